What follows belongs to an exercise in optimizing a design on an open flow for a short achievable clock period; a production flow would make more cautious choices. At most, simulation tests tie the RTL to the original design; equivalence was not proved. Order is by start time. A run may have started before the one above it ended, and the first run may already hold edits. Not every run is shown, and edits may drop behaviour that the tests do not exercise. The RTL of runs 1, 2, 4, 9 and 17 was laid out without a check of its function. Power and IR drop assume default switching activity.

==> flow/design.v <==
module imem_loader #(
  parameter int unsigned        DATA_W    = 32,
  parameter int unsigned        DEPTH     = 64,
  parameter logic [DATA_W-1:0]  HALT_WORD = DATA_W'(32'h0000007F),
  localparam int unsigned       CNT_W     = $clog2(DEPTH) + 1
) (
  input  logic              clk,
  input  logic              rst_n,
  input  logic              ld_start,
  input  logic              ld_valid,
  input  logic [DATA_W-1:0] ld_data,
  input  logic              ld_last,
  output logic              ld_ready,
  input  logic              req,
  input  logic [31:0]       pc,
  output logic              rsp_valid,
  output logic [DATA_W-1:0] inst,
  output logic              fault,
  output logic [1:0]        fault_cause,
  output logic              mem_ready,
  output logic [CNT_W-1:0]  loaded_cnt,
  output logic              ovf
);
  localparam int unsigned AW     = $clog2(DEPTH);
  localparam int unsigned SEL_LO = 3;                  
  localparam int unsigned NLO    = 1 << SEL_LO;        
  localparam int unsigned NGRP   = DEPTH / NLO;        
  logic               st_load_q, st_ready_q;           
  logic               st_load_d, st_ready_d;
  logic [CNT_W-1:0]   ptr_q, ptr_d;
  logic               ovf_q, ovf_d;
  logic               rdy_out_q, rdy_out_d;            
  logic               full;
  logic               wr_ok;                           
  logic [DATA_W-1:0]  mem [DEPTH];
  always_comb begin
    full       = ptr_q[AW];
    st_load_d  = st_load_q;
    st_ready_d = st_ready_q;
    ptr_d      = ptr_q;
    ovf_d      = ovf_q;
    wr_ok      = 1'b0;
    if (ld_start) begin
      st_load_d  = 1'b1;
      st_ready_d = 1'b0;
      ptr_d      = '0;
      ovf_d      = 1'b0;
    end else if (st_load_q && ld_valid) begin
      if (!full) begin
        wr_ok = 1'b1;
        ptr_d = ptr_q + 1'b1;
      end else begin
        ovf_d = 1'b1;
      end
      if (ld_last) begin
        st_load_d  = 1'b0;
        st_ready_d = 1'b1;
      end
    end
    rdy_out_d = st_load_d && !ptr_d[AW];
  end
  always_ff @(posedge clk or negedge rst_n) begin
    if (!rst_n) begin
      st_load_q  <= 1'b0;
      st_ready_q <= 1'b0;
      ptr_q      <= '0;
      ovf_q      <= 1'b0;
      rdy_out_q  <= 1'b0;
    end else begin
      st_load_q  <= st_load_d;
      st_ready_q <= st_ready_d;
      ptr_q      <= ptr_d;
      ovf_q      <= ovf_d;
      rdy_out_q  <= rdy_out_d;
    end
  end
  logic               wr_cond;
  assign wr_cond = st_load_q && ld_valid && !ld_start;
  for (genvar i = 0; i < DEPTH; i++) begin : g_word
    logic sel_w;
    assign sel_w = (ptr_q == CNT_W'(i));
    always_ff @(posedge clk) begin
      if (wr_cond && sel_w) begin
        mem[i] <= ld_data;
      end
    end
  end
  logic [29:0]        idx;
  logic               in_range;
  logic               is_loaded;
  logic [1:0]         cause;
  logic               good;
  always_comb begin
    idx       = pc[31:2];
    in_range  = (idx < 30'(DEPTH));
    is_loaded = (idx < {{(30 - CNT_W){1'b0}}, ptr_q});
    cause     = 2'b00;
    if (pc[1:0] != 2'b00) begin
      cause = 2'b01;
    end else if (!in_range) begin
      cause = 2'b10;
    end else if (!st_ready_q || !is_loaded) begin
      cause = 2'b11;
    end
    good = (cause == 2'b00);
  end
  logic [DATA_W-1:0]  part_d [NGRP];
  always_comb begin
    for (int g = 0; g < NGRP; g++) begin
      part_d[g] = '0;
      for (int k = 0; k < NLO; k++) begin
        if (idx[SEL_LO-1:0] == SEL_LO'(k)) part_d[g] = part_d[g] | mem[g*NLO + k];
      end
    end
  end
  logic [NGRP-1:0]    gsel_d;
  always_comb begin
    for (int g = 0; g < NGRP; g++) begin
      gsel_d[g] = req && good && (idx[AW-1:SEL_LO] == (AW-SEL_LO)'(g));
    end
  end
  logic               rsp_valid_q;
  logic [NGRP-1:0]    gsel_q;
  logic               halt_q;
  logic               hold_q;
  logic [DATA_W-1:0]  part_q [NGRP];
  logic [DATA_W-1:0]  inst_hold_q;
  logic               fault_q;
  logic [1:0]         cause_q;
  always_ff @(posedge clk or negedge rst_n) begin
    if (!rst_n) begin
      rsp_valid_q <= 1'b0;
      gsel_q      <= '0;
      halt_q      <= 1'b0;
      hold_q      <= 1'b0;
      fault_q     <= 1'b0;
      cause_q     <= 2'b00;
    end else begin
      rsp_valid_q <= req;
      gsel_q      <= gsel_d;
      halt_q      <= req && !good;
      hold_q      <= !req;
      if (req) begin
        fault_q <= !good;
        cause_q <= cause;
      end
    end
  end
  always_ff @(posedge clk) begin
    for (int g = 0; g < NGRP; g++) part_q[g] <= part_d[g];
    inst_hold_q <= inst;
  end
  always_comb begin
    inst = hold_q ? inst_hold_q : '0;
    if (halt_q) inst = inst | HALT_WORD;
    for (int g = 0; g < NGRP; g++) begin
      if (gsel_q[g]) inst = inst | part_q[g];
    end
  end
  assign rsp_valid   = rsp_valid_q;
  assign fault       = fault_q;
  assign fault_cause = cause_q;
  assign mem_ready   = st_ready_q;
  assign loaded_cnt  = ptr_q;
  assign ld_ready    = rdy_out_q;
  assign ovf         = ovf_q;
endmodule
==> flow/run.sh <==
#!/bin/bash
# synth_recipe.tcl (not shown) runs the flow's synth.tcl, then flattens the netlist and writes it again
# the make line also repeats each setting of config.mk as NAME=value (left out here)
make -C /OpenROAD-flow-scripts/flow DESIGN_CONFIG=/design/flow/config.mk WORK_HOME=/design/flow/orfs CLKGATE_MAP_FILE= SYNTH_SCRIPT=/design/flow/synth_recipe.tcl finish
==> flow/config.mk <==
export PLATFORM = sky130hd
export DESIGN_NAME = imem_loader
export DESIGN_NICKNAME = imem_loader
export VERILOG_FILES = /design/flow/design.v
export SDC_FILE = /design/flow/constraint.sdc
export NUM_CORES = 4
export LEC_CHECK = 0
export ABC_CLOCK_PERIOD_IN_PS = 2200
export CAP_MARGIN = 20
export CORE_MARGIN = 2
export CORE_UTILIZATION = 35
export SETUP_SLACK_MARGIN = 0.8
export SLEW_MARGIN = 20
==> flow/constraint.sdc <==
create_clock -name core_clock -period 3.0 [get_ports {clk}]
set_input_delay 0.6000 -clock core_clock [delete_from_list [all_inputs] [get_ports {clk}]]
set_output_delay 0.6000 -clock core_clock [all_outputs]
set_load 0.01 [all_outputs]
==> impl_metrics.json, run 1 <==
{
  "crit_type": "reg -> out",
  "die_h_microns": 499,
  "grt_pass1_vias": 45600,
  "max_slew_margin_pct": 31.1,
  "crit_end": "inst[10]",
  "tns_ns": -1.56,
  "via_count": 47300,
  "fill_cells": 21100,
  "async_reset_ff_share_pct": 1.06,
  "dp.final_hpwl_microns": 150000,
  "check.faults": "antenna violations, negative setup slack",
  "yosysWarnings": 4,
  "layout.cells.non_filler": 8437,
  "io-pin-count": 116,
  "start_kind": "register",
  "tritoncts": "done",
  "wirelength_microns": 248000,
  "synthesis.area_sq_um": 85900,
  "drv_cap": 0,
  "synth-edff-count": 2048,
  "vias_per_cell": 5.61,
  "core_area_sq_um": 244000,
  "layout_common_cells": "edfxtp_1 (2048), dfxtp_1 (288), mux2i_1 (257)",
  "syn_avg_cell_area_sq_um": 18.6,
  "synth_seq_cells": 2361,
  "finalWorstSetupSlack_ns": -0.109,
  "antenna_found_initial": 8,
  "dp_cells": 7960,
  "die_area_sq_um": 249000,
  "io_buffers": 115,
  "setup_viol": 29,
  "final_common_cell": "edfxtp_1",
  "min_period_over_period_pct": 104,
  "ys.flop_type": "edfxtp_1",
  "syn2layout_area_growth_pct": 20.6,
  "dr.first_iter.drc_count": 6802,
  "power_mw": 69.1,
  "dp_slack_ns": -0.00577,
  "skew_ns": 0.0385,
  "seq_area_frac_synth_pct": 79.0,
  "yosysUniqueCellTypes": 54,
  "tightest_slew_ns": 1.03,
  "cts-buffers-inserted": 225,
  "max_clock_freq_ghz": 0.322,
  "synth_cells": 4614,
  "antenna_left": 1,
  "status": "finished with violations",
  "p_leak_nw": 34.4,
  "cp.arrival_ns": 2.51,
  "route.detailed.wl_per_inst_microns": 29.4,
  "grt_max_degree": 101,
  "die_w_microns": 499,
  "required_ns": 2.40,
  "timing.hold.ws_ns": 0.0371,
  "rr_worst_depth": 7,
  "overflow": 0,
  "layout-drive-gt1-share_pct": 23.4,
  "vdd_drop_max_v": 0.000511,
  "cts.htree.levels": 4,
  "cts_root_buf": "clkbuf_16",
  "maxSlewViolCount": 0,
  "r2r-end": "mem[37][5]",
  "drtPass1Iterations": 7,
  "finalHoldViolations": 0,
  "cellPowerDensity_nw_per_um2": 666,
  "nets": 5112,
  "drc": 0,
  "clk_pin_slew_ns": 0.06,
  "clock_latency_ns": 0.86,
  "start_util_pct": 35.3,
  "grt_pass1_wl_microns": 346000,
  "crit_path_start": "gsel_q[1]",
  "finalCriticalPeriod_ns": 3.11,
  "synth_fp_nets": 4694,
  "hold_path.class": "in -> reg",
  "grt_usage_pct": 19.3,
  "cts_sinks": 2361,
  "gp_congestion": 0.939,
  "regToRegStartpoint": "ptr_q[1]",
  "rows": 181,
  "clk_path_buf_depth": 3,
  "crit_path_end_kind": "output pin",
  "rsz0062_at_grt": "true",
  "regToRegSetupSlack_ns": 0.89,
  "cp_max_fo": 26
}
==> layer usage <==
metal	GRT usage (%)	vias to the layer above	part of all wire, %
met5	0	-	0
met4	5.69	0	3.2
met3	3.60	351	8.6
met2	29.5	2245	45
met1	28.1	24700	43
li1	-	20000	-
==> metrics by stage <==
| step | util (%) | cell area [sq um] |
|---|---|---|
| final | 42.5 | 104000 |
| after CTS | 42.4 | 103000 |
| after global routing | 42.5 | 104000 |
| after global placement | 38.7 | 94400 |
| after detailed placement | 38.7 | 94400 |
| after floorplan | - | 86100 |
==> Yosys cell counts, types with 2 or more instances <==
cell | instances | area share (%)
dfrtp_1 | 25 | 0.73
xnor2_1 | 4 | 0.041
o211ai_1 | 39 | 0.34
nand4_1 | 8 | 0.058
clkbuf_1 | 202 | 0.88
edfxtp_1 | 2048 | 72
o2111a_1 | 2 | 0.026
a21oi_1 | 228 | 1.3
buf_6 | 30 | 0.39
dfxtp_1 | 288 | 6.7
and2_1 | 3 | 0.022
a221oi_2 | 2 | 0.035
nor2_1 | 78 | 0.34
nor4_1 | 12 | 0.087
buf_1 | 30 | 0.13
nand3_1 | 35 | 0.20
a221oi_1 | 247 | 2.5
nor3_1 | 4 | 0.023
mux2_4 | 61 | 1.1
buf_2 | 29 | 0.17
ha_1 | 10 | 0.15
nor2b_1 | 2 | 0.015
or3_1 | 2 | 0.015
nand2_1 | 60 | 0.26
inv_1 | 9 | 0.039
a22o_1 | 32 | 0.33
nand3b_1 | 4 | 0.035
a21o_1 | 2 | 0.017
a31oi_1 | 3 | 0.022
mux2i_1 | 257 | 3.0
a22oi_1 | 117 | 1.0
a222oi_1 | 25 | 0.29
mux2_2 | 175 | 2.3
o2bb2ai_1 | 40 | 0.41
a221o_1 | 217 | 2.5
a2bb2oi_1 | 217 | 2.2
buf_4 | 31 | 0.27
mux2_1 | 20 | 0.26
==> worst min-delay path by stage <==
| stage | start | end | slack (ns) | cells after the start |
|---|---|---|---|---|
| after floorplan | rst_n | cause_q[0] | 0.30 | 0 |
| after global placement | mem[15][20] | part_q[1][20] | 0.45 | 1 |
| after detailed placement | mem[39][15] | part_q[4][15] | 0.46 | 1 |
| after CTS | ld_data[24] | mem[42][24] | 0.02 | 1 |
| after global routing | ld_data[24] | mem[42][24] | 0.04 | 1 |
| final | ld_data[24] | mem[42][24] | 0.04 | 1 |
==> worst max-delay path: stages, from the launching register on <==
cell and delay [ns]:
dfrtp_1 0.40, buf_12 0.17, a22o_4 0.32, a221oi_2 0.19
buf_4 0.19, nand3_4 0.14, buf_6 0.17
==> repair_timing <==
item                                    CTS  global route
hold buffers                              0             0
pin swaps                                31            25
cloned                                    1             2
endpoints found under the setup margin  341           342
setup buffers                            27            17
resized for setup                       315            33
==> report_power, final <==
part | internal, mW | switching, mW | total (mW)
Clock | 16.7 | 12.4 | 29.1
Combinational | 1.21 | 2.34 | 3.55
Sequential | 36.0 | 0.347 | 36.4
==> registers in the layout (all words and copies together), names as in the netlist <==
signal	flops
cause_q	2
fault_q	1
gsel_q	8
halt_q	1
hold_q	1
inst_hold_q	32
mem	2048
ovf_q	1
part_q	256
ptr_q	7
rdy_out_q	1
rsp_valid_q	1
st_load_q	1
st_ready_q	1
==> layout make-up <==
type / instances / area, sq um / share of cell area [%]
antenna: 8 / 20.0 / 0.0193
clock buffer: 300 / 6230 / 6.01
clock inverter: 122 / 1480 / 1.43
inverter: 9 / 33.8 / 0.0326
multi-input combinational: 1922 / 17700 / 17.1
sequential: 2361 / 67900 / 65.5
tap: 3202 / 4010 / 3.87
timing repair buffer: 513 / 6250 / 6.03
==> cell families after synthesis <==
group,count (synthesis),share of synthesized area (%)
compound gates,1177,11.1
xor+xnor,4,0.0408
fa+ha+maj,10,0.146
flops,2361,79.0
buf+inv,331,1.89
simple gates,218,1.16
mux,513,6.62
==> run 2: changes to the inputs <==
==> flow/design.v (replaced) <==
module imem_loader #(
  parameter int unsigned        DATA_W    = 32,
  parameter int unsigned        DEPTH     = 64,
  parameter logic [DATA_W-1:0]  HALT_WORD = DATA_W'(32'h0000007F),
  localparam int unsigned       CNT_W     = $clog2(DEPTH) + 1
) (
  input  logic              clk,
  input  logic              rst_n,
  input  logic              ld_start,
  input  logic              ld_valid,
  input  logic [DATA_W-1:0] ld_data,
  input  logic              ld_last,
  output logic              ld_ready,
  input  logic              req,
  input  logic [31:0]       pc,
  output logic              rsp_valid,
  output logic [DATA_W-1:0] inst,
  output logic              fault,
  output logic [1:0]        fault_cause,
  output logic              mem_ready,
  output logic [CNT_W-1:0]  loaded_cnt,
  output logic              ovf
);
  localparam int unsigned AW = $clog2(DEPTH);
  logic               st_load_q, st_load_d;
  logic               st_ready_q, st_ready_d;
  logic [CNT_W-1:0]   ptr_q, ptr_d;
  logic               ovf_q, ovf_d;
  logic               ld_ready_q, ld_ready_d;
  logic [DEPTH-1:0]   wsel_q, wsel_d;      
  logic               full;
  logic               take;                
  logic [DATA_W-1:0]  mem [DEPTH];
  always_comb begin
    full       = ptr_q[AW];
    take       = st_load_q && ld_valid && !ld_start;
    st_load_d  = st_load_q;
    st_ready_d = st_ready_q;
    ptr_d      = ptr_q;
    ovf_d      = ovf_q;
    wsel_d     = wsel_q;
    if (ld_start) begin
      st_load_d  = 1'b1;
      st_ready_d = 1'b0;
      ptr_d      = '0;
      ovf_d      = 1'b0;
      wsel_d     = DEPTH'(1);
    end else if (take) begin
      if (!full) begin
        ptr_d  = ptr_q + 1'b1;
        wsel_d = wsel_q << 1;
      end else begin
        ovf_d = 1'b1;
      end
      if (ld_last) begin
        st_load_d  = 1'b0;
        st_ready_d = 1'b1;
        wsel_d     = '0;
      end
    end
    ld_ready_d = st_load_d && !ptr_d[AW];
  end
  always_ff @(posedge clk or negedge rst_n) begin
    if (!rst_n) begin
      st_load_q  <= 1'b0;
      st_ready_q <= 1'b0;
      ptr_q      <= '0;
      ovf_q      <= 1'b0;
      ld_ready_q <= 1'b0;
      wsel_q     <= '0;
    end else begin
      st_load_q  <= st_load_d;
      st_ready_q <= st_ready_d;
      ptr_q      <= ptr_d;
      ovf_q      <= ovf_d;
      ld_ready_q <= ld_ready_d;
      wsel_q     <= wsel_d;
    end
  end
  for (genvar i = 0; i < DEPTH; i++) begin : g_word
    always_ff @(posedge clk) begin
      if (take && wsel_q[i]) begin
        mem[i] <= ld_data;
      end
    end
  end
  logic [29:0]        idx;
  logic               in_range;
  logic               is_loaded;
  logic [1:0]         cause;
  logic [DATA_W-1:0]  rd_word;
  always_comb begin
    idx       = pc[31:2];
    in_range  = (idx < 30'(DEPTH));
    is_loaded = (idx < {{(30 - CNT_W){1'b0}}, ptr_q});
    rd_word   = mem[idx[AW-1:0]];
    cause     = 2'b00;
    if (pc[1:0] != 2'b00) begin
      cause = 2'b01;
    end else if (!in_range) begin
      cause = 2'b10;
    end else if (!st_ready_q || !is_loaded) begin
      cause = 2'b11;
    end
  end
  logic               rsp_valid_q;
  logic [DATA_W-1:0]  inst_q;
  logic               fault_q;
  logic [1:0]         cause_q;
  always_ff @(posedge clk or negedge rst_n) begin
    if (!rst_n) begin
      rsp_valid_q <= 1'b0;
      inst_q      <= '0;
      fault_q     <= 1'b0;
      cause_q     <= 2'b00;
    end else begin
      rsp_valid_q <= req;
      if (req) begin
        inst_q  <= (cause == 2'b00) ? rd_word : HALT_WORD;
        fault_q <= (cause != 2'b00);
        cause_q <= cause;
      end
    end
  end
  assign rsp_valid   = rsp_valid_q;
  assign inst        = inst_q;
  assign fault       = fault_q;
  assign fault_cause = cause_q;
  assign mem_ready   = st_ready_q;
  assign loaded_cnt  = ptr_q;
  assign ld_ready    = ld_ready_q;
  assign ovf         = ovf_q;
endmodule
--- a/flow/config.mk
+++ b/flow/config.mk
@@ -5,9 +5,9 @@
 export SDC_FILE = /design/flow/constraint.sdc
 export NUM_CORES = 4
 export LEC_CHECK = 0
-export ABC_CLOCK_PERIOD_IN_PS = 2200
+export ABC_CLOCK_PERIOD_IN_PS = 1500
 export CAP_MARGIN = 20
 export CORE_MARGIN = 2
 export CORE_UTILIZATION = 35
-export SETUP_SLACK_MARGIN = 0.8
+export SETUP_SLACK_MARGIN = 1.3
 export SLEW_MARGIN = 20
==> run 2 against run 1 <==
- now clean on timing, DRC and antenna
- synthesized cell count fell by 3.2%
- area after synthesis is 7.5% lower
- design area is 7.1% higher
- sequential cell count is 202 lower
- critical endpoint is now inst_q[5]
==> impl_metrics.json, run 2 <==
{
  "regMostFlops": "mem",
  "crit_path_end_kind": "register",
  "cts_sinks": 2159,
  "regToRegSetupSlack_ns": 0.39,
  "drtPass1Iterations": 9,
  "p_leak_nw": 37.9,
  "grt-busiest-layer": "met2",
  "via_count": 61600,
  "die_area_sq_um": 231000,
  "overflow": 0,
  "synth_most_common_cell": "edfxtp_1",
  "grt_pass1_wl_microns": 527000,
  "use_met3_pct": 19.1,
  "syn_avg_cell_area_sq_um": 17.8,
  "clock_latency_ns": 0.95,
  "synthesis.area_sq_um": 79500,
  "skew_ns": 0.0926,
  "clk_pin_slew_ns": 0.06,
  "required_ns": 3.77,
  "crit_type": "in -> reg",
  "die_h_microns": 481,
  "dp_slack_ns": -0.643,
  "grt_usage_pct": 35.0,
  "hold_path.class": "in -> reg",
  "multi_input_area_sq_um": 14800,
  "netlist_top_cells_count": "edfxtp_1 (2048), a22oi_1 (613), nand2_1 (246), nand4_1 (137), a221oi_1 (131)",
  "p_switching_mw": 13.8,
  "core_area_sq_um": 225000,
  "fill_cells": 17800,
  "cp.arrival_ns": 3.42,
  "grt_max_degree": 80,
  "max_slew_margin_pct": 31.9,
  "tns_ns": 0,
  "layout.cells.non_filler": 9105,
  "p_seq_share_pct": 53.2,
  "rsz0062_at_grt": "true",
  "final_common_cell": "edfxtp_1",
  "io_buffers": 115,
  "finalHoldViolations": 0,
  "yosysWarnings": 2,
  "rows": 174,
  "synth_fp_nets": 4545,
  "gr-usage-met2_pct": 47.1,
  "setup_viol": 0,
  "antenna_left": 0,
  "synth-edff-count": 2048,
  "largest_register_ffs": 2048,
  "synth_top_area_share_pct": 77.3,
  "yosysUniqueCellTypes": 74,
  "syn2layout_area_growth_pct": 39.7,
  "drv_cap": 0,
  "use_met1_pct": 40.9,
  "synth_cells": 4468,
  "comb_power_share_pct": 4.2,
  "io-pin-count": 116,
  "cts_root_buf": "clkbuf_16",
  "route.detailed.wl_per_inst_microns": 47.1,
  "vias_per_cell": 6.76,
  "async_reset_ff_share_pct": 5.14,
  "grt_pass1_vias": 54500,
  "timing.hold.ws_ns": 0.0298,
  "layout_common_cells": "edfxtp_1 (2048), a22oi_1 (605), buf_4 (539)",
  "synth_top_cell_by_area": "edfxtp_1",
  "synth_seq_cells": 2159,
  "maxSlewViolCount": 0,
  "start_kind": "input pin",
  "wirelength_microns": 429000,
  "internal_power_mw": 48.3,
  "tritoncts": "done",
  "finalWorstSetupSlack_ns": 0.341,
  "antenna_found_initial": 31,
  "tightest_slew_ns": 1.02,
  "min_period_over_period_pct": 88.6,
  "cellPowerDensity_nw_per_um2": 559,
  "clk_path_buf_depth": 3,
  "cts-buffers-inserted": 210,
  "dp.final_hpwl_microns": 235000,
  "switching_share_pct": 22.2,
  "clockPowerShare_pct": 42.6,
  "seq_area_frac_synth_pct": 80.8,
  "vdd_drop_max_v": 0.000462,
  "status": "finished clean",
  "dr.first_iter.drc_count": 14400,
  "nets": 5971,
  "layout-drive-gt1-share_pct": 32.6,
  "drc": 0,
  "start_util_pct": 35.3,
  "finalCriticalPeriod_ns": 2.66,
  "gp_congestion": 1.02,
  "cp_max_fo": 8,
  "die_w_microns": 481,
  "seq_area_sq_um": 64300,
  "synth_area_leaders": "edfxtp_1 (77%), a22oi_1 (5.8%), dfrtp_1 (3.5%)",
  "top_regs": "mem (2048), wsel_q (64), inst_q (32)",
  "ys.flop_type": "edfxtp_1",
  "cts.htree.levels": 4,
  "max_clock_freq_ghz": 0.376,
  "dp_cells": 8110
}
run 2: area by class of cell:
type                    instances  share of cell area (%)
inverters                      10                  0.0338
diodes                         38                  0.0856
flip-flops and latches       2159                    57.9
well taps                    2992                    3.37
clock buffers                 286                    5.13
clock inverters               107                   0.920
multi-input cells            2039                    13.3
repair buffers               1474                    19.3
run 2: critical path, cell delays in order:
cell,delay (ns)
buf_2,0.23
buf_4,0.19
nand2b_1,0.18
buf_12,0.17
buf_12,0.12
nor3_4,0.12
buf_4,0.23
a22o_1,0.20
a221oi_1,0.31
nand4_1,0.35
nor4_1,0.55
a21oi_1,0.14
run 2: per-layer routing:
layer  part of all wire, %  vias up
met5                  0.49        -
met1                    31    30400
met3                    20     2151
met4                    10       40
li1                      -    21500
met2                    39     7467
run 2: what timing repair did:
action | CTS | global route
hold buffers | 2 | 0
cloned | 148 | 31
gates resized for setup | 703 | 164
pin swaps | 15 | 12
hold endpoints to repair | 83 | 0
setup endpoints to repair | 2050 | 2156
setup buffers | 285 | 97
run 2: stage by stage:
step	util, %	instance area (sq um)	power (mW)
after global routing	49.2	111000	63.0
final	49.3	111000	62.1
after detailed placement	41.2	92900	35.9
after CTS	48.1	108000	61.5
after floorplan	-	80100	34.4
after global placement	41.2	92900	35.8
run 2: worst paths after layout:
check | startpoint | cells after the start | end
hold reg to reg | wsel_q[52] | 2 | wsel_q[52]
setup / recovery | pc[4] | 12 | inst_q[5]
setup reg to reg | ptr_q[4] | 12 | inst_q[30]
max in group asynchronous | rst_n | 3 | inst_q[15]
min in group asynchronous | rst_n | 2 | wsel_q[22]
hold / removal | ld_data[19] | 1 | mem[58][19]
run 2: power by group through the flow:
stage | Sequential [mW] | Clock, mW | Combinational, mW
6_report | 33.0 | 26.5 | 2.64
5_1_grt | 33.0 | 27.3 | 2.63
4_1_cts | 33.0 | 26.1 | 2.40
3_5_place_dp | 33.7 | 0 | 2.21
3_3_place_gp | 33.7 | 0 | 2.18
2_1_floorplan | 33.7 | 0 | 0.689
run 2: kinds of logic after synthesis:
family / share of synthesized area [%]
AOI/OAI and AO/OA: 10.8
muxes: 1.17
DFF: 80.8
and+or+nand+nor: 5.31
adders and majority gates: 0.110
xor gates and xnor gates: 0.0551
buffers and inverters: 1.75
==> run 3: changes to the inputs <==
--- a/flow/design.v
+++ b/flow/design.v
@@ -25,29 +25,36 @@
   logic               st_load_q, st_load_d;
   logic               st_ready_q, st_ready_d;
   logic [CNT_W-1:0]   ptr_q, ptr_d;
+  logic [DEPTH-1:0]   th_q, th_d;          
+  logic [DEPTH-1:0]   wsel_q, wsel_d;      
+  logic [DEPTH-1:0]   lm_q, lm_d;          
   logic               ovf_q, ovf_d;
   logic               ld_ready_q, ld_ready_d;
-  logic [DEPTH-1:0]   wsel_q, wsel_d;      
   logic               full;
   logic               take;                
+  logic               wr_go;               
   logic [DATA_W-1:0]  mem [DEPTH];
   always_comb begin
-    full       = ptr_q[AW];
+    full       = th_q[DEPTH-1];
     take       = st_load_q && ld_valid && !ld_start;
+    wr_go      = ld_valid && !ld_start;    
     st_load_d  = st_load_q;
     st_ready_d = st_ready_q;
     ptr_d      = ptr_q;
+    th_d       = th_q;
+    wsel_d     = wsel_q;
     ovf_d      = ovf_q;
-    wsel_d     = wsel_q;
     if (ld_start) begin
       st_load_d  = 1'b1;
       st_ready_d = 1'b0;
       ptr_d      = '0;
+      th_d       = '0;
+      wsel_d     = DEPTH'(1);
       ovf_d      = 1'b0;
-      wsel_d     = DEPTH'(1);
     end else if (take) begin
       if (!full) begin
         ptr_d  = ptr_q + 1'b1;
+        th_d   = {th_q[DEPTH-2:0], 1'b1};
         wsel_d = wsel_q << 1;
       end else begin
         ovf_d = 1'b1;
@@ -58,49 +65,77 @@
         wsel_d     = '0;
       end
     end
-    ld_ready_d = st_load_d && !ptr_d[AW];
+    ld_ready_d = st_load_d && !th_d[DEPTH-1];
+    lm_d       = {DEPTH{st_ready_d}} & th_d;
   end
   always_ff @(posedge clk or negedge rst_n) begin
     if (!rst_n) begin
       st_load_q  <= 1'b0;
       st_ready_q <= 1'b0;
       ptr_q      <= '0;
+      th_q       <= '0;
+      wsel_q     <= '0;
+      lm_q       <= '0;
       ovf_q      <= 1'b0;
       ld_ready_q <= 1'b0;
-      wsel_q     <= '0;
     end else begin
       st_load_q  <= st_load_d;
       st_ready_q <= st_ready_d;
       ptr_q      <= ptr_d;
+      th_q       <= th_d;
+      wsel_q     <= wsel_d;
+      lm_q       <= lm_d;
       ovf_q      <= ovf_d;
       ld_ready_q <= ld_ready_d;
-      wsel_q     <= wsel_d;
     end
   end
   for (genvar i = 0; i < DEPTH; i++) begin : g_word
     always_ff @(posedge clk) begin
-      if (take && wsel_q[i]) begin
+      if (ld_start) begin
+        mem[i] <= '0;
+      end else if (wr_go && wsel_q[i]) begin
         mem[i] <= ld_data;
       end
     end
   end
-  logic [29:0]        idx;
+  localparam int unsigned LO = AW / 2;             
+  localparam int unsigned HI = AW - LO;            
+  logic               aligned;
   logic               in_range;
+  logic [(1<<LO)-1:0] dec_lo;
+  logic [(1<<HI)-1:0] dec_hi;
   logic               is_loaded;
+  logic               addr_ok;
+  logic               good;
   logic [1:0]         cause;
-  logic [DATA_W-1:0]  rd_word;
   always_comb begin
-    idx       = pc[31:2];
-    in_range  = (idx < 30'(DEPTH));
-    is_loaded = (idx < {{(30 - CNT_W){1'b0}}, ptr_q});
-    rd_word   = mem[idx[AW-1:0]];
-    cause     = 2'b00;
-    if (pc[1:0] != 2'b00) begin
-      cause = 2'b01;
-    end else if (!in_range) begin
-      cause = 2'b10;
-    end else if (!st_ready_q || !is_loaded) begin
-      cause = 2'b11;
+    aligned  = (pc[1:0] == 2'b00);
+    in_range = ~|pc[31:2+AW];
+    for (int k = 0; k < (1 << LO); k++) dec_lo[k] = (pc[2+LO-1:2] == LO'(k));
+    for (int j = 0; j < (1 << HI); j++) dec_hi[j] = (pc[2+AW-1:2+LO] == HI'(j));
+    is_loaded = 1'b0;
+    for (int i = 0; i < DEPTH; i++) is_loaded = is_loaded | (lm_q[i] && dec_lo[i % (1 << LO)] && dec_hi[i >> LO]);
+    addr_ok  = aligned && in_range;
+    good     = addr_ok && is_loaded;
+    if (!aligned)        cause = 2'b01;
+    else if (!in_range)  cause = 2'b10;
+    else if (!is_loaded) cause = 2'b11;
+    else                 cause = 2'b00;
+  end
+  logic [(1<<HI)-1:0] sel_hi;
+  logic [DATA_W-1:0]  grp [1<<HI];
+  logic [DATA_W-1:0]  inst_d;
+  always_comb begin
+    for (int j = 0; j < (1 << HI); j++) sel_hi[j] = req && addr_ok && st_ready_q && dec_hi[j];
+    for (int j = 0; j < (1 << HI); j++) begin
+      grp[j] = '0;
+      for (int k = 0; k < (1 << LO); k++) begin
+        grp[j] = grp[j] | ({DATA_W{dec_lo[k]}} & mem[j*(1<<LO) + k]);
+      end
+    end
+    inst_d = ({DATA_W{!req}} & inst_q) | ({DATA_W{req && !good}} & HALT_WORD);
+    for (int j = 0; j < (1 << HI); j++) begin
+      inst_d = inst_d | ({DATA_W{sel_hi[j]}} & grp[j]);
     end
   end
   logic               rsp_valid_q;
@@ -115,9 +150,9 @@
       cause_q     <= 2'b00;
     end else begin
       rsp_valid_q <= req;
+      inst_q      <= inst_d;
       if (req) begin
-        inst_q  <= (cause == 2'b00) ? rd_word : HALT_WORD;
-        fault_q <= (cause != 2'b00);
+        fault_q <= !good;
         cause_q <= cause;
       end
     end
==> flow/flow/run.sh (new file) <==
#!/bin/bash
# Standard layout, with the port buffers inserted as plain buf_4 cells
# (instead of the delay buffer buffer_ports picks by default) so that the
# timing repair can size them like any other buffer.
export BUFFER_PORTS_ARGS="-buffer_cell sky130_fd_sc_hd__buf_4"
bash standard.sh > standard.log 2>&1
==> flow/standard.sh (new file) <==
#!/bin/bash
# synth_recipe.tcl (not shown) runs the flow's synth.tcl, then flattens the netlist and writes it again
# the make line also repeats each setting of config.mk as NAME=value (left out here)
make -C /OpenROAD-flow-scripts/flow DESIGN_CONFIG=/design/flow/config.mk WORK_HOME=/design/flow/orfs CLKGATE_MAP_FILE= SYNTH_SCRIPT=/design/flow/synth_recipe.tcl "${@:-finish}"
--- a/flow/config.mk
+++ b/flow/config.mk
@@ -9,5 +9,7 @@
 export CAP_MARGIN = 20
 export CORE_MARGIN = 2
 export CORE_UTILIZATION = 35
+export CTS_CLUSTER_DIAMETER = 150
+export CTS_CLUSTER_SIZE = 25
 export SETUP_SLACK_MARGIN = 1.3
 export SLEW_MARGIN = 20
removed: flow/run.sh
==> run 3 against run 2 <==
- global-route usage down 6.2 points
- power down 16%
- via count up 49%
- clock-buffer cell count down 147
- first-iteration DRC count down 8.0%
- non-clock buffer count down 311
- sequential share of layout area down 18 points
- worst hold slack better by 0.023 ns
- combinational power up 67%
- synthesized cell count rose to 2.7 times the previous value
- clock skew down 0.032 ns
- largest power group unchanged
==> impl_metrics.json, run 3 <==
{
  "layout-drive-gt1-share_pct": 14.7,
  "start_kind": "register",
  "setup_viol": 0,
  "vias_per_cell": 5.77,
  "layout_common_cells": "nand2_1 (4468), nand3b_1 (2107), dfxtp_1 (2044)",
  "p_leak_nw": 51.1,
  "die_h_microns": 539,
  "ys.flop_type": "dfxtp_1",
  "grt-busiest-layer": "met2",
  "cts.htree.levels": 3,
  "synthesis.area_sq_um": 100000,
  "tritoncts": "done",
  "postLayoutCoreUtil_pct": 40.9,
  "status": "finished clean",
  "async_reset_ff_share_pct": 10.5,
  "cp.arrival_ns": 3.56,
  "final_common_cell": "nand2_1",
  "rr_worst_depth": 7,
  "largest_register_ffs": 2048,
  "clock_latency_ns": 0.86,
  "dp.final_hpwl_microns": 274000,
  "finalCriticalPeriod_ns": 2.82,
  "grt_pass1_vias": 84900,
  "io-pin-count": 116,
  "clk_pin_slew_ns": 0.11,
  "crit_path_end_kind": "register",
  "clk_path_buf_depth": 3,
  "grt_usage_pct": 28.7,
  "drtPass1Iterations": 8,
  "cts_root_buf": "clkbuf_16",
  "synth_area_leaders": "dfxtp_1 (41%), nand2_1 (17%), nand3b_1 (16%)",
  "gr-usage-met2_pct": 41.9,
  "synth_most_common_cell": "nand2_1",
  "syn2layout_area_growth_pct": 16.3,
  "skew_ns": 0.0609,
  "start_util_pct": 35.2,
  "cts-buffers-inserted": 102,
  "cellPowerDensity_nw_per_um2": 446,
  "synth_fp_nets": 12100,
  "core_area_sq_um": 285000,
  "dr.first_iter.drc_count": 13300,
  "crit_type": "reg -> reg",
  "syn_avg_cell_area_sq_um": 8.31,
  "required_ns": 3.74,
  "die_w_microns": 539,
  "use_met3_pct": 7.02,
  "drc": 0,
  "synth_cells": 12100,
  "netlist_top_cells_count": "nand2_1 (4502), nand3b_1 (2107), dfxtp_1 (2048), clkbuf_1 (985), a22oi_1 (413)",
  "die_area_sq_um": 290000,
  "regMostFlops": "mem",
  "hold_path.class": "in -> reg",
  "io_buffers": 115,
  "gp_congestion": 0.979,
  "seq_area_frac_synth_pct": 46.9,
  "synth_top_area_share_pct": 40.9,
  "cts_sinks": 2287,
  "synth-edff-count": 0,
  "via_count": 91800,
  "antenna_found_initial": 20,
  "grt_pass1_wl_microns": 623000,
  "dp_slack_ns": -0.880,
  "nets": 12200,
  "maxSlewViolCount": 0,
  "regToRegSetupSlack_ns": 0.18,
  "antenna_left": 0,
  "overflow": 0,
  "route.detailed.wl_per_inst_microns": 27.5,
  "use_met1_pct": 38.7,
  "finalWorstSetupSlack_ns": 0.177,
  "drv_cap": 0,
  "synth_top_cell_by_area": "dfxtp_1",
  "max_slew_margin_pct": 17.2,
  "vdd_drop_max_v": 0.000596,
  "fill_cells": 28300,
  "synth_seq_cells": 2287,
  "wirelength_microns": 437000,
  "rows": 196,
  "grt_max_degree": 260,
  "max_clock_freq_ghz": 0.354,
  "yosysWarnings": 3,
  "rsz0062_at_grt": "true",
  "cp_max_fo": 2,
  "yosysUniqueCellTypes": 79,
  "min_period_over_period_pct": 94.1,
  "hold_depth": 3,
  "tightest_slew_ns": 1.24,
  "finalHoldViolations": 0
}
-- run 3: cells by family after synthesis --
family	Yosys count	share of synthesized area, %
and+or+nand+nor	6946	34.6
DFF	2287	46.9
AOI/OAI and AO/OA	1262	9.36
buffers and inverters	1260	5.21
muxes	302	3.88
xor gates and xnor gates	3	0.0262
adders and majority gates	1	0.0125
-- run 3: final timing paths --
kind	start	end
max	st_ready_q	inst_q[26]
max reg2reg	st_ready_q	inst_q[26]
min in group asynchronous	rst_n	wsel_q[8]
min reg2reg	mem[43][26]	mem[43][26]
max in group asynchronous	rst_n	wsel_q[46]
min	ld_valid	ovf_q
-- run 3: critical path: stages (launching register included) --
cell and delay, ns:
dfrtp_2 0.41, and4bb_2 0.28, buf_6 0.13, and3_4 0.16
and3_4 0.25, a222oi_1 0.80, o221ai_1 0.32, or3_1 0.37
-- run 3: final cells by class --
| type | instances | area, sq um | share of cell area, % |
|---|---|---|---|
| antenna | 6 | 15.0 | 0.0129 |
| multi-input combinational | 8514 | 49800 | 42.8 |
| inverter | 11 | 48.8 | 0.0419 |
| sequential | 2287 | 47000 | 40.4 |
| timing repair buffer | 1163 | 12100 | 10.4 |
| clock inverter | 10 | 143 | 0.122 |
| clock buffer | 139 | 2690 | 2.31 |
| tap | 3762 | 4710 | 4.04 |
-- run 3: timing repair --
item / in CTS / in global routing
endpoints found under the hold margin: 58 / 0
setup buffers: 91 / 34
pin swaps: 56 / 30
resized for setup: 315 / 66
setup endpoints to repair: 121 / 133
gates cloned: 3 / 1
hold buffers: 2 / 0
-- run 3: report_power, final --
| group | total [mW] | internal (mW) | switching (mW) |
|---|---|---|---|
| registers | 30.5 | 30.5 | 0.0694 |
| logic | 4.42 | 1.54 | 2.88 |
| clock network | 17.0 | 6.39 | 10.6 |
| total | 51.9 | 38.4 | 13.6 |
-- run 3: layer usage --
metal,vias up,share of wire [%]
met5,-,0.034
met4,16,6.5
met3,971,11
met2,5253,42
met1,44800,41
li1,40700,-
-- run 3: per-stage QoR --
step	total power, mW	hold WS (ns)	cell area, sq um	TNS [ns]	cells
after floorplan	33.2	0.304	103000	0	12100
after global placement	35.3	0.452	111000	-12.59	15600
after detailed placement	35.3	0.457	111000	-12.58	15600
after CTS	51.8	0.0180	116000	0	15900
after global routing	53.0	0.0426	117000	0	15900
final	51.9	0.0527	117000	0	15900
==> run 4: changes to the inputs <==
--- a/flow/design.v
+++ b/flow/design.v
@@ -91,9 +91,7 @@
   end
   for (genvar i = 0; i < DEPTH; i++) begin : g_word
     always_ff @(posedge clk) begin
-      if (ld_start) begin
-        mem[i] <= '0;
-      end else if (wr_go && wsel_q[i]) begin
+      if (wr_go && wsel_q[i]) begin
         mem[i] <= ld_data;
       end
     end
@@ -104,6 +102,7 @@
   logic               in_range;
   logic [(1<<LO)-1:0] dec_lo;
   logic [(1<<HI)-1:0] dec_hi;
+  logic [DEPTH-1:0]   rsel;                        
   logic               is_loaded;
   logic               addr_ok;
   logic               good;
@@ -113,8 +112,9 @@
     in_range = ~|pc[31:2+AW];
     for (int k = 0; k < (1 << LO); k++) dec_lo[k] = (pc[2+LO-1:2] == LO'(k));
     for (int j = 0; j < (1 << HI); j++) dec_hi[j] = (pc[2+AW-1:2+LO] == HI'(j));
+    for (int i = 0; i < DEPTH; i++) rsel[i] = dec_lo[i % (1 << LO)] && lm_q[i];
     is_loaded = 1'b0;
-    for (int i = 0; i < DEPTH; i++) is_loaded = is_loaded | (lm_q[i] && dec_lo[i % (1 << LO)] && dec_hi[i >> LO]);
+    for (int i = 0; i < DEPTH; i++) is_loaded = is_loaded | (rsel[i] && dec_hi[i >> LO]);
     addr_ok  = aligned && in_range;
     good     = addr_ok && is_loaded;
     if (!aligned)        cause = 2'b01;
@@ -126,14 +126,14 @@
   logic [DATA_W-1:0]  grp [1<<HI];
   logic [DATA_W-1:0]  inst_d;
   always_comb begin
-    for (int j = 0; j < (1 << HI); j++) sel_hi[j] = req && addr_ok && st_ready_q && dec_hi[j];
+    for (int j = 0; j < (1 << HI); j++) sel_hi[j] = addr_ok && dec_hi[j];
     for (int j = 0; j < (1 << HI); j++) begin
       grp[j] = '0;
       for (int k = 0; k < (1 << LO); k++) begin
-        grp[j] = grp[j] | ({DATA_W{dec_lo[k]}} & mem[j*(1<<LO) + k]);
+        grp[j] = grp[j] | ({DATA_W{rsel[j*(1<<LO) + k]}} & mem[j*(1<<LO) + k]);
       end
     end
-    inst_d = ({DATA_W{!req}} & inst_q) | ({DATA_W{req && !good}} & HALT_WORD);
+    inst_d = {DATA_W{!good}} & HALT_WORD;
     for (int j = 0; j < (1 << HI); j++) begin
       inst_d = inst_d | ({DATA_W{sel_hi[j]}} & grp[j]);
     end
@@ -150,8 +150,8 @@
       cause_q     <= 2'b00;
     end else begin
       rsp_valid_q <= req;
-      inst_q      <= inst_d;
       if (req) begin
+        inst_q  <= inst_d;
         fault_q <= !good;
         cause_q <= cause;
       end
==> flow/flow/run.sh (replaced) <==
#!/bin/bash
# Standard layout with two changes to the cells the tools may pick:
# - the port buffers are plain buf_4 cells (buffer_ports otherwise picks a
#   delay buffer whose footprint the timing repair cannot resize), and
# - a222oi_1, which comes in a single weak size, is not used, so every gate
#   on the read path can be upsized by the timing repair.
# The platform's own don't-use list is kept and extended.
set -euo pipefail
plat_dont_use=$(awk '/^export DONT_USE_CELLS \+= /{on=1} on{print; if ($0 !~ /\\$/) exit}' \
  "$FLOW_HOME/platforms/sky130hd/config.mk" | grep -o 'sky130_fd_sc_hd__[a-z0-9_]*' | tr '\n' ' ')
echo "platform don't-use: $plat_dont_use" > run.log
bash standard.sh \
  "BUFFER_PORTS_ARGS=-buffer_cell sky130_fd_sc_hd__buf_4" \
  "DONT_USE_CELLS=$plat_dont_use sky130_fd_sc_hd__a222oi_1" \
  finish > standard.log 2>&1
==> run 4 against run 3 <==
- clock-buffer cell count is 46 higher
- sequential power is 14% higher
- setup slack better by 0.19 ns
- still clean on timing, DRC and antenna
- die area is 15% lower
- worst hold slack better by 0.097 ns
- critical path depth is 5 higher
- via count is 46% lower
- non-clock buffer count is 418 lower
==> impl_metrics.json, run 4 <==
{
  "rows": 180,
  "synth-edff-count": 2048,
  "syn2layout_area_growth_pct": 17.8,
  "finalHoldViolations": 0,
  "final_cell_area_sq_um": 99600,
  "worstHoldStart": "ld_valid",
  "yosysWarnings": 3,
  "p_seq_share_pct": 65.8,
  "timing.hold.ws_ns": 0.150,
  "async_reset_ff_share_pct": 10.5,
  "cts_root_buf": "clkbuf_16",
  "overflow": 0,
  "seq_area_frac_synth_pct": 79.8,
  "synthesis.area_sq_um": 84600,
  "io-pin-count": 116,
  "min_period_over_period_pct": 87.7,
  "required_ns": 3.69,
  "dp.final_hpwl_microns": 154000,
  "dp_cells": 8444,
  "cp.arrival_ns": 3.32,
  "cts-buffers-inserted": 103,
  "max_slew_margin_pct": 31.7,
  "setup_viol": 0,
  "grt_max_degree": 128,
  "wirelength_microns": 251000,
  "synth_seq_cells": 2287,
  "gp_congestion": 0.918,
  "clock_latency_ns": 0.82,
  "via_count": 49200,
  "regToRegStartpoint": "lm_q[27]",
  "finalWorstSetupSlack_ns": 0.370,
  "synth_top_cell_by_area": "edfxtp_1",
  "start_kind": "input pin",
  "internal_power_mw": 41.8,
  "comb_power_share_pct": 2.8,
  "clk_path_buf_depth": 3,
  "synth_cells": 4941,
  "crit_type": "in -> reg",
  "grt_usage_pct": 19.9,
  "antenna_left": 0,
  "syn_avg_cell_area_sq_um": 17.1,
  "synth_most_common_cell": "edfxtp_1",
  "fill_cells": 21300,
  "cts_sinks": 2287,
  "clk_pin_slew_ns": 0.10,
  "slowest_stage": "a221oi_2",
  "ys.flop_type": "edfxtp_1",
  "synth_area_leaders": "edfxtp_1 (73%), dfrtp_1 (7.1%), a22oi_1 (5.7%)",
  "yosysUniqueCellTypes": 64,
  "cp_cell_sequence": "buf_6, buf_12, buf_4, and4b_2, buf_4, buf_4, a22o_1, a221oi_2, nand3_1, a221oi_2, buf_4, a21oi_2",
  "placed_area_sq_um": 94000,
  "nets": 5524,
  "die_h_microns": 496,
  "start_util_pct": 35.2,
  "vias_per_cell": 5.63,
  "drc": 0,
  "cpMostUsedCell": "buf_4",
  "netlist_top_cells_count": "edfxtp_1 (2048), a22oi_1 (642), nand2_1 (282), dfrtp_1 (239), a22o_1 (206)",
  "finalCriticalPeriod_ns": 2.63,
  "synth_fp_nets": 5012,
  "core_area_sq_um": 240000,
  "skew_ns": 0.0786,
  "synth_top_area_share_pct": 72.7,
  "hold_path.class": "in -> reg",
  "p_switching_mw": 11.1,
  "crit_path_start": "pc[4]",
  "final_common_cell": "edfxtp_1",
  "maxSlewViolCount": 0,
  "antenna_found_initial": 16,
  "vdd_drop_max_v": 0.000511,
  "switching_share_pct": 21.0,
  "drv_cap": 0,
  "tritoncts": "done",
  "io_buffers": 115,
  "tightest_slew_ns": 1.02,
  "dp_slack_ns": -1.02,
  "postLayoutCoreUtil_pct": 41.5,
  "clockPowerShare_pct": 31.4,
  "route.detailed.wl_per_inst_microns": 28.7,
  "cellPowerDensity_nw_per_um2": 531,
  "layout_common_cells": "edfxtp_1 (2048), a22oi_1 (590), buf_4 (527)",
  "critPathMaxStageDelay_ns": 0.41,
  "cts.htree.levels": 3,
  "largest_register_ffs": 2048,
  "crit_path_end_kind": "register",
  "die_area_sq_um": 246000,
  "grt_pass1_wl_microns": 354000,
  "power_mw": 52.9,
  "drtPass1Iterations": 8,
  "layout-drive-gt1-share_pct": 22.7,
  "max_clock_freq_ghz": 0.380,
  "layout.cells.non_filler": 8738,
  "dr.first_iter.drc_count": 6268,
  "p_leak_nw": 32.7,
  "cp_max_fo": 15,
  "rsz0062_at_grt": "true",
  "regMostFlops": "mem",
  "status": "finished clean",
  "die_w_microns": 496,
  "tns_ns": 0,
  "grt_pass1_vias": 47600
}
## run 4: kinds of logic after synthesis
group	share of synthesized area, %
compound gates	12.4
xor+xnor	0.0518
fa+ha+maj	0.0148
buf+inv	2.10
flops	79.8
mux	0.345
simple gates	5.31
## run 4: power by group through the flow
stage	clock (mW)	combinational (mW)	sequential, mW
finish	16.6	1.47	34.8
global route	17.8	1.55	34.8
CTS	16.8	1.45	34.8
detailed placement	0	1.38	35.5
global placement	0	1.34	35.5
floorplan	0	0.330	35.5
## run 4: worst paths after layout
path                         endpoint  slack [ns]  cells after the start
max reg2reg                inst_q[12]        0.41                     11
min                             ovf_q        0.15                      3
min in group asynchronous    th_q[44]        0.34                      2
max in group asynchronous  cause_q[0]        1.73                      3
min reg2reg                wsel_q[63]        0.49                      2
max                        inst_q[12]        0.37                     12
## run 4: worst max-delay path, delay by kind of cell
kind,cells,cell delay [ns]
simple gates,2,0.52
buf+inv,6,1.22
compound gates,4,0.94
## run 4: cell type report
cell class	instances	area (sq um)	share of cell area, %
Inverter	68	255	0.256
Clock inverter	8	169	0.170
Clock buffer	185	2910	2.92
Sequential cell	2287	67500	67.8
Multi-Input combinational cell	2248	17300	17.3
Antenna cell	12	30.0	0.0301
Timing Repair Buffer	745	7500	7.53
Tap cell	3185	3990	4.00
## run 4: layer usage
metal	up-vias	track usage, %	wire (microns)
li1	21000	-	-
met1	25900	28.3	106000
met2	1965	31.6	118000
met3	298	2.19	16700
met4	4	7.57	10100
met5	-	0	27
## run 4: repair_timing
action,CTS,global route
resized for setup,326,71
setup buffers,74,9
hold buffers,1,0
cloned,4,1
pin swaps,138,71
endpoints found under the hold margin,40,0
setup endpoints to repair,94,167
==> run 5: changes to the inputs <==
--- a/flow/design.v
+++ b/flow/design.v
@@ -25,36 +25,30 @@
   logic               st_load_q, st_load_d;
   logic               st_ready_q, st_ready_d;
   logic [CNT_W-1:0]   ptr_q, ptr_d;
-  logic [DEPTH-1:0]   th_q, th_d;          
-  logic [DEPTH-1:0]   wsel_q, wsel_d;      
-  logic [DEPTH-1:0]   lm_q, lm_d;          
   logic               ovf_q, ovf_d;
   logic               ld_ready_q, ld_ready_d;
+  logic [DEPTH-1:0]   lm_q, lm_d;          
+  logic [DEPTH-1:0]   wsel_q, wsel_d;      
   logic               full;
   logic               take;                
-  logic               wr_go;               
   logic [DATA_W-1:0]  mem [DEPTH];
   always_comb begin
-    full       = th_q[DEPTH-1];
+    full       = ptr_q[AW];
     take       = st_load_q && ld_valid && !ld_start;
-    wr_go      = ld_valid && !ld_start;    
     st_load_d  = st_load_q;
     st_ready_d = st_ready_q;
     ptr_d      = ptr_q;
-    th_d       = th_q;
+    ovf_d      = ovf_q;
     wsel_d     = wsel_q;
-    ovf_d      = ovf_q;
     if (ld_start) begin
       st_load_d  = 1'b1;
       st_ready_d = 1'b0;
       ptr_d      = '0;
-      th_d       = '0;
+      ovf_d      = 1'b0;
       wsel_d     = DEPTH'(1);
-      ovf_d      = 1'b0;
     end else if (take) begin
       if (!full) begin
         ptr_d  = ptr_q + 1'b1;
-        th_d   = {th_q[DEPTH-2:0], 1'b1};
         wsel_d = wsel_q << 1;
       end else begin
         ovf_d = 1'b1;
@@ -65,33 +59,31 @@
         wsel_d     = '0;
       end
     end
-    ld_ready_d = st_load_d && !th_d[DEPTH-1];
-    lm_d       = {DEPTH{st_ready_d}} & th_d;
+    ld_ready_d = st_load_d && !ptr_d[AW];
+    for (int i = 0; i < DEPTH; i++) lm_d[i] = st_ready_d && (ptr_d > CNT_W'(i));
   end
   always_ff @(posedge clk or negedge rst_n) begin
     if (!rst_n) begin
       st_load_q  <= 1'b0;
       st_ready_q <= 1'b0;
       ptr_q      <= '0;
-      th_q       <= '0;
+      ovf_q      <= 1'b0;
+      ld_ready_q <= 1'b0;
       wsel_q     <= '0;
       lm_q       <= '0;
-      ovf_q      <= 1'b0;
-      ld_ready_q <= 1'b0;
     end else begin
       st_load_q  <= st_load_d;
       st_ready_q <= st_ready_d;
       ptr_q      <= ptr_d;
-      th_q       <= th_d;
+      ovf_q      <= ovf_d;
+      ld_ready_q <= ld_ready_d;
       wsel_q     <= wsel_d;
       lm_q       <= lm_d;
-      ovf_q      <= ovf_d;
-      ld_ready_q <= ld_ready_d;
     end
   end
   for (genvar i = 0; i < DEPTH; i++) begin : g_word
     always_ff @(posedge clk) begin
-      if (wr_go && wsel_q[i]) begin
+      if (take && wsel_q[i]) begin
         mem[i] <= ld_data;
       end
     end
@@ -102,7 +94,7 @@
   logic               in_range;
   logic [(1<<LO)-1:0] dec_lo;
   logic [(1<<HI)-1:0] dec_hi;
-  logic [DEPTH-1:0]   rsel;                        
+  logic [DEPTH-1:0]   wsel;                        
   logic               is_loaded;
   logic               addr_ok;
   logic               good;
@@ -112,9 +104,9 @@
     in_range = ~|pc[31:2+AW];
     for (int k = 0; k < (1 << LO); k++) dec_lo[k] = (pc[2+LO-1:2] == LO'(k));
     for (int j = 0; j < (1 << HI); j++) dec_hi[j] = (pc[2+AW-1:2+LO] == HI'(j));
-    for (int i = 0; i < DEPTH; i++) rsel[i] = dec_lo[i % (1 << LO)] && lm_q[i];
+    for (int i = 0; i < DEPTH; i++) wsel[i] = dec_lo[i % (1 << LO)] && lm_q[i];
     is_loaded = 1'b0;
-    for (int i = 0; i < DEPTH; i++) is_loaded = is_loaded | (rsel[i] && dec_hi[i >> LO]);
+    for (int i = 0; i < DEPTH; i++) is_loaded = is_loaded | (wsel[i] && dec_hi[i >> LO]);
     addr_ok  = aligned && in_range;
     good     = addr_ok && is_loaded;
     if (!aligned)        cause = 2'b01;
@@ -126,14 +118,14 @@
   logic [DATA_W-1:0]  grp [1<<HI];
   logic [DATA_W-1:0]  inst_d;
   always_comb begin
-    for (int j = 0; j < (1 << HI); j++) sel_hi[j] = addr_ok && dec_hi[j];
+    for (int j = 0; j < (1 << HI); j++) sel_hi[j] = req && addr_ok && dec_hi[j];
     for (int j = 0; j < (1 << HI); j++) begin
       grp[j] = '0;
       for (int k = 0; k < (1 << LO); k++) begin
-        grp[j] = grp[j] | ({DATA_W{rsel[j*(1<<LO) + k]}} & mem[j*(1<<LO) + k]);
+        grp[j] = grp[j] | ({DATA_W{wsel[j*(1<<LO) + k]}} & mem[j*(1<<LO) + k]);
       end
     end
-    inst_d = {DATA_W{!good}} & HALT_WORD;
+    inst_d = ({DATA_W{!req}} & inst_q) | ({DATA_W{req && !good}} & HALT_WORD);
     for (int j = 0; j < (1 << HI); j++) begin
       inst_d = inst_d | ({DATA_W{sel_hi[j]}} & grp[j]);
     end
@@ -150,8 +142,8 @@
       cause_q     <= 2'b00;
     end else begin
       rsp_valid_q <= req;
+      inst_q      <= inst_d;
       if (req) begin
-        inst_q  <= inst_d;
         fault_q <= !good;
         cause_q <= cause;
       end
==> run 5 against run 4 <==
- routed wire length is 20% higher
- die area is 3.3% lower
- worst hold slack worse by 0.094 ns
- core utilization is 3.6 points higher
- global-route usage is 2.1 points higher
- clock skew is 0.029 ns lower
- clock-buffer cell count is 8 lower
- via count is 9.0% higher
- synthesized cell count is 7.1% lower
- power is 1.8% lower
- critical path type is now reg -> reg
- largest cell class unchanged
- largest power group unchanged
==> impl_metrics.json, run 5 <==
{
  "final_cell_area_sq_um": 105000,
  "cpMostUsedCell": "buf_12",
  "vias_per_cell": 6.09,
  "synth_compound_area_share_pct": 13.0,
  "yosys.area_share.simple_pct": 4.33,
  "max_clock_freq_ghz": 0.370,
  "vdd_drop_max_v": 0.000456,
  "cts-buffers-inserted": 99,
  "synth_top_area_share_pct": 75.2,
  "synth-edff-count": 2048,
  "synth_fp_nets": 4663,
  "cts_root_buf": "clkbuf_16",
  "antenna_found_initial": 22,
  "dr.first_iter.drc_count": 9425,
  "dp_cells": 8027,
  "layout.cells.non_filler": 8809,
  "seq_area_frac_synth_pct": 80.5,
  "dp_slack_ns": -1.07,
  "largest_register_ffs": 2048,
  "gp_congestion": 0.927,
  "synth_cells": 4592,
  "required_ns": 3.66,
  "rr_worst_depth": 10,
  "io_buffers": 115,
  "postLayoutCoreUtil_pct": 45.1,
  "finalHoldViolations": 0,
  "synth_seq_cells": 2223,
  "synth_most_common_cell": "edfxtp_1",
  "maxSlewViolCount": 0,
  "clk_pin_slew_ns": 0.10,
  "regToRegSetupSlack_ns": 0.29,
  "finalCriticalPeriod_ns": 2.71,
  "clock_latency_ns": 0.84,
  "synth_top_cell_by_area": "edfxtp_1",
  "antenna_left": 0,
  "critPathMaxStageDelay_ns": 0.46,
  "yosysWarnings": 3,
  "wirelength_microns": 301000,
  "setup_viol": 0,
  "crit_end": "inst_q[23]",
  "synth_fa_ha_area_share_pct": 0.0153,
  "grt_pass1_wl_microns": 371000,
  "clk_path_buf_depth": 3,
  "synth_comb_area_leader": "compound AO/OA/AOI/OAI gates",
  "max_slew_margin_pct": 26.3,
  "cts.htree.levels": 3,
  "final_common_cell": "edfxtp_1",
  "syn2layout_area_growth_pct": 28.2,
  "tightest_slew_ns": 1.11,
  "regMostFlops": "mem",
  "grt_pass1_vias": 46400,
  "drc": 0,
  "tns_ns": 0,
  "ys.flop_type": "edfxtp_1",
  "slowest_stage": "a221oi_4",
  "synthesis.area_sq_um": 81800,
  "route.detailed.wl_per_inst_microns": 34.2,
  "status": "finished clean",
  "min_period_over_period_pct": 90.2,
  "dp.final_hpwl_microns": 169000,
  "finalWorstSetupSlack_ns": 0.294,
  "regToRegStartpoint": "lm_q[52]",
  "overflow": 0,
  "cp_cell_sequence": "and4bb_4, buf_12, buf_12, a22oi_2, nand4_1, a221oi_2, buf_4, o2bb2ai_4, a221oi_4, nand3_1",
  "layout-drive-gt1-share_pct": 33.8,
  "cts_sinks": 2223,
  "layout_common_cells": "edfxtp_1 (2048), buf_4 (665), a22oi_1 (564)",
  "top_regs": "mem (2048), lm_q (64), wsel_q (64)",
  "synth_area_leaders": "edfxtp_1 (75%), a22oi_1 (5.6%), dfrtp_1 (5.4%)",
  "netlist_top_cells_count": "edfxtp_1 (2048), a22oi_1 (608), a22o_1 (279), dfrtp_1 (175), clkbuf_1 (171)",
  "die_w_microns": 487,
  "start_kind": "register",
  "skew_ns": 0.0497,
  "syn_avg_cell_area_sq_um": 17.8,
  "synthXorXnorAreaFrac_pct": 0.0214,
  "drv_cap": 0,
  "async_reset_ff_share_pct": 7.87,
  "grt_usage_pct": 22.0,
  "placed_area_sq_um": 91200,
  "hold_path.class": "in -> reg",
  "cp.arrival_ns": 3.37,
  "start_util_pct": 35.2,
  "crit_type": "reg -> reg",
  "nets": 5747,
  "p_leak_nw": 34.6,
  "grt_max_degree": 69,
  "die_area_sq_um": 238000,
  "core_area_sq_um": 233000,
  "yosysUniqueCellTypes": 81,
  "via_count": 53600,
  "rows": 177,
  "rsz0062_at_grt": "true",
  "tritoncts": "done",
  "crit_path_end_kind": "register",
  "fill_cells": 19600,
  "cp_max_fo": 17,
  "io-pin-count": 116,
  "crit_path_start": "lm_q[52]",
  "r2r-end": "inst_q[23]",
  "drtPass1Iterations": 6,
  "die_h_microns": 487,
  "synth_mux_area_share_pct": 0.266,
  "cellPowerDensity_nw_per_um2": 495
}
run 5: changes by cell type in the layout (fill, tap and decap cells not counted), sizes merged, moves of 50 or more:
cell / previous run / this run
buf: 739 / 1173
nand2: 282 / 139
and2: 67 / 157
a21oi: 72 / 157
a22o: 206 / 279
dfrtp: 239 / 175
o21ai: 83 / 22
o21a: 62 / 3
nand2b: 67 / 12
nor2: 116 / 66
run 5: final cells by class:
class / instances / area [sq um] / share of cell area [%]
Antenna cell: 6 / 15.0 / 0.0143
Timing Repair inverter: 1 / 8.76 / 0.00835
Tap cell: 3043 / 3810 / 3.63
Inverter: 24 / 120 / 0.115
Timing Repair Buffer: 1199 / 13800 / 13.2
Clock buffer: 177 / 2790 / 2.66
Clock inverter: 8 / 143 / 0.136
Sequential cell: 2223 / 65900 / 62.8
Multi-Input combinational cell: 2128 / 18200 / 17.4
run 5: how the worst min path moves through the flow:
stage,cells past startpoint,endpoint,slack [ns],startpoint
6_report,2,rsp_valid_q,0.06,req
5_1_grt,2,rsp_valid_q,0.05,req
4_1_cts,2,rsp_valid_q,0.03,req
3_5_place_dp,1,wsel_q[63],0.50,wsel_q[63]
3_3_place_gp,1,wsel_q[63],0.49,wsel_q[63]
2_1_floorplan,0,cause_q[0],0.30,rst_n
run 5: cells by family (layout without fill, tap and decap cells):
family / Yosys count / in the layout
flip-flops: 2223 / 2223
AO/OA/AOI/OAI: 1394 / 1394
AND/OR/NAND/NOR: 624 / 716
buffers and inverters: 333 / 1409
multiplexers: 15 / 15
XOR/XNOR: 2 / 2
adder cells (fa/ha/maj): 1 / 1
other: 0 / 6
run 5: critical path: cells and delay by family, from the launching register on:
kind / cells / cell delay [ns]
AO/OA/AOI/OAI: 4 / 1.02
AND/OR/NAND/NOR: 3 / 0.60
buffers and inverters: 3 / 0.48
flip-flops: 1 / 0.43
run 5: per-layer routing:
metal,share of wire [%],track usage [%],vias to the layer above
li1,-,-,21400
met1,37,31.3,27700
met2,45,33.8,3985
met3,13,4.54,588
met4,4.5,6.56,10
met5,0.025,0,-
run 5: repair_timing:
item	CTS	global route
pin swaps	139	172
cloned	4	125
hold endpoints to repair	63	0
hold buffers	1	0
setup buffers	122	339
gates resized for setup	415	445
setup endpoints to repair	2261	2257
run 5: where the power goes:
group / switching, mW / total [mW] / internal, mW
logic: 1.31 / 1.83 / 0.518
registers: 0.0401 / 33.9 / 33.8
clock network: 9.74 / 16.2 / 6.45
run 5: per-stage QoR:
| stage | hold slack [ns] | total power [mW] |
|---|---|---|
| final | 0.0556 | 51.9 |
| after global routing | 0.0513 | 53.0 |
| after CTS | 0.0255 | 51.4 |
| after detailed placement | 0.498 | 35.9 |
| after global placement | 0.493 | 35.8 |
| after floorplan | 0.304 | 34.9 |
==> run 6: changes to the inputs <==
==> flow/design.v: back to that of run 3 <==
==> flow/run.sh (new file) <==
#!/bin/bash
# synth_recipe.tcl (not shown) runs the flow's synth.tcl, then flattens the netlist and writes it again
# the make line also repeats each setting of config.mk as NAME=value (left out here)
make -C /OpenROAD-flow-scripts/flow DESIGN_CONFIG=/design/flow/config.mk WORK_HOME=/design/flow/orfs CLKGATE_MAP_FILE= SYNTH_SCRIPT=/design/flow/synth_recipe.tcl finish
removed: flow/flow/run.sh
removed: flow/standard.sh
==> run 6 against run 5 <==
- still clean on timing, DRC and antenna
- synthesized cell count grew to 2.6 times the previous value
- via count is 73% higher
- non-clock buffer count is 105 higher
- routed wire length is 49% higher
- combinational power grew to 2.5 times the previous value
- first-iteration DRC count is 41% higher
- sequential share of layout area is 23 points lower
- largest cell class is now multi-input combinational cells
- largest power group unchanged
==> impl_metrics.json, run 6 <==
{
  "status": "finished clean",
  "grt_pass1_wl_microns": 640000,
  "max_slew_margin_pct": 25.9,
  "slowest_stage": "a222oi_1",
  "rsz0062_at_grt": "true",
  "synth_top_cell_by_area": "dfxtp_1",
  "seq_area_frac_synth_pct": 46.9,
  "required_ns": 3.71,
  "fill_cells": 28000,
  "setup_viol": 0,
  "crit_path_end_kind": "register",
  "dr.first_iter.drc_count": 13300,
  "regMostFlops": "mem",
  "cp_max_fo": 7,
  "synth_cells": 12100,
  "io_buffers": 115,
  "async_reset_ff_share_pct": 10.5,
  "grt_pass1_vias": 85800,
  "finalCriticalPeriod_ns": 2.52,
  "maxSlewViolCount": 0,
  "critPathMaxStageDelay_ns": 0.97,
  "skew_ns": 0.0734,
  "nets": 12300,
  "via_count": 92700,
  "tightest_slew_ns": 1.11,
  "finalHoldViolations": 0,
  "clk_pin_slew_ns": 0.11,
  "layout_common_cells": "nand2_1 (4467), nand3b_1 (2107), dfxtp_1 (2048)",
  "synth-edff-count": 0,
  "cp_cell_sequence": "buf_16, buf_12, buf_12, buf_8, buf_6, mux4_2, nor2_4, o21ai_2, buf_6, a222oi_1, nand3_2",
  "synth_most_common_cell": "nand2_1",
  "placed_area_sq_um": 112000,
  "die_area_sq_um": 290000,
  "route.detailed.wl_per_inst_microns": 28.0,
  "grt_max_degree": 220,
  "synth_fp_nets": 12100,
  "yosys.area_share.simple_pct": 34.6,
  "syn_avg_cell_area_sq_um": 8.31,
  "drc": 0,
  "start_util_pct": 35.2,
  "grt_usage_pct": 29.6,
  "overflow": 0,
  "hold_path.class": "in -> reg",
  "synthesis.area_sq_um": 100000,
  "synth_fa_ha_area_share_pct": 0.0125,
  "drtPass1Iterations": 10,
  "min_period_over_period_pct": 83.8,
  "tritoncts": "done",
  "power_mw": 52.2,
  "synth_compound_area_share_pct": 9.36,
  "core_area_sq_um": 285000,
  "die_w_microns": 539,
  "cts.htree.levels": 3,
  "final_common_cell": "nand2_1",
  "vias_per_cell": 5.78,
  "crit_type": "in -> reg",
  "max_clock_freq_ghz": 0.398,
  "rows": 196,
  "dp.final_hpwl_microns": 281000,
  "cts-buffers-inserted": 102,
  "p_leak_nw": 52.0,
  "vdd_drop_max_v": 0.000510,
  "synth_mux_area_share_pct": 3.88,
  "synth_comb_area_leader": "simple AND/OR/NAND/NOR gates",
  "final_cell_area_sq_um": 118000,
  "clk_path_buf_depth": 3,
  "yosysUniqueCellTypes": 79,
  "drv_cap": 0,
  "cts_sinks": 2287,
  "cellPowerDensity_nw_per_um2": 442,
  "die_h_microns": 539,
  "antenna_left": 0,
  "gp_congestion": 0.994,
  "netlist_top_cells_count": "nand2_1 (4502), nand3b_1 (2107), dfxtp_1 (2048), clkbuf_1 (985), a22oi_1 (413)",
  "clock_latency_ns": 0.90,
  "synth_top_area_share_pct": 40.9,
  "syn2layout_area_growth_pct": 18.1,
  "cts_root_buf": "clkbuf_16",
  "synth_area_leaders": "dfxtp_1 (41%), nand2_1 (17%), nand3b_1 (16%)",
  "largest_register_ffs": 2048,
  "io-pin-count": 116,
  "start_kind": "input pin",
  "cp.arrival_ns": 3.23,
  "synthXorXnorAreaFrac_pct": 0.0262,
  "layout-drive-gt1-share_pct": 15.5,
  "antenna_found_initial": 24,
  "synth_seq_cells": 2287,
  "wirelength_microns": 449000,
  "regToRegSetupSlack_ns": 0.56,
  "yosysWarnings": 3,
  "ys.flop_type": "dfxtp_1"
}
==> run 6: cell count changes after synthesis, sizes merged, moves of 64 or more <==
cell / previous run / this run
nand2: 139 / 4502
nand3b: 3 / 2107
dfxtp: 0 / 2048
edfxtp: 2048 / 0
clkbuf: 172 / 986
a22o: 279 / 77
a22oi: 608 / 413
mux2: 4 / 163
buf: 137 / 263
o21ai: 22 / 123
nand4: 134 / 39
mux2i: 6 / 87
dfrtp: 175 / 239
==> run 6: through the flow <==
stage                     setup TNS (ns)  cells  hold slack, ns  utilization (%)  worst slack [ns]
after floorplan                        0  12100           0.304                -             0.549
after global placement            -11.93  15700           0.456             39.3            -0.703
after detailed placement          -12.24  15700           0.457             39.3            -0.697
after CTS                              0  16000           0.125             41.3             0.633
after global routing                   0  16000          0.0921             41.5             0.538
final                                  0  16000          0.0925             41.5             0.485
==> run 6: what timing repair did <==
item	CTS	global route
endpoints found under the hold margin	167	0
resized for setup	547	61
endpoints found under the setup margin	1477	182
pin swaps	51	30
gates cloned	19	4
setup buffers	95	25
hold buffers	1	0
==> run 6: metal layers <==
metal	wire length, microns	vias to the layer above	share of wire, %	global-route usage (%)
met2	186000	5575	41	43.0
met5	54	-	0.012	0
met1	180000	45100	40	39.8
li1	-	41000	-	-
met4	29200	8	6.5	16.4
met3	54000	1018	12	7.63
==> run 6: logic make-up (layout without fill, tap and decap cells) <==
family                     after synthesis  count (layout)
DFF                                   2287            2287
adders and majority gates                1               1
and+or+nand+nor                       6946            6948
xor gates and xnor gates                 3               3
muxes                                  302             302
buffers and inverters                 1260            1458
AOI/OAI and AO/OA                     1262            1262
other                                    0              15
==> run 6: worst paths after layout <==
kind	from	to	cells past startpoint
min in group asynchronous	rst_n	wsel_q[54]	2
worst min-delay path	req	rsp_valid_q	2
max in group asynchronous	rst_n	wsel_q[37]	3
worst max register to register	st_ready_q	inst_q[13]	7
worst min register to register	mem[1][22]	mem[1][22]	2
worst max-delay path	pc[4]	inst_q[13]	11
==> run 6: worst max-delay path, delay by kind of cell <==
family / cells / cell delay, ns
buffers and inverters: 6 / 0.77
AND/OR/NAND/NOR: 2 / 0.28
multiplexers: 1 / 0.51
AO/OA/AOI/OAI: 2 / 1.04
==> run 6: report_power, final <==
part | leakage [nW] | internal [mW] | total (mW) | switching, mW
Combinational | 30.9 | 1.64 | 4.63 | 3.00
Sequential | 19.7 | 30.5 | 30.5 | 0.0703
Clock | 1.37 | 6.42 | 17.1 | 10.7
Total | 52.0 | 38.5 | 52.2 | 13.7
==> run 6: layout make-up <==
class,count,area (sq um),area share (%)
Sequential cell,2287,47000,39.8
Clock inverter,8,140,0.118
Timing Repair Buffer,1304,13900,11.7
Multi-Input combinational cell,8516,49800,42.1
Antenna cell,15,37.5,0.0317
Inverter,11,53.8,0.0455
Tap cell,3762,4710,3.98
Clock buffer,135,2700,2.28
==> run 7: changes to the inputs <==
==> flow/design.v: back to that of run 5 <==
--- a/flow/config.mk
+++ b/flow/config.mk
@@ -9,7 +9,7 @@
 export CAP_MARGIN = 20
 export CORE_MARGIN = 2
 export CORE_UTILIZATION = 35
-export CTS_CLUSTER_DIAMETER = 150
-export CTS_CLUSTER_SIZE = 25
+export CTS_CLUSTER_DIAMETER = 200
+export CTS_CLUSTER_SIZE = 28
 export SETUP_SLACK_MARGIN = 1.3
 export SLEW_MARGIN = 20
==> run 7 against run 6 <==
- still clean on timing, DRC and antenna
- setup slack improved by 0.095 ns
- clock skew fell by 0.028 ns
- combinational power fell by 58%
- critical path type is now reg -> reg
- largest cell class is now flip-flops and latches
- largest power group unchanged
==> impl_metrics.json, run 7 <==
{
  "syn_avg_cell_area_sq_um": 18.2,
  "yosysUniqueCellTypes": 80,
  "syn2layout_area_growth_pct": 37.8,
  "max_slew_margin_pct": 27.2,
  "die_h_microns": 487,
  "io_buffers": 115,
  "io-pin-count": 116,
  "layout_common_cells": "edfxtp_1 (2048), a22oi_1 (624), buf_4 (576)",
  "p_leak_nw": 38.1,
  "ys.flop_type": "edfxtp_1",
  "synth_fp_nets": 4548,
  "crit_path_start": "lm_q[41]",
  "core_area_sq_um": 232000,
  "crit_buf_inv": 3,
  "synth_top_cell_by_area": "edfxtp_1",
  "wirelength_microns": 314000,
  "cellPowerDensity_nw_per_um2": 455,
  "rr_worst_depth": 8,
  "vias_per_cell": 6.04,
  "grt_pass1_wl_microns": 418000,
  "maxSlewViolCount": 0,
  "crit_type": "reg -> reg",
  "synth_area_leaders": "edfxtp_1 (75%), a22oi_1 (6.0%), dfrtp_1 (5.4%)",
  "vdd_drop_max_v": 0.000434,
  "rows": 177,
  "start_kind": "register",
  "overflow": 0,
  "grt_usage_pct": 25.3,
  "regMostFlops": "mem",
  "cp_max_fo": 15,
  "synthesis.area_sq_um": 81500,
  "largest_register_ffs": 2048,
  "hold_path.class": "in -> async",
  "async_reset_ff_share_pct": 7.87,
  "seq_area_frac_synth_pct": 80.8,
  "cts_sinks": 2223,
  "grt_max_degree": 96,
  "netlist_top_cells_count": "edfxtp_1 (2048), a22oi_1 (653), a22o_1 (210), dfrtp_1 (175), nand4_1 (140)",
  "gp_congestion": 0.958,
  "drc": 0,
  "top_regs": "mem (2048), lm_q (64), wsel_q (64)",
  "synth_top_area_share_pct": 75.4,
  "yosysWarnings": 3,
  "crit_end": "inst_q[2]",
  "rsz0062_at_grt": "true",
  "via_count": 54600,
  "regToRegSetupSlack_ns": 0.58,
  "clk_pin_slew_ns": 0.12,
  "grt_pass1_vias": 50800,
  "start_util_pct": 35.1,
  "max_clock_freq_ghz": 0.413,
  "drv_cap": 0,
  "skew_ns": 0.0451,
  "status": "finished clean",
  "layout-drive-gt1-share_pct": 36.5,
  "placed_area_sq_um": 95200,
  "die_w_microns": 487,
  "critPathMaxStageDelay_ns": 0.44,
  "cp.depth": 8,
  "nets": 5987,
  "dp.final_hpwl_microns": 183000,
  "synth-edff-count": 2048,
  "tns_ns": 0,
  "cts_root_buf": "clkbuf_16",
  "required_ns": 3.67,
  "cts-buffers-inserted": 89,
  "finalHoldViolations": 0,
  "antenna_found_initial": 30,
  "finalCriticalPeriod_ns": 2.42,
  "regToRegStartpoint": "lm_q[41]",
  "tritoncts": "done",
  "path_delay_family": "compound AO/OA/AOI/OAI gates",
  "r2r-end": "inst_q[2]",
  "synth_seq_cells": 2223,
  "cts.htree.levels": 3,
  "slowest_stage": "a221oi_1",
  "final_common_cell": "edfxtp_1",
  "tightest_slew_ns": 1.09,
  "final_cell_area_sq_um": 112000,
  "die_area_sq_um": 237000,
  "dr.first_iter.drc_count": 9519,
  "antenna_left": 0,
  "synth_cells": 4477,
  "setup_viol": 0,
  "drtPass1Iterations": 9,
  "clk_path_buf_depth": 3,
  "cp_cell_sequence": "and4bb_2, buf_12, buf_4, a22oi_1, nand4_1, buf_12, a221oi_1, nand4_1",
  "min_period_over_period_pct": 80.7,
  "cp.arrival_ns": 3.09,
  "route.detailed.wl_per_inst_microns": 34.7,
  "crit_path_end_kind": "register",
  "power_mw": 51.2,
  "clock_latency_ns": 0.80,
  "synth_most_common_cell": "edfxtp_1"
}
run 7: cell types whose count changed after synthesis, sizes merged, moves of 133 or more:
cell and change:
a22oi +240, edfxtp +2048, a22o +133, mux2 -159
nand3b -2105, clkbuf -858, dfxtp -2048, nand2 -4389
run 7: cell type report:
| class | instances | area (sq um) |
|---|---|---|
| diodes | 10 | 25.0 |
| clock buffers | 161 | 2540 |
| clock inverters | 4 | 46.3 |
| fillers | 18600 | 120000 |
| inverters | 23 | 118 |
| multi-input cells | 1939 | 16500 |
| flip-flops and latches | 2223 | 65900 |
| well taps | 3043 | 3810 |
| repair buffers | 1640 | 23300 |
run 7: logic make-up (layout without fill, tap and decap cells):
kind of cell | Yosys count | in the layout | share of synthesized area [%]
xor gates and xnor gates | 2 | 2 | 0.0215
adders and majority gates | 1 | 1 | 0.0153
other | 0 | 10 | 0
buffers and inverters | 322 | 1828 | 1.86
and+or+nand+nor | 621 | 628 | 4.36
muxes | 14 | 14 | 0.255
DFF | 2223 | 2223 | 80.8
AOI/OAI and AO/OA | 1294 | 1294 | 12.7
run 7: how the worst min path moves through the flow:
stage                      end  depth (start not counted)
floorplan           cause_q[0]                          0
global placement         ovf_q                          1
detailed placement       ovf_q                          1
CTS                   ptr_q[3]                          2
global route          ptr_q[3]                          2
finish                ptr_q[3]                          2
run 7: where the power goes:
group,internal (mW),total [mW],switching [mW]
Combinational,0.663,1.95,1.29
Clock,5.86,15.3,9.46
Sequential,33.8,33.9,0.0516
Total,40.4,51.2,10.8
run 7: layer usage:
layer  share of wire (%)  GRT usage (%)  vias to the layer above
li1                    -              -                    21800
met1                  37           34.2                    28400
met2                  45           38.9                     3765
met3                  13           6.02                      654
met4                 5.8           10.9                       18
met5               0.043              0                        -
run 7: repair_timing:
item,in CTS,in global routing
setup buffers,389,121
setup endpoints to repair,2251,2262
pin swaps,113,158
hold endpoints to repair,56,0
gates resized for setup,832,301
hold buffers,1,0
gates cloned,184,28
run 7: metrics by stage:
| step | cells | utilization [%] | hold slack (ns) | setup WS, ns |
|---|---|---|---|---|
| floorplan | 4477 | - | 0.304 | 0.611 |
| global placement | 8144 | 41.0 | 0.492 | -0.319 |
| detailed placement | 8145 | 41.0 | 0.490 | -0.313 |
| CTS | 8884 | 47.0 | 0.186 | 0.573 |
| global route | 9035 | 48.4 | 0.224 | 0.551 |
| finish | 9043 | 48.4 | 0.229 | 0.580 |
==> run 8: changes to the inputs <==
==> flow/design.v (replaced) <==
module imem_loader #(
  parameter int unsigned        DATA_W    = 32,
  parameter int unsigned        DEPTH     = 64,
  parameter logic [DATA_W-1:0]  HALT_WORD = DATA_W'(32'h0000007F),
  localparam int unsigned       CNT_W     = $clog2(DEPTH) + 1
) (
  input  logic              clk,
  input  logic              rst_n,
  input  logic              ld_start,
  input  logic              ld_valid,
  input  logic [DATA_W-1:0] ld_data,
  input  logic              ld_last,
  output logic              ld_ready,
  input  logic              req,
  input  logic [31:0]       pc,
  output logic              rsp_valid,
  output logic [DATA_W-1:0] inst,
  output logic              fault,
  output logic [1:0]        fault_cause,
  output logic              mem_ready,
  output logic [CNT_W-1:0]  loaded_cnt,
  output logic              ovf
);
  localparam int unsigned AW = $clog2(DEPTH);
  logic               st_load_q, st_load_d;
  logic               st_ready_q, st_ready_d;
  logic [CNT_W-1:0]   ptr_q, ptr_d;
  logic [DEPTH-1:0]   th_q, th_d;          
  logic [DEPTH-1:0]   wsel_q, wsel_d;      
  logic [DEPTH-1:0]   lm_q, lm_d;          
  logic               ovf_q, ovf_d;
  logic               ld_ready_q, ld_ready_d;
  logic               full;
  logic               take;                
  logic               wr_go;               
  logic [DATA_W-1:0]  mem [DEPTH];
  always_comb begin
    full       = th_q[DEPTH-1];
    take       = st_load_q && ld_valid && !ld_start;
    wr_go      = ld_valid && !ld_start;    
    st_load_d  = st_load_q;
    st_ready_d = st_ready_q;
    ptr_d      = ptr_q;
    th_d       = th_q;
    wsel_d     = wsel_q;
    ovf_d      = ovf_q;
    if (ld_start) begin
      st_load_d  = 1'b1;
      st_ready_d = 1'b0;
      ptr_d      = '0;
      th_d       = '0;
      wsel_d     = DEPTH'(1);
      ovf_d      = 1'b0;
    end else if (take) begin
      if (!full) begin
        ptr_d  = ptr_q + 1'b1;
        th_d   = {th_q[DEPTH-2:0], 1'b1};
        wsel_d = wsel_q << 1;
      end else begin
        ovf_d = 1'b1;
      end
      if (ld_last) begin
        st_load_d  = 1'b0;
        st_ready_d = 1'b1;
        wsel_d     = '0;
      end
    end
    ld_ready_d = st_load_d && !th_d[DEPTH-1];
    lm_d       = {DEPTH{st_ready_d}} & th_d;
  end
  always_ff @(posedge clk or negedge rst_n) begin
    if (!rst_n) begin
      st_load_q  <= 1'b0;
      st_ready_q <= 1'b0;
      ptr_q      <= '0;
      th_q       <= '0;
      wsel_q     <= '0;
      lm_q       <= '0;
      ovf_q      <= 1'b0;
      ld_ready_q <= 1'b0;
    end else begin
      st_load_q  <= st_load_d;
      st_ready_q <= st_ready_d;
      ptr_q      <= ptr_d;
      th_q       <= th_d;
      wsel_q     <= wsel_d;
      lm_q       <= lm_d;
      ovf_q      <= ovf_d;
      ld_ready_q <= ld_ready_d;
    end
  end
  for (genvar i = 0; i < DEPTH; i++) begin : g_word
    always_ff @(posedge clk) begin
      if (wr_go && wsel_q[i]) begin
        mem[i] <= ld_data;
      end
    end
  end
  logic               aligned;
  logic               in_range;
  logic               is_loaded;
  logic               good;
  logic [1:0]         cause;
  logic [DATA_W-1:0]  rd_word;
  logic [DATA_W-1:0]  inst_d;
  always_comb begin
    aligned   = (pc[1:0] == 2'b00);
    in_range  = ~|pc[31:2+AW];
    is_loaded = lm_q[pc[2+AW-1:2]];
    rd_word   = mem[pc[2+AW-1:2]];
    good      = aligned && in_range && is_loaded;
    if (!aligned)        cause = 2'b01;
    else if (!in_range)  cause = 2'b10;
    else if (!is_loaded) cause = 2'b11;
    else                 cause = 2'b00;
    inst_d    = good ? rd_word : HALT_WORD;
  end
  logic               rsp_valid_q;
  logic [DATA_W-1:0]  inst_q;
  logic               fault_q;
  logic [1:0]         cause_q;
  always_ff @(posedge clk or negedge rst_n) begin
    if (!rst_n) begin
      rsp_valid_q <= 1'b0;
      inst_q      <= '0;
      fault_q     <= 1'b0;
      cause_q     <= 2'b00;
    end else begin
      rsp_valid_q <= req;
      if (req) begin
        inst_q  <= inst_d;
        fault_q <= !good;
        cause_q <= cause;
      end
    end
  end
  assign rsp_valid   = rsp_valid_q;
  assign inst        = inst_q;
  assign fault       = fault_q;
  assign fault_cause = cause_q;
  assign mem_ready   = st_ready_q;
  assign loaded_cnt  = ptr_q;
  assign ld_ready    = ld_ready_q;
  assign ovf         = ovf_q;
endmodule
==> run 8 against run 7 <==
- setup slack better by 0.13 ns
- clock-buffer cell count rose by 1
- power up 3.8%
- global-route usage rose by 1.9 points
- largest cell class unchanged
- core utilization is 4.1 points lower
- still clean
- sequential share of layout area up 5.4 points
- sequential cell count is 64 higher
- synthesized cell count grew 9.1%
- highest routed layer unchanged
==> impl_metrics.json, run 8 <==
{
  "drv_cap": 0,
  "largest_register_ffs": 2048,
  "status": "finished clean",
  "grt_pass1_wl_microns": 451000,
  "overflow": 0,
  "start_kind": "input pin",
  "cts_sinks": 2287,
  "async_reset_ff_share_pct": 10.5,
  "synth_fp_nets": 4954,
  "core_area_sq_um": 238000,
  "wirelength_microns": 341000,
  "clock_latency_ns": 0.82,
  "route.detailed.wl_per_inst_microns": 37.6,
  "yosysWarnings": 2,
  "synth_top_area_share_pct": 73.5,
  "antenna_left": 0,
  "vdd_drop_max_v": 0.000439,
  "synth_area_leaders": "edfxtp_1 (74%), a22oi_1 (7.4%), dfrtp_1 (7.2%)",
  "finalWorstSetupSlack_ns": 0.712,
  "synth_most_common_cell": "edfxtp_1",
  "tightest_slew_ns": 1.19,
  "nets": 5891,
  "p_leak_nw": 35.3,
  "syn_avg_cell_area_sq_um": 17.1,
  "cts-buffers-inserted": 91,
  "die_area_sq_um": 243000,
  "regMostFlops": "mem",
  "die_w_microns": 493,
  "crit_path_end_kind": "register",
  "grt_usage_pct": 27.2,
  "tritoncts": "done",
  "antenna_found_initial": 21,
  "io-pin-count": 116,
  "regToRegStartpoint": "mem[60][30]",
  "syn2layout_area_growth_pct": 26.0,
  "cts.htree.levels": 3,
  "synth_seq_cells": 2287,
  "synth_top_cell_by_area": "edfxtp_1",
  "regToRegSetupSlack_ns": 0.79,
  "synth-edff-count": 2048,
  "layout-drive-gt1-share_pct": 27.6,
  "drc": 0,
  "crit_buf_inv": 5,
  "clk_path_buf_depth": 3,
  "slowest_stage": "or4_4",
  "clk_pin_slew_ns": 0.11,
  "cts_root_buf": "clkbuf_16",
  "finalHoldViolations": 0,
  "vias_per_cell": 6.12,
  "min_period_over_period_pct": 76.3,
  "setup_viol": 0,
  "cpMostUsedCell": "buf_12",
  "required_ns": 3.66,
  "maxSlewViolCount": 0,
  "synthesis.area_sq_um": 83600,
  "final_common_cell": "edfxtp_1",
  "grt_max_degree": 93,
  "seq_area_frac_synth_pct": 80.7,
  "dp.final_hpwl_microns": 214000,
  "cellPowerDensity_nw_per_um2": 504,
  "layout_common_cells": "edfxtp_1 (2048), a22oi_1 (695), buf_4 (527)",
  "path_delay_family": "simple AND/OR/NAND/NOR gates",
  "synth_cells": 4883,
  "grt_pass1_vias": 52100,
  "fill_cells": 20700,
  "die_h_microns": 493,
  "skew_ns": 0.0451,
  "gp_congestion": 0.924,
  "cp_cell_sequence": "buf_12, buf_12, nand4b_1, buf_6, buf_4, nor2_4, buf_12, a22oi_2, nand4_1, or4_4, o32ai_2, o22ai_1",
  "drtPass1Iterations": 17,
  "ys.flop_type": "edfxtp_1",
  "crit_path_start": "pc[2]",
  "max_slew_margin_pct": 20.4,
  "via_count": 55500,
  "io_buffers": 115,
  "rows": 179,
  "max_clock_freq_ghz": 0.437,
  "worstHoldStart": "ld_data[12]",
  "cp_max_fo": 8,
  "hold_path.class": "in -> reg",
  "tns_ns": 0,
  "dp_slack_ns": -0.963,
  "yosysUniqueCellTypes": 61,
  "start_util_pct": 35.2,
  "crit_type": "in -> reg",
  "netlist_top_cells_count": "edfxtp_1 (2048), a22oi_1 (828), nand2_1 (287), dfrtp_1 (239), nand4_1 (185)",
  "critPathMaxStageDelay_ns": 0.57,
  "finalCriticalPeriod_ns": 2.29,
  "cp.arrival_ns": 2.95,
  "dr.first_iter.drc_count": 10800,
  "rsz0062_at_grt": "true"
}
run 8: changes by cell type in the layout (fill, tap and decap cells not counted), sizes merged, moves of 64 or more:
cell / previous run / this run
a221oi: 150 / 58
a222oi: 107 / 14
a22o: 210 / 66
a22oi: 653 / 828
buf: 1578 / 1081
dfrtp: 175 / 239
inv: 26 / 94
nand2: 113 / 287
nand3: 127 / 24
nor2: 75 / 186
run 8: worst paths after layout:
path                               to  cells past startpoint
max                        inst_q[16]                     12
min                        mem[0][12]                      1
max reg2reg                inst_q[30]                      7
min reg2reg                wsel_q[63]                      2
max in group asynchronous   st_load_q                      3
min in group asynchronous     th_q[5]                      2
run 8: cell families (layout without fill, tap and decap cells):
| kind of cell | count (synthesis) | count (layout) | synth area share [%] |
|---|---|---|---|
| flip-flops | 2287 | 2287 | 80.7 |
| AO/OA/AOI/OAI | 1228 | 1228 | 11.1 |
| AND/OR/NAND/NOR | 944 | 949 | 5.76 |
| buffers and inverters | 377 | 1385 | 1.94 |
| multiplexers | 40 | 40 | 0.479 |
| XOR/XNOR | 6 | 6 | 0.0628 |
| adder cells (fa/ha/maj) | 1 | 1 | 0.0150 |
| other | 0 | 7 | 0 |
run 8: layout make-up:
cell class                 instances  area, sq um  area share (%)
antenna                            7         17.5          0.0166
clock buffer                     162         2560            2.43
inverter                          90          338           0.321
tap                             3167         3960            3.76
sequential                      2287        67500            64.1
clock inverter                     7          125           0.119
timing repair buffer            1126        14000            13.2
multi-input combinational       2224        16900            16.0
run 8: power by group:
part,total (mW),switching [mW],internal (mW)
logic,2.56,1.61,0.945
clock network,15.8,9.87,5.97
registers,34.7,0.0167,34.7
run 8: repair_timing:
action | in CTS | in global routing
pin swaps | 214 | 160
endpoints found under the hold margin | 59 | 0
gates cloned | 15 | 11
setup buffers | 163 | 71
resized for setup | 565 | 157
setup endpoints to repair | 2265 | 2304
hold buffers | 2 | 0
run 8: metrics by stage:
step | utilization, % | std cells | total power, mW | area [sq um] | hold WS [ns]
6_report | 44.3 | 9070 | 53.1 | 105000 | 0.0990
5_1_grt | 44.3 | 9065 | 54.2 | 105000 | 0.0979
4_1_cts | 43.6 | 8981 | 53.0 | 104000 | 0.0712
3_5_place_dp | 40.9 | 8632 | 37.5 | 97400 | 0.475
3_3_place_gp | 40.9 | 8632 | 37.5 | 97400 | 0.463
2_1_floorplan | - | 4883 | 36.1 | 84700 | 0.304
run 8: routing by layer:
metal	up-vias	global-route usage, %	wire length [microns]
met5	-	0	155
met4	24	12.3	19300
met3	826	6.88	48400
met2	4548	41.2	150000
met1	28500	36.9	123000
li1	21500	-	-
==> run 9: changes to the inputs <==
--- a/flow/design.v
+++ b/flow/design.v
@@ -101,41 +101,45 @@
   logic               is_loaded;
   logic               good;
   logic [1:0]         cause;
-  logic [DATA_W-1:0]  rd_word;
-  logic [DATA_W-1:0]  inst_d;
+  logic [DATA_W-1:0]  rd_lo, rd_hi;              
+  logic [DATA_W-1:0]  inst_lo_d, inst_hi_d;
   always_comb begin
     aligned   = (pc[1:0] == 2'b00);
     in_range  = ~|pc[31:2+AW];
     is_loaded = lm_q[pc[2+AW-1:2]];
-    rd_word   = mem[pc[2+AW-1:2]];
+    rd_lo     = mem[{1'b0, pc[2+AW-2:2]}];
+    rd_hi     = mem[{1'b1, pc[2+AW-2:2]}];
     good      = aligned && in_range && is_loaded;
     if (!aligned)        cause = 2'b01;
     else if (!in_range)  cause = 2'b10;
     else if (!is_loaded) cause = 2'b11;
     else                 cause = 2'b00;
-    inst_d    = good ? rd_word : HALT_WORD;
+    inst_lo_d = (good && !pc[2+AW-1]) ? rd_lo : '0;
+    inst_hi_d = !good ? HALT_WORD : (pc[2+AW-1] ? rd_hi : '0);
   end
   logic               rsp_valid_q;
-  logic [DATA_W-1:0]  inst_q;
+  logic [DATA_W-1:0]  inst_lo_q, inst_hi_q;
   logic               fault_q;
   logic [1:0]         cause_q;
   always_ff @(posedge clk or negedge rst_n) begin
     if (!rst_n) begin
       rsp_valid_q <= 1'b0;
-      inst_q      <= '0;
+      inst_lo_q   <= '0;
+      inst_hi_q   <= '0;
       fault_q     <= 1'b0;
       cause_q     <= 2'b00;
     end else begin
       rsp_valid_q <= req;
       if (req) begin
-        inst_q  <= inst_d;
+        inst_lo_q <= inst_lo_d;
+        inst_hi_q <= inst_hi_d;
         fault_q <= !good;
         cause_q <= cause;
       end
     end
   end
   assign rsp_valid   = rsp_valid_q;
-  assign inst        = inst_q;
+  assign inst        = inst_lo_q | inst_hi_q;
   assign fault       = fault_q;
   assign fault_cause = cause_q;
   assign mem_ready   = st_ready_q;
==> run 9 against run 8 <==
- first-iteration DRC count up 7.6%
- cell count increased by 5.7%
- critical path depth decreased by 10
- design area is 3.8% higher
- synthesized cell count is 10% higher
- setup slack lost 0.078 ns
- routed wire length up 2.7%
- sequential cell count increased by 32
==> impl_metrics.json, run 9 <==
{
  "status": "finished clean",
  "dp.final_hpwl_microns": 212000,
  "grt_pass1_vias": 55400,
  "crit_type": "reg -> out",
  "io-pin-count": 116,
  "drv_cap": 0,
  "setup_viol": 0,
  "power_mw": 54.6,
  "core_area_sq_um": 246000,
  "critPathMaxStageDelay_ns": 0.52,
  "synth_area_leaders": "edfxtp_1 (71%), dfrtp_1 (7.8%), a22oi_1 (4.6%)",
  "max_clock_freq_ghz": 0.423,
  "cts_sinks": 2319,
  "skew_ns": 0.0454,
  "grt_usage_pct": 27.0,
  "tritoncts": "done",
  "gp_congestion": 0.894,
  "drc": 0,
  "clk_path_buf_depth": 3,
  "die_area_sq_um": 252000,
  "drtPass1Iterations": 6,
  "crit_path_start": "inst_lo_q[2]",
  "rsz0062_at_grt": "true",
  "syn_avg_cell_area_sq_um": 16.1,
  "cts.htree.levels": 3,
  "start_kind": "register",
  "final_common_cell": "edfxtp_1",
  "worstHoldStart": "ld_data[1]",
  "cts_root_buf": "clkbuf_16",
  "finalHoldViolations": 0,
  "slowest_stage": "dfrtp_2",
  "yosysUniqueCellTypes": 69,
  "async_reset_ff_share_pct": 11.7,
  "synth_top_area_share_pct": 70.8,
  "cp_max_fo": 2,
  "clk_pin_slew_ns": 0.11,
  "wirelength_microns": 350000,
  "timing.hold.ws_ns": 0.231,
  "overflow": 0,
  "nets": 6257,
  "synth_fp_nets": 5455,
  "dr.first_iter.drc_count": 11600,
  "postLayoutCoreUtil_pct": 44.4,
  "ys.flop_type": "edfxtp_1",
  "maxSlewViolCount": 0,
  "required_ns": 2.40,
  "yosysWarnings": 2,
  "io_buffers": 115,
  "via_count": 59700,
  "die_w_microns": 502,
  "synth_most_common_cell": "edfxtp_1",
  "route.detailed.wl_per_inst_microns": 36.5,
  "crit_buf_inv": 1,
  "regToRegStartpoint": "lm_q[39]",
  "layout-drive-gt1-share_pct": 28.2,
  "cp.arrival_ns": 1.77,
  "regMostFlops": "mem",
  "tns_ns": 0,
  "multi_input_area_sq_um": 20600,
  "synth_top_cell_by_area": "edfxtp_1",
  "vias_per_cell": 6.23,
  "layout_common_cells": "edfxtp_1 (2048), buf_4 (528), and3_1 (526)",
  "die_h_microns": 502,
  "cp_cell_sequence": "or2_4, buf_6",
  "seq_area_frac_synth_pct": 78.6,
  "crit_path_end_kind": "output pin",
  "netlist_top_cells_count": "edfxtp_1 (2048), a22oi_1 (538), and3_1 (537), clkbuf_1 (286), nand2_1 (286)",
  "path_delay_family": "flip-flops",
  "grt_pass1_wl_microns": 469000,
  "syn2layout_area_growth_pct": 25.8,
  "vdd_drop_max_v": 0.000539,
  "clock_latency_ns": 0.80,
  "max_slew_margin_pct": 27.4,
  "synth_cells": 5384,
  "synth_seq_cells": 2319,
  "start_util_pct": 35.3,
  "rows": 182,
  "hold_path.class": "in -> reg",
  "p_leak_nw": 39.0,
  "finalCriticalPeriod_ns": 2.37,
  "tightest_slew_ns": 1.09,
  "cellPowerDensity_nw_per_um2": 500,
  "synthesis.area_sq_um": 86900,
  "grt_max_degree": 70,
  "min_period_over_period_pct": 78.9,
  "placed_area_sq_um": 100000,
  "fill_cells": 21300,
  "antenna_left": 0,
  "final_cell_area_sq_um": 109000,
  "cts-buffers-inserted": 92,
  "largest_register_ffs": 2048,
  "seq_area_sq_um": 68300,
  "synth-edff-count": 2048,
  "antenna_found_initial": 33
}
-- run 9: cell count changes after synthesis, moves of 58 or more --
cell | previous run | this run
a22oi_1 | 828 | 538
clkbuf_1 | 137 | 286
nand2b_1 | 66 | 8
nand3_1 | 24 | 279
nand3b_1 | 0 | 66
a22o_1 | 66 | 3
and3_1 | 14 | 537
nand4_1 | 185 | 92
a2111oi_0 | 2 | 183
a21oi_1 | 20 | 125
nor2_1 | 179 | 97
-- run 9: worst paths after layout --
check | endpoint | slack [ns] | cells past startpoint
setup / recovery | inst[2] | 0.63 | 2
hold / removal | mem[11][1] | 0.23 | 1
setup reg to reg | inst_hi_q[14] | 0.83 | 9
hold reg to reg | th_q[14] | 0.50 | 2
max in group asynchronous | inst_lo_q[0] | 1.66 | 3
min in group asynchronous | fault_q | 0.37 | 2
-- run 9: what timing repair did --
| item | CTS | global route |
|---|---|---|
| endpoints found under the setup margin | 1510 | 212 |
| gates resized for setup | 747 | 307 |
| hold endpoints to repair | 55 | 0 |
| cloned | 20 | 2 |
| setup buffers | 156 | 58 |
| pin swaps | 186 | 201 |
| hold buffers | 1 | 0 |
-- run 9: worst register-to-register path: stages (launching register included) --
cell,delay (ns)
dfrtp_1,0.37
mux4_2,0.47
a22oi_2,0.18
o31ai_2,0.09
buf_4,0.17
o211ai_4,0.17
buf_12,0.18
buf_12,0.14
buf_16,0.17
o32ai_2,0.10
-- run 9: where the power goes --
group	internal (mW)	leakage, nW	switching, mW
Clock	6.02	1.27	9.96
Sequential	35.1	22.1	0.0198
Combinational	1.23	15.6	2.27
-- run 9: routing by layer --
metal  track usage [%]  up-vias  share of wire (%)
met5                 0        -              0.023
met4              11.6       14                5.2
met3              7.18      855                 15
met2              40.9     5002                 45
met1              36.5    30800                 35
li1                  -    23000                  -
-- run 9: area by class of cell --
type                            count  share of cell area (%)
Antenna cell                       15                  0.0343
Clock buffer                      159                    2.37
Clock inverter                      5                  0.0549
Inverter                           67                   0.320
Multi-Input combinational cell   2621                    18.9
Sequential cell                  2319                    62.5
Tap cell                         3312                    3.79
Timing Repair Buffer             1085                    12.1
-- run 9: cell families (layout without fill, tap and decap cells) --
kind of cell    Yosys count  count (layout)  share of synthesized area [%]
compound gates         1027            1027                           8.88
xor+xnor                  4               4                         0.0403
fa+ha+maj                 1               1                         0.0144
buf+inv                 446            1316                           2.10
flops                  2319            2319                           78.6
mux                      31              31                          0.511
other cells               0              15                              0
simple gates           1556            1558                           9.87
-- run 9: through the flow --
stage / setup slack, ns / instances
3_5_place_dp: -0.793 / 9167
4_1_cts: 0.603 / 9508
2_1_floorplan: 0.595 / 5384
3_3_place_gp: -0.968 / 9167
6_report: 0.634 / 9583
5_1_grt: 0.606 / 9573
==> run 10: changes to the inputs <==
--- a/flow/design.v
+++ b/flow/design.v
@@ -101,45 +101,41 @@
   logic               is_loaded;
   logic               good;
   logic [1:0]         cause;
-  logic [DATA_W-1:0]  rd_lo, rd_hi;              
-  logic [DATA_W-1:0]  inst_lo_d, inst_hi_d;
+  logic [DATA_W-1:0]  rd_word;
+  logic [DATA_W-1:0]  inst_d;
   always_comb begin
     aligned   = (pc[1:0] == 2'b00);
     in_range  = ~|pc[31:2+AW];
     is_loaded = lm_q[pc[2+AW-1:2]];
-    rd_lo     = mem[{1'b0, pc[2+AW-2:2]}];
-    rd_hi     = mem[{1'b1, pc[2+AW-2:2]}];
+    rd_word   = mem[pc[2+AW-1:2]];
     good      = aligned && in_range && is_loaded;
     if (!aligned)        cause = 2'b01;
     else if (!in_range)  cause = 2'b10;
     else if (!is_loaded) cause = 2'b11;
     else                 cause = 2'b00;
-    inst_lo_d = (good && !pc[2+AW-1]) ? rd_lo : '0;
-    inst_hi_d = !good ? HALT_WORD : (pc[2+AW-1] ? rd_hi : '0);
+    inst_d    = good ? rd_word : HALT_WORD;
   end
   logic               rsp_valid_q;
-  logic [DATA_W-1:0]  inst_lo_q, inst_hi_q;
+  logic [DATA_W-1:0]  inst_q;
   logic               fault_q;
   logic [1:0]         cause_q;
   always_ff @(posedge clk or negedge rst_n) begin
     if (!rst_n) begin
       rsp_valid_q <= 1'b0;
-      inst_lo_q   <= '0;
-      inst_hi_q   <= '0;
+      inst_q      <= '0;
       fault_q     <= 1'b0;
       cause_q     <= 2'b00;
     end else begin
       rsp_valid_q <= req;
       if (req) begin
-        inst_lo_q <= inst_lo_d;
-        inst_hi_q <= inst_hi_d;
+        inst_q  <= inst_d;
         fault_q <= !good;
         cause_q <= cause;
       end
     end
   end
   assign rsp_valid   = rsp_valid_q;
-  assign inst        = inst_lo_q | inst_hi_q;
+  assign inst        = inst_q;
   assign fault       = fault_q;
   assign fault_cause = cause_q;
   assign mem_ready   = st_ready_q;
==> flow/flow/run.sh (new file) <==
#!/bin/bash
# Standard layout (standard.sh, all steps), with more cells marked
# don't-use: the 4-high series stacks (or4*, nor4*, a2111o*, a2111oi*,
# o2111a*, o2111ai*) and a222oi_1 (one weak size only). They are slow on the
# read path's wide OR trees, and the timing repair cannot size them out.
# The platform's own don't-use list is kept and extended.
set -euo pipefail
cfg="$FLOW_HOME/platforms/sky130hd/config.mk"
lib="$FLOW_HOME/platforms/sky130hd/lib/sky130_fd_sc_hd__tt_025C_1v80.lib"
plat_dont_use=$(awk '/^export DONT_USE_CELLS \+= /{on=1} on{print; if ($0 !~ /\\$/) exit}' "$cfg" \
  | grep -o 'sky130_fd_sc_hd__[a-z0-9_]*' | tr '\n' ' ')
extra=$(grep -o 'cell ("*sky130_fd_sc_hd__\(or4\|nor4\|a2111o\|o2111a\|a222oi\)[a-z0-9_]*' "$lib" \
  | sed 's/cell ("*//' | sort -u | tr '\n' ' ')
{ echo "platform don't-use: $plat_dont_use"; echo "extra don't-use: $extra"; } > run.log
bash standard.sh "DONT_USE_CELLS=$plat_dont_use $extra" finish > standard.log 2>&1
==> flow/standard.sh (new file) <==
#!/bin/bash
# synth_recipe.tcl (not shown) runs the flow's synth.tcl, then flattens the netlist and writes it again
# the make line also repeats each setting of config.mk as NAME=value (left out here)
make -C /OpenROAD-flow-scripts/flow DESIGN_CONFIG=/design/flow/config.mk WORK_HOME=/design/flow/orfs CLKGATE_MAP_FILE= SYNTH_SCRIPT=/design/flow/synth_recipe.tcl "${@:-finish}"
removed: flow/run.sh
==> run 10 against run 9 <==
- clock skew rose by 0.013 ns
- synthesized cell count fell by 9.2%
- design area fell by 4.5%
- via count fell by 6.2%
- sequential cell count fell by 32
- critical path depth rose by 11
- die area fell by 3.1%
- power fell by 3.0%
- combinational power fell by 28%
- global-route usage rose by 0.16 points
- setup slack improved by 0.13 ns
- worst hold slack got worse by 0.058 ns
- largest cell class unchanged
==> impl_metrics.json, run 10 <==
{
  "min_period_over_period_pct": 74.6,
  "finalHoldViolations": 0,
  "comb_power_share_pct": 4.7,
  "cts.htree.levels": 3,
  "final_common_cell": "edfxtp_1",
  "tightest_slew_ns": 1.16,
  "crit_path_end_kind": "register",
  "rr_worst_depth": 9,
  "grt_pass1_vias": 52000,
  "syn2layout_area_growth_pct": 24.1,
  "die_area_sq_um": 244000,
  "setup_viol": 0,
  "yosysUniqueCellTypes": 62,
  "via_count": 56000,
  "p_switching_mw": 11.4,
  "largest_register_ffs": 2048,
  "antenna_found_initial": 18,
  "clk_path_buf_depth": 3,
  "hold_end": "mem[56][13]",
  "grt_max_degree": 77,
  "r2r-end": "inst_q[22]",
  "route.detailed.wl_per_inst_microns": 38.1,
  "drc": 0,
  "synth_seq_cells": 2287,
  "timing.hold.ws_ns": 0.172,
  "overflow": 0,
  "finalWorstSetupSlack_ns": 0.761,
  "synth_top_area_share_pct": 73.1,
  "regMostFlops": "mem",
  "synth-edff-count": 2048,
  "dp.final_hpwl_microns": 210000,
  "start_kind": "input pin",
  "cp.arrival_ns": 2.87,
  "hold_depth": 1,
  "drv_cap": 0,
  "ys.flop_type": "edfxtp_1",
  "cts-buffers-inserted": 91,
  "synth_most_common_cell": "edfxtp_1",
  "regToRegStartpoint": "lm_q[51]",
  "core_area_sq_um": 239000,
  "p_seq_share_pct": 65.5,
  "synthesis.area_sq_um": 84100,
  "clockPowerShare_pct": 29.7,
  "grt_usage_pct": 27.1,
  "switching_share_pct": 21.6,
  "start_util_pct": 35.3,
  "cts_root_buf": "clkbuf_16",
  "synth_fp_nets": 4957,
  "drtPass1Iterations": 6,
  "nets": 5808,
  "layout_common_cells": "edfxtp_1 (2048), a22oi_1 (811), buf_4 (461)",
  "wirelength_microns": 342000,
  "rsz0062_at_grt": "true",
  "synth_area_leaders": "edfxtp_1 (73%), a22oi_1 (7.9%), dfrtp_1 (7.1%)",
  "regToRegSetupSlack_ns": 0.84,
  "vdd_drop_max_v": 0.000478,
  "finalCriticalPeriod_ns": 2.24,
  "synth_cells": 4886,
  "tns_ns": 0,
  "placed_area_sq_um": 97100,
  "die_h_microns": 494,
  "io-pin-count": 116,
  "skew_ns": 0.0582,
  "crit_type": "in -> reg",
  "syn_avg_cell_area_sq_um": 17.2,
  "p_leak_nw": 34.5,
  "cp_max_fo": 12,
  "rows": 179,
  "synth_top_cell_by_area": "edfxtp_1",
  "gp_congestion": 0.934,
  "status": "finished clean",
  "max_clock_freq_ghz": 0.447,
  "grt_pass1_wl_microns": 451000,
  "dr.first_iter.drc_count": 10700,
  "required_ns": 3.63,
  "worstHoldStart": "ld_data[13]",
  "netlist_top_cells_count": "edfxtp_1 (2048), a22oi_1 (888), dfrtp_1 (239), nand2_1 (221), nor2_1 (220)",
  "seq_area_frac_synth_pct": 80.2,
  "cellPowerDensity_nw_per_um2": 507,
  "maxSlewViolCount": 0,
  "async_reset_ff_share_pct": 10.5,
  "clk_pin_slew_ns": 0.11,
  "final_cell_area_sq_um": 104000,
  "internal_power_mw": 41.5,
  "vias_per_cell": 6.23,
  "io_buffers": 115,
  "clock_latency_ns": 0.82,
  "die_w_microns": 494,
  "antenna_left": 0,
  "hold_path.class": "in -> reg",
  "yosysWarnings": 2,
  "max_slew_margin_pct": 22.4,
  "tritoncts": "done",
  "cts_sinks": 2287,
  "power_mw": 53.0,
  "dp_slack_ns": -0.599,
  "layout-drive-gt1-share_pct": 25.6
}
run 10: metal layers:
| metal | wire length (microns) | part of all wire [%] | vias up | global-route usage (%) |
|---|---|---|---|---|
| li1 | - | - | 21300 | - |
| met1 | 119000 | 35 | 28600 | 35.7 |
| met2 | 148000 | 43 | 4971 | 40.6 |
| met3 | 50100 | 15 | 1121 | 7.48 |
| met4 | 24200 | 7.1 | 8 | 15.2 |
| met5 | 53 | 0.016 | - | 0 |
run 10: power by group through the flow:
stage / logic, mW / clock network, mW / registers [mW]
floorplan: 0.717 / 0 / 35.4
global placement: 2.00 / 0 / 35.4
detailed placement: 2.04 / 0 / 35.4
CTS: 2.34 / 15.7 / 34.7
global route: 2.58 / 16.6 / 34.7
finish: 2.51 / 15.7 / 34.7
run 10: through the flow:
stage	utilization [%]	cells
after CTS	43.2	8917
after detailed placement	40.7	8549
after global placement	40.7	8549
after global routing	43.8	8971
final	43.8	8976
after floorplan	-	4886
run 10: kinds of logic after synthesis:
family | count (synthesis) | share of synthesized area (%)
buffers and inverters | 360 | 2.05
AND/OR/NAND/NOR | 972 | 6.47
AO/OA/AOI/OAI | 1223 | 10.8
XOR/XNOR | 6 | 0.0625
adder cells (fa/ha/maj) | 1 | 0.0149
flip-flops | 2287 | 80.2
multiplexers | 37 | 0.442
run 10: repair_timing:
action	in CTS	in global routing
hold buffers	1	0
pin swaps	132	102
gates resized for setup	520	134
hold endpoints to repair	49	0
cloned	20	6
setup endpoints to repair	1397	540
setup buffers	190	45
run 10: area by class of cell:
cell class / count / area, sq um
clock inverter: 5 / 72.6
timing repair buffer: 1038 / 13300
multi-input combinational: 2242 / 16700
sequential: 2287 / 67500
clock buffer: 152 / 2550
tap: 3167 / 3960
inverter: 77 / 289
fill: 20600 / 134000
antenna: 8 / 20.0
run 10: worst max-delay path by stage:
stage                     from    endpoint  cells after the start
floorplan                pc[7]   inst_q[7]                     10
global placement         pc[7]  inst_q[30]                     11
detailed placement       pc[5]  inst_q[28]                     12
CTS                 inst_q[10]    inst[10]                      1
global route          lm_q[35]   inst_q[3]                     10
finish                   pc[4]  inst_q[22]                     13
run 10: critical path, cell delays in order:
cell and delay (ns):
buf_6 0.13, buf_12 0.15, buf_4 0.14, nand4bb_4 0.14
buf_4 0.18, nor2_4 0.06, buf_4 0.14, buf_12 0.15
a22oi_2 0.31, and4_1 0.28, nand4_1 0.19, o31ai_2 0.28
o22ai_2 0.09
==> run 11: changes to the inputs <==
--- a/flow/config.mk
+++ b/flow/config.mk
@@ -9,7 +9,7 @@
 export CAP_MARGIN = 20
 export CORE_MARGIN = 2
 export CORE_UTILIZATION = 35
-export CTS_CLUSTER_DIAMETER = 200
-export CTS_CLUSTER_SIZE = 28
+export CTS_CLUSTER_DIAMETER = 150
+export CTS_CLUSTER_SIZE = 25
 export SETUP_SLACK_MARGIN = 1.3
 export SLEW_MARGIN = 20
==> run 11 against run 10 <==
- register-to-register slack better by 0.05 ns
- maximum frequency is 0.11% lower
- non-clock buffer count shrank 21
- largest cell class unchanged
- setup slack got worse by 0.0025 ns
- global-route usage up 0.066 points
- worst hold slack worse by 0.048 ns
==> impl_metrics.json, run 11 <==
{
  "dr.first_iter.drc_count": 10700,
  "tns_ns": 0,
  "antenna_left": 0,
  "worstHoldStart": "ld_valid",
  "start_util_pct": 35.3,
  "skew_ns": 0.0684,
  "regToRegStartpoint": "lm_q[47]",
  "placed_area_sq_um": 97100,
  "setup_viol": 0,
  "dp_slack_ns": -0.599,
  "gp_congestion": 0.934,
  "cts_sinks": 2287,
  "seq_area_frac_synth_pct": 80.2,
  "max_clock_freq_ghz": 0.446,
  "synth_fp_nets": 4957,
  "internal_power_mw": 42.2,
  "start_kind": "input pin",
  "async_reset_ff_share_pct": 10.5,
  "rows": 179,
  "cp_cell_sequence": "buf_12, buf_12, buf_6, nand4b_4, buf_6, nor2_4, buf_4, buf_12, a22oi_1, and4_1, nand4_1, nor3_2, o31ai_2",
  "clockPowerShare_pct": 30.9,
  "tightest_slew_ns": 1.19,
  "path_delay_family": "simple AND/OR/NAND/NOR gates",
  "syn2layout_area_growth_pct": 23.9,
  "regToRegSetupSlack_ns": 0.89,
  "cts-buffers-inserted": 101,
  "synth_area_leaders": "edfxtp_1 (73%), a22oi_1 (7.9%), dfrtp_1 (7.1%)",
  "crit_path_end_kind": "register",
  "rr_worst_depth": 9,
  "synth_cells": 4886,
  "cts_root_buf": "clkbuf_16",
  "synthesis.area_sq_um": 84100,
  "crit_type": "in -> reg",
  "comb_power_share_pct": 4.6,
  "clk_pin_slew_ns": 0.10,
  "synth_top_area_share_pct": 73.1,
  "p_switching_mw": 11.6,
  "final_cell_area_sq_um": 104000,
  "status": "finished clean",
  "vdd_drop_max_v": 0.000481,
  "die_h_microns": 494,
  "cp_max_fo": 8,
  "finalWorstSetupSlack_ns": 0.758,
  "finalHoldViolations": 0,
  "max_slew_margin_pct": 20.7,
  "vias_per_cell": 6.24,
  "grt_usage_pct": 27.2,
  "maxSlewViolCount": 0,
  "required_ns": 3.70,
  "p_seq_share_pct": 64.5,
  "nets": 5797,
  "crit_path_start": "pc[2]",
  "drtPass1Iterations": 6,
  "fill_cells": 20600,
  "synth_most_common_cell": "edfxtp_1",
  "cellPowerDensity_nw_per_um2": 516,
  "dp.final_hpwl_microns": 210000,
  "finalCriticalPeriod_ns": 2.24,
  "via_count": 56000,
  "drc": 0,
  "synth_seq_cells": 2287,
  "final_common_cell": "edfxtp_1",
  "synth-edff-count": 2048,
  "switching_share_pct": 21.6,
  "p_leak_nw": 34.4,
  "antenna_found_initial": 17,
  "layout-drive-gt1-share_pct": 25.0,
  "die_w_microns": 494,
  "hold_path.class": "in -> reg",
  "synth_top_cell_by_area": "edfxtp_1",
  "hold_depth": 3,
  "tritoncts": "done",
  "power_mw": 53.8,
  "syn_avg_cell_area_sq_um": 17.2,
  "rsz0062_at_grt": "true",
  "cp.arrival_ns": 2.94,
  "min_period_over_period_pct": 74.7,
  "netlist_top_cells_count": "edfxtp_1 (2048), a22oi_1 (888), dfrtp_1 (239), nand2_1 (221), nor2_1 (220)",
  "clk_path_buf_depth": 3,
  "core_area_sq_um": 239000,
  "grt_max_degree": 77,
  "io_buffers": 115,
  "critPathMaxStageDelay_ns": 0.36,
  "ys.flop_type": "edfxtp_1",
  "cpMostUsedCell": "buf_12",
  "crit_buf_inv": 6,
  "wirelength_microns": 341000,
  "r2r-end": "inst_q[27]",
  "route.detailed.wl_per_inst_microns": 38.0,
  "clock_latency_ns": 0.81,
  "grt_pass1_vias": 52300,
  "drv_cap": 0,
  "slowest_stage": "nor2_4",
  "yosysWarnings": 2,
  "hold_end": "ovf_q",
  "io-pin-count": 116,
  "postLayoutCoreUtil_pct": 43.7,
  "layout_common_cells": "edfxtp_1 (2048), a22oi_1 (812), buf_4 (460)",
  "regMostFlops": "mem",
  "yosysUniqueCellTypes": 62,
  "largest_register_ffs": 2048,
  "grt_pass1_wl_microns": 453000,
  "overflow": 0,
  "cts.htree.levels": 3,
  "die_area_sq_um": 244000
}
## run 11: cell counts after synthesis
No cell type changed its count.
## run 11: area by class of cell
| class | instances | area, sq um | share of cell area [%] |
|---|---|---|---|
| diodes | 9 | 22.5 | 0.0216 |
| clock buffers | 172 | 2860 | 2.74 |
| clock inverters | 6 | 105 | 0.101 |
| inverters | 77 | 289 | 0.277 |
| multi-input cells | 2242 | 16500 | 15.8 |
| flip-flops and latches | 2287 | 67500 | 64.8 |
| well taps | 3167 | 3960 | 3.80 |
| repair buffers | 1017 | 13000 | 12.5 |
## run 11: power groups by stage
stage          Clock [mW]  Sequential, mW  Combinational [mW]
6_report             16.6            34.7                2.47
3_5_place_dp            0            35.4                2.04
2_1_floorplan           0            35.4               0.717
5_1_grt              17.5            34.7                2.54
3_3_place_gp            0            35.4                2.00
4_1_cts              16.6            34.7                2.33
## run 11: worst register-to-register path, stage by stage (launching register included)
cell	delay [ns]
dfrtp_1	0.37
mux2i_1	0.25
nand2_1	0.11
nand2_1	0.12
o31ai_4	0.09
o211a_1	0.27
o21ai_4	0.22
buf_12	0.27
buf_4	0.22
o31ai_2	0.07
## run 11: repair_timing
item,CTS,global route
gates resized for setup,515,76
cloned,20,4
setup buffers,192,24
pin swaps,156,57
hold buffers,1,0
endpoints found under the setup margin,1292,322
hold endpoints to repair,49,0
## run 11: worst max path at each step
stage               slack (ns)  cells after the start          to
floorplan                 0.74                     10   inst_q[7]
global placement         -0.60                     11  inst_q[30]
detailed placement       -0.60                     12  inst_q[28]
CTS                       0.85                     13   inst_q[9]
global route              0.80                     12  inst_q[17]
finish                    0.76                     13  inst_q[27]
## run 11: logic make-up (layout without fill, tap and decap cells)
kind of cell / Yosys count / in the layout / synth area share, %
compound gates: 1223 / 1223 / 10.8
xor+xnor: 6 / 6 / 0.0625
fa+ha+maj: 1 / 1 / 0.0149
buf+inv: 360 / 1272 / 2.05
flops: 2287 / 2287 / 80.2
mux: 37 / 37 / 0.442
other cells: 0 / 9 / 0
simple gates: 972 / 975 / 6.47
## run 11: stage by stage
step / hold WS (ns) / instances
after floorplan: 0.304 / 4886
final: 0.124 / 8977
after CTS: 0.117 / 8940
after global placement: 0.466 / 8549
after global routing: 0.153 / 8971
after detailed placement: 0.483 / 8549
## run 11: layer usage
| metal | vias up | routed length (microns) | part of all wire, % | track usage, % |
|---|---|---|---|---|
| met1 | 28700 | 120000 | 35 | 35.8 |
| met4 | 10 | 24200 | 7.1 | 15.7 |
| met5 | - | 68 | 0.020 | 0 |
| met2 | 4850 | 147000 | 43 | 40.3 |
| met3 | 1129 | 49100 | 14 | 7.55 |
| li1 | 21300 | - | - | - |
==> run 12: changes to the inputs <==
==> flow/flow/run.sh (replaced) <==
#!/bin/bash
# Standard layout (standard.sh, all steps), with more cells marked
# don't-use: the 4-high series stacks (or4*, nor4*, a2111o*, a2111oi*, and4*, o41a*, a41o*,
# o2111a*, o2111ai*) and a222oi_1 (one weak size only). They are slow on the
# read path's wide OR trees, and the timing repair cannot size them out.
# The platform's own don't-use list is kept and extended.
set -euo pipefail
cfg="$FLOW_HOME/platforms/sky130hd/config.mk"
lib="$FLOW_HOME/platforms/sky130hd/lib/sky130_fd_sc_hd__tt_025C_1v80.lib"
plat_dont_use=$(awk '/^export DONT_USE_CELLS \+= /{on=1} on{print; if ($0 !~ /\\$/) exit}' "$cfg" \
  | grep -o 'sky130_fd_sc_hd__[a-z0-9_]*' | tr '\n' ' ')
extra=$(grep -o 'cell ("*sky130_fd_sc_hd__\(or4\|nor4\|a2111o\|o2111a\|a222oi\|and4\|o41a\|a41o\)[a-z0-9_]*' "$lib" \
  | sed 's/cell ("*//' | sort -u | tr '\n' ' ')
{ echo "platform don't-use: $plat_dont_use"; echo "extra don't-use: $extra"; } > run.log
bash standard.sh "DONT_USE_CELLS=$plat_dont_use $extra" finish > standard.log 2>&1
==> run 12 against run 11 <==
- combinational power rose by 3%
- setup slack got worse by 0.031 ns
- largest cell class unchanged
- critical path type unchanged
- worst hold slack got worse by 0.036 ns
==> impl_metrics.json, run 12 <==
{
  "status": "finished clean",
  "regToRegStartpoint": "lm_q[55]",
  "layout_common_cells": "edfxtp_1 (2048), a22oi_1 (575), buf_4 (575)",
  "io-pin-count": 116,
  "vdd_drop_max_v": 0.000413,
  "skew_ns": 0.0725,
  "clk_path_buf_depth": 3,
  "synth_seq_cells": 2287,
  "internal_power_mw": 42.1,
  "synth_fp_nets": 5067,
  "maxSlewViolCount": 0,
  "synth_area_leaders": "edfxtp_1 (73%), dfrtp_1 (7.1%), a22oi_1 (5.4%)",
  "start_util_pct": 35.2,
  "hold_depth": 1,
  "netlist_top_cells_count": "edfxtp_1 (2048), a22oi_1 (609), nand2_1 (254), dfrtp_1 (239), nand4_1 (208)",
  "max_slew_margin_pct": 19.1,
  "synth_top_cell_by_area": "edfxtp_1",
  "dp_cells": 8766,
  "max_clock_freq_ghz": 0.440,
  "rsz0062_at_grt": "true",
  "seq_area_frac_synth_pct": 79.6,
  "r2r-end": "inst_q[6]",
  "synth_cells": 4996,
  "fill_cells": 21000,
  "yosysWarnings": 2,
  "io_buffers": 115,
  "drv_cap": 0,
  "met2WireLength_microns": 147000,
  "die_h_microns": 496,
  "syn2layout_area_growth_pct": 23.6,
  "cts-buffers-inserted": 101,
  "required_ns": 3.74,
  "hold_end": "mem[5][24]",
  "top_layer_used": "met5",
  "yosysUniqueCellTypes": 65,
  "start_kind": "input pin",
  "grt_usage_pct": 26.8,
  "p_leak_nw": 35.1,
  "syn_avg_cell_area_sq_um": 17.0,
  "synth_most_common_cell": "edfxtp_1",
  "regToRegSetupSlack_ns": 0.81,
  "clk_pin_slew_ns": 0.10,
  "antenna_left": 0,
  "rr_worst_depth": 10,
  "clock_latency_ns": 0.86,
  "grt_pass1_vias": 52800,
  "dp.final_hpwl_microns": 217000,
  "vias_per_cell": 6.18,
  "wirelength_microns": 338000,
  "cp_max_fo": 16,
  "drc": 0,
  "synth_top_area_share_pct": 72.6,
  "dr.first_iter.drc_count": 10900,
  "hold_path.class": "in -> reg",
  "nets": 5930,
  "layout-drive-gt1-share_pct": 25.5,
  "tightest_slew_ns": 1.21,
  "cellPowerDensity_nw_per_um2": 514,
  "routedLengthMet1_microns": 123000,
  "synth-edff-count": 2048,
  "cp.arrival_ns": 3.01,
  "cts_sinks": 2287,
  "overflow": 0,
  "grt_pass1_wl_microns": 452000,
  "crit_type": "in -> reg",
  "drtPass1Iterations": 6,
  "largest_register_ffs": 2048,
  "dr_wl_met3_microns": 47800,
  "regMostFlops": "mem",
  "ys.flop_type": "edfxtp_1",
  "crit_path_end_kind": "register",
  "async_reset_ff_share_pct": 10.5,
  "min_period_over_period_pct": 75.8,
  "via_count": 56400,
  "clockPowerShare_pct": 30.9,
  "route.detailed.wl_per_inst_microns": 37.0,
  "cts.htree.levels": 3,
  "p_seq_share_pct": 64.4,
  "gp_congestion": 0.922,
  "tritoncts": "done",
  "worstHoldStart": "ld_data[24]",
  "p_switching_mw": 11.8,
  "switching_share_pct": 21.9,
  "cts_root_buf": "clkbuf_16",
  "synthesis.area_sq_um": 84700,
  "comb_power_share_pct": 4.7,
  "die_area_sq_um": 246000,
  "finalCriticalPeriod_ns": 2.27,
  "finalHoldViolations": 0,
  "rows": 180,
  "timing.hold.ws_ns": 0.0876,
  "final_common_cell": "edfxtp_1",
  "grt_max_degree": 128,
  "setup_viol": 0,
  "antenna_found_initial": 17,
  "die_w_microns": 496,
  "core_area_sq_um": 241000,
  "layout.cells.non_filler": 9134
}
-- run 12: cell count changes after synthesis, moves of 29 or more --
cell / change
a221oi_1: +96
a22o_1: +101
a22oi_1: -279
and4_1: -53
clkbuf_1: +29
nand2_1: +33
nand3_1: +39
nand3b_1: +30
nor3_1: +40
-- run 12: per-layer routing --
metal / vias up / global-route usage, %
li1: 21800 / -
met1: 29000 / 37.0
met2: 4745 / 40.3
met3: 922 / 6.33
met4: 20 / 12.4
met5: - / 0
-- run 12: cell families after synthesis --
logic type / share of synthesized area (%)
flops: 79.6
simple gates: 6.78
fa+ha+maj: 0.0148
xor+xnor: 0.0620
mux: 0.439
compound gates: 10.9
buf+inv: 2.15
-- run 12: cell type report --
cell class / count / area, sq um / share of cell area (%)
clock buffer: 178 / 2820 / 2.69
tap: 3185 / 3990 / 3.80
multi-input combinational: 2315 / 17400 / 16.6
inverter: 88 / 330 / 0.315
timing repair buffer: 1066 / 12500 / 12.0
clock inverter: 9 / 189 / 0.180
sequential: 2287 / 67500 / 64.4
antenna: 6 / 15.0 / 0.0143
-- run 12: power by group through the flow --
| stage | sequential (mW) | clock, mW | combinational [mW] |
|---|---|---|---|
| after global routing | 34.7 | 17.6 | 2.62 |
| after floorplan | 35.4 | 0 | 0.783 |
| after CTS | 34.7 | 16.6 | 2.42 |
| after detailed placement | 35.4 | 0 | 2.21 |
| final | 34.7 | 16.6 | 2.54 |
| after global placement | 35.4 | 0 | 2.17 |
-- run 12: how the worst max path moves through the flow --
stage | start | to | slack, ns | cells after the start
floorplan | pc[3] | inst_q[22] | 0.70 | 11
global placement | pc[2] | inst_q[12] | -0.96 | 13
detailed placement | pc[2] | inst_q[28] | -0.89 | 11
CTS | lm_q[55] | inst_q[11] | 0.83 | 10
global route | lm_q[55] | inst_q[11] | 0.74 | 10
finish | pc[3] | inst_q[17] | 0.73 | 14
-- run 12: stage by stage --
| step | total power, mW | area, sq um | worst slack [ns] | setup TNS, ns | util (%) |
|---|---|---|---|---|---|
| after CTS | 53.7 | 104000 | 0.829 | 0 | 43.2 |
| after floorplan | 36.2 | 85800 | 0.696 | 0 | - |
| after global routing | 54.9 | 105000 | 0.738 | 0 | 43.5 |
| after detailed placement | 37.6 | 98300 | -0.894 | -22.23 | 40.9 |
| final | 53.9 | 105000 | 0.727 | 0 | 43.5 |
| after global placement | 37.6 | 98200 | -0.963 | -24.24 | 40.8 |
-- run 12: what timing repair did --
action	in CTS	in global routing
resized for setup	436	79
cloned	11	2
setup endpoints to repair	1268	131
setup buffers	124	37
pin swaps	95	47
hold endpoints to repair	57	0
hold buffers	1	0
-- run 12: critical path, cell delays in order --
cell	delay [ns]
buf_12	0.13
buf_4	0.16
buf_4	0.14
nand4bb_4	0.14
buf_12	0.15
buf_4	0.11
buf_4	0.14
o32ai_1	0.09
buf_4	0.15
a221oi_2	0.39
and3_1	0.22
nand4b_1	0.18
nor3_1	0.30
o31ai_2	0.11
==> run 13: changes to the inputs <==
==> flow/flow/run.sh (replaced) <==
#!/bin/bash
# Standard layout (standard.sh, all steps), with more cells marked
# don't-use: the 4-high series stacks (or4*, nor4*, a2111o*, a2111oi*,
# o2111a*, o2111ai*) and a222oi_1 (one weak size only). They are slow on the
# read path's wide OR trees, and the timing repair cannot size them out.
# The platform's own don't-use list is kept and extended.
set -euo pipefail
cfg="$FLOW_HOME/platforms/sky130hd/config.mk"
lib="$FLOW_HOME/platforms/sky130hd/lib/sky130_fd_sc_hd__tt_025C_1v80.lib"
plat_dont_use=$(awk '/^export DONT_USE_CELLS \+= /{on=1} on{print; if ($0 !~ /\\$/) exit}' "$cfg" \
  | grep -o 'sky130_fd_sc_hd__[a-z0-9_]*' | tr '\n' ' ')
extra=$(grep -o 'cell ("*sky130_fd_sc_hd__\(or4\|nor4\|a2111o\|o2111a\|a222oi\)[a-z0-9_]*' "$lib" \
  | sed 's/cell ("*//' | sort -u | tr '\n' ' ')
{ echo "platform don't-use: $plat_dont_use"; echo "extra don't-use: $extra"; } > run.log
bash standard.sh "DONT_USE_CELLS=$plat_dont_use $extra" finish > standard.log 2>&1
--- a/flow/config.mk
+++ b/flow/config.mk
@@ -8,7 +8,7 @@
 export ABC_CLOCK_PERIOD_IN_PS = 1500
 export CAP_MARGIN = 20
 export CORE_MARGIN = 2
-export CORE_UTILIZATION = 35
+export CORE_UTILIZATION = 45
 export CTS_CLUSTER_DIAMETER = 150
 export CTS_CLUSTER_SIZE = 25
 export SETUP_SLACK_MARGIN = 1.3
==> run 13 against run 12 <==
- still clean
- sequential power hardly changed
- first-iteration DRC count is 6.6% lower
- non-clock buffer count is 10 lower
- register-to-register slack better by 0.17 ns
- critical path depth is 1 higher
- area after synthesis is 0.70% lower
- critical endpoint is now inst_q[30]
- largest cell class unchanged
- highest routed layer unchanged
==> impl_metrics.json, run 13 <==
{
  "dp_slack_ns": -0.639,
  "netlist_top_cells_count": "edfxtp_1 (2048), a22oi_1 (888), dfrtp_1 (239), nand2_1 (221), nor2_1 (220)",
  "start_kind": "input pin",
  "clockPowerShare_pct": 30.8,
  "max_clock_freq_ghz": 0.455,
  "synth_top_area_share_pct": 73.1,
  "rsz0062_at_grt": "true",
  "via_count": 55600,
  "maxSlewViolCount": 0,
  "vdd_drop_max_v": 0.000533,
  "die_w_microns": 436,
  "grt_pass1_wl_microns": 442000,
  "min_period_over_period_pct": 73.3,
  "crit_path_end_kind": "register",
  "io_buffers": 115,
  "regToRegStartpoint": "lm_q[60]",
  "drtPass1Iterations": 6,
  "cts.htree.levels": 3,
  "cp.arrival_ns": 2.87,
  "dr.first_iter.drc_count": 10200,
  "max_slew_margin_pct": 22.2,
  "tightest_slew_ns": 1.17,
  "p_leak_nw": 34.7,
  "core_area_sq_um": 186000,
  "async_reset_ff_share_pct": 10.5,
  "switching_share_pct": 21.6,
  "grt_max_degree": 128,
  "crit_type": "in -> reg",
  "antenna_found_initial": 14,
  "placed_area_sq_um": 96100,
  "cts-buffers-inserted": 101,
  "wirelength_microns": 333000,
  "clk_pin_slew_ns": 0.10,
  "syn2layout_area_growth_pct": 24.2,
  "layout_common_cells": "edfxtp_1 (2048), a22oi_1 (784), buf_4 (448)",
  "nets": 5834,
  "crit_path_start": "pc[5]",
  "setup_viol": 0,
  "die_h_microns": 436,
  "yosysUniqueCellTypes": 62,
  "synth_area_leaders": "edfxtp_1 (73%), a22oi_1 (7.9%), dfrtp_1 (7.1%)",
  "rows": 158,
  "layout-drive-gt1-share_pct": 26.6,
  "die_area_sq_um": 190000,
  "comb_power_share_pct": 4.4,
  "final_common_cell": "edfxtp_1",
  "synthesis.area_sq_um": 84100,
  "synth_top_cell_by_area": "edfxtp_1",
  "synth_seq_cells": 2287,
  "start_util_pct": 45.3,
  "grt_usage_pct": 34.3,
  "io-pin-count": 116,
  "tritoncts": "done",
  "drc": 0,
  "largest_register_ffs": 2048,
  "cellPowerDensity_nw_per_um2": 512,
  "finalWorstSetupSlack_ns": 0.802,
  "use_met3_pct": 7.75,
  "final_cell_area_sq_um": 105000,
  "vias_per_cell": 6.67,
  "grt-busiest-layer": "met2",
  "gr-usage-met2_pct": 51.5,
  "grt_pass1_vias": 51400,
  "synth_cells": 4886,
  "cts_sinks": 2287,
  "tns_ns": 0,
  "required_ns": 3.67,
  "finalHoldViolations": 0,
  "postLayoutCoreUtil_pct": 56.3,
  "skew_ns": 0.106,
  "yosysWarnings": 2,
  "ys.flop_type": "edfxtp_1",
  "regMostFlops": "mem",
  "clock_latency_ns": 0.85,
  "syn_avg_cell_area_sq_um": 17.2,
  "p_seq_share_pct": 64.8,
  "hold_path.class": "in -> reg",
  "overflow": 0,
  "dp.final_hpwl_microns": 210000,
  "internal_power_mw": 42.0,
  "gp_congestion": 0.941,
  "seq_area_frac_synth_pct": 80.2,
  "clk_path_buf_depth": 3,
  "cp_max_fo": 6,
  "use_met1_pct": 45.2,
  "synth_fp_nets": 4957,
  "p_switching_mw": 11.6,
  "cts_root_buf": "clkbuf_16",
  "synth-edff-count": 2048,
  "status": "finished clean",
  "worstHoldStart": "ld_data[23]",
  "power_mw": 53.6,
  "drv_cap": 0,
  "synth_most_common_cell": "edfxtp_1",
  "route.detailed.wl_per_inst_microns": 40.0,
  "antenna_left": 0,
  "finalCriticalPeriod_ns": 2.20
}
run 13: changes by cell type in the layout (fill, tap and decap cells not counted), sizes merged, moves of 33 or more:
cell	change
nand3	-39
nor3	-36
and4	+53
nor2	+50
a22oi	+279
a221oi	-96
nand2	-33
a22o	-101
run 13: timing repair:
item | CTS | global route
hold buffers | 1 | 0
endpoints found under the setup margin | 1456 | 169
resized for setup | 538 | 157
pin swaps | 180 | 121
setup buffers | 218 | 48
endpoints found under the hold margin | 46 | 0
cloned | 15 | 6
run 13: final cells by class:
| type | count | area (sq um) |
|---|---|---|
| diodes | 14 | 35.0 |
| multi-input cells | 2240 | 16800 |
| fillers | 14100 | 81100 |
| well taps | 2480 | 3100 |
| repair buffers | 1056 | 13800 |
| flip-flops and latches | 2287 | 67500 |
| clock inverters | 8 | 195 |
| inverters | 77 | 289 |
| clock buffers | 168 | 2780 |
run 13: final timing paths:
path                                to  slack [ns]  depth (start not counted)
min in group asynchronous     ptr_q[1]        0.28                          2
max reg2reg                 inst_q[26]        0.98                         10
min                        mem[27][23]        0.16                          1
min reg2reg                 wsel_q[33]        0.51                          2
max                         inst_q[30]        0.80                         15
max in group asynchronous   inst_q[28]        1.87                          3
run 13: power by group through the flow:
| stage | Sequential (mW) | Clock [mW] | Combinational (mW) |
|---|---|---|---|
| after detailed placement | 35.4 | 0 | 1.94 |
| after global routing | 34.7 | 17.5 | 2.42 |
| after CTS | 34.7 | 16.5 | 2.19 |
| after floorplan | 35.4 | 0 | 0.717 |
| after global placement | 35.4 | 0 | 1.91 |
| final | 34.7 | 16.5 | 2.35 |
run 13: logic make-up after synthesis:
logic type      synth area share (%)
compound gates                  10.8
xor+xnor                      0.0625
fa+ha+maj                     0.0149
buf+inv                         2.05
flops                           80.2
mux                            0.442
simple gates                    6.47
run 13: per-stage QoR:
stage	cells	hold slack [ns]
final	8330	0.163
after detailed placement	7851	0.494
after global routing	8316	0.179
after floorplan	4886	0.304
after global placement	7851	0.477
after CTS	8261	0.224
run 13: critical path: stages:
cell,delay [ns]
buf_8,0.09
buf_12,0.11
buf_8,0.12
or2_4,0.19
buf_12,0.14
nor3_4,0.05
buf_4,0.13
buf_6,0.12
buf_16,0.13
buf_4,0.12
a22o_1,0.20
a221oi_2,0.17
nand4_1,0.24
o31ai_2,0.30
o22ai_1,0.14
run 13: routing by layer:
layer | wire length [microns] | up-vias
met4 | 26400 | 10
met1 | 116000 | 28300
met5 | 76 | -
met3 | 43700 | 1119
met2 | 147000 | 4763
li1 | - | 21400
==> run 14: changes to the inputs <==
--- a/flow/config.mk
+++ b/flow/config.mk
@@ -8,7 +8,7 @@
 export ABC_CLOCK_PERIOD_IN_PS = 1500
 export CAP_MARGIN = 20
 export CORE_MARGIN = 2
-export CORE_UTILIZATION = 45
+export CORE_UTILIZATION = 55
 export CTS_CLUSTER_DIAMETER = 150
 export CTS_CLUSTER_SIZE = 25
 export SETUP_SLACK_MARGIN = 1.3
==> run 14 against run 13 <==
- via count decreased by 0.21%
- non-clock buffer count is 61 lower
- register-to-register slack got worse by 0.13 ns
- worst hold slack gained 0.078 ns
- clock power barely moved
- sequential share of layout area is 1.5 points higher
- maximum frequency increased by 0.82%
- synthesized cell count did not move
- sequential power barely moved
- design area shrank 2.2%
- routed wire length down 0.19%
- critical path type unchanged
- largest cell class unchanged
- highest routed layer unchanged
==> impl_metrics.json, run 14 <==
{
  "clk_pin_slew_ns": 0.10,
  "synth_most_common_cell": "edfxtp_1",
  "max_clock_freq_ghz": 0.459,
  "maxSlewViolCount": 0,
  "route.detailed.wl_per_inst_microns": 42.5,
  "start_kind": "input pin",
  "ys.flop_type": "edfxtp_1",
  "die_w_microns": 395,
  "gp_congestion": 0.945,
  "syn_avg_cell_area_sq_um": 17.2,
  "overflow": 0,
  "final_common_cell": "edfxtp_1",
  "drtPass1Iterations": 6,
  "cp.arrival_ns": 2.86,
  "crit_path_start": "pc[3]",
  "drv_cap": 0,
  "dp_slack_ns": -0.566,
  "finalCriticalPeriod_ns": 2.18,
  "dr.first_iter.drc_count": 10800,
  "drc": 0,
  "setup_viol": 0,
  "antenna_left": 0,
  "io_buffers": 115,
  "dp_cells": 7445,
  "regMostFlops": "mem",
  "netlist_top_cells_count": "edfxtp_1 (2048), a22oi_1 (888), dfrtp_1 (239), nand2_1 (221), nor2_1 (220)",
  "die_area_sq_um": 156000,
  "cellPowerDensity_nw_per_um2": 524,
  "max_slew_margin_pct": 23.7,
  "synth_fp_nets": 4957,
  "power_mw": 53.5,
  "synth_cells": 4886,
  "syn2layout_area_growth_pct": 21.4,
  "largest_register_ffs": 2048,
  "skew_ns": 0.0412,
  "dp.final_hpwl_microns": 209000,
  "hold_path.class": "in -> reg",
  "rows": 143,
  "multi_input_area_sq_um": 16700,
  "antenna_found_initial": 6,
  "nets": 5774,
  "rr_worst_depth": 9,
  "cts-buffers-inserted": 101,
  "seq_area_frac_synth_pct": 80.2,
  "cts_sinks": 2287,
  "tns_ns": 0,
  "synth_top_area_share_pct": 73.1,
  "via_count": 55400,
  "min_period_over_period_pct": 72.7,
  "crit_end": "inst_q[17]",
  "synth_seq_cells": 2287,
  "async_reset_ff_share_pct": 10.5,
  "regToRegStartpoint": "lm_q[53]",
  "cp_max_fo": 26,
  "crit_path_end_kind": "register",
  "grt_pass1_vias": 51800,
  "worstHoldStart": "ld_data[24]",
  "clk_path_buf_depth": 3,
  "wirelength_microns": 333000,
  "core_area_sq_um": 152000,
  "start_util_pct": 55.4,
  "cts_root_buf": "clkbuf_16",
  "required_ns": 3.68,
  "die_h_microns": 395,
  "cts.htree.levels": 3,
  "clock_latency_ns": 0.78,
  "layout_common_cells": "edfxtp_1 (2048), a22oi_1 (825), buf_4 (484)",
  "timing.hold.ws_ns": 0.241,
  "yosysUniqueCellTypes": 62,
  "seq_area_sq_um": 67500,
  "synthesis.area_sq_um": 84100,
  "regToRegSetupSlack_ns": 0.85,
  "fill_cells": 10300,
  "r2r-end": "inst_q[15]",
  "layout.cells.non_filler": 7821,
  "synth-edff-count": 2048,
  "tritoncts": "done",
  "finalHoldViolations": 0,
  "vias_per_cell": 7.09,
  "finalWorstSetupSlack_ns": 0.820,
  "synth_area_leaders": "edfxtp_1 (73%), a22oi_1 (7.9%), dfrtp_1 (7.1%)",
  "vdd_drop_max_v": 0.000429,
  "grt_pass1_wl_microns": 444000,
  "yosysWarnings": 2,
  "grt_usage_pct": 42.3,
  "status": "finished clean",
  "p_leak_nw": 34.2,
  "tightest_slew_ns": 1.14,
  "synth_top_cell_by_area": "edfxtp_1",
  "rsz0062_at_grt": "true",
  "crit_type": "in -> reg",
  "io-pin-count": 116,
  "layout-drive-gt1-share_pct": 24.8,
  "grt_max_degree": 75
}
## run 14: worst max-delay path, stage by stage
cell	delay (ns)
buf_12	0.16
bufbuf_16	0.31
nand4_4	0.18
buf_4	0.21
nor2_4	0.17
buf_12	0.31
a22oi_1	0.21
nand4_1	0.12
nor2_1	0.06
and4_1	0.23
o31ai_4	0.24
## run 14: logic make-up after synthesis
| group | share of synthesized area, % |
|---|---|
| xor+xnor | 0.0625 |
| buf+inv | 2.05 |
| fa+ha+maj | 0.0149 |
| mux | 0.442 |
| compound gates | 10.8 |
| simple gates | 6.47 |
| flops | 80.2 |
## run 14: how the worst min path moves through the flow
| stage | cells after the start | to | slack (ns) |
|---|---|---|---|
| after floorplan | 0 | cause_q[0] | 0.30 |
| after global placement | 2 | wsel_q[63] | 0.46 |
| after detailed placement | 2 | wsel_q[63] | 0.47 |
| after CTS | 1 | mem[53][24] | 0.21 |
| after global routing | 1 | mem[53][24] | 0.24 |
| final | 1 | mem[53][24] | 0.24 |
## run 14: repair_timing
| item | CTS | global route |
|---|---|---|
| resized for setup | 485 | 86 |
| cloned | 18 | 3 |
| pin swaps | 121 | 94 |
| hold buffers | 1 | 0 |
| setup buffers | 127 | 36 |
| setup endpoints to repair | 1926 | 134 |
| endpoints found under the hold margin | 66 | 0 |
## run 14: power breakdown
part,internal (mW),switching [mW]
Sequential,34.7,0.0151
Combinational,0.815,1.57
Clock,6.56,9.87
Total,42.1,11.4
## run 14: area by class of cell
cell class | instances | share of cell area [%]
multi-input combinational | 2241 | 16.3
tap | 2030 | 2.49
sequential | 2287 | 66.1
timing repair buffer | 995 | 12.0
clock inverter | 6 | 0.0600
antenna | 7 | 0.0171
clock buffer | 178 | 2.80
inverter | 77 | 0.283
## run 14: metal layers
layer / share of wire (%) / up-vias / track usage [%]
li1: - / 21300 / -
met1: 35 / 28200 / 58.2
met2: 44 / 4962 / 62.3
met3: 15 / 1037 / 11.0
met4: 7.1 / 10 / 23.2
met5: 0.032 / - / 0
## run 14: per-stage QoR
stage	cell area, sq um	util [%]
6_report	102000	67.3
3_3_place_gp	95700	63.0
4_1_cts	101000	66.7
3_5_place_dp	95700	63.0
2_1_floorplan	85000	-
5_1_grt	102000	67.3
==> run 15: changes to the inputs <==
--- a/flow/config.mk
+++ b/flow/config.mk
@@ -8,8 +8,8 @@
 export ABC_CLOCK_PERIOD_IN_PS = 1500
 export CAP_MARGIN = 20
 export CORE_MARGIN = 2
-export CORE_UTILIZATION = 55
+export CORE_UTILIZATION = 45
 export CTS_CLUSTER_DIAMETER = 150
 export CTS_CLUSTER_SIZE = 25
-export SETUP_SLACK_MARGIN = 1.3
+export SETUP_SLACK_MARGIN = 1.0
 export SLEW_MARGIN = 20
==> run 15 against run 14 <==
- still clean
- clock power about the same
- cell count up 6.9%
- design area up 1.9%
- largest power group unchanged
==> impl_metrics.json, run 15 <==
{
  "tns_ns": 0,
  "finalCriticalPeriod_ns": 2.18,
  "nets": 5855,
  "setup_viol": 0,
  "antenna_left": 0,
  "yosysUniqueCellTypes": 62,
  "grt_usage_pct": 34.5,
  "max_slew_margin_pct": 21.0,
  "antenna_found_initial": 14,
  "route.detailed.wl_per_inst_microns": 40.0,
  "final_cell_area_sq_um": 104000,
  "internal_power_mw": 42.1,
  "comb_power_share_pct": 4.4,
  "rsz0062_at_grt": "true",
  "required_ns": 3.69,
  "io-pin-count": 116,
  "placed_area_sq_um": 97300,
  "ys.flop_type": "edfxtp_1",
  "tightest_slew_ns": 1.18,
  "clk_pin_slew_ns": 0.10,
  "syn2layout_area_growth_pct": 23.8,
  "synth_most_common_cell": "edfxtp_1",
  "finalHoldViolations": 0,
  "drv_cap": 0,
  "overflow": 0,
  "switching_share_pct": 21.4,
  "cp_max_fo": 8,
  "crit_path_end_kind": "register",
  "seq_area_sq_um": 67500,
  "dp.final_hpwl_microns": 219000,
  "die_h_microns": 436,
  "largest_register_ffs": 2048,
  "synth_top_area_share_pct": 73.1,
  "clock_latency_ns": 0.82,
  "skew_ns": 0.0410,
  "grt_pass1_vias": 51800,
  "clockPowerShare_pct": 30.8,
  "power_mw": 53.6,
  "vias_per_cell": 6.63,
  "regMostFlops": "mem",
  "max_clock_freq_ghz": 0.459,
  "p_leak_nw": 34.7,
  "start_util_pct": 45.3,
  "core_area_sq_um": 186000,
  "vdd_drop_max_v": 0.000490,
  "die_area_sq_um": 190000,
  "synth_cells": 4886,
  "min_period_over_period_pct": 72.7,
  "synth_fp_nets": 4957,
  "final_common_cell": "edfxtp_1",
  "p_seq_share_pct": 64.8,
  "start_kind": "register",
  "tritoncts": "done",
  "drc": 0,
  "die_w_microns": 436,
  "clk_path_buf_depth": 3,
  "dr.first_iter.drc_count": 10500,
  "synth-edff-count": 2048,
  "multi_input_area_sq_um": 16600,
  "maxSlewViolCount": 0,
  "gp_congestion": 0.978,
  "crit_type": "reg -> reg",
  "synthesis.area_sq_um": 84100,
  "status": "finished clean",
  "yosysWarnings": 2,
  "cts-buffers-inserted": 101,
  "cts.htree.levels": 3,
  "fill_cells": 14100,
  "cts_root_buf": "clkbuf_16",
  "via_count": 55400,
  "synth_area_leaders": "edfxtp_1 (73%), a22oi_1 (7.9%), dfrtp_1 (7.1%)",
  "seq_area_frac_synth_pct": 80.2,
  "p_switching_mw": 11.5,
  "cellPowerDensity_nw_per_um2": 514,
  "synth_seq_cells": 2287,
  "cts_sinks": 2287,
  "rows": 158,
  "syn_avg_cell_area_sq_um": 17.2,
  "netlist_top_cells_count": "edfxtp_1 (2048), a22oi_1 (888), dfrtp_1 (239), nand2_1 (221), nor2_1 (220)",
  "layout-drive-gt1-share_pct": 26.1,
  "wirelength_microns": 335000,
  "cp.arrival_ns": 2.87,
  "grt_max_degree": 128,
  "grt_pass1_wl_microns": 447000,
  "synth_top_cell_by_area": "edfxtp_1",
  "hold_path.class": "in -> reg",
  "layout_common_cells": "edfxtp_1 (2048), a22oi_1 (823), buf_4 (495)",
  "async_reset_ff_share_pct": 10.5,
  "drtPass1Iterations": 6,
  "io_buffers": 115
}
run 15: changes by cell type in the layout (fill, tap and decap cells not counted), moves of 11 or more:
cell     previous run  this run
buf_12            318       377
buf_4             484       495
buf_6              90       105
buf_8               3        18
mux2i_1            36        24
run 15: final cells by class:
class / instances / share of cell area (%)
clock buffers: 182 / 2.75
multi-input cells: 2240 / 16.0
diodes: 7 / 0.0168
clock inverters: 7 / 0.112
inverters: 77 / 0.277
flip-flops and latches: 2287 / 64.8
well taps: 2480 / 2.98
repair buffers: 1077 / 13.1
run 15: repair_timing:
action	4_1_cts	5_1_grt
pin swaps	177	71
endpoints found under the hold margin	43	0
hold buffers	1	0
cloned	10	0
setup buffers	172	19
setup endpoints to repair	81	67
resized for setup	565	56
run 15: per-stage QoR:
step / worst slack, ns / instances / utilization, % / hold slack, ns
after detailed placement: -0.817 / 7958 / 52.4 / 0.494
after global routing: 0.799 / 8350 / 56.1 / 0.201
after floorplan: 0.744 / 4886 / - / 0.304
after CTS: 0.851 / 8330 / 55.8 / 0.211
after global placement: -0.797 / 7957 / 52.4 / 0.471
final: 0.820 / 8357 / 56.1 / 0.201
run 15: cells by family after synthesis:
family          synth area share (%)
mux                            0.442
compound gates                  10.8
buf+inv                         2.05
simple gates                    6.47
fa+ha+maj                     0.0149
flops                           80.2
xor+xnor                      0.0625
run 15: critical path: stages (launching register included):
cell	delay, ns
dfrtp_1	0.37
mux2i_1	0.24
a22oi_2	0.13
nand2_1	0.11
o31ai_2	0.07
buf_4	0.14
o211a_4	0.25
o21ai_4	0.16
buf_12	0.22
buf_16	0.21
o31ai_4	0.09
run 15: power by group through the flow:
stage | registers [mW] | clock network [mW] | logic [mW]
global placement | 35.4 | 0 | 1.99
CTS | 34.7 | 16.5 | 2.26
global route | 34.7 | 17.4 | 2.43
finish | 34.7 | 16.5 | 2.35
floorplan | 35.4 | 0 | 0.697
detailed placement | 35.4 | 0 | 2.03
run 15: path summary, 6_finish.rpt:
path                             start     endpoint  slack, ns  cells after the start
setup / recovery              lm_q[55]   inst_q[17]       0.82                     10
hold / removal             ld_data[29]  mem[10][29]       0.20                      1
setup reg to reg              lm_q[55]   inst_q[17]       0.82                     10
hold reg to reg             wsel_q[63]   wsel_q[63]       0.51                      2
max in group asynchronous        rst_n      th_q[8]       1.95                      3
min in group asynchronous        rst_n     ptr_q[1]       0.28                      2
run 15: per-layer routing:
layer | GRT usage (%) | part of all wire (%)
met5 | 0 | 0.012
met4 | 20.5 | 7.7
met3 | 8.89 | 14
met2 | 51.6 | 44
met1 | 45.8 | 35
==> run 16: changes to the inputs <==
--- a/flow/config.mk
+++ b/flow/config.mk
@@ -8,7 +8,7 @@
 export ABC_CLOCK_PERIOD_IN_PS = 1500
 export CAP_MARGIN = 20
 export CORE_MARGIN = 2
-export CORE_UTILIZATION = 45
+export CORE_UTILIZATION = 55
 export CTS_CLUSTER_DIAMETER = 150
 export CTS_CLUSTER_SIZE = 25
 export SETUP_SLACK_MARGIN = 1.0
==> run 16 against run 15 <==
- worst hold slack improved by 0.0095 ns
- sequential cell count unchanged
- power about the same
- cell count decreased by 5.5%
- critical path depth increased by 5
- setup slack got worse by 0.0094 ns
- sequential share of layout area increased by 0.49 points
- synthesized cell count unchanged
- sequential power about the same
- area after synthesis unchanged
- critical endpoint is now inst_q[19]
- highest routed layer unchanged
==> impl_metrics.json, run 16 <==
{
  "io_buffers": 115,
  "ys.flop_type": "edfxtp_1",
  "clk_path_buf_depth": 3,
  "netlist_top_cells_count": "edfxtp_1 (2048), a22oi_1 (888), dfrtp_1 (239), nand2_1 (221), nor2_1 (220)",
  "skew_ns": 0.0444,
  "hold_end": "th_q[0]",
  "grt_max_degree": 108,
  "die_area_sq_um": 156000,
  "start_kind": "input pin",
  "nets": 5842,
  "seq_area_frac_synth_pct": 80.2,
  "layout-drive-gt1-share_pct": 25.4,
  "synth_top_area_share_pct": 73.1,
  "regToRegStartpoint": "lm_q[37]",
  "vdd_drop_max_v": 0.000519,
  "via_count": 55600,
  "cp_max_fo": 7,
  "clock_latency_ns": 0.78,
  "syn2layout_area_growth_pct": 22.8,
  "power_mw": 53.5,
  "rows": 143,
  "async_reset_ff_share_pct": 10.5,
  "critPathMaxStageDelay_ns": 0.25,
  "multi_input_area_sq_um": 16600,
  "worstHoldStart": "ld_start",
  "dr.first_iter.drc_count": 10400,
  "synthXorXnorAreaFrac_pct": 0.0625,
  "slowest_stage": "o31ai_4",
  "drc": 0,
  "die_w_microns": 395,
  "p_leak_nw": 34.7,
  "yosysUniqueCellTypes": 62,
  "largest_register_ffs": 2048,
  "r2r-end": "inst_q[6]",
  "cp_cell_sequence": "buf_8, buf_12, or2_4, buf_12, buf_8, nor3_4, buf_6, buf_12, buf_12, buf_12, a21oi_1, nand4_1, nor2_2, and4_1, o31ai_4",
  "antenna_found_initial": 8,
  "synth_fp_nets": 4957,
  "grt_usage_pct": 41.8,
  "overflow": 0,
  "setup_viol": 0,
  "synth_cells": 4886,
  "synth_fa_ha_area_share_pct": 0.0149,
  "syn_avg_cell_area_sq_um": 17.2,
  "crit_type": "in -> reg",
  "vias_per_cell": 7.04,
  "io-pin-count": 116,
  "wirelength_microns": 334000,
  "synth-edff-count": 2048,
  "start_util_pct": 55.4,
  "rr_worst_depth": 11,
  "cts.htree.levels": 3,
  "drv_cap": 0,
  "max_clock_freq_ghz": 0.457,
  "placed_area_sq_um": 96100,
  "cts_sinks": 2287,
  "cts-buffers-inserted": 101,
  "finalCriticalPeriod_ns": 2.19,
  "fill_cells": 10100,
  "synth_seq_cells": 2287,
  "grt_pass1_vias": 51000,
  "rsz0062_at_grt": "true",
  "route.detailed.wl_per_inst_microns": 42.3,
  "core_area_sq_um": 152000,
  "cellPowerDensity_nw_per_um2": 518,
  "gp_congestion": 0.971,
  "tightest_slew_ns": 1.15,
  "synth_most_common_cell": "edfxtp_1",
  "synth_area_leaders": "edfxtp_1 (73%), a22oi_1 (7.9%), dfrtp_1 (7.1%)",
  "cpMostUsedCell": "buf_12",
  "dp.final_hpwl_microns": 213000,
  "crit_buf_inv": 8,
  "grt_pass1_wl_microns": 437000,
  "die_h_microns": 395,
  "status": "finished clean",
  "synth_compound_area_share_pct": 10.8,
  "yosys.area_share.simple_pct": 6.47,
  "antenna_left": 0,
  "final_cell_area_sq_um": 103000,
  "max_slew_margin_pct": 23.6,
  "tns_ns": 0,
  "cp.arrival_ns": 2.88,
  "regToRegSetupSlack_ns": 0.83,
  "cts_root_buf": "clkbuf_16",
  "synth_comb_area_leader": "compound AO/OA/AOI/OAI gates",
  "finalHoldViolations": 0,
  "dp_slack_ns": -0.560,
  "hold_path.class": "in -> reg",
  "maxSlewViolCount": 0,
  "finalWorstSetupSlack_ns": 0.811,
  "regMostFlops": "mem",
  "drtPass1Iterations": 6,
  "yosysWarnings": 2,
  "min_period_over_period_pct": 73.0,
  "required_ns": 3.69,
  "synth_top_cell_by_area": "edfxtp_1",
  "path_delay_family": "buffers and inverters",
  "crit_path_end_kind": "register",
  "synthesis.area_sq_um": 84100,
  "seq_area_sq_um": 67500,
  "clk_pin_slew_ns": 0.10,
  "tritoncts": "done",
  "layout_common_cells": "edfxtp_1 (2048), a22oi_1 (824), buf_4 (489)",
  "final_common_cell": "edfxtp_1",
  "hold_depth": 2,
  "synth_mux_area_share_pct": 0.442
}
[run 16: final cells by class]
type | instances | share of cell area (%)
inverters | 77 | 0.280
repair buffers | 1064 | 13.0
flip-flops and latches | 2287 | 65.3
well taps | 2030 | 2.46
diodes | 7 | 0.0169
multi-input cells | 2240 | 16.0
clock buffers | 185 | 2.83
clock inverters | 4 | 0.0557
[run 16: cells by family (layout without fill, tap and decap cells)]
family | count (synthesis) | count (layout)
buffers and inverters | 360 | 1330
adder cells (fa/ha/maj) | 1 | 1
flip-flops | 2287 | 2287
AO/OA/AOI/OAI | 1223 | 1223
AND/OR/NAND/NOR | 972 | 973
multiplexers | 37 | 37
XOR/XNOR | 6 | 6
other | 0 | 7
[run 16: where the power goes]
part	total [mW]	switching (mW)	internal [mW]
clock	16.4	9.75	6.69
sequential	34.7	0.0153	34.7
combinational	2.39	1.56	0.833
total	53.5	11.3	42.2
[run 16: per-layer routing]
metal / vias to the layer above / wire [microns] / track usage (%) / part of all wire (%)
met4: 6 / 27700 / 25.5 / 8.3
met2: 4883 / 144000 / 60.9 / 43
met5: - / 81 / 0.216 / 0.024
met3: 1113 / 47500 / 10.1 / 14
li1: 21400 / - / - / -
met1: 28200 / 115000 / 57.4 / 34
[run 16: per-stage QoR]
step	hold WS, ns	cells	util (%)
floorplan	0.304	4886	-
global placement	0.451	7455	63.2
detailed placement	0.453	7455	63.2
CTS	0.183	7789	66.8
global route	0.233	7888	68.0
finish	0.211	7894	68.0
[run 16: timing repair]
item | in CTS | in global routing
hold endpoints to repair | 73 | 0
pin swaps | 95 | 130
setup buffers | 128 | 82
resized for setup | 411 | 159
endpoints found under the setup margin | 88 | 129
cloned | 16 | 14
hold buffers | 1 | 0
[run 16: worst max-delay path by stage]
stage | start | endpoint | slack, ns | cells after the start
after floorplan | pc[7] | inst_q[7] | 0.74 | 10
after global placement | pc[7] | inst_q[0] | -0.57 | 12
after detailed placement | pc[5] | inst_q[0] | -0.56 | 11
after CTS | lm_q[3] | inst_q[14] | 0.85 | 10
after global routing | lm_q[6] | inst_q[14] | 0.77 | 10
final | pc[2] | inst_q[19] | 0.81 | 15
[run 16: worst register-to-register path, stage by stage (launching register included)]
cell,delay (ns)
dfrtp_1,0.35
mux2i_1,0.07
buf_4,0.15
a22oi_2,0.16
nand2_2,0.09
o31ai_4,0.24
o211a_1,0.25
o21ai_4,0.08
buf_12,0.16
buf_12,0.17
buf_16,0.17
o22a_1,0.19
==> run 17: changes to the inputs <==
--- a/flow/design.v
+++ b/flow/design.v
@@ -101,41 +101,45 @@
   logic               is_loaded;
   logic               good;
   logic [1:0]         cause;
-  logic [DATA_W-1:0]  rd_word;
-  logic [DATA_W-1:0]  inst_d;
+  logic [DATA_W-1:0]  rd_lo, rd_hi;              
+  logic [DATA_W-1:0]  inst_lo_d, inst_hi_d;
   always_comb begin
     aligned   = (pc[1:0] == 2'b00);
     in_range  = ~|pc[31:2+AW];
     is_loaded = lm_q[pc[2+AW-1:2]];
-    rd_word   = mem[pc[2+AW-1:2]];
+    rd_lo     = mem[{1'b0, pc[2+AW-2:2]}];
+    rd_hi     = mem[{1'b1, pc[2+AW-2:2]}];
     good      = aligned && in_range && is_loaded;
     if (!aligned)        cause = 2'b01;
     else if (!in_range)  cause = 2'b10;
     else if (!is_loaded) cause = 2'b11;
     else                 cause = 2'b00;
-    inst_d    = good ? rd_word : HALT_WORD;
+    inst_lo_d = (good && !pc[2+AW-1]) ? rd_lo : '0;
+    inst_hi_d = !good ? HALT_WORD : (pc[2+AW-1] ? rd_hi : '0);
   end
   logic               rsp_valid_q;
-  logic [DATA_W-1:0]  inst_q;
+  logic [DATA_W-1:0]  inst_lo_q, inst_hi_q;
   logic               fault_q;
   logic [1:0]         cause_q;
   always_ff @(posedge clk or negedge rst_n) begin
     if (!rst_n) begin
       rsp_valid_q <= 1'b0;
-      inst_q      <= '0;
+      inst_lo_q   <= '0;
+      inst_hi_q   <= '0;
       fault_q     <= 1'b0;
       cause_q     <= 2'b00;
     end else begin
       rsp_valid_q <= req;
       if (req) begin
-        inst_q  <= inst_d;
+        inst_lo_q <= inst_lo_d;
+        inst_hi_q <= inst_hi_d;
         fault_q <= !good;
         cause_q <= cause;
       end
     end
   end
   assign rsp_valid   = rsp_valid_q;
-  assign inst        = inst_q;
+  assign inst        = inst_lo_q | inst_hi_q;
   assign fault       = fault_q;
   assign fault_cause = cause_q;
   assign mem_ready   = st_ready_q;
--- a/flow/config.mk
+++ b/flow/config.mk
@@ -8,7 +8,7 @@
 export ABC_CLOCK_PERIOD_IN_PS = 1500
 export CAP_MARGIN = 20
 export CORE_MARGIN = 2
-export CORE_UTILIZATION = 55
+export CORE_UTILIZATION = 45
 export CTS_CLUSTER_DIAMETER = 150
 export CTS_CLUSTER_SIZE = 25
 export SETUP_SLACK_MARGIN = 1.0
==> run 17 against run 16 <==
- synthesized cell count rose by 2.4%
- critical path depth is 5 lower
- clock power about the same
- first-iteration DRC count fell by 13%
- clock skew increased by 0.0091 ns
- still clean
- core utilization fell by 15 points
- sequential cell count up 32
- clock-buffer cell count fell by 7
- combinational power hardly changed
- global-route usage is 10 points lower
- routed wire length decreased by 7.3%
- die area rose by 24%
==> impl_metrics.json, run 17 <==
{
  "syn_avg_cell_area_sq_um": 17.1,
  "fill_cells": 15000,
  "finalWorstSetupSlack_ns": 0.655,
  "synthesis.area_sq_um": 85400,
  "yosysWarnings": 2,
  "synth_cells": 5001,
  "synth_most_common_cell": "edfxtp_1",
  "syn2layout_area_growth_pct": 17.7,
  "multi_input_area_sq_um": 16600,
  "drc": 0,
  "layout_common_cells": "edfxtp_1 (2048), a22oi_1 (873), buf_4 (329)",
  "via_count": 53900,
  "final_common_cell": "edfxtp_1",
  "grt_max_degree": 92,
  "wirelength_microns": 310000,
  "timing.hold.ws_ns": 0.166,
  "cp.arrival_ns": 2.98,
  "antenna_left": 0,
  "grt_pass1_wl_microns": 421000,
  "io-pin-count": 116,
  "cp_max_fo": 7,
  "dp.final_hpwl_microns": 189000,
  "die_w_microns": 440,
  "synth_seq_cells": 2319,
  "layout-drive-gt1-share_pct": 19.8,
  "crit_path_start": "lm_q[39]",
  "largest_register_ffs": 2048,
  "max_slew_margin_pct": 25.3,
  "grt_usage_pct": 31.7,
  "max_clock_freq_ghz": 0.426,
  "seq_area_sq_um": 68300,
  "cts_root_buf": "clkbuf_16",
  "dr.first_iter.drc_count": 9139,
  "rows": 159,
  "antenna_found_initial": 15,
  "die_area_sq_um": 193000,
  "cts_sinks": 2319,
  "route.detailed.wl_per_inst_microns": 38.2,
  "cellPowerDensity_nw_per_um2": 539,
  "start_util_pct": 45.4,
  "setup_viol": 0,
  "crit_type": "reg -> reg",
  "crit_path_end_kind": "register",
  "finalCriticalPeriod_ns": 2.34,
  "synth_fp_nets": 5072,
  "yosysUniqueCellTypes": 61,
  "ys.flop_type": "edfxtp_1",
  "drv_cap": 0,
  "skew_ns": 0.0535,
  "clk_pin_slew_ns": 0.11,
  "tns_ns": 0,
  "regMostFlops": "mem",
  "start_kind": "register",
  "clock_latency_ns": 0.81,
  "tightest_slew_ns": 1.12,
  "core_area_sq_um": 188000,
  "worstHoldStart": "ld_data[11]",
  "maxSlewViolCount": 0,
  "regToRegStartpoint": "lm_q[39]",
  "status": "finished clean",
  "cts.htree.levels": 3,
  "drtPass1Iterations": 6,
  "p_leak_nw": 32.2,
  "clk_path_buf_depth": 3,
  "cts-buffers-inserted": 102,
  "rsz0062_at_grt": "true",
  "hold_path.class": "in -> reg",
  "synth_top_area_share_pct": 72.0,
  "synth-edff-count": 2048,
  "layout.cells.non_filler": 8105,
  "nets": 5586,
  "vias_per_cell": 6.65,
  "vdd_drop_max_v": 0.000568,
  "grt_pass1_vias": 50900,
  "die_h_microns": 440,
  "dp_slack_ns": -0.416,
  "gp_congestion": 0.887,
  "dp_cells": 7822,
  "seq_area_frac_synth_pct": 79.9,
  "finalHoldViolations": 0,
  "overflow": 0,
  "tritoncts": "done",
  "netlist_top_cells_count": "edfxtp_1 (2048), a22oi_1 (879), nand2_1 (286), dfrtp_1 (271), and4_1 (196)",
  "min_period_over_period_pct": 78.2,
  "io_buffers": 115,
  "regToRegSetupSlack_ns": 0.66,
  "synth_top_cell_by_area": "edfxtp_1",
  "required_ns": 3.63,
  "synth_area_leaders": "edfxtp_1 (72%), dfrtp_1 (7.9%), a22oi_1 (7.7%)",
  "async_reset_ff_share_pct": 11.7
}
[run 17: changes by cell type after synthesis, moves of 89 or more]
cell,previous run,this run
nand4_1,215,88
a21oi_1,36,129
nand2b_1,92,3
nand3_1,6,143
nor2_1,220,105
and4_1,53,196
[run 17: logic make-up (layout without fill, tap and decap cells)]
kind of cell	Yosys count	after routing	share of synthesized area (%)
AOI/OAI and AO/OA	1179	1179	9.89
xor gates and xnor gates	4	4	0.0410
adders and majority gates	1	1	0.0146
buffers and inverters	387	980	2.02
DFF	2319	2319	79.9
muxes	33	33	0.543
other	0	15	0
and+or+nand+nor	1078	1079	7.57
[run 17: final cells by class]
class	count	area share, %
clock buffer	178	2.86
timing repair buffer	732	9.21
inverter	64	0.284
antenna	15	0.0373
clock inverter	6	0.0995
multi-input combinational	2296	16.5
tap	2495	3.10
sequential	2319	67.9
[run 17: power by group]
group / switching [mW] / total [mW] / internal, mW
sequential: 0.0186 / 35.1 / 35.1
clock: 10.0 / 16.7 / 6.64
combinational: 1.62 / 2.38 / 0.756
[run 17: worst paths after layout]
path,cells past startpoint,end
worst max-delay path,10,inst_hi_q[19]
worst min-delay path,1,mem[5][11]
worst max register to register,10,inst_hi_q[19]
worst min register to register,2,th_q[1]
max in group asynchronous,3,inst_lo_q[26]
min in group asynchronous,2,th_q[62]
[run 17: layer usage]
| layer | vias to the layer above | wire [microns] | track usage [%] |
|---|---|---|---|
| met5 | - | 29 | 0 |
| met4 | 4 | 13900 | 12.0 |
| met3 | 659 | 37900 | 5.68 |
| met2 | 4036 | 144000 | 50.1 |
| met1 | 28100 | 114000 | 43.9 |
| li1 | 21100 | - | - |
[run 17: critical path, stage by stage, from the launching register on]
cell and delay, ns:
dfrtp_1 0.38, mux4_2 0.49, nor3b_4 0.18, a31oi_1 0.17
buf_4 0.13, nand4_1 0.09, buf_4 0.18, nand3_4 0.08
buf_12 0.18, buf_12 0.18, o32ai_2 0.10
[run 17: per-stage QoR]
step	cell area, sq um	utilization (%)	power (mW)
after global placement	95900	51.0	38.1
after global routing	101000	53.4	55.3
after floorplan	86200	-	36.7
after CTS	100000	53.3	54.2
final	101000	53.4	54.2
after detailed placement	96000	51.0	38.1
[run 17: repair_timing]
item                       in CTS  in global routing
hold buffers                    1                  0
hold endpoints to repair       38                  0
gates cloned                    7                  1
setup buffers                  58                 16
pin swaps                      75                 22
setup endpoints to repair     117                245
gates resized for setup       391                 27
==> run 18: changes to the inputs <==
--- a/flow/design.v
+++ b/flow/design.v
@@ -101,45 +101,41 @@
   logic               is_loaded;
   logic               good;
   logic [1:0]         cause;
-  logic [DATA_W-1:0]  rd_lo, rd_hi;              
-  logic [DATA_W-1:0]  inst_lo_d, inst_hi_d;
+  logic [DATA_W-1:0]  rd_word;
+  logic [DATA_W-1:0]  inst_d;
   always_comb begin
     aligned   = (pc[1:0] == 2'b00);
     in_range  = ~|pc[31:2+AW];
     is_loaded = lm_q[pc[2+AW-1:2]];
-    rd_lo     = mem[{1'b0, pc[2+AW-2:2]}];
-    rd_hi     = mem[{1'b1, pc[2+AW-2:2]}];
+    rd_word   = mem[pc[2+AW-1:2]];
     good      = aligned && in_range && is_loaded;
     if (!aligned)        cause = 2'b01;
     else if (!in_range)  cause = 2'b10;
     else if (!is_loaded) cause = 2'b11;
     else                 cause = 2'b00;
-    inst_lo_d = (good && !pc[2+AW-1]) ? rd_lo : '0;
-    inst_hi_d = !good ? HALT_WORD : (pc[2+AW-1] ? rd_hi : '0);
+    inst_d    = good ? rd_word : HALT_WORD;
   end
   logic               rsp_valid_q;
-  logic [DATA_W-1:0]  inst_lo_q, inst_hi_q;
+  logic [DATA_W-1:0]  inst_q;
   logic               fault_q;
   logic [1:0]         cause_q;
   always_ff @(posedge clk or negedge rst_n) begin
     if (!rst_n) begin
       rsp_valid_q <= 1'b0;
-      inst_lo_q   <= '0;
-      inst_hi_q   <= '0;
+      inst_q      <= '0;
       fault_q     <= 1'b0;
       cause_q     <= 2'b00;
     end else begin
       rsp_valid_q <= req;
       if (req) begin
-        inst_lo_q <= inst_lo_d;
-        inst_hi_q <= inst_hi_d;
+        inst_q  <= inst_d;
         fault_q <= !good;
         cause_q <= cause;
       end
     end
   end
   assign rsp_valid   = rsp_valid_q;
-  assign inst        = inst_lo_q | inst_hi_q;
+  assign inst        = inst_q;
   assign fault       = fault_q;
   assign fault_cause = cause_q;
   assign mem_ready   = st_ready_q;
--- a/flow/config.mk
+++ b/flow/config.mk
@@ -8,7 +8,7 @@
 export ABC_CLOCK_PERIOD_IN_PS = 1500
 export CAP_MARGIN = 20
 export CORE_MARGIN = 2
-export CORE_UTILIZATION = 45
+export CORE_UTILIZATION = 50
 export CTS_CLUSTER_DIAMETER = 150
 export CTS_CLUSTER_SIZE = 25
 export SETUP_SLACK_MARGIN = 1.0
==> run 18 against run 17 <==
- non-clock buffer count rose by 224
- worst hold slack got worse by 0.076 ns
- sequential share of layout area decreased by 1.6 points
- largest power group unchanged
==> impl_metrics.json, run 18 <==
{
  "start_kind": "input pin",
  "r2r-end": "inst_q[7]",
  "hold_depth": 1,
  "finalHoldViolations": 0,
  "gp_congestion": 0.945,
  "synth_seq_cells": 2287,
  "die_area_sq_um": 172000,
  "clock_latency_ns": 0.80,
  "overflow": 0,
  "dp.final_hpwl_microns": 209000,
  "drtPass1Iterations": 6,
  "max_clock_freq_ghz": 0.443,
  "via_count": 54500,
  "synth_top_area_share_pct": 73.1,
  "route.detailed.wl_per_inst_microns": 41.3,
  "synth_area_leaders": "edfxtp_1 (73%), a22oi_1 (7.9%), dfrtp_1 (7.1%)",
  "power_mw": 53.4,
  "syn_avg_cell_area_sq_um": 17.2,
  "maxSlewViolCount": 0,
  "layout_common_cells": "edfxtp_1 (2048), a22oi_1 (863), buf_4 (457)",
  "vias_per_cell": 6.86,
  "clk_pin_slew_ns": 0.10,
  "seq_area_frac_synth_pct": 80.2,
  "cts_sinks": 2287,
  "start_util_pct": 50.3,
  "skew_ns": 0.0466,
  "drv_cap": 0,
  "yosysWarnings": 2,
  "io_buffers": 115,
  "grt_usage_pct": 37.8,
  "setup_viol": 0,
  "max_slew_margin_pct": 22.0,
  "status": "finished clean",
  "core_area_sq_um": 167000,
  "crit_path_end_kind": "register",
  "async_reset_ff_share_pct": 10.5,
  "hold_end": "mem[13][3]",
  "yosysUniqueCellTypes": 62,
  "die_h_microns": 414,
  "layout.cells.non_filler": 7952,
  "worstHoldStart": "ld_data[3]",
  "regToRegStartpoint": "lm_q[10]",
  "final_common_cell": "edfxtp_1",
  "cts-buffers-inserted": 101,
  "tightest_slew_ns": 1.17,
  "largest_register_ffs": 2048,
  "synth_cells": 4886,
  "hold_path.class": "in -> reg",
  "min_period_over_period_pct": 75.3,
  "finalCriticalPeriod_ns": 2.26,
  "grt_pass1_vias": 50900,
  "cellPowerDensity_nw_per_um2": 525,
  "cp.arrival_ns": 2.90,
  "wirelength_microns": 328000,
  "synth_fp_nets": 4957,
  "cts.htree.levels": 3,
  "grt_pass1_wl_microns": 439000,
  "synthesis.area_sq_um": 84100,
  "dp_cells": 7584,
  "ys.flop_type": "edfxtp_1",
  "rsz0062_at_grt": "true",
  "regMostFlops": "mem",
  "tritoncts": "done",
  "drc": 0,
  "die_w_microns": 414,
  "grt_max_degree": 126,
  "netlist_top_cells_count": "edfxtp_1 (2048), a22oi_1 (888), dfrtp_1 (239), nand2_1 (221), nor2_1 (220)",
  "cts_root_buf": "clkbuf_16",
  "vdd_drop_max_v": 0.000469,
  "rows": 150,
  "dr.first_iter.drc_count": 10400,
  "rr_worst_depth": 9,
  "synth_top_cell_by_area": "edfxtp_1",
  "postLayoutCoreUtil_pct": 60.9,
  "cp_max_fo": 7,
  "tns_ns": 0,
  "required_ns": 3.64,
  "antenna_left": 0,
  "p_leak_nw": 33.9,
  "regToRegSetupSlack_ns": 0.81,
  "clk_path_buf_depth": 3,
  "layout-drive-gt1-share_pct": 23.3,
  "antenna_found_initial": 10,
  "crit_type": "in -> reg",
  "synth_most_common_cell": "edfxtp_1",
  "io-pin-count": 116,
  "nets": 5735,
  "syn2layout_area_growth_pct": 21.0,
  "synth-edff-count": 2048
}
## run 18: changes by cell type in the layout (fill, tap and decap cells not counted), sizes merged, moves of 46 or more
cell    delta
a21oi     -93
a221oi    +46
and4     -143
and4b     -55
buf      +224
nand2     -65
nand2b    +88
nand3    -138
nand3b    -65
nand4    +128
nor2     +139
o21a      +56
o32ai     -53
## run 18: what timing repair did
action / 4_1_cts / 5_1_grt
endpoints found under the hold margin: 67 / 0
hold buffers: 1 / 0
cloned: 16 / 1
endpoints found under the setup margin: 80 / 167
setup buffers: 134 / 29
gates resized for setup: 419 / 48
pin swaps: 96 / 53
## run 18: cells by family (layout without fill, tap and decap cells)
group / after synthesis / count (layout) / synth area share, %
AOI/OAI and AO/OA: 1223 / 1223 / 10.8
xor gates and xnor gates: 6 / 6 / 0.0625
adders and majority gates: 1 / 1 / 0.0149
buffers and inverters: 360 / 1213 / 2.05
DFF: 2287 / 2287 / 80.2
muxes: 37 / 37 / 0.442
other: 0 / 7 / 0
and+or+nand+nor: 972 / 974 / 6.47
## run 18: power by group
part	total, mW	internal (mW)	switching, mW
Combinational	2.25	0.761	1.49
Clock	16.5	6.60	9.85
Sequential	34.7	34.7	0.0157
## run 18: how the worst max path moves through the flow
stage / start / to
2_1_floorplan: pc[7] / inst_q[7]
6_report: pc[3] / inst_q[8]
3_5_place_dp: pc[6] / inst_q[22]
5_1_grt: pc[7] / inst_q[8]
4_1_cts: inst_q[12] / inst[12]
3_3_place_gp: pc[6] / inst_q[22]
## run 18: area by class of cell
type / count / area [sq um]
antenna: 7 / 17.5
clock buffer: 176 / 2870
clock inverter: 4 / 61.3
fill: 12100 / 65400
inverter: 77 / 289
multi-input combinational: 2241 / 16400
sequential: 2287 / 67500
tap: 2204 / 2760
timing repair buffer: 956 / 11900
## run 18: layer usage
metal / GRT usage, % / wire length [microns]
met1: 51.3 / 116000
met4: 23.0 / 24700
met5: 0 / 23
met3: 8.46 / 44300
met2: 56.1 / 143000
## run 18: through the flow
stage	setup WS, ns	hold slack, ns	cell area, sq um
floorplan	0.744	0.304	84900
global route	0.728	0.0887	102000
finish	0.741	0.0897	102000
global placement	-0.775	0.462	95700
CTS	0.843	0.0604	101000
detailed placement	-0.797	0.470	95700
## run 18: worst max-delay path, stage by stage
cell	delay, ns
buf_6	0.13
buf_12	0.12
or2_4	0.12
buf_12	0.12
buf_4	0.14
nor3_4	0.06
buf_12	0.17
buf_4	0.15
a22oi_1	0.30
buf_4	0.17
and4_1	0.18
nand4_1	0.17
o31ai_4	0.33
o22ai_4	0.10

[static timing again, ports no longer ideal]
The results above use ideal ports. As a check the final layouts listed here were re-extracted and re-timed, cells and wires unchanged.
Step 1 (the two cells are an assumption about what drives the block):
set clk [get_ports {clk}]
set_driving_cell -lib_cell sky130_fd_sc_hd__clkbuf_16 $clk
set_driving_cell -lib_cell sky130_fd_sc_hd__buf_2 [delete_from_list [all_inputs] $clk]
Step 2 adds t to the input delays and takes it off the output delays; t is the mean of the earliest and latest rising clock arrival at the registers after step 1. Input paths then give back, and output paths get back, about the clock's delay inside the block.
a / b / c = ideal / step 1 / step 2; a / b = the first two.
run | shift t [ns] | setup WS [ns] | worst hold slack (ns) | slew at the worst register clock pin (ns) | worst slew at a driven data input, ns
run 1 | 0.938 | -0.109 / -0.200 / 0.062 | 0.037 / -0.031 / 0.451 | 0.07 / 0.07 | 0.08
run 2 | 0.992 | 0.341 / 0.390 / -0.584 | 0.030 / -0.025 / 0.510 | 0.08 / 0.08 | 0.09
run 3 | 0.939 | 0.177 / 0.102 / -0.836 | 0.053 / -0.015 / 0.477 | 0.12 / 0.12 | 0.27
run 4 | 0.862 | 0.370 / 0.409 / -0.445 | 0.150 / 0.101 / 0.486 | 0.11 / 0.11 | 0.24
run 5 | 0.911 | 0.294 / 0.294 / -0.446 | 0.056 / 0.003 / 0.543 | 0.11 / 0.11 | 0.16
run 6 | 0.958 | 0.485 / 0.294 / -0.664 | 0.093 / 0.013 / 0.477 | 0.12 / 0.12 | 0.39
run 7 | 0.873 | 0.580 / 0.580 / -0.253 | 0.229 / 0.154 / 0.520 | 0.12 / 0.12 | 0.09
run 8 | 0.889 | 0.712 / 0.746 / -0.142 | 0.099 / 0.039 / 0.502 | 0.12 / 0.12 | 0.23
run 9 | 0.879 | 0.634 / 0.534 / -0.167 | 0.231 / 0.186 / 0.504 | 0.12 / 0.12 | 0.20
run 10 | 0.883 | 0.761 / 0.751 / -0.073 | 0.172 / 0.102 / 0.507 | 0.12 / 0.12 | 0.23
run 11 | 0.877 | 0.758 / 0.753 / -0.068 | 0.124 / 0.054 / 0.509 | 0.12 / 0.12 | 0.24
run 12 | 0.914 | 0.727 / 0.760 / -0.154 | 0.088 / 0.045 / 0.516 | 0.12 / 0.12 | 0.15
run 13 | 0.896 | 0.802 / 0.738 / -0.062 | 0.163 / 0.092 / 0.510 | 0.11 / 0.11 | 0.14
run 14 | 0.849 | 0.820 / 0.838 / -0.011 | 0.241 / 0.175 / 0.489 | 0.11 / 0.11 | 0.10
run 15 | 0.891 | 0.820 / 0.772 / -0.016 | 0.201 / 0.131 / 0.510 | 0.12 / 0.12 | 0.14
run 16 | 0.851 | 0.811 / 0.796 / 0.010 | 0.211 / 0.149 / 0.485 | 0.12 / 0.12 | 0.18
run 17 | 0.879 | 0.655 / 0.569 / -0.111 | 0.166 / 0.160 / 0.489 | 0.11 / 0.11 | 0.32
run 18 | 0.866 | 0.741 / 0.768 / -0.069 | 0.090 / 0.025 / 0.491 | 0.11 / 0.11 | 0.16
Met with ideal ports but missed after step 2: setup timing in 16 of these runs. The setup slack of run 6, which loses most, moves by -0.191 ns with the drivers and by -1.149 ns with both steps.
